Background: an optimization exercise with open tools, aiming at small area and a short achievable clock period. Do not read the settings as production practice.
Where RTL was checked, it was by simulation tests only, not by an equivalence proof against the original.
Runs are listed by start time; runs that overlapped did not see each other's results, and the first one shown may already differ from the original design.
The series may have gaps, and a smaller design here may also do less where the tests do not look.
For runs 5 to 7, 9, 10, 12, 16 and 17, only the layout was checked, not whether the RTL still works.
Power and IR drop assume default switching activity.

[flow/design.v]
`timescale 1ns/1ps
package ex_pkg;
    typedef enum logic [6:0] {
        OPC_OP_IMM = 7'b0010011,
        OPC_OP     = 7'b0110011,
        OPC_LUI    = 7'b0110111,
        OPC_AUIPC  = 7'b0010111,
        OPC_JAL    = 7'b1101111,
        OPC_JALR   = 7'b1100111,
        OPC_BRANCH = 7'b1100011
    } opcode_e;
    typedef enum logic [3:0] {
        ALU_NONE, ALU_ADD, ALU_SUB, ALU_SLT, ALU_SLTU,
        ALU_XOR, ALU_OR, ALU_AND, ALU_SLL, ALU_SRL, ALU_SRA,
        ALU_LUI, ALU_AUIPC, ALU_LINK, ALU_BRANCH
    } alu_op_e;
    typedef enum logic [2:0] {
        BR_EQ, BR_NE, BR_LT, BR_GE, BR_LTU, BR_GEU, BR_ALWAYS
    } br_cond_e;
    typedef struct packed {
        logic [32-1:0]       pc;
        opcode_e                   opcode;
        logic [2:0]                funct3;
        logic [6:0]                funct7;
        logic [5-1:0] rd;
        logic [32-1:0]       imm;
        logic [32-1:0]       rs1_data;
        logic [32-1:0]       rs2_data;
    } ex_inst_t;
    typedef struct packed {
        alu_op_e                   op;
        br_cond_e                  cond;
        logic [32-1:0]       opa;
        logic [32-1:0]       opb;
        logic [32-1:0]       rs2_data;
        logic [32-1:0]       pc;
        logic [32-1:0]       imm;
        logic [5-1:0] rd;
    } ex_issue_t;
    typedef struct packed {
        logic [5-1:0] rd;
        logic [32-1:0]       data;
    } ex_wb_t;
    typedef struct packed {
        logic [32-1:0] target;
    } ex_jump_t;
endpackage
`timescale 1ns/1ps
import ex_pkg::*;
module ex_op_decode (
    input  logic                clk,
    input  logic                arst_n_i,
    input  logic                inst_valid_i,
    input  ex_pkg::ex_inst_t    inst_i,
    output logic                issue_valid_o,
    output ex_pkg::ex_issue_t   issue_o
);
    ex_pkg::ex_issue_t issue_d;
    function automatic ex_pkg::alu_op_e arith_op(input logic [2:0] funct3,
                                         input logic       alt,
                                         input logic       is_reg);
        ex_pkg::alu_op_e op;
        case (funct3)
            3'b000: op = (alt && is_reg) ? ALU_SUB : ALU_ADD;
            3'b001: op = ALU_SLL;
            3'b010: op = ALU_SLT;
            3'b011: op = ALU_SLTU;
            3'b100: op = ALU_XOR;
            3'b101: op = alt ? ALU_SRA : ALU_SRL;
            3'b110: op = ALU_OR;
            default: op = ALU_AND;
        endcase
        arith_op = op;
    endfunction
    always_comb begin
        issue_d.op       = ALU_NONE;
        issue_d.cond     = BR_ALWAYS;
        issue_d.pc       = inst_i.pc;
        issue_d.imm      = inst_i.imm;
        issue_d.rd       = inst_i.rd;
        issue_d.rs2_data = inst_i.rs2_data;
        issue_d.opa      = (inst_i.opcode == OPC_JAL) ? inst_i.pc : inst_i.rs1_data;
        issue_d.opb      = (inst_i.opcode == OPC_OP) ? inst_i.rs2_data : inst_i.imm;
        case (inst_i.opcode)
            OPC_OP_IMM: begin
                issue_d.op = arith_op(inst_i.funct3, inst_i.funct7[5], 1'b0);
            end
            OPC_OP: begin
                issue_d.op = arith_op(inst_i.funct3, inst_i.funct7[5], 1'b1);
            end
            OPC_LUI: begin
                issue_d.op = ALU_LUI;
            end
            OPC_AUIPC: begin
                issue_d.op = ALU_AUIPC;
            end
            OPC_JAL, OPC_JALR: begin
                issue_d.op = ALU_LINK;
            end
            OPC_BRANCH: begin
                issue_d.op = ALU_BRANCH;
                case (inst_i.funct3)
                    3'b000: issue_d.cond = BR_EQ;
                    3'b001: issue_d.cond = BR_NE;
                    3'b100: issue_d.cond = BR_LT;
                    3'b101: issue_d.cond = BR_GE;
                    3'b110: issue_d.cond = BR_LTU;
                    3'b111: issue_d.cond = BR_GEU;
                    default: issue_d.op = ALU_NONE;
                endcase
            end
            default: begin
                issue_d.op = ALU_NONE;
            end
        endcase
    end
    always_ff @(posedge clk or negedge arst_n_i) begin
        if (!arst_n_i) begin
            issue_valid_o <= 1'b0;
        end else begin
            issue_valid_o <= inst_valid_i;
        end
    end
    always_ff @(posedge clk) begin
        if (inst_valid_i) begin
            issue_o <= issue_d;
        end
    end
endmodule
`timescale 1ns/1ps
import ex_pkg::*;
module ex_alu (
    input  logic                clk,
    input  logic                arst_n_i,
    input  logic                issue_valid_i,
    input  ex_pkg::ex_issue_t   issue_i,
    output logic                wb_valid_o,
    output ex_pkg::ex_wb_t      wb_o
);
    logic [32-1:0]    result;
    logic [5-1:0] shamt;
    logic [32-1:0]    upper_imm;
    logic                   writes_rd;
    assign shamt     = issue_i.opb[5-1:0];
    assign upper_imm = issue_i.imm & 32'hffff_f000;
    assign writes_rd = (issue_i.op != ALU_NONE) && (issue_i.op != ALU_BRANCH);
    always_comb begin
        case (issue_i.op)
            ALU_ADD:   result = issue_i.opa + issue_i.opb;
            ALU_SUB:   result = issue_i.opa - issue_i.opb;
            ALU_SLT:   result = {{(32-1){1'b0}},
                                 $signed(issue_i.opa) < $signed(issue_i.opb)};
            ALU_SLTU:  result = {{(32-1){1'b0}}, issue_i.opa < issue_i.opb};
            ALU_XOR:   result = issue_i.opa ^ issue_i.opb;
            ALU_OR:    result = issue_i.opa | issue_i.opb;
            ALU_AND:   result = issue_i.opa & issue_i.opb;
            ALU_SLL:   result = issue_i.opa << shamt;
            ALU_SRL:   result = issue_i.opa >> shamt;
            ALU_SRA:   result = $signed(issue_i.opa) >>> shamt;
            ALU_LUI:   result = upper_imm;
            ALU_AUIPC: result = issue_i.pc + upper_imm;
            ALU_LINK:  result = issue_i.pc + 32'd4;
            default:   result = '0;
        endcase
    end
    always_ff @(posedge clk or negedge arst_n_i) begin
        if (!arst_n_i) begin
            wb_valid_o <= 1'b0;
        end else begin
            wb_valid_o <= issue_valid_i && writes_rd;
        end
    end
    always_ff @(posedge clk) begin
        if (issue_valid_i) begin
            wb_o.rd   <= issue_i.rd;
            wb_o.data <= result;
        end
    end
endmodule
`timescale 1ns/1ps
import ex_pkg::*;
module ex_branch (
    input  logic                clk,
    input  logic                arst_n_i,
    input  logic                issue_valid_i,
    input  ex_pkg::ex_issue_t   issue_i,
    output logic                jump_valid_o,
    output ex_pkg::ex_jump_t    jump_o
);
    logic                taken;
    logic                is_jump;
    logic [32-1:0] target;
    always_comb begin
        case (issue_i.cond)
            BR_EQ:     taken = issue_i.opa == issue_i.rs2_data;
            BR_NE:     taken = issue_i.opa != issue_i.rs2_data;
            BR_LT:     taken = $signed(issue_i.opa) < $signed(issue_i.rs2_data);
            BR_GE:     taken = $signed(issue_i.opa) >= $signed(issue_i.rs2_data);
            BR_LTU:    taken = issue_i.opa < issue_i.rs2_data;
            BR_GEU:    taken = issue_i.opa >= issue_i.rs2_data;
            BR_ALWAYS: taken = 1'b1;
            default:   taken = 1'b0;
        endcase
    end
    assign is_jump = (issue_i.op == ALU_LINK) || (issue_i.op == ALU_BRANCH);
    assign target = (issue_i.op == ALU_LINK) ? issue_i.opa + issue_i.imm
                                             : issue_i.pc + issue_i.imm;
    always_ff @(posedge clk or negedge arst_n_i) begin
        if (!arst_n_i) begin
            jump_valid_o <= 1'b0;
        end else begin
            jump_valid_o <= issue_valid_i && is_jump && taken;
        end
    end
    always_ff @(posedge clk) begin
        if (issue_valid_i) begin
            jump_o.target <= target;
        end
    end
endmodule
`timescale 1ns/1ps
import ex_pkg::*;
module ex_stage (
    input  logic        clk,
    input  logic        arst_n_i,
    input  logic        inst_valid_i,
    input  logic [31:0] inst_pc_i,
    input  logic [6:0]  inst_opcode_i,
    input  logic [2:0]  inst_funct3_i,
    input  logic [6:0]  inst_funct7_i,
    input  logic [4:0]  inst_rd_i,
    input  logic [31:0] inst_imm_i,
    input  logic [31:0] inst_rs1_data_i,
    input  logic [31:0] inst_rs2_data_i,
    output logic        wb_valid_o,
    output logic [4:0]  wb_rd_o,
    output logic [31:0] wb_data_o,
    output logic        jump_valid_o,
    output logic [31:0] jump_target_o
);
    ex_pkg::ex_inst_t  inst_i;
    ex_pkg::ex_wb_t    wb_o;
    ex_pkg::ex_jump_t  jump_o;
    logic      issue_valid;
    ex_pkg::ex_issue_t issue;
    assign inst_i.pc       = inst_pc_i;
    assign inst_i.opcode   = ex_pkg::opcode_e'(inst_opcode_i);
    assign inst_i.funct3   = inst_funct3_i;
    assign inst_i.funct7   = inst_funct7_i;
    assign inst_i.rd       = inst_rd_i;
    assign inst_i.imm      = inst_imm_i;
    assign inst_i.rs1_data = inst_rs1_data_i;
    assign inst_i.rs2_data = inst_rs2_data_i;
    assign wb_rd_o       = wb_o.rd;
    assign wb_data_o     = wb_o.data;
    assign jump_target_o = jump_o.target;
    ex_op_decode ex_op_decode_i (
        .clk           (clk),
        .arst_n_i      (arst_n_i),
        .inst_valid_i  (inst_valid_i),
        .inst_i        (inst_i),
        .issue_valid_o (issue_valid),
        .issue_o       (issue)
    );
    ex_alu ex_alu_i (
        .clk           (clk),
        .arst_n_i      (arst_n_i),
        .issue_valid_i (issue_valid),
        .issue_i       (issue),
        .wb_valid_o    (wb_valid_o),
        .wb_o          (wb_o)
    );
    ex_branch ex_branch_i (
        .clk           (clk),
        .arst_n_i      (arst_n_i),
        .issue_valid_i (issue_valid),
        .issue_i       (issue),
        .jump_valid_o  (jump_valid_o),
        .jump_o        (jump_o)
    );
endmodule
[flow/run.sh]
#!/bin/bash
# synth_recipe.tcl (not shown) runs the flow's synth.tcl, then flattens the netlist and writes it again
# the make line also repeats each setting of config.mk as NAME=value (left out here)
make -C /OpenROAD-flow-scripts/flow DESIGN_CONFIG=/design/flow/config.mk WORK_HOME=/design/flow/orfs CLKGATE_MAP_FILE= SYNTH_SCRIPT=/design/flow/synth_recipe.tcl finish
[flow/config.mk]
export PLATFORM = sky130hd
export DESIGN_NAME = ex_stage
export DESIGN_NICKNAME = ex_stage
export VERILOG_FILES = /design/flow/design.v
export SDC_FILE = /design/flow/constraint.sdc
export NUM_CORES = 4
export LEC_CHECK = 0
export CAP_MARGIN = 20
export CORE_MARGIN = 2
export CORE_UTILIZATION = 40
export SLEW_MARGIN = 20
[flow/constraint.sdc]
create_clock -name core_clock -period 5.0 [get_ports {clk}]
set_input_delay 1.0000 -clock core_clock [delete_from_list [all_inputs] [get_ports {clk}]]
set_output_delay 1.0000 -clock core_clock [all_outputs]
set_load 0.01 [all_outputs]
==> results of run 1 <==
==> worst reg2reg max path, stage by stage (launching register included) <==
cell and delay [ns]:
edfxtp_1 0.34, nand2_1 0.10, nor2_1 0.17, nand2_2 0.28
buf_4 0.31, nand2_1 0.08, o21ai_0 0.14, ha_1 0.41
nand4_1 0.14, o22ai_1 0.52, o21ba_2 0.24, nor4_2 0.04
buf_4 0.15, o21ai_1 0.34, a21oi_1 0.13, buf_4 0.16
o21ai_1 0.27, a221o_1 0.21, a21oi_1 0.07, buf_4 0.16
xnor2_1 0.12
==> routing by layer <==
layer	vias up	global-route usage	wire, um	part of all wire
li1	8945	-	-	-
met1	9717	0.435	38600	0.46
met2	906	0.449	36800	0.44
met3	129	0.0435	6270	0.074
met4	0	0.0873	2760	0.033
met5	-	0	0	0
==> state kept, by name, indices dropped and copies added, names as in the netlist <==
register / flops
ex_alu_i.wb_valid_o: 1
ex_alu_i.wb_o: 37
ex_op_decode_i.issue_o: 172
ex_branch_i.jump_o: 32
ex_op_decode_i.issue_valid_o: 1
ex_branch_i.jump_valid_o: 1
==> final timing paths <==
path                                                  start                      endpoint  slack (ns)
min in group asynchronous                          arst_n_i      ex_branch_i.jump_valid_o        0.60
worst max-delay path            ex_op_decode_i.issue_o[170]        ex_branch_i.jump_o[31]        0.36
max in group asynchronous                          arst_n_i  ex_op_decode_i.issue_valid_o        4.23
worst min register to register    ex_op_decode_i.issue_o[3]             ex_alu_i.wb_o[35]        0.42
worst max register to register  ex_op_decode_i.issue_o[170]        ex_branch_i.jump_o[31]        0.36
worst min-delay path              ex_op_decode_i.issue_o[3]             ex_alu_i.wb_o[35]        0.42
==> cells by family after synthesis <==
logic type | Yosys count | synth area share
AND/OR/NAND/NOR | 603 | 0.129
AO/OA/AOI/OAI | 719 | 0.223
adder cells (fa/ha/maj) | 184 | 0.109
buffers and inverters | 273 | 0.0520
XOR/XNOR | 77 | 0.0317
flip-flops | 244 | 0.343
multiplexers | 174 | 0.112
==> where the power goes <==
| group | total (mW) | switching, mW | internal [mW] |
|---|---|---|---|
| combinational | 2.81 | 1.64 | 1.17 |
| sequential | 2.74 | 0.200 | 2.54 |
| clock | 1.99 | 0.859 | 1.13 |
| total | 7.54 | 2.69 | 4.84 |
==> cell usage in the layout, fill, tap and decap left out, drive strengths merged, types with 18 or more instances in the layout <==
| master | count |
|---|---|
| a211oi | 27 |
| a21o | 52 |
| a21oi | 170 |
| a221o | 19 |
| a221oi | 34 |
| a22oi | 22 |
| a31oi | 23 |
| buf | 62 |
| clkbuf | 31 |
| clkdlybuf4s50 | 216 |
| edfxtp | 241 |
| ha | 180 |
| inv | 142 |
| mux2 | 70 |
| mux2i | 60 |
| mux4 | 44 |
| nand2 | 165 |
| nand2b | 35 |
| nand3 | 40 |
| nand4 | 21 |
| nor2 | 215 |
| nor3 | 46 |
| o211ai | 24 |
| o21ai | 183 |
| o21bai | 18 |
| o31ai | 18 |
| xnor2 | 44 |
| xor2 | 33 |
==> area by class of cell <==
| class | instances | area [sq um] | area share |
|---|---|---|---|
| timing repair buffer | 278 | 2700 | 0.107 |
| clock inverter | 20 | 165 | 0.00655 |
| sequential | 244 | 7320 | 0.290 |
| clock buffer | 31 | 712 | 0.0282 |
| tap | 688 | 861 | 0.0341 |
| inverter | 144 | 541 | 0.0214 |
| multi-input combinational | 1757 | 12900 | 0.512 |
==> impl_metrics.tcl, run 1 <==
set metrics [dict create \
    setup_tns_ns 0 \
    drv_cap 0 \
    routed_wl_mm 84.5 \
    leakage_nw 9.89 \
    post-route-drc-count 0 \
    wl_per_cell_um 26.7 \
    clk_pin_slew_ns 0.06 \
    report.final.slew_viol_count 0 \
    clock_skew_ns 0.0160 \
    grt_pass1_wl_mm 124 \
    cp-end-kind "flop" \
    crit_chain "nand2_1 -> nor2_1 -> nand2_2 -> buf_4 -> nand2_1 -> o21ai_0 -> ha_1 -> nand4_1 -> o22ai_1 -> o21ba_2 -> nor4_2 -> buf_4 -> o21ai_1 -> a21oi_1 -> buf_4 -> o21ai_1 -> a221o_1 -> a21oi_1 -> buf_4 -> xnor2_1" \
    nets 2790 \
    slew_headroom 0.218 \
    rsz0062_at_grt "false" \
    reg2reg_depth 20 \
    die_h_um 235 \
    required_ns 5.33 \
    yosysTopAreaCellShare 0.340 \
    ys_async_sr_fraction 0.0123 \
    outcome "no timing/DRC/antenna violations" \
    synth.ff_latch_count 244 \
    clockBufferDepth 3 \
    crit_arrival_ns 4.96 \
    worst_pin_slew_ns 1.16 \
    setup_viol 0 \
    fillers 4972 \
    p_total_mw 7.54 \
    synth_most_common_cell "edfxtp_1" \
    syn_area_sq_mm 0.0213 \
    initialDrtViolationCount 2323 \
    dr.pass1.iters 6 \
    worstPathMaxFanout 20 \
    grt_pass1_vias 18800 \
    io_buffers 217 \
    syn_inst 2274 \
    finalWorstSetupSlack_ns 0.364 \
    path_class "reg -> reg" \
    syn_area_per_cell_sq_um 9.37 \
    fp-row-count 84 \
    dp_slack_ns 0.479 \
    synth_ff_type "edfxtp_1" \
    cpMostUsedCell "buf_4" \
    vias 19700 \
    cts_resized 0 \
    final_cell_count_no_fill 3162 \
    dp_cells 3110 \
    yosys-top-cells-area "edfxtp_1, ha_1, mux4_2, o21ai_0, a21oi_1" \
    holdWs_ns 0.418 \
    ios 224 \
    gp_congestion 0.973 \
    core_sq_mm 0.0527 \
    worst-path-stages 20 \
    grt_use_total 0.296 \
    dieArea_sq_mm 0.0551 \
    yosysSeqAreaShare 0.343 \
    critPathMaxStageDelay_ns 0.52 \
    holdPathStages 0 \
    max-vdd-ir-drop_mv 0.294 \
    fin_util 0.479 \
    start_util 0.405 \
    grt_overflow_total 0 \
    fmax_mhz 216 \
    grt_max_degree 101 \
    numCtsBuffers 28 \
    antenna_found_initial 2 \
    place.detailed.hpwl_mm 64.2 \
    ctsHoldBuffers 0 \
    cts_tree "done" \
    cts-root-buf "clkbuf_16" \
    final-hold-violation-count 0 \
    synth_nets 2611 \
    post_cts_buffers 0 \
    p_per_area_mw_per_mm2 299 \
    yosysWarnings 3 \
    n_antenna_cell 0 \
    area_growth_pct 18.3 \
    dieWidth_um 235 \
    hold_class "reg -> reg" \
    vias_per_cell 6.23 \
    synth_top_area_cell "edfxtp_1" \
    yosysUniqueCellTypes 85 \
    yosys-top-cells-count "edfxtp_1, nor2_1, ha_1, o21ai_0, a21oi_1" \
    cp_top_family "compound AO/OA/AOI/OAI gates" \
    ant_nets 0 \
    timing.final.crit_share 0.927 \
    clk_latency_ns 0.58 \
    synth_edf_count 241 \
    min_period_ns 4.64 \
    layout-drive-gt1-share 0.101 \
    critPathBufInv 4 \
    dpl_cell_area_sq_mm 0.0243 \
    cp_slowest_cell "o22ai_1" \
    critPathLaunchType "flop" \
    final_cell_area_sq_mm 0.0252 \
    cts_sinks 244 \
    htree_levels 1 \
]
==> run 2, diff against run 1 <==
==> flow/design.v (replaced) <==
`timescale 1ns/1ps
package ex_pkg;
    typedef enum logic [6:0] {
        OPC_OP_IMM = 7'b0010011,
        OPC_OP     = 7'b0110011,
        OPC_LUI    = 7'b0110111,
        OPC_AUIPC  = 7'b0010111,
        OPC_JAL    = 7'b1101111,
        OPC_JALR   = 7'b1100111,
        OPC_BRANCH = 7'b1100011
    } opcode_e;
endpackage
`timescale 1ns/1ps
`timescale 1ns/1ps
`timescale 1ns/1ps
`timescale 1ns/1ps
import ex_pkg::*;
module ex_stage (
    input  logic        clk,
    input  logic        arst_n_i,
    input  logic        inst_valid_i,
    input  logic [31:0] inst_pc_i,
    input  logic [6:0]  inst_opcode_i,
    input  logic [2:0]  inst_funct3_i,
    input  logic [6:0]  inst_funct7_i,
    input  logic [4:0]  inst_rd_i,
    input  logic [31:0] inst_imm_i,
    input  logic [31:0] inst_rs1_data_i,
    input  logic [31:0] inst_rs2_data_i,
    output logic        wb_valid_o,
    output logic [4:0]  wb_rd_o,
    output logic [31:0] wb_data_o,
    output logic        jump_valid_o,
    output logic [31:0] jump_target_o
);
    localparam int BS = 4;           
    localparam int NB = 32 / BS;     
    logic is_op, is_opimm, is_alu, is_lui, is_auipc, is_jal, is_jalr, is_branch;
    logic [2:0] f3;
    logic       alt;
    assign f3        = inst_funct3_i;
    assign alt       = inst_funct7_i[5];
    assign is_op     = inst_opcode_i == OPC_OP;
    assign is_opimm  = inst_opcode_i == OPC_OP_IMM;
    assign is_alu    = is_op | is_opimm;
    assign is_lui    = inst_opcode_i == OPC_LUI;
    assign is_auipc  = inst_opcode_i == OPC_AUIPC;
    assign is_jal    = inst_opcode_i == OPC_JAL;
    assign is_jalr   = inst_opcode_i == OPC_JALR;
    assign is_branch = inst_opcode_i == OPC_BRANCH;
    logic [31:0] rs1, rs2, imm, pc, upper;
    assign rs1   = inst_rs1_data_i;
    assign rs2   = inst_rs2_data_i;
    assign imm   = inst_imm_i;
    assign pc    = inst_pc_i;
    assign upper = {imm[31:12], 12'h000};
    logic b6, b5, b2;
    assign b6 = inst_opcode_i[6];
    assign b5 = inst_opcode_i[5];
    assign b2 = inst_opcode_i[2];
    logic [31:0] opb;
    assign opb = b5 ? rs2 : imm;
    logic alu_slt, sub, use_adder;
    assign alu_slt   = is_alu & (f3[2:1] == 2'b01);
    assign sub       = ~b2 & (b6 | f3[1] | (b5 & alt));
    assign use_adder = b2 | b6 | (~f3[2] & (f3[1] | ~f3[0]));
    logic [31:0] add_a, add_b, add_b_raw;
    assign add_a = ~b2 ? rs1 : (pc & {32{b6 | ~b5}});
    always_comb begin
        for (int i = 0; i < 32; i++) begin
            if (!b2)
                add_b_raw[i] = opb[i];
            else if (b6)
                add_b_raw[i] = (i == 2);
            else
                add_b_raw[i] = (i >= 12) & imm[i];
        end
    end
    assign add_b = add_b_raw ^ {32{sub}};
    logic        shl, sh_fill;
    logic [31:0] sh_in, sh_out, sh_res;
    logic [32:0] sh_wide;
    assign shl = ~f3[2];
    always_comb begin
        for (int i = 0; i < 32; i++) sh_in[i] = shl ? rs1[31-i] : rs1[i];
    end
    assign sh_fill = ~shl & alt & rs1[31];
    assign sh_wide = $signed({sh_fill, sh_in}) >>> opb[4:0];
    assign sh_out  = sh_wide[31:0];
    always_comb begin
        for (int i = 0; i < 32; i++) sh_res[i] = shl ? sh_out[31-i] : sh_out[i];
    end
    logic [31:0] other;
    always_comb begin
        case (f3)
            3'b100:  other = rs1 ^ opb;
            3'b110:  other = rs1 | opb;
            3'b111:  other = rs1 & opb;
            default: other = sh_res;
        endcase
    end
    logic [31:0]   wsum, tsum;
    logic [NB-1:0] wgen, tgen;
    logic [31:0]   tgt_a, tgt_b;
    assign tgt_a = (b2 & ~inst_opcode_i[3]) ? rs1 : pc;
    assign tgt_b = imm;
    function automatic logic [BS:0] padd(input logic [BS-1:0] a, input logic [BS-1:0] b,
                                         input logic cin);
        logic [BS-1:0] p, g, gn, pn;
        p = a ^ b;
        g = a & b;
        g[0] = g[0] | (p[0] & cin);
        pn = p;
        for (int d = 1; d < BS; d = d * 2) begin
            gn = g;
            for (int i = d; i < BS; i++) begin
                gn[i] = g[i] | (pn[i] & g[i-d]);
            end
            for (int i = BS - 1; i >= d; i--) begin
                pn[i] = pn[i] & pn[i-d];
            end
            g = gn;
        end
        padd = {g[BS-1], p ^ {g[BS-2:0], cin}};
    endfunction
    for (genvar b = 0; b < NB; b++) begin : g_blk
        logic [BS:0] ws, ts;
        assign ws = padd(add_a[b*BS +: BS], add_b[b*BS +: BS], (b == 0) ? sub : 1'b0);
        assign ts = padd(tgt_a[b*BS +: BS], tgt_b[b*BS +: BS], 1'b0);
        assign wsum[b*BS +: BS] = use_adder ? ws[BS-1:0] : other[b*BS +: BS];
        assign wgen[b]          = use_adder & ws[BS];
        assign tsum[b*BS +: BS] = ts[BS-1:0];
        assign tgen[b]          = ts[BS];
    end
    logic eq, br_ok, s1_wb, s1_jmp, s1_brlt, s1_uns, s1_neg;
    assign eq      = rs1 == rs2;
    assign br_ok   = is_branch & (f3[2] | ~f3[1]);
    assign s1_wb   = inst_valid_i & (is_alu | is_lui | is_auipc | is_jal | is_jalr);
    assign s1_jmp  = inst_valid_i & (is_jal | is_jalr | (br_ok & ~f3[2] & (eq ^ f3[0])));
    assign s1_brlt = inst_valid_i & br_ok & f3[2];
    assign s1_uns  = is_branch ? f3[1] : f3[0];
    assign s1_neg  = f3[0];
    logic          wb_q, jmp_q, brlt_q;
    logic          uns_q, neg_q, slt_q, x31_q, a31_q;
    logic [4:0]    rd_q;
    logic [31:0]   wsum_q, tsum_q;
    logic [NB-1:0] wgen_q, tgen_q;
    always_ff @(posedge clk or negedge arst_n_i) begin
        if (!arst_n_i) begin
            wb_q   <= 1'b0;
            jmp_q  <= 1'b0;
            brlt_q <= 1'b0;
        end else begin
            wb_q   <= s1_wb;
            jmp_q  <= s1_jmp;
            brlt_q <= s1_brlt;
        end
    end
    always_ff @(posedge clk) begin
        uns_q  <= s1_uns;
        neg_q  <= s1_neg;
        slt_q  <= alu_slt;
        x31_q  <= rs1[31] ^ opb[31];
        a31_q  <= rs1[31];
        rd_q   <= inst_rd_i;
        wsum_q <= wsum;
        tsum_q <= tsum;
        wgen_q <= wgen;
        tgen_q <= tgen;
    end
    logic [NB:0]   wc, tc;
    logic [NB-1:0] wprop, tprop;
    logic [31:0]   wres, tres;
    function automatic logic [NB:0] carries(input logic [NB-1:0] gen, input logic [NB-1:0] prop);
        logic [NB-1:0] g, p, gn;
        g = gen;
        p = prop;
        for (int d = 1; d < NB; d = d * 2) begin
            gn = g;
            for (int i = d; i < NB; i++) begin
                gn[i] = g[i] | (p[i] & g[i-d]);
            end
            for (int i = NB - 1; i >= d; i--) begin
                p[i] = p[i] & p[i-d];
            end
            g = gn;
        end
        carries = {g, 1'b0};
    endfunction
    for (genvar b = 0; b < NB; b++) begin : g_prop
        assign wprop[b] = &wsum_q[b*BS +: BS];
        assign tprop[b] = &tsum_q[b*BS +: BS];
    end
    assign wc = carries(wgen_q, wprop);
    assign tc = carries(tgen_q, tprop);
    for (genvar b = 0; b < NB; b++) begin : g_inc
        assign wres[b*BS +: BS] = wsum_q[b*BS +: BS] + wc[b];
        assign tres[b*BS +: BS] = tsum_q[b*BS +: BS] + tc[b];
    end
    logic ltu, lts, lt, taken;
    assign ltu   = ~wc[NB];
    assign lts   = x31_q ? a31_q : ltu;
    assign lt    = uns_q ? ltu : lts;
    assign taken = lt ^ neg_q;
    always_ff @(posedge clk or negedge arst_n_i) begin
        if (!arst_n_i) begin
            wb_valid_o   <= 1'b0;
            jump_valid_o <= 1'b0;
        end else begin
            wb_valid_o   <= wb_q;
            jump_valid_o <= jmp_q | (brlt_q & taken);
        end
    end
    always_ff @(posedge clk) begin
        wb_rd_o       <= rd_q;
        wb_data_o     <= slt_q ? {31'b0, lt} : wres;
        jump_target_o <= tres;
    end
endmodule
--- a/flow/config.mk
+++ b/flow/config.mk
@@ -10,2 +10,3 @@
 export CORE_UTILIZATION = 40
+export SETUP_SLACK_MARGIN = 2.0
 export SLEW_MARGIN = 20
==> run 2 against run 1 <==
  * Still clean on timing, DRC and antenna
  * Wire length shrank 38%
  * Area after synthesis shrank 40%
  * Hold slack worse by 0.096 ns
  * Die area shrank 39%
  * Clock skew fell by 0.0027 ns
  * Register-to-register slack improved by 2.1 ns
  * Count of clock-buffer cells in the layout is 12 lower
  * Sequential power decreased by 36%
  * Fmax is 48% higher
  * First-iteration DRC count is 50% lower
  * Critical path type is now in -> reg
==> impl_metrics.tcl, run 2 <==
set metrics [dict create \
    outcome "no timing/DRC/antenna violations" \
    yosysSeqAreaShare 0.256 \
    ant_nets 0 \
    routed_wl_mm 52.6 \
    final-hold-violation-count 0 \
    leakage_nw 7.88 \
    p_total_mw 5.51 \
    report.final.slew_viol_count 0 \
    cts_tree "done" \
    fmax_mhz 320 \
    cts_sinks 163 \
    rsz0062_at_grt "true" \
    required_ns 5.30 \
    synth.ff_latch_count 163 \
    ios 224 \
    hold_class "reg -> reg" \
    drv_cap 0 \
    ff2ff_setup_slack_ns 2.45 \
    synth_most_common_cell "dfxtp_1" \
    slew_headroom 0.490 \
    numCtsBuffers 17 \
    ctsHoldBuffers 0 \
    dp_slack_ns 0.822 \
    cts-root-buf "clkbuf_16" \
    yosys-top-cells-area "dfxtp_1, ha_1, mux2i_1, mux4_2, o21ai_0" \
    area_growth_pct 39.9 \
    fp-row-count 65 \
    grt_use_total 0.313 \
    yosysWarnings 1 \
    worst_pin_slew_ns 0.763 \
    clk_pin_slew_ns 0.06 \
    layout-drive-gt1-share 0.199 \
    grt_pass1_wl_mm 77.2 \
    clock_skew_ns 0.0134 \
    final_cell_mix "clkdlybuf4s50_1, dfxtp_1, ha_1, nand2_1, o21ai_0" \
    crit_arrival_ns 3.42 \
    grt_overflow_total 0 \
    yosys-top-cells-count "dfxtp_1, ha_1, nand2_1, o21ai_0, mux2i_1" \
    syn_area_per_cell_sq_um 8.88 \
    dieArea_sq_mm 0.0336 \
    wl_per_cell_um 24.6 \
    finalWorstSetupSlack_ns 1.87 \
    antenna_found_initial 2 \
    syn_area_sq_mm 0.0129 \
    n_antenna_cell 0 \
    initialDrtViolationCount 1167 \
    synth_top_area_cell "dfxtp_1" \
    ys_async_sr_fraction 0.0307 \
    synth_edf_count 0 \
    fillers 2791 \
    synth_ff_type "dfxtp_1" \
    clk_latency_ns 0.46 \
    core_sq_mm 0.0316 \
    die_h_um 183 \
    syn_inst 1447 \
    yosysTopAreaCellShare 0.246 \
    gp_congestion 1.04 \
    max-vdd-ir-drop_mv 0.271 \
    cp-end-kind "flop" \
    nets 2048 \
    critPathLaunchType "input pin" \
    worstPathMaxFanout 6 \
    min_period_ns 3.13 \
    post-route-drc-count 0 \
    path_class "in -> reg" \
    vias 12700 \
    yosysUniqueCellTypes 69 \
    clockBufferDepth 2 \
    io_buffers 217 \
    grt_pass1_vias 12400 \
    grt_max_degree 69 \
    final_common_cell "clkdlybuf4s50_1" \
    dr.pass1.iters 6 \
    htree_levels 4 \
    setup_viol 0 \
    place.detailed.hpwl_mm 39.7 \
    start_util 0.406 \
    setup_tns_ns 0 \
    dieWidth_um 183 \
    vias_per_cell 5.92 \
    timing.final.crit_share 0.626 \
    synth_nets 1770 \
    p_per_area_mw_per_mm2 306 \
]
-- run 2: changes by cell type after synthesis, sizes merged, moves of 32 or more --
cell    before  now
nor2       215   76
dfxtp        0  158
a21oi      170   66
nor3        46    6
inv        141   75
buf         50   15
edfxtp     241    0
mux2        70    4
nand2b      35    3
o21ai      183  137
-- run 2: cell type report --
type / count / area (sq um) / area share
Clock buffer: 19 / 453 / 0.0252
Multi-Input combinational cell: 1131 / 9810 / 0.546
Timing Repair inverter: 1 / 6.26 / 0.000348
Timing Repair Buffer: 336 / 3420 / 0.190
Inverter: 75 / 315 / 0.0175
Sequential cell: 163 / 3290 / 0.183
Tap cell: 402 / 503 / 0.0280
Clock inverter: 13 / 186 / 0.0104
-- run 2: final timing paths --
kind | cells past startpoint | endpoint | from
max in group asynchronous | 1 | brlt_q | arst_n_i
max | 10 | wsum_q[7] | inst_opcode_i[5]
min reg2reg | 0 | wb_rd_o[4] | rd_q[4]
max reg2reg | 10 | jump_target_o[30] | tsum_q[5]
min | 0 | wb_rd_o[4] | rd_q[4]
min in group asynchronous | 1 | wb_valid_o | arst_n_i
-- run 2: per-layer routing --
layer	vias to the layer above	GRT usage	wire length [um]
li1	5769	-	-
met1	6052	0.401	21700
met2	705	0.476	22500
met3	133	0.100	5710
met4	4	0.154	2710
met5	-	0	30
-- run 2: power breakdown --
group	leakage (nW)	total, mW	switching, mW	internal, mW
Sequential	1.40	1.75	0.133	1.62
Combinational	6.16	2.34	1.20	1.14
Clock	0.316	1.42	0.593	0.830
Total	7.88	5.51	1.92	3.59
-- run 2: timing repair --
item | in CTS | in global routing
cloned | 8 | 0
pin swaps | 21 | 23
endpoints found under the setup margin | 60 | 50
gates resized for setup | 163 | 92
setup buffers | 50 | 19
-- run 2: kinds of logic after synthesis --
kind of cell | Yosys count | share of synthesized area
AOI/OAI and AO/OA | 395 | 0.197
xor gates and xnor gates | 126 | 0.0859
adders and majority gates | 170 | 0.175
buffers and inverters | 153 | 0.0467
DFF | 163 | 0.256
muxes | 120 | 0.128
and+or+nand+nor | 320 | 0.111
-- run 2: through the flow --
stage	hold slack [ns]	cells	cell area [sq um]	util
after CTS	0.323	2121	17500	0.552
after global routing	0.332	2140	18000	0.568
after detailed placement	0.312	2031	15700	0.497
after floorplan	0.310	1447	13100	-
after global placement	0.310	2031	15700	0.497
final	0.322	2140	18000	0.568
-- run 2: critical path, cell delays in order --
cell,delay [ns]
buf_12,0.10
mux2i_4,0.36
buf_12,0.17
buf_4,0.11
mux4_2,0.34
mux2i_2,0.24
o211ai_1,0.18
mux4_2,0.55
a221oi_2,0.30
a21oi_2,0.08
==> run 3, diff against run 2 <==
--- a/flow/design.v
+++ b/flow/design.v
@@ -37,2 +37,37 @@
     localparam int NB = 32 / BS;     
+    function automatic logic [BS:0] padd(input logic [BS-1:0] px, input logic [BS-1:0] gx,
+                                         input logic cin);
+        logic [BS-1:0] p, g, gn, pn;
+        p = px;
+        g = gx;
+        g[0] = g[0] | (p[0] & cin);
+        pn = p;
+        for (int d = 1; d < BS; d = d * 2) begin
+            gn = g;
+            for (int i = d; i < BS; i++) begin
+                gn[i] = g[i] | (pn[i] & g[i-d]);
+            end
+            for (int i = BS - 1; i >= d; i--) begin
+                pn[i] = pn[i] & pn[i-d];
+            end
+            g = gn;
+        end
+        padd = {g[BS-1], p ^ {g[BS-2:0], cin}};
+    endfunction
+    function automatic logic [NB:0] carries(input logic [NB-1:0] gen, input logic [NB-1:0] prop);
+        logic [NB-1:0] g, p, gn;
+        g = gen;
+        p = prop;
+        for (int d = 1; d < NB; d = d * 2) begin
+            gn = g;
+            for (int i = d; i < NB; i++) begin
+                gn[i] = g[i] | (p[i] & g[i-d]);
+            end
+            for (int i = NB - 1; i >= d; i--) begin
+                p[i] = p[i] & p[i-d];
+            end
+            g = gn;
+        end
+        carries = {g, 1'b0};
+    endfunction
     logic is_op, is_opimm, is_alu, is_lui, is_auipc, is_jal, is_jalr, is_branch;
@@ -50,8 +85,7 @@
     assign is_branch = inst_opcode_i == OPC_BRANCH;
-    logic [31:0] rs1, rs2, imm, pc, upper;
-    assign rs1   = inst_rs1_data_i;
-    assign rs2   = inst_rs2_data_i;
-    assign imm   = inst_imm_i;
-    assign pc    = inst_pc_i;
-    assign upper = {imm[31:12], 12'h000};
+    logic [31:0] rs1, rs2, imm, pc;
+    assign rs1 = inst_rs1_data_i;
+    assign rs2 = inst_rs2_data_i;
+    assign imm = inst_imm_i;
+    assign pc  = inst_pc_i;
     logic b6, b5, b2;
@@ -64,3 +98,3 @@
     assign alu_slt   = is_alu & (f3[2:1] == 2'b01);
-    assign sub       = ~b2 & (b6 | f3[1] | (b5 & alt));
+    assign sub       = ~b2 & (b6 | (~f3[2] & (f3[1] | (b5 & alt))));
     assign use_adder = b2 | b6 | (~f3[2] & (f3[1] | ~f3[0]));
@@ -80,3 +114,3 @@
     logic        shl, sh_fill;
-    logic [31:0] sh_in, sh_out, sh_res;
+    logic [31:0] sh_in, sh_out;
     logic [32:0] sh_wide;
@@ -87,14 +121,14 @@
     assign sh_fill = ~shl & alt & rs1[31];
-    assign sh_wide = $signed({sh_fill, sh_in}) >>> opb[4:0];
+    assign sh_wide = $signed({sh_fill, sh_in}) >>> {opb[4:2], 2'b00};
     assign sh_out  = sh_wide[31:0];
-    always_comb begin
-        for (int i = 0; i < 32; i++) sh_res[i] = shl ? sh_out[31-i] : sh_out[i];
-    end
     logic [31:0] other;
+    logic [31:0] bx, ba;
+    assign bx = add_a ^ add_b;
+    assign ba = add_a & add_b;
     always_comb begin
         case (f3)
-            3'b100:  other = rs1 ^ opb;
-            3'b110:  other = rs1 | opb;
-            3'b111:  other = rs1 & opb;
-            default: other = sh_res;
+            3'b100:  other = bx;
+            3'b110:  other = bx | ba;
+            3'b111:  other = ba;
+            default: other = sh_out;
         endcase
@@ -103,28 +137,8 @@
     logic [NB-1:0] wgen, tgen;
-    logic [31:0]   tgt_a, tgt_b;
+    logic [31:0]   tgt_a;
     assign tgt_a = (b2 & ~inst_opcode_i[3]) ? rs1 : pc;
-    assign tgt_b = imm;
-    function automatic logic [BS:0] padd(input logic [BS-1:0] a, input logic [BS-1:0] b,
-                                         input logic cin);
-        logic [BS-1:0] p, g, gn, pn;
-        p = a ^ b;
-        g = a & b;
-        g[0] = g[0] | (p[0] & cin);
-        pn = p;
-        for (int d = 1; d < BS; d = d * 2) begin
-            gn = g;
-            for (int i = d; i < BS; i++) begin
-                gn[i] = g[i] | (pn[i] & g[i-d]);
-            end
-            for (int i = BS - 1; i >= d; i--) begin
-                pn[i] = pn[i] & pn[i-d];
-            end
-            g = gn;
-        end
-        padd = {g[BS-1], p ^ {g[BS-2:0], cin}};
-    endfunction
     for (genvar b = 0; b < NB; b++) begin : g_blk
         logic [BS:0] ws, ts;
-        assign ws = padd(add_a[b*BS +: BS], add_b[b*BS +: BS], (b == 0) ? sub : 1'b0);
-        assign ts = padd(tgt_a[b*BS +: BS], tgt_b[b*BS +: BS], 1'b0);
+        assign ws = padd(bx[b*BS +: BS], ba[b*BS +: BS], (b == 0) ? sub : 1'b0);
+        assign ts = padd(tgt_a[b*BS +: BS] ^ imm[b*BS +: BS], tgt_a[b*BS +: BS] & imm[b*BS +: BS], 1'b0);
         assign wsum[b*BS +: BS] = use_adder ? ws[BS-1:0] : other[b*BS +: BS];
@@ -134,7 +148,7 @@
     end
-    logic eq, br_ok, s1_wb, s1_jmp, s1_brlt, s1_uns, s1_neg;
-    assign eq      = rs1 == rs2;
+    logic br_ok, s1_wb, s1_jmp, s1_breq, s1_brlt, s1_uns, s1_neg;
     assign br_ok   = is_branch & (f3[2] | ~f3[1]);
     assign s1_wb   = inst_valid_i & (is_alu | is_lui | is_auipc | is_jal | is_jalr);
-    assign s1_jmp  = inst_valid_i & (is_jal | is_jalr | (br_ok & ~f3[2] & (eq ^ f3[0])));
+    assign s1_jmp  = inst_valid_i & (is_jal | is_jalr);
+    assign s1_breq = inst_valid_i & br_ok & ~f3[2];
     assign s1_brlt = inst_valid_i & br_ok & f3[2];
@@ -142,4 +156,5 @@
     assign s1_neg  = f3[0];
-    logic          wb_q, jmp_q, brlt_q;
-    logic          uns_q, neg_q, slt_q, x31_q, a31_q;
+    logic          wb_q, jmp_q, breq_q, brlt_q;
+    logic          uns_q, neg_q, slt_q, sl_q, sr_q, x31_q, a31_q, fill_q;
+    logic [1:0]    fs_q;
     logic [4:0]    rd_q;
@@ -151,2 +166,3 @@
             jmp_q  <= 1'b0;
+            breq_q <= 1'b0;
             brlt_q <= 1'b0;
@@ -155,2 +171,3 @@
             jmp_q  <= s1_jmp;
+            breq_q <= s1_breq;
             brlt_q <= s1_brlt;
@@ -162,2 +179,6 @@
         slt_q  <= alu_slt;
+        sl_q   <= is_alu & (f3 == 3'b001);
+        sr_q   <= is_alu & (f3 == 3'b101);
+        fill_q <= sh_fill;
+        fs_q   <= opb[1:0];
         x31_q  <= rs1[31] ^ opb[31];
@@ -173,18 +194,2 @@
     logic [31:0]   wres, tres;
-    function automatic logic [NB:0] carries(input logic [NB-1:0] gen, input logic [NB-1:0] prop);
-        logic [NB-1:0] g, p, gn;
-        g = gen;
-        p = prop;
-        for (int d = 1; d < NB; d = d * 2) begin
-            gn = g;
-            for (int i = d; i < NB; i++) begin
-                gn[i] = g[i] | (p[i] & g[i-d]);
-            end
-            for (int i = NB - 1; i >= d; i--) begin
-                p[i] = p[i] & p[i-d];
-            end
-            g = gn;
-        end
-        carries = {g, 1'b0};
-    endfunction
     for (genvar b = 0; b < NB; b++) begin : g_prop
@@ -196,5 +201,17 @@
     for (genvar b = 0; b < NB; b++) begin : g_inc
-        assign wres[b*BS +: BS] = wsum_q[b*BS +: BS] + wc[b];
-        assign tres[b*BS +: BS] = tsum_q[b*BS +: BS] + tc[b];
-    end
+        logic [BS-1:0] winc, tinc;
+        assign winc = wsum_q[b*BS +: BS] + 1'b1;
+        assign tinc = tsum_q[b*BS +: BS] + 1'b1;
+        assign wres[b*BS +: BS] = wc[b] ? winc : wsum_q[b*BS +: BS];
+        assign tres[b*BS +: BS] = tc[b] ? tinc : tsum_q[b*BS +: BS];
+    end
+    logic [34:0] fwide;
+    logic [31:0] fsh, fsh_rev;
+    assign fwide = {{3{fill_q}}, wsum_q} >> fs_q;
+    assign fsh   = fwide[31:0];
+    always_comb begin
+        for (int i = 0; i < 32; i++) fsh_rev[i] = fsh[31-i];
+    end
+    logic eq;
+    assign eq = (wsum_q[BS-1:0] == '0) & wgen_q[0] & (&(wprop[NB-1:1] & ~wgen_q[NB-1:1]));
     logic ltu, lts, lt, taken;
@@ -210,3 +227,3 @@
             wb_valid_o   <= wb_q;
-            jump_valid_o <= jmp_q | (brlt_q & taken);
+            jump_valid_o <= jmp_q | (breq_q & (eq ^ neg_q)) | (brlt_q & taken);
         end
@@ -215,3 +232,6 @@
         wb_rd_o       <= rd_q;
-        wb_data_o     <= slt_q ? {31'b0, lt} : wres;
+        wb_data_o     <= slt_q ? {31'b0, lt} :
+                         sl_q  ? fsh_rev :
+                         sr_q  ? fsh :
+                                 wres;
         jump_target_o <= tres;
==> flow/flow/run.sh (new file) <==
#!/bin/bash
# The standard layout, except that the port buffers are the smallest
# buffer (sky130_fd_sc_hd__buf_1) instead of the default choice; repair still
# resizes any of them that need it. ORFS keeps each step's full log under
# orfs/logs; make's own output goes to standard.log here.
set -euo pipefail
bash standard.sh "BUFFER_PORTS_ARGS=-buffer_cell sky130_fd_sc_hd__buf_1" finish > standard.log 2>&1
==> flow/standard.sh (new file) <==
#!/bin/bash
# synth_recipe.tcl (not shown) runs the flow's synth.tcl, then flattens the netlist and writes it again
# the make line also repeats each setting of config.mk as NAME=value (left out here)
make -C /OpenROAD-flow-scripts/flow DESIGN_CONFIG=/design/flow/config.mk WORK_HOME=/design/flow/orfs CLKGATE_MAP_FILE= SYNTH_SCRIPT=/design/flow/synth_recipe.tcl "${@:-finish}"
--- a/flow/config.mk
+++ b/flow/config.mk
@@ -10,3 +10,3 @@
 export CORE_UTILIZATION = 40
-export SETUP_SLACK_MARGIN = 2.0
+export SETUP_SLACK_MARGIN = 2.3
 export SLEW_MARGIN = 20
removed: flow/run.sh
==> run 3 against run 2 <==
  * Clock skew is 0.0056 ns higher
  * Global-route usage down 4.3 points
  * Die area is 0.69% higher
  * Critical endpoint is now wgen_q[1]
  * Synthesized cell count up 6.9%
  * Final area fell by 10%
  * Critical path depth up 4
  * Highest routed layer unchanged
  * Core utilization decreased by 5.9 points
==> impl_metrics.tcl, run 3 <==
set metrics [dict create \
    synth_edf_count 0 \
    fp-row-count 65 \
    gp_congestion 0.950 \
    yosysTopAreaCellShare 0.252 \
    layout-drive-gt1-share 0.185 \
    grt_pass1_vias 12000 \
    outcome "no timing/DRC/antenna violations" \
    cp-end-kind "flop" \
    synth.ff_latch_count 169 \
    grt_max_degree 45 \
    clk_pin_slew_ns 0.07 \
    final_common_cell "buf_1" \
    crit_arrival_ns 3.08 \
    synth_ff_type "dfxtp_1" \
    setup_tns_ns 0 \
    ios 224 \
    crit_path_end "wgen_q[1]" \
    fillers 3039 \
    leakage_nw 7.04 \
    cts-root-buf "clkbuf_16" \
    syn_area_per_cell_sq_um 8.37 \
    final-hold-violation-count 0 \
    grt_pass1_wl_mm 69.4 \
    yosys-top-cells-area "dfxtp_1, ha_1, mux2i_1, nand2_1, o21ai_0" \
    ff2ff_setup_slack_ns 2.37 \
    yosys-top-cells-count "nand2_1, dfxtp_1, inv_1, o21ai_0, ha_1" \
    critPathLaunchType "input pin" \
    required_ns 5.35 \
    yosysWarnings 1 \
    clk_latency_ns 0.47 \
    min_from "tsum_q[0]" \
    ys_async_sr_fraction 0.0355 \
    core_sq_mm 0.0317 \
    area_growth_pct 24.8 \
    setup_viol 0 \
    multiInputGateArea_sq_mm 0.00934 \
    max-vdd-ir-drop_mv 0.259 \
    cts_sinks 169 \
    final_cell_area_sq_mm 0.0162 \
    numCtsBuffers 17 \
    dr.pass1.iters 5 \
    syn_inst 1547 \
    drv_cap 0 \
    yosysUniqueCellTypes 67 \
    clockBufferDepth 2 \
    worst_pin_slew_ns 0.812 \
    vias_per_cell 5.68 \
    synth_most_common_cell "nand2_1" \
    htree_levels 4 \
    syn_area_sq_mm 0.0129 \
    post-route-drc-count 0 \
    r2r_start "wsum_q[4]" \
    report.final.slew_viol_count 0 \
    synth_top_area_cell "dfxtp_1" \
    place.detailed.hpwl_mm 34.3 \
    initialDrtViolationCount 1084 \
    reg2reg_depth 7 \
    worstReg2RegEnd "jump_valid_o" \
    cts_tree "done" \
    dieWidth_um 184 \
    fmax_mhz 366 \
    ant_nets 0 \
    start_util 0.408 \
    routed_wl_mm 46.3 \
    clock_skew_ns 0.0190 \
    grtUsageMet3 0.0537 \
    min_period_ns 2.73 \
    dieArea_sq_mm 0.0338 \
    die_h_um 184 \
    vias 12500 \
    grt_overflow_total 0 \
    rsz0062_at_grt "true" \
    slew_headroom 0.455 \
    synth_nets 1825 \
    wl_per_cell_um 21.0 \
    nets 2060 \
    yosysSeqAreaShare 0.264 \
    timing.final.crit_share 0.546 \
    dpl_cell_area_sq_mm 0.0144 \
    worstPathMaxFanout 8 \
    register_area_sq_mm 0.00341 \
    hold_class "reg -> reg" \
    p_per_area_mw_per_mm2 342 \
    antenna_found_initial 5 \
    top_usage_layer "met2" \
    io_buffers 217 \
    grt_use_total 0.270 \
    crit_path_start "inst_opcode_i[2]" \
    path_class "in -> reg" \
    globalRouteMet2Util 0.443 \
    final_cell_mix "buf_1, nand2_1, dfxtp_1, inv_1, ha_1" \
    grt_use_met1 0.356 \
]
## run 3: layer usage
metal / part of all wire / wire (um) / vias to the layer above
met3: 0.070 / 3250 / 82
met5: 0.0015 / 70 / -
met4: 0.028 / 1300 / 4
li1: - / - / 5963
met1: 0.45 / 20600 / 5942
met2: 0.45 / 21000 / 504
## run 3: where the power goes
| part | internal (mW) | total (mW) | switching (mW) |
|---|---|---|---|
| logic | 0.950 | 2.19 | 1.24 |
| registers | 1.70 | 1.98 | 0.287 |
| clock network | 0.675 | 1.35 | 0.670 |
## run 3: repair_timing
action	in CTS	in global routing
resized for setup	80	94
setup buffers	27	27
pin swaps	25	54
hold buffers	0	0
cloned	4	5
endpoints found under the setup margin	70	47
## run 3: worst min path at each step
stage | end | slack (ns) | cells past startpoint
after floorplan | jump_target_o[0] | 0.31 | 0
after global placement | wb_rd_o[1] | 0.31 | 0
after detailed placement | jump_target_o[0] | 0.31 | 0
after CTS | jump_target_o[0] | 0.33 | 0
after global routing | jump_target_o[3] | 0.33 | 0
final | jump_target_o[0] | 0.33 | 0
## run 3: final cells by class
type / count / area share
Tap cell: 402 / 0.0311
Clock buffer: 17 / 0.0263
Sequential cell: 169 / 0.211
Clock inverter: 15 / 0.0108
Timing Repair Buffer: 303 / 0.109
Multi-Input combinational cell: 1150 / 0.578
Antenna cell: 3 / 0.000465
Inverter: 141 / 0.0331
## run 3: cells by family after synthesis
kind of cell	synth area share
compound gates	0.216
xor+xnor	0.0677
fa+ha+maj	0.130
mux	0.137
buf+inv	0.0690
simple gates	0.116
flops	0.264
## run 3: critical path: stages
cell        delay [ns]
buf_12            0.12
clkinvlp_4        0.11
buf_12            0.14
a21oi_4           0.17
buf_12            0.15
buf_16            0.14
nand2_1           0.07
o21ai_2           0.09
inv_2             0.06
buf_4             0.14
fa_2              0.39
nor2b_1           0.13
o21ai_1           0.07
a21oi_1           0.28
## run 3: per-stage QoR
step / instances / hold WS (ns) / util / total power [mW] / setup slack, ns
finish: 2200 / 0.325 / 0.509 / 5.52 / 2.27
global route: 2197 / 0.332 / 0.509 / 5.85 / 2.25
CTS: 2165 / 0.325 / 0.490 / 5.44 / 2.27
detailed placement: 2102 / 0.312 / 0.454 / 3.99 / 1.20
global placement: 2102 / 0.310 / 0.454 / 3.96 / 1.22
floorplan: 1547 / 0.310 / - / 3.30 / 2.01
==> run 4, diff against run 3 <==
--- a/flow/design.v
+++ b/flow/design.v
@@ -121,3 +121,3 @@
     assign sh_fill = ~shl & alt & rs1[31];
-    assign sh_wide = $signed({sh_fill, sh_in}) >>> {opb[4:2], 2'b00};
+    assign sh_wide = $signed({sh_fill, sh_in}) >>> {opb[4:3], 3'b000};
     assign sh_out  = sh_wide[31:0];
@@ -148,6 +148,6 @@
     end
-    logic br_ok, s1_wb, s1_jmp, s1_breq, s1_brlt, s1_uns, s1_neg;
+    logic br_ok, s1_wb, s1_jmp, s1_breq, s1_brlt, s1_uns, s1_neg, s1_cy, s1_brc;
     assign br_ok   = is_branch & (f3[2] | ~f3[1]);
     assign s1_wb   = inst_valid_i & (is_alu | is_lui | is_auipc | is_jal | is_jalr);
-    assign s1_jmp  = inst_valid_i & (is_jal | is_jalr);
+    assign s1_jmp  = inst_valid_i & (is_jal | is_jalr) | (s1_brlt & ~s1_cy & (rs1[31] ^ s1_neg));
     assign s1_breq = inst_valid_i & br_ok & ~f3[2];
@@ -156,5 +156,7 @@
     assign s1_neg  = f3[0];
-    logic          wb_q, jmp_q, breq_q, brlt_q;
-    logic          uns_q, neg_q, slt_q, sl_q, sr_q, x31_q, a31_q, fill_q;
-    logic [1:0]    fs_q;
+    assign s1_cy   = s1_uns | ~(rs1[31] ^ opb[31]);
+    assign s1_brc  = s1_brlt & s1_cy;
+    logic          wb_q, jmp_q, breq_q, brc_q;
+    logic          neg_q, slt_q, sl_q, sr_q, cy_q, a31_q, fill_q;
+    logic [2:0]    fs_q;
     logic [4:0]    rd_q;
@@ -167,3 +169,3 @@
             breq_q <= 1'b0;
-            brlt_q <= 1'b0;
+            brc_q  <= 1'b0;
         end else begin
@@ -172,3 +174,3 @@
             breq_q <= s1_breq;
-            brlt_q <= s1_brlt;
+            brc_q  <= s1_brc;
         end
@@ -176,3 +178,2 @@
     always_ff @(posedge clk) begin
-        uns_q  <= s1_uns;
         neg_q  <= s1_neg;
@@ -182,4 +183,4 @@
         fill_q <= sh_fill;
-        fs_q   <= opb[1:0];
-        x31_q  <= rs1[31] ^ opb[31];
+        fs_q   <= opb[2:0];
+        cy_q   <= s1_cy;
         a31_q  <= rs1[31];
@@ -207,5 +208,5 @@
     end
-    logic [34:0] fwide;
+    logic [38:0] fwide;
     logic [31:0] fsh, fsh_rev;
-    assign fwide = {{3{fill_q}}, wsum_q} >> fs_q;
+    assign fwide = {{7{fill_q}}, wsum_q} >> fs_q;
     assign fsh   = fwide[31:0];
@@ -216,7 +217,5 @@
     assign eq = (wsum_q[BS-1:0] == '0) & wgen_q[0] & (&(wprop[NB-1:1] & ~wgen_q[NB-1:1]));
-    logic ltu, lts, lt, taken;
+    logic ltu, lt;
     assign ltu   = ~wc[NB];
-    assign lts   = x31_q ? a31_q : ltu;
-    assign lt    = uns_q ? ltu : lts;
-    assign taken = lt ^ neg_q;
+    assign lt    = cy_q ? ltu : a31_q;
     always_ff @(posedge clk or negedge arst_n_i) begin
@@ -227,3 +226,3 @@
             wb_valid_o   <= wb_q;
-            jump_valid_o <= jmp_q | (breq_q & (eq ^ neg_q)) | (brlt_q & taken);
+            jump_valid_o <= jmp_q | (breq_q & (eq ^ neg_q)) | (brc_q & (ltu ^ neg_q));
         end
--- a/flow/config.mk
+++ b/flow/config.mk
@@ -9,3 +9,3 @@
 export CORE_MARGIN = 2
-export CORE_UTILIZATION = 40
+export CORE_UTILIZATION = 30
 export SETUP_SLACK_MARGIN = 2.3
==> run 4 against run 3 <==
  * Still clean on timing, DRC and antenna
  * Hold slack better by 0.0033 ns
  * First-iteration DRC count rose by 1.0%
  * Setup slack worse by 0.11 ns
  * Fmax down 3.9%
  * Cell count increased by 6.3%
  * Global-route usage shrank 6.4 points
  * Critical path type unchanged
  * Largest cell class unchanged
  * Largest power group unchanged
  * Highest routed layer is now met4
==> impl_metrics.tcl, run 4 <==
set metrics [dict create \
    outcome "no timing/DRC/antenna violations" \
    dp_cells 2254 \
    min_from "rd_q[1]" \
    fin_util 0.382 \
    numCtsBuffers 17 \
    yosysWarnings 1 \
    globalRouteMet2Util 0.318 \
    synth_edf_count 0 \
    dpl_cell_area_sq_mm 0.0146 \
    synth_fa_ha_area_frac 0.126 \
    synth_ff_type "dfxtp_1" \
    clockBufferDepth 2 \
    initialDrtViolationCount 1095 \
    setup_viol 0 \
    synth_comb_area_leader "compound AO/OA/AOI/OAI gates" \
    fp-row-count 76 \
    setup_tns_ns 0 \
    start_util 0.303 \
    cp_top_family "compound AO/OA/AOI/OAI gates" \
    grt_max_degree 68 \
    worst_pin_slew_ns 0.990 \
    yosys-mux-area-fraction 0.151 \
    rsz0062_at_grt "true" \
    slew_headroom 0.340 \
    cp_slowest_cell "a221o_1" \
    syn_area_per_cell_sq_um 8.56 \
    critPathBufInv 5 \
    vias 12300 \
    final_common_cell "buf_1" \
    clock_skew_ns 0.0246 \
    grt_overflow_total 0 \
    die_h_um 212 \
    synth_top_area_cell "dfxtp_1" \
    holdWs_ns 0.329 \
    routed_wl_mm 46.2 \
    synth_most_common_cell "nand2_1" \
    critPathLaunchType "input pin" \
    yosys-top-cells-area "dfxtp_1, ha_1, mux4_2, mux2i_1, o21ai_0" \
    grt_pass1_wl_mm 70.2 \
    ys_async_sr_fraction 0.0355 \
    yosysTopAreaCellShare 0.251 \
    final_cell_area_sq_mm 0.0164 \
    clk_latency_ns 0.48 \
    dp_slack_ns 0.878 \
    grt_pass1_vias 11900 \
    final_cell_mix "buf_1, nand2_1, dfxtp_1, inv_1, o21ai_0" \
    drv_cap 0 \
    area_growth_pct 26.1 \
    cts-root-buf "clkbuf_16" \
    yosys-top-cells-count "nand2_1, dfxtp_1, o21ai_0, inv_1, ha_1" \
    clk_pin_slew_ns 0.08 \
    ff2ff_setup_slack_ns 2.43 \
    grt_use_met1 0.278 \
    fmax_mhz 352 \
    wl_per_cell_um 19.8 \
    hold_class "reg -> reg" \
    ctsHoldBuffers 0 \
    p_per_area_mw_per_mm2 345 \
    final-hold-violation-count 0 \
    crit_path_start "inst_opcode_i[5]" \
    place.detailed.hpwl_mm 35.7 \
    timing.final.crit_share 0.568 \
    synth.ff_latch_count 169 \
    p_total_mw 5.65 \
    cts_tree "done" \
    critPathMaxStageDelay_ns 0.33 \
    yosysUniqueCellTypes 69 \
    layout-drive-gt1-share 0.175 \
    r2r_start "wsum_q[12]" \
    synth_xor_area_frac 0.0749 \
    min_period_ns 2.84 \
    dieArea_sq_mm 0.0450 \
    required_ns 5.39 \
    ios 224 \
    finalWorstSetupSlack_ns 2.16 \
    report.final.slew_viol_count 0 \
    worstPathMaxFanout 7 \
    vias_per_cell 5.24 \
    antenna_found_initial 3 \
    cpMostUsedCell "buf_12" \
    crit_chain "buf_12 -> a21o_1 -> a21o_1 -> nor2b_4 -> buf_12 -> buf_12 -> xor2_4 -> inv_1 -> ha_2 -> inv_2 -> mux2_4 -> nand2_1 -> o21ai_1 -> a221o_1 -> o21ai_1" \
    path_class "in -> reg" \
    gp_congestion 0.945 \
    synth-simple-area-share 0.116 \
    htree_levels 4 \
    final_cell_count_no_fill 2338 \
    max-vdd-ir-drop_mv 0.214 \
    ant_nets 0 \
    cts_sinks 169 \
    synth_nets 1795 \
    nets 2015 \
    synth_compound_area_frac 0.205 \
    top_usage_layer "met2" \
    dr.pass1.iters 6 \
    syn_area_sq_mm 0.0130 \
    io_buffers 217 \
    crit_arrival_ns 3.23 \
    post-route-drc-count 0 \
    grt_use_total 0.207 \
    syn_inst 1517 \
    core_sq_mm 0.0429 \
    leakage_nw 6.94 \
    dieWidth_um 212 \
    grtUsageMet3 0.0502 \
    yosysSeqAreaShare 0.263 \
    cp-end-kind "flop" \
]
-- run 4: power by group --
part	switching, mW	leakage (nW)	internal, mW
logic	1.26	5.21	1.01
registers	0.312	1.46	1.70
clock network	0.654	0.279	0.708
-- run 4: final cells by class --
type	count	area, sq um
well taps	585	732
repair buffers	288	1600
multi-input cells	1133	9540
clock inverters	14	159
diodes	3	7.51
fillers	4378	26500
inverters	128	488
flip-flops and latches	169	3420
clock buffers	18	429
-- run 4: per-layer routing --
layer  vias to the layer above  wire, um
met5                         -         0
met4                         0      1460
met3                        70      3730
met2                       515     20500
met1                      5881     20500
li1                       5794         -
-- run 4: timing repair --
action,in CTS,in global routing
pin swaps,12,43
resized for setup,80,88
setup buffers,23,23
cloned,3,0
endpoints found under the setup margin,81,47
-- run 4: cell families after synthesis --
family | after synthesis
buf+inv | 216
mux | 139
flops | 169
simple gates | 340
xor+xnor | 111
compound gates | 417
fa+ha+maj | 125
-- run 4: worst paths after layout --
path	endpoint	depth (start not counted)
worst max-delay path	wsum_q[19]	15
worst min-delay path	wb_rd_o[1]	0
worst max register to register	wb_data_o[21]	8
worst min register to register	wb_rd_o[1]	0
max in group asynchronous	jump_valid_o	1
min in group asynchronous	breq_q	1
-- run 4: worst register-to-register path: cells and delay by family, from the launching register on --
family,cells,cell delay [ns]
compound gates,5,1.12
buf+inv,1,0.17
fa+ha+maj,1,0.30
flops,1,0.40
mux,1,0.42
==> run 5, diff against run 4 <==
--- a/flow/design.v
+++ b/flow/design.v
@@ -121,3 +121,3 @@
     assign sh_fill = ~shl & alt & rs1[31];
-    assign sh_wide = $signed({sh_fill, sh_in}) >>> {opb[4:3], 3'b000};
+    assign sh_wide = $signed({sh_fill, sh_in}) >>> {opb[4:2], 2'b00};
     assign sh_out  = sh_wide[31:0];
@@ -160,3 +160,3 @@
     logic          neg_q, slt_q, sl_q, sr_q, cy_q, a31_q, fill_q;
-    logic [2:0]    fs_q;
+    logic [1:0]    fs_q;
     logic [4:0]    rd_q;
@@ -183,3 +183,3 @@
         fill_q <= sh_fill;
-        fs_q   <= opb[2:0];
+        fs_q   <= opb[1:0];
         cy_q   <= s1_cy;
@@ -208,5 +208,5 @@
     end
-    logic [38:0] fwide;
+    logic [34:0] fwide;
     logic [31:0] fsh, fsh_rev;
-    assign fwide = {{7{fill_q}}, wsum_q} >> fs_q;
+    assign fwide = {{3{fill_q}}, wsum_q} >> fs_q;
     assign fsh   = fwide[31:0];
==> run 5 against run 4 <==
  * Still clean
  * Non-clock buffer count down 5
  * Clock skew down 0.0080 ns
  * Sequential power down 3%
  * Die area down 0.79%
  * Power down 2.5%
  * Fmax up 3.3%
  * Synthesized cell count up 3.1%
  * Register-to-register slack better by 0.07 ns
  * Critical path type unchanged
  * Highest routed layer is now met5
==> impl_metrics.tcl, run 5 <==
set metrics [dict create \
    outcome "no timing/DRC/antenna violations" \
    setup_viol 0 \
    cp_top_family "compound AO/OA/AOI/OAI gates" \
    numCtsBuffers 17 \
    wl_per_cell_um 20.6 \
    slew_headroom 0.367 \
    synth_ff_type "dfxtp_1" \
    clk_latency_ns 0.47 \
    timing.final.crit_share 0.550 \
    report.final.slew_viol_count 0 \
    cp-end-kind "flop" \
    cts-root-buf "clkbuf_16" \
    drv_cap 0 \
    ys_async_sr_fraction 0.0357 \
    worst_pin_slew_ns 0.949 \
    nets 2061 \
    worstPathMaxFanout 8 \
    min_period_ns 2.75 \
    grt_overflow_total 0 \
    hold_class "reg -> reg" \
    synth_nets 1842 \
    yosysWarnings 1 \
    syn_inst 1564 \
    fp-row-count 75 \
    crit_chain "clkbuf_16 -> nor2b_4 -> a21oi_4 -> buf_12 -> clkbuf_16 -> a22oi_2 -> xnor2_4 -> ha_4 -> a21o_1 -> a21oi_2 -> xnor2_1 -> a21oi_2 -> o21ai_1" \
    gp_congestion 0.920 \
    leakage_nw 6.97 \
    dieArea_sq_mm 0.0446 \
    grt_max_degree 58 \
    die_h_um 211 \
    ctsHoldBuffers 0 \
    clockBufferDepth 2 \
    core_sq_mm 0.0421 \
    grt_pass1_vias 11800 \
    cts_sinks 168 \
    synth_edf_count 0 \
    grtUsageMet3 0.0434 \
    fin_util 0.384 \
    start_util 0.306 \
    dp_slack_ns 1.12 \
    rsz0062_at_grt "true" \
    final_cell_mix "buf_1, nand2_1, dfxtp_1, inv_1, o21ai_0" \
    yosys-top-cells-count "dfxtp_1, nand2_1, o21ai_0, inv_1, ha_1" \
    yosysUniqueCellTypes 69 \
    syn_area_per_cell_sq_um 8.23 \
    grt_use_total 0.206 \
    setup_tns_ns 0 \
    post-route-drc-count 0 \
    ant_nets 0 \
    globalRouteMet2Util 0.335 \
    vias_per_cell 5.30 \
    synth.ff_latch_count 168 \
    antenna_found_initial 5 \
    clock_skew_ns 0.0165 \
    clk_pin_slew_ns 0.08 \
    critPathLaunchType "input pin" \
    dp_cells 2255 \
    grt_pass1_wl_mm 69.1 \
    required_ns 5.36 \
    vias 12400 \
    grt_use_met1 0.261 \
    critPathMaxStageDelay_ns 0.26 \
    yosys-top-cells-area "dfxtp_1, ha_1, mux2i_1, o21ai_0, mux4_2" \
    finalWorstSetupSlack_ns 2.25 \
    htree_levels 4 \
    cp_slowest_cell "a22oi_2" \
    cts_tree "done" \
    fmax_mhz 364 \
    routed_wl_mm 48.2 \
    max-vdd-ir-drop_mv 0.255 \
    p_per_area_mw_per_mm2 341 \
    final_common_cell "buf_1" \
    final-hold-violation-count 0 \
    crit_arrival_ns 3.11 \
    io_buffers 217 \
    fillers 4278 \
    dieWidth_um 211 \
    yosysSeqAreaShare 0.263 \
    path_class "in -> reg" \
    area_growth_pct 25.6 \
    synth_top_area_cell "dfxtp_1" \
    place.detailed.hpwl_mm 34.8 \
    syn_area_sq_mm 0.0129 \
    ios 224 \
    final_cell_count_no_fill 2337 \
    yosysTopAreaCellShare 0.252 \
    layout-drive-gt1-share 0.153 \
    initialDrtViolationCount 891 \
    dr.pass1.iters 5 \
    top_usage_layer "met2" \
    critPathBufInv 3 \
]
[run 5: changes by cell type in the layout (fill, tap and decap cells not counted), moves of 9 or more]
cell and delta:
o21ai_2 -12, mux4_2 -15, a21oi_2 +9, nor2_1 +28, a221o_1 -19, nand3_1 +9, a21oi_1 +15, o21ai_0 +10
nor3_1 +10, buf_4 -10
[run 5: cell families after synthesis]
logic type / synth area share
compound gates: 0.205
xor+xnor: 0.0734
fa+ha+maj: 0.127
buf+inv: 0.0663
flops: 0.263
mux: 0.133
simple gates: 0.131
[run 5: layout make-up]
| class | count | area, sq um | area share |
|---|---|---|---|
| Tap cell | 539 | 674 | 0.0417 |
| Sequential cell | 168 | 3390 | 0.210 |
| Inverter | 130 | 495 | 0.0306 |
| Clock buffer | 18 | 439 | 0.0272 |
| Clock inverter | 14 | 136 | 0.00843 |
| Multi-Input combinational cell | 1183 | 9310 | 0.576 |
| Timing Repair Buffer | 283 | 1710 | 0.106 |
| Antenna cell | 2 | 5.00 | 0.000310 |
[run 5: final timing paths]
check / from / end / slack, ns / depth (start not counted)
max in group asynchronous: arst_n_i / jmp_q / 4.35 / 1
min reg2reg: tsum_q[1] / jump_target_o[1] / 0.33 / 0
min: tsum_q[1] / jump_target_o[1] / 0.33 / 0
max: inst_opcode_i[5] / wsum_q[15] / 2.25 / 13
max reg2reg: wsum_q[4] / wb_data_o[17] / 2.50 / 7
min in group asynchronous: arst_n_i / wb_valid_o / 0.40 / 1
[run 5: metal layers]
layer / up-vias / part of all wire
met5: - / 0.00081
met4: 6 / 0.043
met3: 103 / 0.071
met2: 503 / 0.46
met1: 5859 / 0.42
li1: 5912 / -
[run 5: per-stage QoR]
| stage | power [mW] | area (sq um) | hold slack [ns] |
|---|---|---|---|
| after floorplan | 3.31 | 13300 | 0.310 |
| after global placement | 3.98 | 14500 | 0.310 |
| after detailed placement | 4.00 | 14500 | 0.313 |
| after CTS | 5.44 | 15600 | 0.331 |
| after global routing | 5.83 | 16200 | 0.335 |
| final | 5.51 | 16200 | 0.330 |
[run 5: where the power goes]
part	total [mW]	switching [mW]	internal, mW
registers	1.95	0.264	1.69
logic	2.22	1.26	0.957
clock network	1.33	0.620	0.711
total	5.51	2.15	3.36
[run 5: timing repair]
| item | in CTS | in global routing |
|---|---|---|
| resized for setup | 48 | 59 |
| endpoints found under the setup margin | 58 | 37 |
| setup buffers | 14 | 21 |
| pin swaps | 7 | 24 |
| cloned | 6 | 7 |
==> run 6, diff against run 5 <==
--- a/flow/design.v
+++ b/flow/design.v
@@ -121,3 +121,3 @@
     assign sh_fill = ~shl & alt & rs1[31];
-    assign sh_wide = $signed({sh_fill, sh_in}) >>> {opb[4:2], 2'b00};
+    assign sh_wide = $signed({sh_fill, sh_in}) >>> {opb[4:3], 3'b000};
     assign sh_out  = sh_wide[31:0];
@@ -151,3 +151,6 @@
     assign s1_wb   = inst_valid_i & (is_alu | is_lui | is_auipc | is_jal | is_jalr);
-    assign s1_jmp  = inst_valid_i & (is_jal | is_jalr) | (s1_brlt & ~s1_cy & (rs1[31] ^ s1_neg));
+    logic eq;
+    assign eq = &bx;
+    assign s1_jmp  = inst_valid_i & (is_jal | is_jalr) | (s1_breq & (eq ^ s1_neg)) |
+                     (s1_brlt & ~s1_cy & (rs1[31] ^ s1_neg));
     assign s1_breq = inst_valid_i & br_ok & ~f3[2];
@@ -158,5 +161,5 @@
     assign s1_brc  = s1_brlt & s1_cy;
-    logic          wb_q, jmp_q, breq_q, brc_q;
+    logic          wb_q, jmp_q, brc_q;
     logic          neg_q, slt_q, sl_q, sr_q, cy_q, a31_q, fill_q;
-    logic [1:0]    fs_q;
+    logic [2:0]    fs_q;
     logic [4:0]    rd_q;
@@ -168,3 +171,2 @@
             jmp_q  <= 1'b0;
-            breq_q <= 1'b0;
             brc_q  <= 1'b0;
@@ -173,3 +175,2 @@
             jmp_q  <= s1_jmp;
-            breq_q <= s1_breq;
             brc_q  <= s1_brc;
@@ -183,3 +184,3 @@
         fill_q <= sh_fill;
-        fs_q   <= opb[1:0];
+        fs_q   <= opb[2:0];
         cy_q   <= s1_cy;
@@ -208,5 +209,5 @@
     end
-    logic [34:0] fwide;
+    logic [38:0] fwide;
     logic [31:0] fsh, fsh_rev;
-    assign fwide = {{3{fill_q}}, wsum_q} >> fs_q;
+    assign fwide = {{7{fill_q}}, wsum_q} >> fs_q;
     assign fsh   = fwide[31:0];
@@ -215,4 +216,2 @@
     end
-    logic eq;
-    assign eq = (wsum_q[BS-1:0] == '0) & wgen_q[0] & (&(wprop[NB-1:1] & ~wgen_q[NB-1:1]));
     logic ltu, lt;
@@ -226,3 +225,3 @@
             wb_valid_o   <= wb_q;
-            jump_valid_o <= jmp_q | (breq_q & (eq ^ neg_q)) | (brc_q & (ltu ^ neg_q));
+            jump_valid_o <= jmp_q | (brc_q & (ltu ^ neg_q));
         end
--- a/flow/config.mk
+++ b/flow/config.mk
@@ -9,3 +9,3 @@
 export CORE_MARGIN = 2
-export CORE_UTILIZATION = 30
+export CORE_UTILIZATION = 40
 export SETUP_SLACK_MARGIN = 2.3
==> run 6 against run 5 <==
  * Flip-flop and latch count stayed put
  * Die area is 24% lower
  * Critical path depth is 3 higher
  * Clock power hardly changed
  * Core utilization is 12 points higher
  * Synthesized cell count is 3.2% lower
  * Critical endpoint is now jmp_q
  * Area after synthesis is 0.15% higher
==> impl_metrics.tcl, run 6 <==
set metrics [dict create \
    outcome "no timing/DRC/antenna violations" \
    syn_area_sq_mm 0.0129 \
    timing.final.crit_share 0.666 \
    critPathBufInv 5 \
    final_cell_area_sq_mm 0.0160 \
    ctsHoldBuffers 0 \
    cpMostUsedCell "buf_4" \
    worstReg2RegEnd "wb_data_o[20]" \
    slew_headroom 0.267 \
    critPathMaxStageDelay_ns 0.33 \
    final_cell_mix "buf_1, nand2_1, dfxtp_1, inv_1, o21ai_0" \
    finalWorstSetupSlack_ns 1.67 \
    synth_top_area_cell "dfxtp_1" \
    numCtsBuffers 17 \
    synth_nets 1792 \
    yosysSeqAreaShare 0.263 \
    synth.ff_latch_count 168 \
    wl_per_cell_um 19.7 \
    cp_top_family "simple AND/OR/NAND/NOR gates" \
    grt_max_degree 84 \
    vias_per_cell 5.61 \
    p_total_mw 5.59 \
    pwr-share-comb 0.414 \
    dp_cells 2062 \
    report.final.slew_viol_count 0 \
    cts_sinks 168 \
    setup_viol 0 \
    clockBufferDepth 2 \
    start_util 0.408 \
    yosysUniqueCellTypes 70 \
    layout-drive-gt1-share 0.165 \
    leakage_nw 6.83 \
    place.detailed.hpwl_mm 31.9 \
    p_per_area_mw_per_mm2 349 \
    dieArea_sq_mm 0.0337 \
    grt_overflow_total 0 \
    antenna_found_initial 1 \
    cts-root-buf "clkbuf_16" \
    path_class "in -> reg" \
    post-route-drc-count 0 \
    clock_skew_ns 0.00854 \
    p_seq_frac 0.349 \
    holdPathEnd "jump_target_o[1]" \
    cp-end-kind "flop" \
    holdPathStages 0 \
    intPower_mw 3.42 \
    gp_congestion 0.928 \
    fp-row-count 65 \
    ios 224 \
    yosys-top-cells-area "dfxtp_1, ha_1, mux2i_1, xnor2_1, mux4_2" \
    dr.pass1.iters 6 \
    drv_cap 0 \
    syn_area_per_cell_sq_um 8.52 \
    nets 2008 \
    holdWs_ns 0.327 \
    crit_arrival_ns 3.71 \
    yosysTopAreaCellShare 0.253 \
    min_period_ns 3.33 \
    synth_edf_count 0 \
    fin_util 0.507 \
    p_sw_mw 2.16 \
    clk_latency_ns 0.46 \
    core_sq_mm 0.0316 \
    io_buffers 217 \
    grt_pass1_wl_mm 64.6 \
    ant_nets 0 \
    hold_class "reg -> reg" \
    clk_pin_slew_ns 0.07 \
    htree_levels 4 \
    grt_pass1_vias 11400 \
    worst_pin_slew_ns 1.10 \
    setup_tns_ns 0 \
    min_from "tsum_q[1]" \
    reg2reg_depth 8 \
    final_cell_count_no_fill 2146 \
    p_sw_frac 0.387 \
    dpl_cell_area_sq_mm 0.0142 \
    initialDrtViolationCount 981 \
    grt_use_total 0.249 \
    r2r_start "wsum_q[4]" \
    ff2ff_setup_slack_ns 2.49 \
    area_growth_pct 24.3 \
    cts_tree "done" \
    crit_chain "clkbuf_16 -> a21oi_4 -> o21ai_4 -> nor2b_4 -> buf_12 -> buf_16 -> buf_4 -> xnor2_2 -> ha_4 -> nand4_1 -> nor4_2 -> buf_4 -> nand2_1 -> xor2_1 -> or3_1 -> a31oi_1" \
    dieWidth_um 184 \
    routed_wl_mm 42.4 \
    max-vdd-ir-drop_mv 0.277 \
    synth_most_common_cell "nand2_1" \
    die_h_um 184 \
    final-hold-violation-count 0 \
    syn_inst 1514 \
    critPathLaunchType "input pin" \
    dp_slack_ns 0.578 \
    clockPowerShare 0.237 \
    rsz0062_at_grt "true" \
    synth_ff_type "dfxtp_1" \
    worstPathMaxFanout 5 \
    final_common_cell "buf_1" \
    fmax_mhz 300 \
    ys_async_sr_fraction 0.0298 \
    yosysWarnings 1 \
    cp_slowest_cell "or3_1" \
    vias 12000 \
    required_ns 5.38 \
    yosys-top-cells-count "nand2_1, dfxtp_1, inv_1, o21ai_0, ha_1" \
]
run 6: cell types whose count changed after synthesis, sizes merged, moves of 15 or more:
cell | before | now
a21o | 33 | 48
a21oi | 117 | 98
nor2 | 109 | 76
o21ai | 146 | 128
o22ai | 18 | 33
run 6: logic make-up after synthesis:
kind of cell,count (synthesis),synth area share
AO/OA/AOI/OAI,438,0.221
XOR/XNOR,110,0.0747
adder cells (fa/ha/maj),125,0.131
buffers and inverters,218,0.0690
flip-flops,168,0.263
multiplexers,134,0.134
AND/OR/NAND/NOR,321,0.108
run 6: worst register-to-register path, cell delays in order (launching register included):
cell and delay [ns]:
dfxtp_1 0.38, ha_1 0.26, a41o_2 0.33, a41o_4 0.34, a221o_1 0.39, xnor2_1 0.16, nor2_1 0.12, a211oi_1 0.07
a211oi_1 0.35
run 6: final cells by class:
cell class	instances	area [sq um]
inverter	126	473
fill	3024	15600
multi-input combinational	1129	9450
clock inverter	13	139
timing repair buffer	288	1640
tap	402	503
clock buffer	19	433
sequential	168	3390
antenna	1	2.50
run 6: power groups by stage:
stage | combinational, mW | clock [mW] | sequential [mW]
after floorplan | 1.35 | 0 | 1.99
after global routing | 2.53 | 1.41 | 1.99
after detailed placement | 2.03 | 0 | 1.98
after CTS | 2.15 | 1.36 | 1.95
after global placement | 2.02 | 0 | 1.97
final | 2.31 | 1.33 | 1.95
run 6: worst max-delay path by stage:
stage,from,end,slack (ns),cells after the start
after floorplan,inst_opcode_i[5],jmp_q,1.72,13
after global placement,inst_opcode_i[6],jmp_q,0.60,14
after detailed placement,inst_opcode_i[6],jmp_q,0.58,14
after CTS,inst_opcode_i[5],jmp_q,1.76,14
after global routing,inst_opcode_i[5],jmp_q,1.57,14
final,inst_opcode_i[5],jmp_q,1.67,16
run 6: repair_timing:
| action | CTS | global route |
|---|---|---|
| cloned | 3 | 1 |
| gates resized for setup | 60 | 88 |
| setup buffers | 23 | 23 |
| pin swaps | 24 | 39 |
| setup endpoints to repair | 72 | 42 |
run 6: metal layers:
layer	wire (um)	vias up	global-route usage
met1	18000	5709	0.323
met4	1270	2	0.0922
met2	19900	487	0.407
li1	-	5780	-
met3	3190	64	0.0509
met5	11	-	0
==> run 7, diff against run 6 <==
--- a/flow/config.mk
+++ b/flow/config.mk
@@ -9,3 +9,3 @@
 export CORE_MARGIN = 2
-export CORE_UTILIZATION = 40
+export CORE_UTILIZATION = 30
 export SETUP_SLACK_MARGIN = 2.3
==> run 7 against run 6 <==
  * Sequential share of layout area rose by 0.066 points
  * Clock skew up 0.0057 ns
  * Fmax is 2.8% higher
  * Global-route usage decreased by 4.8 points
  * Count of clock-buffer cells in the layout fell by 1
  * First-iteration DRC count up 14%
  * Cell count is 6.2% higher
  * Non-clock buffer count down 5
  * Clock power rose by 7%
  * Critical path depth fell by 3
  * Sequential power hardly changed
  * Still clean on timing, DRC and antenna
  * Via count is 0.30% lower
==> impl_metrics.tcl, run 7 <==
set metrics [dict create \
    outcome "no timing/DRC/antenna violations" \
    final_common_cell "buf_1" \
    dr.pass1.iters 5 \
    ys_async_sr_fraction 0.0298 \
    register_area_sq_mm 0.00339 \
    syn_area_sq_mm 0.0129 \
    wl_per_cell_um 20.2 \
    worstReg2RegEnd "jump_target_o[29]" \
    routed_wl_mm 46.0 \
    r2r_start "tsum_q[4]" \
    multiInputGateArea_sq_mm 0.00922 \
    grt_overflow_total 0 \
    area_growth_pct 23.9 \
    timing.final.crit_share 0.648 \
    yosys-top-cells-count "nand2_1, dfxtp_1, inv_1, o21ai_0, ha_1" \
    clock_skew_ns 0.0142 \
    yosysTopAreaCellShare 0.253 \
    final_cell_mix "buf_1, nand2_1, dfxtp_1, inv_1, o21ai_0" \
    cp_top_family "simple AND/OR/NAND/NOR gates" \
    clockBufferDepth 2 \
    cts_tree "done" \
    crit_arrival_ns 3.65 \
    die_h_um 211 \
    p_per_area_mw_per_mm2 354 \
    dp_slack_ns 0.752 \
    yosys-mux-area-fraction 0.134 \
    nets 2004 \
    setup_tns_ns 0 \
    clk_latency_ns 0.49 \
    cp-end-kind "flop" \
    critPathBufInv 2 \
    grt_pass1_wl_mm 67.8 \
    report.final.slew_viol_count 0 \
    synth.ff_latch_count 168 \
    final-hold-violation-count 0 \
    ff2ff_setup_slack_ns 2.48 \
    slew_headroom 0.267 \
    finalWorstSetupSlack_ns 1.76 \
    layout-drive-gt1-share 0.155 \
    required_ns 5.41 \
    ctsHoldBuffers 0 \
    synth_compound_area_frac 0.221 \
    fillers 4329 \
    yosys-top-cells-area "dfxtp_1, ha_1, mux2i_1, xnor2_1, mux4_2" \
    ant_nets 0 \
    critPathMaxStageDelay_ns 0.40 \
    reg2reg_depth 7 \
    synth_top_area_cell "dfxtp_1" \
    core_sq_mm 0.0422 \
    synth_fa_ha_area_frac 0.131 \
    cts_sinks 168 \
    max-vdd-ir-drop_mv 0.244 \
    yosysSeqAreaShare 0.263 \
    synth-simple-area-share 0.108 \
    syn_area_per_cell_sq_um 8.52 \
    cp_slowest_cell "ha_1" \
    setup_viol 0 \
    vias 12000 \
    numCtsBuffers 17 \
    hold_class "reg -> reg" \
    fp-row-count 75 \
    synth_comb_area_leader "compound AO/OA/AOI/OAI gates" \
    drv_cap 0 \
    synth_most_common_cell "nand2_1" \
    yosysUniqueCellTypes 70 \
    leakage_nw 6.77 \
    worst_pin_slew_ns 1.10 \
    clk_pin_slew_ns 0.07 \
    vias_per_cell 5.27 \
    min_from "rd_q[4]" \
    synth_edf_count 0 \
    grt_max_degree 83 \
    path_class "in -> reg" \
    holdPathEnd "wb_rd_o[4]" \
    synth_xor_area_frac 0.0747 \
    grt_use_total 0.201 \
    critPathLaunchType "input pin" \
    holdPathStages 0 \
    ios 224 \
    io_buffers 217 \
    dieArea_sq_mm 0.0447 \
    htree_levels 4 \
    gp_congestion 0.936 \
    rsz0062_at_grt "true" \
    synth_ff_type "dfxtp_1" \
    synth_nets 1792 \
    worstPathMaxFanout 10 \
    crit_chain "clkbuf_16 -> a21oi_4 -> o21ai_4 -> nor2b_4 -> buf_12 -> xnor2_1 -> ha_1 -> nand4_1 -> nor4_2 -> nand2_1 -> xor2_1 -> or3_1 -> a31oi_1" \
    min_period_ns 3.24 \
    fin_util 0.378 \
    place.detailed.hpwl_mm 34.7 \
    dieWidth_um 211 \
    yosysWarnings 1 \
    post-route-drc-count 0 \
    grt_pass1_vias 11600 \
    syn_inst 1514 \
    fmax_mhz 309 \
    initialDrtViolationCount 1118 \
    start_util 0.305 \
    cts-root-buf "clkbuf_16" \
    antenna_found_initial 4 \
]
==> run 7: kinds of logic after synthesis <==
| group | Yosys count |
|---|---|
| buffers and inverters | 218 |
| flip-flops | 168 |
| adder cells (fa/ha/maj) | 125 |
| multiplexers | 134 |
| AND/OR/NAND/NOR | 321 |
| AO/OA/AOI/OAI | 438 |
| XOR/XNOR | 110 |
==> run 7: area by class of cell <==
class | count | share of cell area
timing repair buffer | 283 | 0.0999
tap | 539 | 0.0422
multi-input combinational | 1130 | 0.577
inverter | 126 | 0.0298
clock inverter | 14 | 0.0108
sequential | 168 | 0.212
clock buffer | 18 | 0.0282
antenna | 1 | 0.000157
==> run 7: what timing repair did <==
action,in CTS,in global routing
setup buffers,16,18
gates resized for setup,53,64
gates cloned,2,5
endpoints found under the setup margin,54,31
pin swaps,7,27
==> run 7: worst max path at each step <==
stage	endpoint	cells after the start	slack (ns)	from
2_1_floorplan	jmp_q	13	1.72	inst_opcode_i[5]
3_3_place_gp	jmp_q	14	0.77	inst_opcode_i[6]
3_5_place_dp	jmp_q	14	0.75	inst_opcode_i[6]
4_1_cts	jmp_q	15	1.82	inst_opcode_i[5]
5_1_grt	jmp_q	16	1.57	inst_opcode_i[2]
6_report	jmp_q	13	1.76	inst_opcode_i[5]
==> run 7: stage by stage <==
step           total power, mW  instances  hold WS (ns)  cell area, sq um
2_1_floorplan             3.34       1514         0.310             13200
6_report                  5.65       2279         0.326             16000
4_1_cts                   5.59       2255         0.319             15500
5_1_grt                   5.98       2279         0.333             16000
3_5_place_dp              4.06       2205         0.312             14400
3_3_place_gp              4.03       2205         0.310             14400
==> run 7: power breakdown <==
group          total, mW  switching (mW)  internal, mW
clock               1.42           0.677         0.746
sequential          1.95           0.263          1.69
combinational       2.28            1.29         0.987
total               5.65            2.23          3.42
==> run 7: worst register-to-register path: stages (launching register included) <==
cell and delay (ns):
dfxtp_1 0.34, ha_1 0.22, a41o_1 0.33, a41oi_4 0.40
o21ai_2 0.18, a31o_4 0.30, a41oi_4 0.29, mux2_2 0.36
==> run 7: layer usage <==
layer,vias up,share of wire,track usage,wire length (um)
li1,5773,-,-,-
met1,5672,0.43,0.257,19600
met2,466,0.47,0.321,21400
met3,89,0.071,0.0510,3290
met4,6,0.036,0.0835,1660
met5,-,0.00096,0,44
==> run 8, diff against run 7 <==
--- a/flow/design.v
+++ b/flow/design.v
@@ -35,3 +35,3 @@
 );
-    localparam int BS = 4;           
+    localparam int BS = 2;           
     localparam int NB = 32 / BS;     
@@ -151,6 +151,3 @@
     assign s1_wb   = inst_valid_i & (is_alu | is_lui | is_auipc | is_jal | is_jalr);
-    logic eq;
-    assign eq = &bx;
-    assign s1_jmp  = inst_valid_i & (is_jal | is_jalr) | (s1_breq & (eq ^ s1_neg)) |
-                     (s1_brlt & ~s1_cy & (rs1[31] ^ s1_neg));
+    assign s1_jmp  = inst_valid_i & (is_jal | is_jalr) | (s1_brlt & ~s1_cy & (rs1[31] ^ s1_neg));
     assign s1_breq = inst_valid_i & br_ok & ~f3[2];
@@ -161,3 +158,3 @@
     assign s1_brc  = s1_brlt & s1_cy;
-    logic          wb_q, jmp_q, brc_q;
+    logic          wb_q, jmp_q, breq_q, brc_q;
     logic          neg_q, slt_q, sl_q, sr_q, cy_q, a31_q, fill_q;
@@ -171,2 +168,3 @@
             jmp_q  <= 1'b0;
+            breq_q <= 1'b0;
             brc_q  <= 1'b0;
@@ -175,2 +173,3 @@
             jmp_q  <= s1_jmp;
+            breq_q <= s1_breq;
             brc_q  <= s1_brc;
@@ -216,2 +215,4 @@
     end
+    logic eq;
+    assign eq = (wsum_q[BS-1:0] == '0) & wgen_q[0] & (&(wprop[NB-1:1] & ~wgen_q[NB-1:1]));
     logic ltu, lt;
@@ -225,3 +226,3 @@
             wb_valid_o   <= wb_q;
-            jump_valid_o <= jmp_q | (brc_q & (ltu ^ neg_q));
+            jump_valid_o <= jmp_q | (breq_q & (eq ^ neg_q)) | (brc_q & (ltu ^ neg_q));
         end
==> run 8 against run 7 <==
  * Still clean
  * Fmax grew 21%
  * Sequential share of layout area grew 1.5 points
  * Count of clock-buffer cells in the layout grew 2
  * Register-to-register slack lost 0.08 ns
  * Die area grew 3.3%
  * Highest routed layer is now met4
==> impl_metrics.tcl, run 8 <==
set metrics [dict create \
    grt_use_total 0.211 \
    crit_arrival_ns 3.07 \
    grt_pass1_wl_mm 73.0 \
    area_growth_pct 23.5 \
    numCtsBuffers 17 \
    cts_sinks 185 \
    r2r_start "wsum_q[10]" \
    start_util 0.303 \
    wl_per_cell_um 20.9 \
    setup_tns_ns 0 \
    antenna_found_initial 1 \
    final-hold-violation-count 0 \
    synth.ff_latch_count 185 \
    io_buffers 217 \
    die_h_um 215 \
    final_cell_count_no_fill 2344 \
    place.detailed.hpwl_mm 37.6 \
    synth_nets 1818 \
    htree_levels 4 \
    max-vdd-ir-drop_mv 0.185 \
    vias_per_cell 5.24 \
    critPathLaunchType "input pin" \
    yosys-top-cells-area "dfxtp_1, ha_1, mux4_2, inv_1, o21ai_0" \
    clockBufferDepth 2 \
    dp_slack_ns 1.14 \
    timing.final.crit_share 0.537 \
    worst_pin_slew_ns 0.871 \
    synth_top_area_cell "dfxtp_1" \
    clk_latency_ns 0.49 \
    min_period_ns 2.69 \
    synth_most_common_cell "inv_1" \
    yosysUniqueCellTypes 69 \
    post-route-drc-count 0 \
    fin_util 0.374 \
    yosysWarnings 1 \
    synth_comb_area_leader "compound AO/OA/AOI/OAI gates" \
    reg2reg_depth 7 \
    drv_cap 0 \
    slew_headroom 0.419 \
    ctsHoldBuffers 0 \
    ios 224 \
    final_common_cell "buf_1" \
    yosys-mux-area-fraction 0.150 \
    cp-end-kind "flop" \
    synth_edf_count 0 \
    gp_congestion 0.916 \
    nets 2031 \
    finalWorstSetupSlack_ns 2.31 \
    core_sq_mm 0.0440 \
    initialDrtViolationCount 1051 \
    dp_cells 2273 \
    yosysTopAreaCellShare 0.269 \
    synth-simple-area-share 0.108 \
    dr.pass1.iters 5 \
    synth_compound_area_frac 0.189 \
    syn_area_sq_mm 0.0133 \
    fp-row-count 77 \
    leakage_nw 7.04 \
    ys_async_sr_fraction 0.0324 \
    ant_nets 0 \
    routed_wl_mm 48.9 \
    holdPathStages 0 \
    dieArea_sq_mm 0.0461 \
    setup_viol 0 \
    cts_tree "done" \
    required_ns 5.38 \
    synth_fa_ha_area_frac 0.149 \
    final_cell_mix "buf_1, inv_1, dfxtp_1, nand2_1, o21ai_0" \
    grt_max_degree 40 \
    vias 12300 \
    grt_pass1_vias 12100 \
    synth_xor_area_frac 0.0434 \
    grt_use_met1 0.284 \
    path_class "in -> reg" \
    grtUsageMet3 0.0519 \
    min_from "rd_q[0]" \
    globalRouteMet2Util 0.318 \
    report.final.slew_viol_count 0 \
    fmax_mhz 372 \
    rsz0062_at_grt "true" \
    hold_class "reg -> reg" \
    layout-drive-gt1-share 0.171 \
    syn_area_per_cell_sq_um 8.74 \
    syn_inst 1525 \
    synth_ff_type "dfxtp_1" \
    outcome "no timing/DRC/antenna violations" \
    grt_overflow_total 0 \
    top_usage_layer "met2" \
    clock_skew_ns 0.0180 \
    cts-root-buf "clkbuf_16" \
    crit_path_start "inst_opcode_i[5]" \
    clk_pin_slew_ns 0.07 \
    p_per_area_mw_per_mm2 338 \
    dieWidth_um 215 \
    yosysSeqAreaShare 0.280 \
    yosys-top-cells-count "inv_1, dfxtp_1, nand2_1, o21ai_0, ha_1" \
    worstPathMaxFanout 10 \
]
run 8: changes by cell type after synthesis, sizes merged, moves of 16 or more:
cell   previous run  this run
mux4             28        50
mux2i            81        53
o22ai            33        14
dfxtp           163       179
xnor2            73        38
inv             125       196
a21o             48        18
run 8: power by group:
group / leakage, nW / total (mW) / internal, mW / switching [mW]
Clock: 0.285 / 1.37 / 0.728 / 0.647
Sequential: 1.59 / 2.07 / 1.81 / 0.263
Combinational: 5.17 / 2.11 / 0.915 / 1.20
run 8: logic make-up (layout without fill, tap and decap cells):
family,Yosys count,after routing
other cells,0,1
xor+xnor,66,66
compound gates,395,395
mux,133,133
flops,185,185
buf+inv,279,505
fa+ha+maj,140,140
simple gates,327,327
run 8: path summary, 6_finish.rpt:
| path | slack [ns] | end |
|---|---|---|
| min reg2reg | 0.33 | wb_rd_o[0] |
| max | 2.31 | wsum_q[29] |
| min | 0.33 | wb_rd_o[0] |
| min in group asynchronous | 0.39 | brc_q |
| max in group asynchronous | 4.36 | wb_q |
| max reg2reg | 2.40 | jump_valid_o |
run 8: through the flow:
step	power [mW]	cell area (sq um)	hold slack (ns)
final	5.56	16500	0.330
after global routing	5.90	16500	0.339
after CTS	5.55	16100	0.332
after detailed placement	4.08	15100	0.314
after global placement	4.05	15100	0.310
after floorplan	3.34	13800	0.310
run 8: repair_timing:
action,CTS,global route
setup buffers,13,19
gates resized for setup,53,58
gates cloned,4,2
pin swaps,6,17
endpoints found under the setup margin,55,35
run 8: per-layer routing:
metal,part of all wire,wire [um],up-vias
li1,-,-,5722
met2,0.44,21600,579
met1,0.43,21200,5914
met3,0.088,4280,74
met4,0.037,1820,0
met5,0,0,-
run 8: layout make-up:
class / instances / area, sq um
clock buffers: 20 / 457
clock inverters: 12 / 133
fillers: 4537 / 27600
diodes: 1 / 2.50
inverters: 196 / 739
repair buffers: 277 / 1550
multi-input cells: 1061 / 9090
flip-flops and latches: 185 / 3750
well taps: 592 / 741
run 8: critical path, stage by stage:
cell	delay, ns
buf_8	0.14
nor2b_4	0.19
buf_12	0.17
a21oi_4	0.06
buf_12	0.16
a22oi_2	0.27
xnor2_4	0.16
ha_2	0.20
inv_2	0.04
fa_1	0.44
a21oi_1	0.22
==> run 9, diff against run 8 <==
--- a/flow/design.v
+++ b/flow/design.v
@@ -37,2 +37,4 @@
     localparam int NB = 32 / BS;     
+    localparam int BT = 4;           
+    localparam int NT = 32 / BT;     
     function automatic logic [BS:0] padd(input logic [BS-1:0] px, input logic [BS-1:0] gx,
@@ -71,2 +73,37 @@
         carries = {g, 1'b0};
+    endfunction
+    function automatic logic [BT:0] padd_t(input logic [BT-1:0] px, input logic [BT-1:0] gx,
+                                         input logic cin);
+        logic [BT-1:0] p, g, gn, pn;
+        p = px;
+        g = gx;
+        g[0] = g[0] | (p[0] & cin);
+        pn = p;
+        for (int d = 1; d < BT; d = d * 2) begin
+            gn = g;
+            for (int i = d; i < BT; i++) begin
+                gn[i] = g[i] | (pn[i] & g[i-d]);
+            end
+            for (int i = BT - 1; i >= d; i--) begin
+                pn[i] = pn[i] & pn[i-d];
+            end
+            g = gn;
+        end
+        padd_t = {g[BT-1], p ^ {g[BT-2:0], cin}};
+    endfunction
+    function automatic logic [NT:0] carries_t(input logic [NT-1:0] gen, input logic [NT-1:0] prop);
+        logic [NT-1:0] g, p, gn;
+        g = gen;
+        p = prop;
+        for (int d = 1; d < NT; d = d * 2) begin
+            gn = g;
+            for (int i = d; i < NT; i++) begin
+                gn[i] = g[i] | (p[i] & g[i-d]);
+            end
+            for (int i = NT - 1; i >= d; i--) begin
+                p[i] = p[i] & p[i-d];
+            end
+            g = gn;
+        end
+        carries_t = {g, 1'b0};
     endfunction
@@ -136,3 +173,4 @@
     logic [31:0]   wsum, tsum;
-    logic [NB-1:0] wgen, tgen;
+    logic [NB-1:0] wgen;
+    logic [NT-1:0] tgen;
     logic [31:0]   tgt_a;
@@ -140,9 +178,12 @@
     for (genvar b = 0; b < NB; b++) begin : g_blk
-        logic [BS:0] ws, ts;
+        logic [BS:0] ws;
         assign ws = padd(bx[b*BS +: BS], ba[b*BS +: BS], (b == 0) ? sub : 1'b0);
-        assign ts = padd(tgt_a[b*BS +: BS] ^ imm[b*BS +: BS], tgt_a[b*BS +: BS] & imm[b*BS +: BS], 1'b0);
         assign wsum[b*BS +: BS] = use_adder ? ws[BS-1:0] : other[b*BS +: BS];
         assign wgen[b]          = use_adder & ws[BS];
-        assign tsum[b*BS +: BS] = ts[BS-1:0];
-        assign tgen[b]          = ts[BS];
+    end
+    for (genvar b = 0; b < NT; b++) begin : g_tblk
+        logic [BT:0] ts;
+        assign ts = padd_t(tgt_a[b*BT +: BT] ^ imm[b*BT +: BT], tgt_a[b*BT +: BT] & imm[b*BT +: BT], 1'b0);
+        assign tsum[b*BT +: BT] = ts[BT-1:0];
+        assign tgen[b]          = ts[BT];
     end
@@ -163,3 +204,4 @@
     logic [31:0]   wsum_q, tsum_q;
-    logic [NB-1:0] wgen_q, tgen_q;
+    logic [NB-1:0] wgen_q;
+    logic [NT-1:0] tgen_q;
     always_ff @(posedge clk or negedge arst_n_i) begin
@@ -192,18 +234,14 @@
     end
-    logic [NB:0]   wc, tc;
-    logic [NB-1:0] wprop, tprop;
-    logic [31:0]   wres, tres;
-    for (genvar b = 0; b < NB; b++) begin : g_prop
+    logic [NB:0]   wc;
+    logic [NT:0]   tc;
+    logic [NB-1:0] wprop;
+    logic [NT-1:0] tprop;
+    for (genvar b = 0; b < NB; b++) begin : g_wprop
         assign wprop[b] = &wsum_q[b*BS +: BS];
-        assign tprop[b] = &tsum_q[b*BS +: BS];
+    end
+    for (genvar b = 0; b < NT; b++) begin : g_tprop
+        assign tprop[b] = &tsum_q[b*BT +: BT];
     end
     assign wc = carries(wgen_q, wprop);
-    assign tc = carries(tgen_q, tprop);
-    for (genvar b = 0; b < NB; b++) begin : g_inc
-        logic [BS-1:0] winc, tinc;
-        assign winc = wsum_q[b*BS +: BS] + 1'b1;
-        assign tinc = tsum_q[b*BS +: BS] + 1'b1;
-        assign wres[b*BS +: BS] = wc[b] ? winc : wsum_q[b*BS +: BS];
-        assign tres[b*BS +: BS] = tc[b] ? tinc : tsum_q[b*BS +: BS];
-    end
+    assign tc = carries_t(tgen_q, tprop);
     logic [38:0] fwide;
@@ -220,2 +258,5 @@
     assign lt    = cy_q ? ltu : a31_q;
+    logic [31:0]   wd_q, td_q;
+    logic [NB-1:0] wcar_q;
+    logic [NT-1:0] tcar_q;
     always_ff @(posedge clk or negedge arst_n_i) begin
@@ -230,8 +271,20 @@
     always_ff @(posedge clk) begin
-        wb_rd_o       <= rd_q;
-        wb_data_o     <= slt_q ? {31'b0, lt} :
-                         sl_q  ? fsh_rev :
-                         sr_q  ? fsh :
-                                 wres;
-        jump_target_o <= tres;
+        wb_rd_o <= rd_q;
+        wd_q    <= slt_q ? {31'b0, lt} :
+                   sl_q  ? fsh_rev :
+                   sr_q  ? fsh :
+                           wsum_q;
+        wcar_q  <= wc[NB-1:0] & {NB{~slt_q}};
+        td_q    <= tsum_q;
+        tcar_q  <= tc[NT-1:0];
+    end
+    for (genvar b = 0; b < NB; b++) begin : g_winc
+        logic [BS-1:0] winc;
+        assign winc = wd_q[b*BS +: BS] + 1'b1;
+        assign wb_data_o[b*BS +: BS] = wcar_q[b] ? winc : wd_q[b*BS +: BS];
+    end
+    for (genvar b = 0; b < NT; b++) begin : g_tinc
+        logic [BT-1:0] tinc;
+        assign tinc = td_q[b*BT +: BT] + 1'b1;
+        assign jump_target_o[b*BT +: BT] = tcar_q[b] ? tinc : td_q[b*BT +: BT];
     end
==> run 9 against run 8 <==
  * Core utilization shrank 0.38 points
  * Sequential share of layout area grew 1.8 points
  * Sequential power grew 8%
==> impl_metrics.tcl, run 9 <==
set metrics [dict create \
    yosys-top-cells-area "dfxtp_1, ha_1, mux4_2, o21ai_0, nand2_1" \
    min_period_ns 2.74 \
    vias 12100 \
    clk_latency_ns 0.46 \
    synth.ff_latch_count 199 \
    dieArea_sq_mm 0.0464 \
    r2r_start "wsum_q[25]" \
    crit_path_start "inst_opcode_i[5]" \
    setup_tns_ns 0 \
    wl_per_cell_um 20.7 \
    path_class "in -> reg" \
    cts_sinks 199 \
    vias_per_cell 5.23 \
    dp_slack_ns 0.528 \
    clk_pin_slew_ns 0.07 \
    cp_slowest_cell "fa_1" \
    yosys-top-cells-count "dfxtp_1, nand2_1, o21ai_0, inv_1, ha_1" \
    cts_tree "done" \
    start_util 0.304 \
    dieWidth_um 215 \
    dpl_cell_area_sq_mm 0.0148 \
    intPower_mw 3.51 \
    clock_skew_ns 0.0121 \
    p_sw_frac 0.371 \
    p_total_mw 5.59 \
    gp_congestion 0.931 \
    grt_use_total 0.200 \
    syn_inst 1493 \
    critPathLaunchType "input pin" \
    critPathBufInv 4 \
    ctsHoldBuffers 0 \
    antenna_found_initial 3 \
    htree_levels 4 \
    place.detailed.hpwl_mm 35.4 \
    drv_cap 0 \
    synth_edf_count 0 \
    min_from "tsum_q[3]" \
    rsz0062_at_grt "true" \
    setup_viol 0 \
    ys_async_sr_fraction 0.0302 \
    core_sq_mm 0.0441 \
    pwr-share-comb 0.347 \
    final-hold-violation-count 0 \
    critPathMaxStageDelay_ns 0.50 \
    leakage_nw 6.91 \
    yosysTopAreaCellShare 0.288 \
    max-vdd-ir-drop_mv 0.240 \
    worstPathMaxFanout 9 \
    post-route-drc-count 0 \
    crit_arrival_ns 3.09 \
    clockPowerShare 0.254 \
    synth_top_area_cell "dfxtp_1" \
    p_seq_frac 0.399 \
    timing.final.crit_share 0.548 \
    layout-drive-gt1-share 0.153 \
    cpMostUsedCell "buf_4" \
    outcome "no timing/DRC/antenna violations" \
    slew_headroom 0.316 \
    finalWorstSetupSlack_ns 2.26 \
    clockBufferDepth 2 \
    syn_area_per_cell_sq_um 8.98 \
    ant_nets 0 \
    yosysSeqAreaShare 0.300 \
    dr.pass1.iters 5 \
    yosysWarnings 1 \
    p_per_area_mw_per_mm2 342 \
    hold_class "reg -> reg" \
    syn_area_sq_mm 0.0134 \
    report.final.slew_viol_count 0 \
    worst_pin_slew_ns 1.03 \
    final_cell_area_sq_mm 0.0163 \
    fillers 4563 \
    holdWs_ns 0.329 \
    synth_ff_type "dfxtp_1" \
    crit_chain "buf_8 -> buf_12 -> nor2b_4 -> buf_4 -> a22oi_1 -> xor2_1 -> buf_4 -> fa_1 -> nor2_1 -> a31o_2" \
    io_buffers 217 \
    nets 1984 \
    fmax_mhz 365 \
    final_common_cell "buf_1" \
    fp-row-count 77 \
    required_ns 5.35 \
    numCtsBuffers 17 \
    grt_pass1_vias 11800 \
    cp-end-kind "flop" \
    die_h_um 215 \
    cts-root-buf "clkbuf_16" \
    routed_wl_mm 47.8 \
    grt_overflow_total 0 \
    grt_pass1_wl_mm 70.6 \
    cp_top_family "buffers and inverters" \
    ios 224 \
    area_growth_pct 21.9 \
    synth_nets 1772 \
    initialDrtViolationCount 1079 \
    p_sw_mw 2.08 \
    final_cell_mix "buf_1, dfxtp_1, nand2_1, o21ai_0, inv_1" \
    grt_max_degree 71 \
    yosysUniqueCellTypes 61 \
    synth_most_common_cell "dfxtp_1" \
]
run 9: changes by cell type after synthesis, sizes merged, moves of 12 or more:
| cell | change |
|---|---|
| a21o | +14 |
| a21oi | -38 |
| a31oi | +12 |
| dfxtp | +14 |
| inv | -63 |
| mux2 | -16 |
| nand4 | +15 |
| nor2 | -15 |
| nor2b | +13 |
| o211ai | -18 |
| o21ai | +13 |
| o22ai | +22 |
| xnor2 | +18 |
| xor2 | +19 |
run 9: logic make-up (layout without fill, tap and decap cells):
logic type	Yosys count	after routing	synth area share
xor+xnor	103	103	0.0673
simple gates	347	350	0.118
fa+ha+maj	126	126	0.131
compound gates	368	369	0.171
flops	199	199	0.300
other cells	0	1	0
buf+inv	225	445	0.0686
mux	125	125	0.144
run 9: cell type report:
type                            count  area [sq um]  share of cell area
Antenna cell                        1          2.50            0.000153
Clock buffer                       17           425              0.0260
Clock inverter                     14           164              0.0100
Timing Repair inverter              1          7.51            0.000460
Tap cell                          592           741              0.0454
Multi-Input combinational cell   1073          8920               0.546
Inverter                          133           503              0.0308
Sequential cell                   199          4020               0.246
Timing Repair Buffer              280          1550              0.0951
run 9: through the flow:
stage / utilization / cells
2_1_floorplan: - / 1493
3_3_place_gp: 0.335 / 2228
3_5_place_dp: 0.335 / 2228
4_1_cts: 0.360 / 2290
5_1_grt: 0.370 / 2309
6_report: 0.370 / 2310
run 9: path summary, 6_finish.rpt:
kind / to / slack [ns] / depth (start not counted)
worst max-delay path: wsum_q[19] / 2.26 / 10
worst min-delay path: td_q[3] / 0.33 / 0
worst min register to register: td_q[3] / 0.33 / 0
worst max register to register: jump_valid_o / 2.53 / 5
max in group asynchronous: brc_q / 4.34 / 1
min in group asynchronous: wb_valid_o / 0.41 / 1
run 9: worst register-to-register path: cells and delay by family, from the launching register on:
family	cells	cell delay, ns
AO/OA/AOI/OAI	2	0.47
flip-flops	1	0.56
AND/OR/NAND/NOR	3	1.35
run 9: timing repair:
action	in CTS	in global routing
setup buffers	26	15
setup endpoints to repair	80	41
gates resized for setup	41	79
pin swaps	10	19
cloned	5	4
run 9: routing by layer:
layer	track usage	part of all wire	up-vias
li1	-	-	5649
met1	0.259	0.43	5781
met2	0.328	0.46	568
met3	0.0467	0.077	87
met4	0.0676	0.035	4
met5	0	0.00042	-
run 9: power groups by stage:
stage / Combinational, mW / Sequential (mW) / Clock (mW)
5_1_grt: 2.12 / 2.27 / 1.51
2_1_floorplan: 1.26 / 2.11 / 0
3_3_place_gp: 1.78 / 2.25 / 0
3_5_place_dp: 1.80 / 2.26 / 0
4_1_cts: 1.88 / 2.22 / 1.46
6_report: 1.94 / 2.23 / 1.42
==> run 10, diff against run 9 <==
--- a/flow/design.v
+++ b/flow/design.v
@@ -158,3 +158,3 @@
     assign sh_fill = ~shl & alt & rs1[31];
-    assign sh_wide = $signed({sh_fill, sh_in}) >>> {opb[4:3], 3'b000};
+    assign sh_wide = $signed({sh_fill, sh_in}) >>> {opb[4], 4'b0000};
     assign sh_out  = sh_wide[31:0];
@@ -201,3 +201,3 @@
     logic          neg_q, slt_q, sl_q, sr_q, cy_q, a31_q, fill_q;
-    logic [2:0]    fs_q;
+    logic [3:0]    fs_q;
     logic [4:0]    rd_q;
@@ -225,3 +225,3 @@
         fill_q <= sh_fill;
-        fs_q   <= opb[2:0];
+        fs_q   <= opb[3:0];
         cy_q   <= s1_cy;
@@ -246,5 +246,5 @@
     assign tc = carries_t(tgen_q, tprop);
-    logic [38:0] fwide;
+    logic [46:0] fwide;
     logic [31:0] fsh, fsh_rev;
-    assign fwide = {{7{fill_q}}, wsum_q} >> fs_q;
+    assign fwide = {{15{fill_q}}, wsum_q} >> fs_q;
     assign fsh   = fwide[31:0];
--- a/flow/config.mk
+++ b/flow/config.mk
@@ -10,3 +10,3 @@
 export CORE_UTILIZATION = 30
-export SETUP_SLACK_MARGIN = 2.3
+export SETUP_SLACK_MARGIN = 2.6
 export SLEW_MARGIN = 20
==> run 10 against run 9 <==
  * Still clean
  * Via count grew 5.6%
  * Count of clock-buffer cells in the layout grew 1
  * Critical endpoint unchanged
  * Critical path type unchanged
  * Fmax grew 5.4%
  * Critical path depth grew 5
  * Synthesized cell count grew 4.0%
==> impl_metrics.tcl, run 10 <==
set metrics [dict create \
    yosysSeqAreaShare 0.297 \
    cp_slowest_cell "nor2b_4" \
    grt_max_degree 57 \
    report.final.slew_viol_count 0 \
    critPathLaunchType "input pin" \
    vias 12800 \
    critPathBufInv 4 \
    grt_use_total 0.214 \
    pwr-share-comb 0.386 \
    worstPathMaxFanout 6 \
    max-vdd-ir-drop_mv 0.238 \
    core_sq_mm 0.0444 \
    timing.final.crit_share 0.520 \
    htree_levels 4 \
    cpMostUsedCell "buf_12" \
    final_common_cell "buf_1" \
    clock_skew_ns 0.0142 \
    area_growth_pct 32.5 \
    syn_area_per_cell_sq_um 8.73 \
    dr.pass1.iters 9 \
    rsz0062_at_grt "true" \
    fmax_mhz 385 \
    leakage_nw 7.49 \
    drv_cap 0 \
    final-hold-violation-count 0 \
    die_h_um 217 \
    initialDrtViolationCount 1114 \
    ios 224 \
    p_sw_mw 2.27 \
    yosys-top-cells-count "dfxtp_1, nand2_1, inv_1, o21ai_0, ha_1" \
    min_period_ns 2.60 \
    clockPowerShare 0.231 \
    antenna_found_initial 3 \
    nets 2064 \
    cts_tree "done" \
    clk_pin_slew_ns 0.07 \
    fp-row-count 77 \
    synth_top_area_cell "dfxtp_1" \
    dieArea_sq_mm 0.0469 \
    p_sw_frac 0.379 \
    dieWidth_um 217 \
    crit_arrival_ns 2.94 \
    cts-root-buf "clkbuf_16" \
    clk_latency_ns 0.46 \
    synth.ff_latch_count 200 \
    vias_per_cell 5.34 \
    crit_chain "buf_12 -> a21oi_4 -> o21ai_4 -> nor2b_4 -> buf_12 -> buf_12 -> xor2_4 -> inv_1 -> ha_2 -> nand2_1 -> o211ai_1 -> o21ai_1 -> nand2_1 -> a21oi_1 -> a21oi_1" \
    synth_most_common_cell "dfxtp_1" \
    required_ns 5.34 \
    yosysUniqueCellTypes 60 \
    intPower_mw 3.72 \
    cp-end-kind "flop" \
    post-route-drc-count 0 \
    fillers 4397 \
    setup_tns_ns 0 \
    layout-drive-gt1-share 0.252 \
    io_buffers 217 \
    yosysWarnings 1 \
    p_per_area_mw_per_mm2 333 \
    path_class "in -> reg" \
    setup_viol 0 \
    fin_util 0.405 \
    synth_nets 1832 \
    grt_pass1_vias 12800 \
    grt_pass1_wl_mm 76.1 \
    yosys-top-cells-area "dfxtp_1, ha_1, mux4_2, o21ai_0, mux2i_1" \
    worst_pin_slew_ns 0.884 \
    synth_ff_type "dfxtp_1" \
    yosysTopAreaCellShare 0.286 \
    slew_headroom 0.409 \
    start_util 0.305 \
    routed_wl_mm 51.2 \
    place.detailed.hpwl_mm 36.7 \
    syn_inst 1553 \
    hold_class "reg -> reg" \
    outcome "no timing/DRC/antenna violations" \
    grt_overflow_total 0 \
    cts_sinks 200 \
    ys_async_sr_fraction 0.0300 \
    critPathMaxStageDelay_ns 0.26 \
    syn_area_sq_mm 0.0136 \
    p_seq_frac 0.383 \
    gp_congestion 0.936 \
    synth_edf_count 0 \
    numCtsBuffers 17 \
    clockBufferDepth 2 \
    ant_nets 0 \
    cp_top_family "compound AO/OA/AOI/OAI gates" \
    final_cell_mix "buf_1, dfxtp_1, nand2_1, inv_1, nor2_1" \
    wl_per_cell_um 21.4 \
]
run 10: cell types whose count changed in the layout (fill, tap and decap cells not counted), sizes merged, moves of 8 or more:
cell	before	now
o22ai	36	8
mux4	51	42
a221oi	10	18
o21ai	148	124
o221ai	0	9
nand2	168	155
inv	138	149
a211oi	18	35
buf	272	299
nor2b	34	24
nor2	67	101
o21a	4	12
a21oi	46	94
run 10: stage by stage:
stage	hold WS [ns]	worst slack (ns)	cell area, sq um	cells	power (mW)
finish	0.326	2.40	18000	2393	5.99
global route	0.332	2.35	18000	2392	6.30
CTS	0.330	2.46	17200	2368	5.85
detailed placement	0.313	1.12	15100	2281	4.20
global placement	0.312	1.16	15100	2281	4.18
floorplan	0.310	2.06	14000	1553	3.48
run 10: routing by layer:
metal / part of all wire / global-route usage / up-vias
li1: - / - / 5881
met1: 0.40 / 0.266 / 6117
met2: 0.47 / 0.346 / 648
met3: 0.088 / 0.0561 / 126
met4: 0.042 / 0.0984 / 0
met5: 0 / 0 / -
run 10: what timing repair did:
action	CTS	global route
setup endpoints to repair	141	76
gates cloned	9	2
hold endpoints to repair	0	0
resized for setup	212	143
setup buffers	47	19
pin swaps	34	52
hold buffers	0	0
run 10: layout make-up:
| class | instances | area, sq um | share of cell area |
|---|---|---|---|
| flip-flops and latches | 200 | 4080 | 0.227 |
| clock buffers | 18 | 439 | 0.0244 |
| well taps | 592 | 741 | 0.0412 |
| clock inverters | 13 | 138 | 0.00766 |
| inverters | 143 | 539 | 0.0300 |
| diodes | 4 | 10.0 | 0.000557 |
| multi-input cells | 1113 | 9930 | 0.553 |
| repair buffers | 310 | 2080 | 0.116 |
run 10: path summary, 6_finish.rpt:
path / start / to / slack, ns / cells after the start
setup / recovery: inst_opcode_i[5] / wsum_q[19] / 2.40 / 15
hold / removal: rd_q[3] / wb_rd_o[3] / 0.33 / 0
setup reg to reg: wsum_q[14] / wd_q[0] / 2.70 / 6
hold reg to reg: rd_q[3] / wb_rd_o[3] / 0.33 / 0
max in group asynchronous: arst_n_i / breq_q / 4.29 / 1
min in group asynchronous: arst_n_i / jump_valid_o / 0.43 / 1
run 10: power groups by stage:
stage	registers [mW]	clock network [mW]	logic [mW]
2_1_floorplan	2.12	0	1.36
3_3_place_gp	2.29	0	1.88
3_5_place_dp	2.30	0	1.90
4_1_cts	2.27	1.41	2.17
5_1_grt	2.32	1.48	2.50
6_report	2.29	1.39	2.31
run 10: kinds of logic after synthesis:
family          share of synthesized area
flops                               0.297
mux                                 0.129
fa+ha+maj                           0.130
buf+inv                            0.0731
compound gates                      0.191
xor+xnor                           0.0659
simple gates                        0.114
==> run 11, diff against run 10 <==
==> flow/design.v: back to that of run 8 <==
--- a/flow/config.mk
+++ b/flow/config.mk
@@ -10,3 +10,4 @@
 export CORE_UTILIZATION = 30
-export SETUP_SLACK_MARGIN = 2.6
+export SETUP_SLACK_MARGIN = 2.4
 export SLEW_MARGIN = 20
+export TNS_END_PERCENT = 20
==> run 11 against run 10 <==
  * Still clean
  * Count of clock-buffer cells in the layout rose by 2
  * Via count shrank 3.5%
  * Area after synthesis decreased by 1.7%
  * Sequential share of layout area is 0.38 points lower
  * Critical path depth fell by 8
  * Core utilization down 2.3 points
  * Critical path type is now reg -> reg
  * Critical endpoint is now wb_data_o[29]
==> impl_metrics.tcl, run 11 <==
set metrics [dict create \
    ff2ff_setup_slack_ns 2.23 \
    setup_viol 0 \
    synth.ff_latch_count 185 \
    ys_async_sr_fraction 0.0324 \
    fp-row-count 77 \
    initialDrtViolationCount 1059 \
    clockBufferDepth 2 \
    cts_sinks 185 \
    crit_path_start "wsum_q[14]" \
    p_per_area_mw_per_mm2 333 \
    clock_skew_ns 0.0145 \
    synth_top_area_cell "dfxtp_1" \
    synth_edf_count 0 \
    vias 12300 \
    dr.pass1.iters 5 \
    syn_area_per_cell_sq_um 8.74 \
    setup_tns_ns 0 \
    grt_pass1_vias 12100 \
    p_sw_frac 0.385 \
    gp_congestion 0.930 \
    cts_tree "done" \
    yosys-top-cells-area "dfxtp_1, ha_1, mux4_2, inv_1, o21ai_0" \
    htree_levels 4 \
    min_from "rd_q[0]" \
    report.final.slew_viol_count 0 \
    start_util 0.303 \
    intPower_mw 3.44 \
    crit_arrival_ns 3.11 \
    required_ns 5.33 \
    yosysSeqAreaShare 0.280 \
    n_antenna_cell 0 \
    reg2reg_depth 7 \
    worstReg2RegEnd "wb_data_o[29]" \
    hold_class "reg -> reg" \
    vias_per_cell 5.22 \
    pwr-share-comb 0.387 \
    yosysTopAreaCellShare 0.269 \
    cts-root-buf "clkbuf_16" \
    nets 2050 \
    final_common_cell "buf_1" \
    holdPathEnd "wb_rd_o[0]" \
    core_sq_mm 0.0440 \
    post-route-drc-count 0 \
    p_seq_frac 0.373 \
    clk_pin_slew_ns 0.07 \
    grt_max_degree 59 \
    ant_nets 0 \
    die_h_um 215 \
    layout-drive-gt1-share 0.203 \
    dp_slack_ns 0.989 \
    io_buffers 217 \
    outcome "no timing/DRC/antenna violations" \
    multiInputGateArea_sq_mm 0.00926 \
    fillers 4541 \
    leakage_nw 7.14 \
    final-hold-violation-count 0 \
    timing.final.crit_share 0.554 \
    finalWorstSetupSlack_ns 2.23 \
    yosysWarnings 1 \
    r2r_start "wsum_q[14]" \
    path_class "reg -> reg" \
    antenna_found_initial 0 \
    clk_latency_ns 0.49 \
    worst_pin_slew_ns 0.861 \
    p_total_mw 5.59 \
    holdPathStages 0 \
    yosysUniqueCellTypes 69 \
    place.detailed.hpwl_mm 37.9 \
    syn_area_sq_mm 0.0133 \
    yosys-top-cells-count "inv_1, dfxtp_1, nand2_1, o21ai_0, ha_1" \
    routed_wl_mm 49.6 \
    p_sw_mw 2.15 \
    syn_inst 1525 \
    grt_pass1_wl_mm 73.5 \
    synth_ff_type "dfxtp_1" \
    min_period_ns 2.77 \
    cp-end-kind "flop" \
    ctsHoldBuffers 0 \
    dp_cells 2276 \
    ios 224 \
    final_cell_count_no_fill 2362 \
    max-vdd-ir-drop_mv 0.284 \
    register_area_sq_mm 0.00375 \
    slew_headroom 0.425 \
    rsz0062_at_grt "true" \
    worstPathMaxFanout 7 \
    synth_nets 1818 \
    numCtsBuffers 17 \
    dieWidth_um 215 \
    clockPowerShare 0.240 \
    grt_overflow_total 0 \
    fmax_mhz 361 \
    area_growth_pct 26.0 \
    grt_use_total 0.212 \
    critPathLaunchType "flop" \
    drv_cap 0 \
    synth_most_common_cell "inv_1" \
    wl_per_cell_um 21.0 \
    final_cell_mix "buf_1, inv_1, dfxtp_1, nand2_1, o21ai_0" \
    dieArea_sq_mm 0.0461 \
]
-- run 11: metal layers --
| metal | vias to the layer above | part of all wire | global-route usage |
|---|---|---|---|
| li1 | 5755 | - | - |
| met4 | 0 | 0.037 | 0.0870 |
| met3 | 86 | 0.078 | 0.0423 |
| met1 | 5905 | 0.44 | 0.288 |
| met5 | - | 0 | 0 |
| met2 | 580 | 0.44 | 0.327 |
-- run 11: worst max-delay path, stage by stage, from the launching register on --
cell,delay (ns)
dfxtp_1,0.39
ha_1,0.29
a21oi_2,0.37
o21ai_0,0.16
a21o_2,0.24
a211oi_1,0.57
mux2i_1,0.43
o32ai_1,0.18
-- run 11: through the flow --
stage	hold slack, ns	utilization	instance area, sq um
3_3_place_gp	0.310	0.343	15100
2_1_floorplan	0.310	-	13800
6_report	0.329	0.381	16800
5_1_grt	0.335	0.381	16800
3_5_place_dp	0.314	0.343	15100
4_1_cts	0.331	0.367	16200
-- run 11: power groups by stage --
| stage | registers (mW) | clock network, mW | logic [mW] |
|---|---|---|---|
| after floorplan | 2.10 | 0 | 1.25 |
| after global placement | 2.10 | 0 | 1.96 |
| after detailed placement | 2.11 | 0 | 1.98 |
| after CTS | 2.08 | 1.38 | 2.06 |
| after global routing | 2.12 | 1.43 | 2.37 |
| final | 2.09 | 1.34 | 2.17 |
-- run 11: how the worst max path moves through the flow --
stage,endpoint,cells past startpoint
floorplan,wsum_q[31],10
global placement,wsum_q[19],13
detailed placement,wsum_q[21],13
CTS,wsum_q[9],8
global route,wsum_q[21],11
finish,wb_data_o[29],7
-- run 11: kinds of logic (layout without fill, tap and decap cells) --
| family | after synthesis | after routing | share of synthesized area |
|---|---|---|---|
| compound gates | 395 | 395 | 0.189 |
| xor+xnor | 66 | 66 | 0.0434 |
| fa+ha+maj | 140 | 140 | 0.149 |
| buf+inv | 279 | 524 | 0.0811 |
| flops | 185 | 185 | 0.280 |
| mux | 133 | 133 | 0.150 |
| simple gates | 327 | 327 | 0.108 |
-- run 11: cell type report --
type / count / share of cell area
timing repair buffer: 296 / 0.104
tap: 592 / 0.0441
sequential: 185 / 0.223
inverter: 196 / 0.0440
multi-input combinational: 1061 / 0.551
clock buffer: 20 / 0.0272
clock inverter: 12 / 0.00611
-- run 11: timing repair --
item	CTS	global route
endpoints found under the setup margin	102	51
resized for setup	72	119
gates cloned	3	3
pin swaps	29	31
setup buffers	20	28
==> run 12, diff against run 11 <==
==> flow/design.v: back to that of run 10 <==
--- a/flow/config.mk
+++ b/flow/config.mk
@@ -10,4 +10,3 @@
 export CORE_UTILIZATION = 30
-export SETUP_SLACK_MARGIN = 2.4
+export SETUP_SLACK_MARGIN = 2.3
 export SLEW_MARGIN = 20
-export TNS_END_PERCENT = 20
==> run 12 against run 11 <==
  * Clock skew rose by 0.0022 ns
  * Final area decreased by 1.3%
  * Core utilization is 0.81 points lower
  * Highest routed layer is now met5
==> impl_metrics.tcl, run 12 <==
set metrics [dict create \
    final_common_cell "buf_1" \
    htree_levels 4 \
    grt_pass1_vias 12500 \
    worstReg2RegEnd "wcar_q[13]" \
    cts_tree "done" \
    syn_area_sq_mm 0.0136 \
    dieArea_sq_mm 0.0469 \
    outcome "no timing/DRC/antenna violations" \
    numCtsBuffers 17 \
    syn_area_per_cell_sq_um 8.73 \
    synth_edf_count 0 \
    hold_class "reg -> reg" \
    setup_tns_ns 0 \
    cp_slowest_cell "fa_1" \
    ant_nets 0 \
    synth_compound_area_frac 0.191 \
    required_ns 5.35 \
    synth_most_common_cell "dfxtp_1" \
    layout-drive-gt1-share 0.148 \
    critPathMaxStageDelay_ns 0.50 \
    nets 2041 \
    crit_chain "buf_8 -> buf_6 -> a21oi_4 -> o21ai_4 -> buf_12 -> nor2b_4 -> clkbuf_16 -> xnor2_4 -> ha_4 -> inv_2 -> fa_1 -> nor2_1 -> a31o_2" \
    critPathBufInv 5 \
    final_cell_mix "buf_1, dfxtp_1, nand2_1, inv_1, o21ai_0" \
    synth_ff_type "dfxtp_1" \
    final_cell_count_no_fill 2368 \
    ios 224 \
    clock_skew_ns 0.0167 \
    ff2ff_setup_slack_ns 2.45 \
    grt_overflow_total 0 \
    synth_xor_area_frac 0.0659 \
    min_period_ns 2.76 \
    dp_slack_ns 0.925 \
    ys_async_sr_fraction 0.0300 \
    vias 12500 \
    finalWorstSetupSlack_ns 2.24 \
    reg2reg_depth 6 \
    place.detailed.hpwl_mm 36.4 \
    timing.final.crit_share 0.553 \
    yosysTopAreaCellShare 0.286 \
    holdPathEnd "td_q[0]" \
    synth_nets 1832 \
    rsz0062_at_grt "true" \
    r2r_start "wsum_q[2]" \
    synth.ff_latch_count 200 \
    max-vdd-ir-drop_mv 0.244 \
    dp_cells 2284 \
    grt_use_total 0.204 \
    gp_congestion 0.927 \
    syn_inst 1553 \
    setup_viol 0 \
    cp-end-kind "flop" \
    dpl_cell_area_sq_mm 0.0150 \
    dr.pass1.iters 7 \
    initialDrtViolationCount 1046 \
    holdWs_ns 0.325 \
    synth_comb_area_leader "compound AO/OA/AOI/OAI gates" \
    yosysSeqAreaShare 0.297 \
    io_buffers 217 \
    grt_pass1_wl_mm 73.2 \
    yosys-top-cells-count "dfxtp_1, nand2_1, inv_1, o21ai_0, ha_1" \
    holdPathStages 0 \
    slew_headroom 0.231 \
    ctsHoldBuffers 0 \
    yosysWarnings 1 \
    core_sq_mm 0.0444 \
    yosys-top-cells-area "dfxtp_1, ha_1, mux4_2, o21ai_0, mux2i_1" \
    post-route-drc-count 0 \
    synth_fa_ha_area_frac 0.130 \
    wl_per_cell_um 20.7 \
    fmax_mhz 362 \
    final-hold-violation-count 0 \
    report.final.slew_viol_count 0 \
    cp_top_family "adder cells" \
    routed_wl_mm 48.9 \
    fp-row-count 77 \
    crit_arrival_ns 3.11 \
    area_growth_pct 22.3 \
    clk_pin_slew_ns 0.07 \
    grt_max_degree 62 \
    yosysUniqueCellTypes 60 \
    p_per_area_mw_per_mm2 341 \
    antenna_found_initial 5 \
    vias_per_cell 5.28 \
    worstPathMaxFanout 6 \
    critPathLaunchType "input pin" \
    synth_top_area_cell "dfxtp_1" \
    synth-simple-area-share 0.114 \
    drv_cap 0 \
    start_util 0.305 \
    die_h_um 217 \
    dieWidth_um 217 \
    min_from "tsum_q[0]" \
    final_cell_area_sq_mm 0.0166 \
    clk_latency_ns 0.47 \
    cts-root-buf "clkbuf_16" \
    worst_pin_slew_ns 1.15 \
    cts_sinks 200 \
    clockBufferDepth 2 \
    path_class "in -> reg" \
    leakage_nw 7.03 \
    yosys-mux-area-fraction 0.129 \
]
run 12: cell families after synthesis:
kind of cell / Yosys count
adder cells (fa/ha/maj): 126
multiplexers: 117
AND/OR/NAND/NOR: 349
XOR/XNOR: 102
AO/OA/AOI/OAI: 413
buffers and inverters: 246
flip-flops: 200
run 12: per-layer routing:
layer / wire (um) / up-vias / GRT usage
met5: 28 / - / 0
met4: 1840 / 4 / 0.0836
met3: 3750 / 98 / 0.0480
met2: 22900 / 598 / 0.336
met1: 20400 / 5986 / 0.256
li1: - / 5821 / -
run 12: timing repair:
| action | 4_1_cts | 5_1_grt |
|---|---|---|
| gates resized for setup | 56 | 69 |
| endpoints found under the setup margin | 88 | 36 |
| cloned | 3 | 3 |
| pin swaps | 18 | 35 |
| setup buffers | 32 | 13 |
run 12: stage by stage:
stage	utilization	power, mW
after CTS	0.363	5.60
after global placement	0.338	4.14
after floorplan	-	3.46
final	0.373	5.66
after detailed placement	0.338	4.16
after global routing	0.373	5.97
run 12: area by class of cell:
type                    instances  area (sq um)
fillers                      4537         27800
multi-input cells            1109          9060
flip-flops and latches        200          4040
repair buffers                291          1640
well taps                     592           741
inverters                     143           537
clock buffers                  19           443
clock inverters                12           116
diodes                          2          5.00
run 12: power breakdown:
group / switching, mW / internal [mW]
registers: 0.362 / 1.91
logic: 1.12 / 0.920
clock network: 0.653 / 0.703
total: 2.13 / 3.53
run 12: worst max path at each step:
stage                           startpoint          to  slack [ns]  depth (start not counted)
after detailed placement  inst_opcode_i[6]  wsum_q[29]        0.93                         12
after floorplan           inst_opcode_i[5]  wsum_q[29]        2.06                         12
after CTS                 inst_opcode_i[5]  wsum_q[29]        2.26                         13
final                     inst_opcode_i[5]  wsum_q[13]        2.24                         13
after global routing      inst_opcode_i[5]  wsum_q[13]        2.21                         13
after global placement    inst_opcode_i[6]  wsum_q[23]        1.03                         12
==> run 13, diff against run 12 <==
==> flow/design.v: back to that of run 8 <==
--- a/flow/config.mk
+++ b/flow/config.mk
@@ -9,3 +9,3 @@
 export CORE_MARGIN = 2
-export CORE_UTILIZATION = 30
+export CORE_UTILIZATION = 25
 export SETUP_SLACK_MARGIN = 2.3
==> run 13 against run 12 <==
  * Power down 0.65%
  * Final area down 0.94%
  * Clock power up 6%
  * Clock skew up 0.0068 ns
  * Sequential share of layout area down 1.6 points
  * Sequential power down 8%
  * Critical path depth down 4
  * Register-to-register slack worse by 0.08 ns
  * Via count down 2.0%
  * First-iteration DRC count up 6.4%
  * Core utilization down 6.1 points
  * Flip-flop and latch count down 15
==> impl_metrics.tcl, run 13 <==
set metrics [dict create \
    die_h_um 235 \
    timing.final.crit_share 0.542 \
    ff2ff_setup_slack_ns 2.37 \
    setup_viol 0 \
    gp_congestion 0.948 \
    grt_max_degree 67 \
    clk_latency_ns 0.50 \
    fmax_mhz 369 \
    fp-row-count 84 \
    n_antenna_cell 0 \
    min_period_ns 2.71 \
    start_util 0.253 \
    yosys-top-cells-count "inv_1, dfxtp_1, nand2_1, o21ai_0, ha_1" \
    crit_chain "clkbuf_2 -> buf_12 -> nand3_1 -> inv_1 -> nor2_1 -> a211oi_1 -> a21oi_1 -> a221o_1 -> o21ai_0" \
    yosys-top-cells-area "dfxtp_1, ha_1, mux4_2, inv_1, o21ai_0" \
    ios 224 \
    syn_area_per_cell_sq_um 8.74 \
    synth.ff_latch_count 185 \
    worstReg2RegEnd "jump_valid_o" \
    report.final.slew_viol_count 0 \
    final_cell_count_no_fill 2426 \
    holdPathEnd "jump_target_o[1]" \
    dr.pass1.iters 5 \
    antenna_found_initial 3 \
    grt_pass1_wl_mm 74.5 \
    nets 2018 \
    p_per_area_mw_per_mm2 342 \
    yosysWarnings 1 \
    critPathMaxStageDelay_ns 0.37 \
    cts_sinks 185 \
    place.detailed.hpwl_mm 40.1 \
    final_cell_area_sq_mm 0.0164 \
    clockBufferDepth 2 \
    cp-end-kind "flop" \
    yosysTopAreaCellShare 0.269 \
    reg2reg_depth 7 \
    ctsHoldBuffers 0 \
    dpl_cell_area_sq_mm 0.0152 \
    slew_headroom 0.423 \
    required_ns 5.36 \
    critPathLaunchType "input pin" \
    leakage_nw 6.94 \
    grt_pass1_vias 11800 \
    yosysSeqAreaShare 0.280 \
    ant_nets 0 \
    grt_overflow_total 0 \
    crit_path_start "inst_funct3_i[2]" \
    worstPathMaxFanout 33 \
    wl_per_cell_um 20.8 \
    hold_class "reg -> reg" \
    ys_async_sr_fraction 0.0324 \
    holdPathStages 0 \
    max-vdd-ir-drop_mv 0.246 \
    dieWidth_um 235 \
    clock_skew_ns 0.0235 \
    r2r_start "wsum_q[11]" \
    syn_inst 1525 \
    clk_pin_slew_ns 0.07 \
    synth_top_area_cell "dfxtp_1" \
    io_buffers 217 \
    final_cell_mix "buf_1, inv_1, dfxtp_1, nand2_1, o21ai_0" \
    core_sq_mm 0.0527 \
    synth_edf_count 0 \
    area_growth_pct 23.3 \
    min_from "tsum_q[1]" \
    initialDrtViolationCount 1113 \
    synth_ff_type "dfxtp_1" \
    dieArea_sq_mm 0.0552 \
    worst_pin_slew_ns 0.864 \
    vias 12300 \
    outcome "no timing/DRC/antenna violations" \
    cp_slowest_cell "a221o_1" \
    htree_levels 4 \
    cts_tree "done" \
    rsz0062_at_grt "true" \
    vias_per_cell 5.05 \
    drv_cap 0 \
    setup_tns_ns 0 \
    p_total_mw 5.63 \
    yosysUniqueCellTypes 69 \
    numCtsBuffers 17 \
    dp_cells 2370 \
    post-route-drc-count 0 \
    final_common_cell "buf_1" \
    routed_wl_mm 50.5 \
    path_class "in -> reg" \
    final-hold-violation-count 0 \
    synth_nets 1818 \
    cts-root-buf "clkbuf_16" \
    grt_use_total 0.179 \
    synth_most_common_cell "inv_1" \
    layout-drive-gt1-share 0.151 \
    syn_area_sq_mm 0.0133 \
    crit_arrival_ns 3.07 \
]
-- run 13: critical path, delay by kind of cell --
kind	cells	cell delay, ns
AOI/OAI and AO/OA	4	0.90
buffers and inverters	3	0.79
and+or+nand+nor	2	0.35
-- run 13: kinds of logic (layout without fill, tap and decap cells) --
family,count (synthesis),after routing,share of synthesized area
xor+xnor,66,66,0.0434
mux,133,133,0.150
simple gates,327,327,0.108
buf+inv,279,492,0.0811
fa+ha+maj,140,140,0.149
compound gates,395,395,0.189
flops,185,185,0.280
-- run 13: worst max path at each step --
stage / to / slack (ns) / cells after the start
after floorplan: wsum_q[31] / 2.13 / 10
after global placement: wsum_q[23] / 1.14 / 13
after detailed placement: wsum_q[13] / 1.09 / 11
after CTS: wsum_q[13] / 2.30 / 12
after global routing: jump_valid_o / 2.21 / 7
final: wsum_q[11] / 2.29 / 9
-- run 13: layout make-up --
cell class,instances,area [sq um]
clock inverters,15,206
flip-flops and latches,185,3740
inverters,196,739
well taps,688,861
clock buffers,17,425
fillers,5540,36200
repair buffers,264,1380
multi-input cells,1061,9080
-- run 13: stage by stage --
stage	setup WS [ns]	utilization	hold slack, ns
final	2.29	0.312	0.330
after detailed placement	1.09	0.289	0.312
after floorplan	2.13	-	0.310
after global placement	1.14	0.289	0.310
after CTS	2.30	0.306	0.331
after global routing	2.21	0.312	0.340
-- run 13: repair_timing --
action,CTS,global route
pin swaps,4,2
gates resized for setup,33,36
gates cloned,0,3
setup buffers,13,8
endpoints found under the setup margin,67,30
-- run 13: power breakdown --
group          switching (mW)  total (mW)  internal (mW)  leakage [nW]
clock network           0.747        1.44          0.697         0.305
registers               0.269        2.08           1.81          1.59
logic                    1.21        2.10          0.894          5.05
total                    2.23        5.63           3.40          6.94
-- run 13: metal layers --
metal / wire length [um] / GRT usage / part of all wire
met5: 11 / 0 / 0.00022
met4: 1100 / 0.0512 / 0.022
met3: 3720 / 0.0341 / 0.074
met2: 23000 / 0.279 / 0.45
met1: 22700 / 0.250 / 0.45
==> run 14, diff against run 13 <==
--- a/flow/config.mk
+++ b/flow/config.mk
@@ -9,3 +9,3 @@
 export CORE_MARGIN = 2
-export CORE_UTILIZATION = 25
+export CORE_UTILIZATION = 20
 export SETUP_SLACK_MARGIN = 2.3
==> run 14 against run 13 <==
  * Area after synthesis unchanged
  * Critical path depth up 1
  * Core utilization down 5.8 points
  * Cell count up 7.4%
  * Combinational power up 2%
  * Sequential power about the same
  * Global-route usage down 3.1 points
  * Sequential share of layout area down 0.36 points
  * Largest power group unchanged
==> impl_metrics.tcl, run 14 <==
set metrics [dict create \
    setup_tns_ns 0 \
    synth_edf_count 0 \
    max-vdd-ir-drop_mv 0.279 \
    vias 12100 \
    drv_cap 0 \
    synth.ff_latch_count 185 \
    synth_ff_type "dfxtp_1" \
    r2r_start "wsum_q[10]" \
    syn_area_per_cell_sq_um 8.74 \
    p_sw_frac 0.400 \
    outcome "no timing/DRC/antenna violations" \
    worstPathMaxFanout 8 \
    clk_latency_ns 0.50 \
    critPathLaunchType "input pin" \
    report.final.slew_viol_count 0 \
    rsz0062_at_grt "true" \
    pwr-share-comb 0.379 \
    multiInputGateArea_sq_mm 0.00917 \
    crit_arrival_ns 3.10 \
    final_cell_area_sq_mm 0.0167 \
    p_per_area_mw_per_mm2 338 \
    setup_viol 0 \
    start_util 0.202 \
    timing.final.crit_share 0.545 \
    register_area_sq_mm 0.00375 \
    fin_util 0.254 \
    p_sw_mw 2.26 \
    path_class "in -> reg" \
    cts-root-buf "clkbuf_16" \
    ios 224 \
    crit_path_start "inst_opcode_i[5]" \
    place.detailed.hpwl_mm 40.6 \
    leakage_nw 6.95 \
    routed_wl_mm 51.2 \
    dpl_cell_area_sq_mm 0.0155 \
    nets 2017 \
    dp_slack_ns 1.38 \
    dieWidth_um 262 \
    syn_area_sq_mm 0.0133 \
    final_common_cell "buf_1" \
    synth_most_common_cell "inv_1" \
    yosysUniqueCellTypes 69 \
    dieArea_sq_mm 0.0687 \
    synth_top_area_cell "dfxtp_1" \
    grt_use_total 0.147 \
    p_seq_frac 0.367 \
    synth_nets 1818 \
    ys_async_sr_fraction 0.0324 \
    clockBufferDepth 2 \
    post-route-drc-count 0 \
    holdPathStages 0 \
    met3_length_mm 4.90 \
    fillers 7155 \
    yosysSeqAreaShare 0.280 \
    wl_met2_mm 21.8 \
    core_sq_mm 0.0659 \
    grt_max_degree 42 \
    wl_per_cell_um 19.6 \
    reg2reg_depth 7 \
    ant_nets 0 \
    antenna_found_initial 17 \
    cp-end-kind "flop" \
    area_growth_pct 25.7 \
    gp_congestion 0.943 \
    yosysTopAreaCellShare 0.269 \
    yosysWarnings 1 \
    min_period_ns 2.73 \
    numCtsBuffers 17 \
    hold_class "reg -> reg" \
    intPower_mw 3.40 \
    vias_per_cell 4.64 \
    finalWorstSetupSlack_ns 2.27 \
    cts_sinks 185 \
    die_h_um 262 \
    grt_pass1_wl_mm 73.8 \
    worstReg2RegEnd "wb_data_o[31]" \
    grt_pass1_vias 11500 \
    clockPowerShare 0.254 \
    clk_pin_slew_ns 0.09 \
    final_cell_mix "buf_1, inv_1, dfxtp_1, nand2_1, o21ai_0" \
    clock_skew_ns 0.0153 \
    cts_tree "done" \
    htree_levels 4 \
    top_layer "met5" \
    yosys-top-cells-count "inv_1, dfxtp_1, nand2_1, o21ai_0, ha_1" \
    syn_inst 1525 \
    layout-drive-gt1-share 0.163 \
    ff2ff_setup_slack_ns 2.34 \
    min_from "rd_q[0]" \
    dr.pass1.iters 5 \
    io_buffers 217 \
    holdPathEnd "wb_rd_o[0]" \
    slew_headroom 0.470 \
    fp-row-count 94 \
    grt_overflow_total 0 \
    required_ns 5.37 \
    initialDrtViolationCount 1115 \
    final-hold-violation-count 0 \
    fmax_mhz 367 \
    met1_length_mm 22.5 \
    worst_pin_slew_ns 0.794 \
    yosys-top-cells-area "dfxtp_1, ha_1, mux4_2, inv_1, o21ai_0" \
]
==> run 14: cell counts after synthesis <==
No cell type changed its count.
==> run 14: what timing repair did <==
item	in CTS	in global routing
setup endpoints to repair	75	36
endpoints found under the hold margin	0	0
gates resized for setup	40	57
setup buffers	6	10
cloned	1	3
hold buffers	0	0
pin swaps	0	6
==> run 14: cells by family (layout without fill, tap and decap cells) <==
| family | after synthesis | in the layout | share of synthesized area |
|---|---|---|---|
| compound gates | 395 | 395 | 0.189 |
| xor+xnor | 66 | 66 | 0.0434 |
| fa+ha+maj | 140 | 140 | 0.149 |
| buf+inv | 279 | 491 | 0.0811 |
| flops | 185 | 185 | 0.280 |
| mux | 133 | 133 | 0.150 |
| other cells | 0 | 5 | 0 |
| simple gates | 327 | 327 | 0.108 |
==> run 14: layer usage <==
metal	up-vias	global-route usage
met5	-	0
met4	12	0.0621
li1	5694	-
met1	5694	0.199
met3	104	0.0499
met2	589	0.213
==> run 14: worst max path at each step <==
stage,depth (start not counted),endpoint,slack (ns)
floorplan,10,wsum_q[31],2.13
global placement,12,wsum_q[13],1.40
detailed placement,12,wsum_q[13],1.38
CTS,10,wsum_q[5],2.26
global route,12,wsum_q[3],2.24
finish,10,wsum_q[12],2.27
==> run 14: power by group through the flow <==
stage / logic [mW] / registers (mW) / clock network [mW]
after floorplan: 1.25 / 2.10 / 0
after global placement: 2.03 / 2.10 / 0
after detailed placement: 2.03 / 2.10 / 0
after CTS: 2.08 / 2.07 / 1.50
after global routing: 2.36 / 2.12 / 1.56
final: 2.14 / 2.08 / 1.44
==> run 14: worst max-delay path, stage by stage <==
cell,delay [ns]
buf_8,0.14
buf_12,0.17
buf_4,0.16
nor3_4,0.20
a21o_1,0.17
mux2_2,0.38
nor2_4,0.14
o21ai_4,0.13
buf_6,0.19
a221o_1,0.40
==> run 14: final cells by class <==
class	instances	share of cell area
multi-input cells	1061	0.547
flip-flops and latches	185	0.224
repair buffers	263	0.0827
well taps	864	0.0646
inverters	196	0.0439
clock buffers	17	0.0254
clock inverters	15	0.0112
diodes	5	0.000747
==> run 14: stage by stage <==
step	power, mW	hold slack, ns	std cells
2_1_floorplan	3.34	0.310	1525
3_3_place_gp	4.13	0.310	2549
3_5_place_dp	4.14	0.313	2549
6_report	5.66	0.329	2606
5_1_grt	6.04	0.338	2604
4_1_cts	5.66	0.333	2588
==> run 15, diff against run 14 <==
--- a/flow/design.v
+++ b/flow/design.v
@@ -37,2 +37,4 @@
     localparam int NB = 32 / BS;     
+    localparam int BT = 4;           
+    localparam int NT = 32 / BT;     
     function automatic logic [BS:0] padd(input logic [BS-1:0] px, input logic [BS-1:0] gx,
@@ -71,2 +73,37 @@
         carries = {g, 1'b0};
+    endfunction
+    function automatic logic [BT:0] padd_t(input logic [BT-1:0] px, input logic [BT-1:0] gx,
+                                         input logic cin);
+        logic [BT-1:0] p, g, gn, pn;
+        p = px;
+        g = gx;
+        g[0] = g[0] | (p[0] & cin);
+        pn = p;
+        for (int d = 1; d < BT; d = d * 2) begin
+            gn = g;
+            for (int i = d; i < BT; i++) begin
+                gn[i] = g[i] | (pn[i] & g[i-d]);
+            end
+            for (int i = BT - 1; i >= d; i--) begin
+                pn[i] = pn[i] & pn[i-d];
+            end
+            g = gn;
+        end
+        padd_t = {g[BT-1], p ^ {g[BT-2:0], cin}};
+    endfunction
+    function automatic logic [NT:0] carries_t(input logic [NT-1:0] gen, input logic [NT-1:0] prop);
+        logic [NT-1:0] g, p, gn;
+        g = gen;
+        p = prop;
+        for (int d = 1; d < NT; d = d * 2) begin
+            gn = g;
+            for (int i = d; i < NT; i++) begin
+                gn[i] = g[i] | (p[i] & g[i-d]);
+            end
+            for (int i = NT - 1; i >= d; i--) begin
+                p[i] = p[i] & p[i-d];
+            end
+            g = gn;
+        end
+        carries_t = {g, 1'b0};
     endfunction
@@ -136,3 +173,4 @@
     logic [31:0]   wsum, tsum;
-    logic [NB-1:0] wgen, tgen;
+    logic [NB-1:0] wgen;
+    logic [NT-1:0] tgen;
     logic [31:0]   tgt_a;
@@ -140,9 +178,12 @@
     for (genvar b = 0; b < NB; b++) begin : g_blk
-        logic [BS:0] ws, ts;
+        logic [BS:0] ws;
         assign ws = padd(bx[b*BS +: BS], ba[b*BS +: BS], (b == 0) ? sub : 1'b0);
-        assign ts = padd(tgt_a[b*BS +: BS] ^ imm[b*BS +: BS], tgt_a[b*BS +: BS] & imm[b*BS +: BS], 1'b0);
         assign wsum[b*BS +: BS] = use_adder ? ws[BS-1:0] : other[b*BS +: BS];
         assign wgen[b]          = use_adder & ws[BS];
-        assign tsum[b*BS +: BS] = ts[BS-1:0];
-        assign tgen[b]          = ts[BS];
+    end
+    for (genvar b = 0; b < NT; b++) begin : g_tblk
+        logic [BT:0] ts;
+        assign ts = padd_t(tgt_a[b*BT +: BT] ^ imm[b*BT +: BT], tgt_a[b*BT +: BT] & imm[b*BT +: BT], 1'b0);
+        assign tsum[b*BT +: BT] = ts[BT-1:0];
+        assign tgen[b]          = ts[BT];
     end
@@ -163,3 +204,4 @@
     logic [31:0]   wsum_q, tsum_q;
-    logic [NB-1:0] wgen_q, tgen_q;
+    logic [NB-1:0] wgen_q;
+    logic [NT-1:0] tgen_q;
     always_ff @(posedge clk or negedge arst_n_i) begin
@@ -192,4 +234,6 @@
     end
-    logic [NB:0]   wc, tc;
-    logic [NB-1:0] wprop, tprop;
+    logic [NB:0]   wc;
+    logic [NT:0]   tc;
+    logic [NB-1:0] wprop;
+    logic [NT-1:0] tprop;
     logic [31:0]   wres, tres;
@@ -197,12 +241,17 @@
         assign wprop[b] = &wsum_q[b*BS +: BS];
-        assign tprop[b] = &tsum_q[b*BS +: BS];
+    end
+    for (genvar b = 0; b < NT; b++) begin : g_tprop
+        assign tprop[b] = &tsum_q[b*BT +: BT];
     end
     assign wc = carries(wgen_q, wprop);
-    assign tc = carries(tgen_q, tprop);
+    assign tc = carries_t(tgen_q, tprop);
     for (genvar b = 0; b < NB; b++) begin : g_inc
-        logic [BS-1:0] winc, tinc;
+        logic [BS-1:0] winc;
         assign winc = wsum_q[b*BS +: BS] + 1'b1;
-        assign tinc = tsum_q[b*BS +: BS] + 1'b1;
         assign wres[b*BS +: BS] = wc[b] ? winc : wsum_q[b*BS +: BS];
-        assign tres[b*BS +: BS] = tc[b] ? tinc : tsum_q[b*BS +: BS];
+    end
+    for (genvar b = 0; b < NT; b++) begin : g_tinc
+        logic [BT-1:0] tinc;
+        assign tinc = tsum_q[b*BT +: BT] + 1'b1;
+        assign tres[b*BT +: BT] = tc[b] ? tinc : tsum_q[b*BT +: BT];
     end
--- a/flow/config.mk
+++ b/flow/config.mk
@@ -9,3 +9,3 @@
 export CORE_MARGIN = 2
-export CORE_UTILIZATION = 20
+export CORE_UTILIZATION = 30
 export SETUP_SLACK_MARGIN = 2.3
==> run 15 against run 14 <==
  * Power decreased by 4.1%
  * Largest power group unchanged
  * Critical path depth increased by 2
  * Via count increased by 0.26%
  * Clock power decreased by about 10%
  * Critical endpoint is now wsum_q[19]
  * Flip-flop and latch count decreased by 8
  * Sequential power decreased by 4%
  * Final area decreased by 4.9%
  * First-iteration DRC count decreased by 19%
  * Clock skew increased by 0.0033 ns
  * Combinational power about the same
  * Global-route usage increased by 5.5 points
  * Wire length decreased by 9.8%
==> impl_metrics.tcl, run 15 <==
set metrics [dict create \
    outcome "no timing/DRC/antenna violations" \
    setup_tns_ns 0 \
    cpMostUsedCell "buf_12" \
    clk_latency_ns 0.48 \
    grt_use_total 0.202 \
    yosysSeqAreaShare 0.274 \
    antenna_found_initial 3 \
    synth_nets 1824 \
    final-hold-violation-count 0 \
    yosys-top-cells-area "dfxtp_1, ha_1, o21ai_0, mux2i_1, nand2_1" \
    cts-root-buf "clkbuf_16" \
    grt_pass1_wl_mm 67.8 \
    start_util 0.304 \
    cp_slowest_cell "fa_1" \
    clockPowerShare 0.237 \
    nets 2029 \
    worst_pin_slew_ns 0.695 \
    wl_per_cell_um 19.8 \
    max-vdd-ir-drop_mv 0.245 \
    intPower_mw 3.32 \
    ios 224 \
    worstPathMaxFanout 9 \
    dieWidth_um 213 \
    setup_viol 0 \
    holdPathEnd "jump_target_o[1]" \
    cts_sinks 177 \
    crit_arrival_ns 3.06 \
    min_from "tsum_q[1]" \
    reg2reg_depth 8 \
    numCtsBuffers 17 \
    hold_class "reg -> reg" \
    fp-row-count 76 \
    ff2ff_setup_slack_ns 2.46 \
    clockBufferDepth 2 \
    synth_most_common_cell "dfxtp_1" \
    post-route-drc-count 0 \
    leakage_nw 6.90 \
    rsz0062_at_grt "true" \
    syn_area_per_cell_sq_um 8.54 \
    syn_area_sq_mm 0.0131 \
    p_seq_frac 0.369 \
    cp-end-kind "flop" \
    synth_edf_count 0 \
    syn_inst 1530 \
    vias_per_cell 5.19 \
    htree_levels 4 \
    io_buffers 217 \
    grt_max_degree 65 \
    layout-drive-gt1-share 0.131 \
    worstReg2RegEnd "wb_data_o[27]" \
    ant_nets 0 \
    initialDrtViolationCount 907 \
    timing.final.crit_share 0.536 \
    crit_chain "buf_12 -> nor2b_4 -> a21oi_4 -> buf_12 -> buf_6 -> a22oi_2 -> xnor2_2 -> ha_2 -> inv_2 -> fa_1 -> nor2_1 -> a31o_2" \
    critPathLaunchType "input pin" \
    synth_top_area_cell "dfxtp_1" \
    final_common_cell "buf_1" \
    yosysWarnings 1 \
    cts_tree "done" \
    yosysTopAreaCellShare 0.262 \
    pwr-share-comb 0.395 \
    p_sw_frac 0.388 \
    holdPathStages 0 \
    required_ns 5.38 \
    synth.ff_latch_count 177 \
    critPathMaxStageDelay_ns 0.47 \
    synth_ff_type "dfxtp_1" \
    p_per_area_mw_per_mm2 341 \
    yosys-top-cells-count "dfxtp_1, nand2_1, o21ai_0, inv_1, ha_1" \
    drv_cap 0 \
    core_sq_mm 0.0430 \
    grt_overflow_total 0 \
    final_cell_mix "buf_1, dfxtp_1, nand2_1, o21ai_0, inv_1" \
    path_class "in -> reg" \
    die_h_um 213 \
    place.detailed.hpwl_mm 35.9 \
    min_period_ns 2.68 \
    routed_wl_mm 46.2 \
    slew_headroom 0.536 \
    r2r_start "wsum_q[2]" \
    vias 12100 \
    dr.pass1.iters 6 \
    dieArea_sq_mm 0.0452 \
    grt_pass1_vias 11700 \
    fmax_mhz 373 \
    fillers 4463 \
    ys_async_sr_fraction 0.0339 \
    report.final.slew_viol_count 0 \
    yosysUniqueCellTypes 68 \
    clk_pin_slew_ns 0.08 \
    area_growth_pct 21.9 \
    gp_congestion 0.918 \
    clock_skew_ns 0.0187 \
    ctsHoldBuffers 0 \
    dp_slack_ns 1.02 \
    finalWorstSetupSlack_ns 2.32 \
    p_sw_mw 2.11 \
]
[run 15: changes by cell type in the layout (fill, tap and decap cells not counted), sizes merged, moves of 9 or more]
cell	delta
a21o	+19
xor2	+12
buf	+10
inv	-54
mux4	-23
o21ai	+27
a211oi	-9
xnor2	+9
mux2i	+24
[run 15: power by group through the flow]
stage               Combinational, mW  Clock (mW)  Sequential, mW
floorplan                        1.24           0            2.05
global placement                 1.96           0            2.02
detailed placement               1.99           0            2.03
CTS                              2.05        1.33            2.00
global route                     2.35        1.38            2.04
finish                           2.14        1.29            2.00
[run 15: critical path: cells and delay by family]
family	cells	cell delay, ns
adder cells (fa/ha/maj)	2	0.68
AND/OR/NAND/NOR	2	0.19
AO/OA/AOI/OAI	3	0.55
buffers and inverters	4	0.45
XOR/XNOR	1	0.17
[run 15: cell type report]
type / count / area (sq um) / share of cell area
clock buffer: 19 / 453 / 0.0285
multi-input combinational: 1121 / 8990 / 0.565
tap: 585 / 732 / 0.0460
clock inverter: 12 / 97.6 / 0.00613
inverter: 143 / 537 / 0.0337
sequential: 177 / 3580 / 0.225
antenna: 3 / 7.51 / 0.000472
timing repair buffer: 275 / 1520 / 0.0954
[run 15: worst max-delay path by stage]
stage / from / endpoint / slack [ns] / depth (start not counted)
global route: inst_funct7_i[5] / wsum_q[13] / 2.25 / 11
CTS: inst_funct7_i[5] / wsum_q[13] / 2.23 / 11
finish: inst_opcode_i[5] / wsum_q[19] / 2.32 / 12
global placement: inst_opcode_i[5] / wsum_q[2] / 1.11 / 7
floorplan: inst_funct3_i[2] / wsum_q[17] / 2.00 / 11
detailed placement: inst_opcode_i[5] / wsum_q[0] / 1.02 / 8
[run 15: through the flow]
step / utilization / cells / power (mW) / hold WS, ns / area (sq um)
floorplan: - / 1530 / 3.28 / 0.310 / 13300
global placement: 0.340 / 2272 / 3.98 / 0.310 / 14600
detailed placement: 0.340 / 2272 / 4.02 / 0.314 / 14600
CTS: 0.359 / 2315 / 5.37 / 0.330 / 15400
global route: 0.370 / 2332 / 5.77 / 0.340 / 15900
finish: 0.370 / 2335 / 5.43 / 0.328 / 15900
[run 15: kinds of logic after synthesis]
logic type                 Yosys count  synth area share
and+or+nand+nor                    339             0.114
adders and majority gates          141             0.149
muxes                              131             0.129
buffers and inverters              232            0.0694
AOI/OAI and AO/OA                  423             0.207
DFF                                177             0.274
xor gates and xnor gates            87            0.0584
[run 15: timing repair]
item / 4_1_cts / 5_1_grt
setup endpoints to repair: 54 / 45
setup buffers: 11 / 13
pin swaps: 2 / 10
gates cloned: 1 / 4
resized for setup: 31 / 63
[run 15: layer usage]
layer  GRT usage  vias to the layer above  share of wire
met3      0.0486                       96          0.074
met4      0.0904                        0          0.043
met2       0.316                      529           0.45
met1       0.263                     5760           0.43
li1            -                     5740              -
met5           0                        -              0
==> run 16, diff against run 15 <==
--- a/flow/design.v
+++ b/flow/design.v
@@ -37,3 +37,3 @@
     localparam int NB = 32 / BS;     
-    localparam int BT = 4;           
+    localparam int BT = 8;           
     localparam int NT = 32 / BT;     
==> run 16 against run 15 <==
  * Area after synthesis fell by 0.19%
  * Cell count is 1.7% higher
  * Combinational power grew 3%
  * Wire length rose by 3.1%
  * Critical endpoint is now wsum_q[17]
  * Largest power group unchanged
  * Highest routed layer is now met5
==> impl_metrics.tcl, run 16 <==
set metrics [dict create \
    outcome "no timing/DRC/antenna violations" \
    ys_async_sr_fraction 0.0347 \
    reg2reg_depth 8 \
    clk_pin_slew_ns 0.07 \
    path_class "in -> reg" \
    numCtsBuffers 17 \
    ff2ff_setup_slack_ns 2.42 \
    wl_per_cell_um 20.0 \
    io_buffers 217 \
    slew_headroom 0.239 \
    synth_ff_type "dfxtp_1" \
    yosys-top-cells-count "nand2_1, dfxtp_1, inv_1, o21ai_0, ha_1" \
    min_from "rd_q[1]" \
    cp-end-kind "flop" \
    worst_pin_slew_ns 1.13 \
    holdWs_ns 0.326 \
    vias_per_cell 5.22 \
    nets 2063 \
    clockBufferDepth 2 \
    final_common_cell "buf_1" \
    core_sq_mm 0.0430 \
    yosys-top-cells-area "dfxtp_1, ha_1, mux2i_1, o21ai_0, nand2_1" \
    grt_overflow_total 0 \
    grt_pass1_vias 12000 \
    clock_skew_ns 0.0186 \
    htree_levels 4 \
    timing.final.crit_share 0.544 \
    r2r_start "wsum_q[6]" \
    setup_viol 0 \
    synth_nets 1851 \
    cts_tree "done" \
    vias 12400 \
    ios 224 \
    synth_top_area_cell "dfxtp_1" \
    synth_most_common_cell "nand2_1" \
    min_period_ns 2.72 \
    worstReg2RegEnd "wb_data_o[23]" \
    routed_wl_mm 47.6 \
    crit_path_start "inst_opcode_i[6]" \
    critPathLaunchType "input pin" \
    worstPathMaxFanout 5 \
    fp-row-count 76 \
    hold_class "reg -> reg" \
    grt_max_degree 86 \
    syn_inst 1565 \
    yosysUniqueCellTypes 66 \
    fmax_mhz 368 \
    max-vdd-ir-drop_mv 0.242 \
    leakage_nw 6.91 \
    yosysTopAreaCellShare 0.257 \
    yosysSeqAreaShare 0.268 \
    gp_congestion 0.951 \
    rsz0062_at_grt "true" \
    syn_area_sq_mm 0.0130 \
    yosysWarnings 1 \
    final-hold-violation-count 0 \
    cts_sinks 173 \
    clk_latency_ns 0.49 \
    report.final.slew_viol_count 0 \
    drv_cap 0 \
    grt_pass1_wl_mm 69.9 \
    ant_nets 0 \
    required_ns 5.37 \
    cts-root-buf "clkbuf_16" \
    holdPathStages 0 \
    place.detailed.hpwl_mm 36.4 \
    ctsHoldBuffers 0 \
    final_cell_mix "buf_1, nand2_1, dfxtp_1, inv_1, o21ai_0" \
    area_growth_pct 24.5 \
    start_util 0.303 \
    setup_tns_ns 0 \
    dieArea_sq_mm 0.0451 \
    synth.ff_latch_count 173 \
    syn_area_per_cell_sq_um 8.33 \
    initialDrtViolationCount 946 \
    grt_use_total 0.208 \
    die_h_um 212 \
    dr.pass1.iters 5 \
    holdPathEnd "wb_rd_o[1]" \
    p_per_area_mw_per_mm2 342 \
    dieWidth_um 212 \
    synth_edf_count 0 \
    n_antenna_cell 0 \
    layout-drive-gt1-share 0.163 \
    antenna_found_initial 3 \
    crit_arrival_ns 3.09 \
    post-route-drc-count 0 \
]
## run 16: changes by cell type after synthesis, moves of 7 or more
cell,before,now
nor2_1,77,110
a21o_1,37,20
o21ai_0,158,143
xnor2_1,47,59
a221o_1,16,6
o211ai_1,18,8
a211oi_1,18,27
a21oi_1,90,97
a221oi_1,10,17
nand2_1,168,175
## run 16: cell families after synthesis
kind of cell | count (synthesis) | synth area share
adders and majority gates | 133 | 0.139
AOI/OAI and AO/OA | 398 | 0.193
muxes | 130 | 0.131
buffers and inverters | 236 | 0.0704
and+or+nand+nor | 402 | 0.137
xor gates and xnor gates | 93 | 0.0625
DFF | 173 | 0.268
## run 16: through the flow
step | instance area (sq um) | worst slack [ns] | total power, mW | utilization | cells
3_5_place_dp | 14800 | 1.14 | 4.05 | 0.345 | 2308
6_report | 16200 | 2.28 | 5.55 | 0.378 | 2375
4_1_cts | 15700 | 2.19 | 5.49 | 0.365 | 2353
2_1_floorplan | 13500 | 2.01 | 3.31 | - | 1565
5_1_grt | 16200 | 2.20 | 5.88 | 0.378 | 2375
3_3_place_gp | 14800 | 1.14 | 4.03 | 0.345 | 2308
## run 16: layer usage
| layer | vias to the layer above | track usage | part of all wire |
|---|---|---|---|
| li1 | 5862 | - | - |
| met1 | 5929 | 0.271 | 0.43 |
| met2 | 516 | 0.330 | 0.45 |
| met3 | 93 | 0.0459 | 0.072 |
| met4 | 6 | 0.0931 | 0.040 |
| met5 | - | 0 | 0.00090 |
## run 16: worst max-delay path by stage
stage,endpoint,slack [ns]
CTS,wsum_q[5],2.19
finish,wsum_q[17],2.28
detailed placement,wsum_q[21],1.14
global route,wsum_q[15],2.20
global placement,wsum_q[21],1.14
floorplan,wsum_q[17],2.01
## run 16: report_power, final
group	leakage (nW)	total, mW	internal [mW]	switching, mW
clock	0.281	1.35	0.721	0.631
sequential	1.49	1.98	1.73	0.251
combinational	5.14	2.21	0.926	1.29
total	6.91	5.55	3.38	2.17
## run 16: what timing repair did
item	CTS	global route
pin swaps	4	26
resized for setup	31	79
endpoints found under the setup margin	60	50
setup buffers	10	19
cloned	3	3
endpoints found under the hold margin	0	0
## run 16: final cells by class
cell class	count	area, sq um
Clock buffer	20	457
Clock inverter	12	128
Fill cell	4474	26800
Inverter	146	552
Multi-Input combinational cell	1159	9320
Sequential cell	173	3500
Tap cell	585	732
Timing Repair Buffer	280	1540
## run 16: critical path: stages
cell and delay, ns:
clkbuf_2 0.09, buf_6 0.11, clkinvlp_4 0.14, o21ai_4 0.10, nor2b_4 0.19, buf_12 0.13, buf_12 0.13, buf_6 0.10
xnor2_2 0.11, ha_2 0.21, inv_2 0.04, fa_1 0.47, nor2_1 0.04, a31o_2 0.22
==> run 17, diff against run 16 <==
--- a/flow/design.v
+++ b/flow/design.v
@@ -37,3 +37,3 @@
     localparam int NB = 32 / BS;     
-    localparam int BT = 8;           
+    localparam int BT = 4;           
     localparam int NT = 32 / BT;     
@@ -158,3 +158,3 @@
     assign sh_fill = ~shl & alt & rs1[31];
-    assign sh_wide = $signed({sh_fill, sh_in}) >>> {opb[4:3], 3'b000};
+    assign sh_wide = $signed({sh_fill, sh_in}) >>> {opb[4], 4'b0000};
     assign sh_out  = sh_wide[31:0];
@@ -201,3 +201,3 @@
     logic          neg_q, slt_q, sl_q, sr_q, cy_q, a31_q, fill_q;
-    logic [2:0]    fs_q;
+    logic [3:0]    fs_q;
     logic [4:0]    rd_q;
@@ -225,3 +225,3 @@
         fill_q <= sh_fill;
-        fs_q   <= opb[2:0];
+        fs_q   <= opb[3:0];
         cy_q   <= s1_cy;
@@ -257,5 +257,5 @@
     end
-    logic [38:0] fwide;
+    logic [46:0] fwide;
     logic [31:0] fsh, fsh_rev;
-    assign fwide = {{7{fill_q}}, wsum_q} >> fs_q;
+    assign fwide = {{15{fill_q}}, wsum_q} >> fs_q;
     assign fsh   = fwide[31:0];
==> run 17 against run 16 <==
  * Area after synthesis rose by 5.7%
  * Cell count rose by 0.80%
  * Count of clock-buffer cells in the layout fell by 1
  * Combinational power rose by 3%
  * Hold slack barely moved
  * Die area rose by 5.6%
  * Setup slack improved by 0.040 ns
  * Still clean
==> impl_metrics.tcl, run 17 <==
set metrics [dict create \
    cp-end-kind "flop" \
    nets 2072 \
    area_growth_pct 20.4 \
    timing.final.crit_share 0.536 \
    leakage_nw 7.02 \
    slew_headroom 0.264 \
    initialDrtViolationCount 1476 \
    path_class "in -> reg" \
    ys_async_sr_fraction 0.0337 \
    dieArea_sq_mm 0.0476 \
    top_usage_layer "met2" \
    syn_area_per_cell_sq_um 8.71 \
    max-vdd-ir-drop_mv 0.334 \
    die_h_um 218 \
    fmax_mhz 373 \
    grt_overflow_total 0 \
    grt_use_total 0.209 \
    grtUsageMet3 0.0530 \
    setup_viol 0 \
    wl_per_cell_um 21.0 \
    dr.pass1.iters 7 \
    grt_pass1_wl_mm 74.9 \
    yosys-top-cells-area "dfxtp_1, ha_1, mux4_2, o21ai_0, mux2i_1" \
    yosysUniqueCellTypes 74 \
    rsz0062_at_grt "true" \
    syn_inst 1581 \
    outcome "no timing/DRC/antenna violations" \
    clockBufferDepth 2 \
    synth_ff_type "dfxtp_1" \
    yosysTopAreaCellShare 0.250 \
    yosysWarnings 1 \
    start_util 0.304 \
    ios 224 \
    clk_pin_slew_ns 0.07 \
    synth_nets 1875 \
    yosysSeqAreaShare 0.261 \
    p_per_area_mw_per_mm2 348 \
    holdWs_ns 0.327 \
    min_period_ns 2.68 \
    report.final.slew_viol_count 0 \
    hold_class "reg -> reg" \
    final_common_cell "buf_1" \
    vias 13100 \
    worst_pin_slew_ns 1.10 \
    synth_top_area_cell "dfxtp_1" \
    vias_per_cell 5.46 \
    required_ns 5.34 \
    cts_sinks 178 \
    ant_nets 0 \
    post-route-drc-count 0 \
    yosys-top-cells-count "dfxtp_1, o21ai_0, nand2_1, inv_1, ha_1" \
    io_buffers 217 \
    core_sq_mm 0.0454 \
    grt_pass1_vias 12500 \
    syn_area_sq_mm 0.0138 \
    antenna_found_initial 4 \
    worstPathMaxFanout 10 \
    routed_wl_mm 50.4 \
    globalRouteMet2Util 0.337 \
    place.detailed.hpwl_mm 38.0 \
    synth.ff_latch_count 178 \
    drv_cap 0 \
    synth_most_common_cell "dfxtp_1" \
    gp_congestion 0.901 \
    setup_tns_ns 0 \
    clock_skew_ns 0.0155 \
    dieWidth_um 218 \
    critPathLaunchType "input pin" \
    numCtsBuffers 17 \
    clk_latency_ns 0.49 \
    grt_use_met1 0.271 \
    cts-root-buf "clkbuf_16" \
    final-hold-violation-count 0 \
    layout-drive-gt1-share 0.144 \
    grt_max_degree 82 \
    cts_tree "done" \
    synth_edf_count 0 \
    fp-row-count 78 \
    final_cell_mix "buf_1, dfxtp_1, nand2_1, o21ai_0, inv_1" \
    htree_levels 4 \
    crit_arrival_ns 3.02 \
]
-- run 17: cell count changes after synthesis, moves of 7 or more --
cell	before	now
a21oi_1	97	65
nand2_1	175	147
a21o_1	20	41
mux4_2	28	49
a211oi_1	27	38
nor2_1	110	100
xnor2_1	59	50
o21a_1	3	11
o21ai_0	143	151
inv_1	146	139
nor2b_1	27	20
nor3_1	15	8
nor3b_1	1	8
-- run 17: stage by stage --
stage / std cells / utilization / area, sq um / power, mW / setup WS (ns)
after floorplan: 1581 / - / 14100 / 3.50 / 2.04
after global placement: 2323 / 0.338 / 15300 / 4.27 / 1.21
after detailed placement: 2323 / 0.338 / 15300 / 4.30 / 1.16
after CTS: 2365 / 0.357 / 16200 / 5.73 / 2.27
after global routing: 2391 / 0.365 / 16600 / 6.11 / 2.26
final: 2394 / 0.366 / 16600 / 5.77 / 2.32
-- run 17: path summary, 6_finish.rpt --
check,from,to,slack [ns],depth (start not counted)
max in group asynchronous,arst_n_i,breq_q,4.36,1
hold reg to reg,rd_q[4],wb_rd_o[4],0.33,0
hold / removal,rd_q[4],wb_rd_o[4],0.33,0
setup / recovery,inst_opcode_i[6],wsum_q[19],2.32,11
setup reg to reg,tsum_q[4],jump_target_o[29],2.37,7
min in group asynchronous,arst_n_i,jump_valid_o,0.38,1
-- run 17: worst max-delay path, cell delays in order --
cell      delay [ns]
buf_2           0.16
inv_1           0.13
a21boi_4        0.25
buf_4           0.16
buf_6           0.16
nand2_1         0.06
o21ai_0         0.22
ha_1            0.27
inv_1           0.06
fa_1            0.48
a21oi_1         0.06
-- run 17: timing repair --
action | 4_1_cts | 5_1_grt
pin swaps | 3 | 6
endpoints found under the setup margin | 88 | 41
gates resized for setup | 33 | 39
setup buffers | 7 | 23
hold buffers | 0 | 0
gates cloned | 3 | 3
-- run 17: kinds of logic after synthesis --
| logic type | Yosys count | synth area share |
|---|---|---|
| AOI/OAI and AO/OA | 446 | 0.212 |
| and+or+nand+nor | 353 | 0.115 |
| buffers and inverters | 239 | 0.0682 |
| DFF | 178 | 0.261 |
| muxes | 144 | 0.152 |
| adders and majority gates | 141 | 0.141 |
| xor gates and xnor gates | 80 | 0.0509 |
-- run 17: cell type report --
class | instances | area [sq um]
Antenna cell | 3 | 7.51
Clock inverter | 13 | 125
Inverter | 141 | 533
Timing Repair Buffer | 274 | 1430
Multi-Input combinational cell | 1166 | 9690
Clock buffer | 19 | 453
Tap cell | 600 | 751
Fill cell | 4686 | 28800
Sequential cell | 178 | 3600
-- run 17: layer usage --
layer | wire length [um] | up-vias
li1 | - | 6019
met5 | 13 | -
met2 | 23100 | 663
met1 | 20900 | 6297
met4 | 1610 | 2
met3 | 4740 | 93
-- run 17: power by group --
group | leakage [nW] | switching [mW] | internal (mW)
Clock | 0.281 | 0.642 | 0.717
Combinational | 5.21 | 1.27 | 1.02
Sequential | 1.53 | 0.360 | 1.76
==> run 18, diff against run 17 <==
--- a/flow/design.v
+++ b/flow/design.v
@@ -158,3 +158,3 @@
     assign sh_fill = ~shl & alt & rs1[31];
-    assign sh_wide = $signed({sh_fill, sh_in}) >>> {opb[4], 4'b0000};
+    assign sh_wide = $signed({sh_fill, sh_in}) >>> {opb[4:3], 3'b000};
     assign sh_out  = sh_wide[31:0];
@@ -201,3 +201,3 @@
     logic          neg_q, slt_q, sl_q, sr_q, cy_q, a31_q, fill_q;
-    logic [3:0]    fs_q;
+    logic [2:0]    fs_q;
     logic [4:0]    rd_q;
@@ -225,3 +225,3 @@
         fill_q <= sh_fill;
-        fs_q   <= opb[3:0];
+        fs_q   <= opb[2:0];
         cy_q   <= s1_cy;
@@ -257,5 +257,5 @@
     end
-    logic [46:0] fwide;
+    logic [38:0] fwide;
     logic [31:0] fsh, fsh_rev;
-    assign fwide = {{15{fill_q}}, wsum_q} >> fs_q;
+    assign fwide = {{7{fill_q}}, wsum_q} >> fs_q;
     assign fsh   = fwide[31:0];
--- a/flow/config.mk
+++ b/flow/config.mk
@@ -9,3 +9,3 @@
 export CORE_MARGIN = 2
-export CORE_UTILIZATION = 30
+export CORE_UTILIZATION = 40
 export SETUP_SLACK_MARGIN = 2.3
==> run 18 against run 17 <==
  * Combinational power decreased by 8%
  * Flip-flop and latch count shrank 1
  * Power is 5.0% lower
  * Setup slack worse by 0.067 ns
  * Critical path type unchanged
==> impl_metrics.tcl, run 18 <==
set metrics [dict create \
    clk_pin_slew_ns 0.07 \
    yosys-top-cells-area "dfxtp_1, ha_1, o21ai_0, mux2i_1, nand2_1" \
    cts-root-buf "clkbuf_16" \
    critPathLaunchType "input pin" \
    grt_pass1_wl_mm 65.7 \
    synth_ff_type "dfxtp_1" \
    dr.pass1.iters 6 \
    leakage_nw 6.90 \
    synth_nets 1824 \
    clockPowerShare 0.256 \
    worstPathMaxFanout 18 \
    p_total_mw 5.48 \
    vias_per_cell 5.53 \
    critPathMaxStageDelay_ns 0.47 \
    clockBufferDepth 2 \
    outcome "no timing/DRC/antenna violations" \
    final_cell_mix "buf_1, dfxtp_1, nand2_1, inv_1, o21ai_0" \
    critPathBufInv 4 \
    final_common_cell "buf_1" \
    syn_area_per_cell_sq_um 8.54 \
    cp_top_family "adder cells" \
    min_period_ns 2.74 \
    yosys-mux-area-fraction 0.129 \
    grtUsageMet3 0.0607 \
    yosysWarnings 1 \
    antenna_found_initial 3 \
    htree_levels 4 \
    worst_pin_slew_ns 0.672 \
    ctsHoldBuffers 0 \
    timing.final.crit_share 0.549 \
    crit_arrival_ns 3.08 \
    path_class "in -> reg" \
    core_sq_mm 0.0324 \
    min_from "rd_q[2]" \
    p_per_area_mw_per_mm2 348 \
    place.detailed.hpwl_mm 32.8 \
    routed_wl_mm 43.8 \
    setup_tns_ns 0 \
    cp-end-kind "flop" \
    pwr-share-comb 0.381 \
    ios 224 \
    yosysSeqAreaShare 0.274 \
    slew_headroom 0.551 \
    dieWidth_um 185 \
    required_ns 5.34 \
    report.final.slew_viol_count 0 \
    setup_viol 0 \
    p_seq_frac 0.364 \
    gp_congestion 0.915 \
    synth_top_area_cell "dfxtp_1" \
    grt_pass1_vias 11600 \
    cts_tree "done" \
    r2r_start "wsum_q[2]" \
    synth-simple-area-share 0.114 \
    dieArea_sq_mm 0.0341 \
    area_growth_pct 20.6 \
    vias 12100 \
    grt_overflow_total 0 \
    synth.ff_latch_count 177 \
    holdPathEnd "wb_rd_o[2]" \
    cts_sinks 177 \
    synth_fa_ha_area_frac 0.149 \
    wl_per_cell_um 20.0 \
    grt_max_degree 54 \
    fp-row-count 66 \
    clk_latency_ns 0.46 \
    p_sw_frac 0.377 \
    layout-drive-gt1-share 0.143 \
    reg2reg_depth 9 \
    synth_xor_area_frac 0.0584 \
    ant_nets 0 \
    hold_class "reg -> reg" \
    grt_use_total 0.255 \
    p_sw_mw 2.07 \
    synth_compound_area_frac 0.207 \
    start_util 0.403 \
    top_usage_layer "met2" \
    syn_inst 1530 \
    intPower_mw 3.41 \
    initialDrtViolationCount 1059 \
    worstReg2RegEnd "wb_data_o[25]" \
    cp_slowest_cell "fa_1" \
    grt_use_met1 0.341 \
    post-route-drc-count 0 \
    syn_area_sq_mm 0.0131 \
    io_buffers 217 \
    synth_comb_area_leader "compound AO/OA/AOI/OAI gates" \
    max-vdd-ir-drop_mv 0.273 \
    holdPathStages 0 \
    globalRouteMet2Util 0.394 \
    final-hold-violation-count 0 \
    nets 2028 \
    clock_skew_ns 0.0150 \
    ff2ff_setup_slack_ns 2.46 \
    die_h_um 185 \
    yosys-top-cells-count "dfxtp_1, nand2_1, o21ai_0, inv_1, ha_1" \
    numCtsBuffers 17 \
    yosysTopAreaCellShare 0.262 \
    synth_edf_count 0 \
    drv_cap 0 \
    crit_chain "buf_4 -> buf_12 -> nor2b_4 -> a21oi_4 -> buf_12 -> a22oi_2 -> xnor2_2 -> ha_2 -> inv_2 -> fa_1 -> nor2_1 -> a31o_2" \
    yosysUniqueCellTypes 68 \
    rsz0062_at_grt "true" \
    fmax_mhz 364 \
    cpMostUsedCell "buf_12" \
    ys_async_sr_fraction 0.0339 \
    synth_most_common_cell "dfxtp_1" \
]
==> run 18: changes by cell type in the layout (fill, tap and decap cells not counted), sizes merged, moves of 16 or more <==
cell / delta
mux4: -22
a221o: +16
nor2: -23
a211oi: -20
a21oi: +26
nand2: +21
==> run 18: layout make-up <==
cell class	count	area (sq um)
Sequential cell	177	3580
Timing Repair Buffer	272	1420
Inverter	143	537
Antenna cell	1	2.50
Clock buffer	19	443
Multi-Input combinational cell	1123	9050
Tap cell	442	553
Clock inverter	13	168
Fill cell	3162	16600
==> run 18: timing repair <==
item / 4_1_cts / 5_1_grt
endpoints found under the setup margin: 83 / 47
pin swaps: 10 / 11
cloned: 4 / 1
gates resized for setup: 53 / 63
endpoints found under the hold margin: 0 / 0
setup buffers: 14 / 11
==> run 18: through the flow <==
step / utilization / instances / instance area (sq um) / hold WS [ns] / setup slack, ns
detailed placement: 0.445 / 2127 / 14400 / 0.312 / 1.20
global placement: 0.445 / 2127 / 14400 / 0.310 / 1.22
floorplan: - / 1530 / 13300 / 0.310 / 2.00
CTS: 0.477 / 2177 / 15400 / 0.327 / 2.23
finish: 0.487 / 2190 / 15700 / 0.326 / 2.26
global route: 0.486 / 2189 / 15700 / 0.340 / 2.15
==> run 18: power groups by stage <==
stage | Clock (mW) | Sequential, mW | Combinational [mW]
5_1_grt | 1.50 | 2.03 | 2.29
4_1_cts | 1.44 | 1.99 | 2.01
3_5_place_dp | 0 | 2.02 | 1.94
3_3_place_gp | 0 | 2.01 | 1.92
2_1_floorplan | 0 | 2.05 | 1.24
6_report | 1.40 | 1.99 | 2.09
==> run 18: worst max-delay path by stage <==
| stage | end | cells past startpoint | from | slack [ns] |
|---|---|---|---|---|
| after floorplan | wsum_q[17] | 11 | inst_funct3_i[2] | 2.00 |
| after global placement | wsum_q[29] | 14 | inst_opcode_i[6] | 1.22 |
| after detailed placement | wsum_q[29] | 14 | inst_opcode_i[6] | 1.20 |
| after CTS | wsum_q[23] | 11 | inst_opcode_i[5] | 2.23 |
| after global routing | wsum_q[31] | 15 | inst_opcode_i[5] | 2.15 |
| final | wsum_q[17] | 12 | inst_opcode_i[5] | 2.26 |
==> run 18: cells by family after synthesis <==
logic type               Yosys count
AO/OA/AOI/OAI                    423
AND/OR/NAND/NOR                  339
buffers and inverters            232
flip-flops                       177
adder cells (fa/ha/maj)          141
multiplexers                     131
XOR/XNOR                          87
==> run 18: metal layers <==
layer,share of wire,vias to the layer above
met5,0.00059,-
met4,0.039,4
met3,0.078,93
met2,0.44,547
met1,0.44,5722
li1,-,5745
==> run 19, diff against run 18 <==
--- a/flow/config.mk
+++ b/flow/config.mk
@@ -9,3 +9,3 @@
 export CORE_MARGIN = 2
-export CORE_UTILIZATION = 40
+export CORE_UTILIZATION = 25
 export SETUP_SLACK_MARGIN = 2.3
==> run 19 against run 18 <==
  * Largest power group unchanged
  * Critical path depth rose by 2
  * Wire length is 14% higher
  * Die area increased by 59%
  * Area after synthesis unchanged
  * Synthesized cell count unchanged
  * Cell count grew 12%
  * Core utilization decreased by 16 points
  * Count of clock-buffer cells in the layout unchanged
  * Clock power rose by 4%
  * Global-route usage down 7.1 points
==> impl_metrics.tcl, run 19 <==
set metrics [dict create \
    outcome "no timing/DRC/antenna violations" \
    synth_ff_type "dfxtp_1" \
    cts_tree "done" \
    grt_pass1_wl_mm 73.9 \
    post-route-drc-count 0 \
    die_h_um 233 \
    ant_nets 0 \
    required_ns 5.38 \
    fillers 5456 \
    ff2ff_setup_slack_ns 2.41 \
    slew_headroom 0.492 \
    final_common_cell "buf_1" \
    routed_wl_mm 50.1 \
    numCtsBuffers 17 \
    antenna_found_initial 2 \
    place.detailed.hpwl_mm 37.9 \
    leakage_nw 7.13 \
    fin_util 0.323 \
    grt_pass1_vias 12100 \
    synth_nets 1824 \
    critPathLaunchType "input pin" \
    vias 12300 \
    cts-root-buf "clkbuf_16" \
    worstPathMaxFanout 7 \
    crit_arrival_ns 3.20 \
    synth.ff_latch_count 177 \
    nets 2056 \
    ios 224 \
    layout-drive-gt1-share 0.168 \
    reg2reg_depth 9 \
    synth_edf_count 0 \
    grt_use_total 0.184 \
    fmax_mhz 355 \
    yosysUniqueCellTypes 68 \
    yosysWarnings 1 \
    grt_overflow_total 0 \
    area_growth_pct 27.6 \
    vias_per_cell 5.03 \
    yosysTopAreaCellShare 0.262 \
    dr.pass1.iters 5 \
    yosys-mux-area-fraction 0.129 \
    io_buffers 217 \
    n_antenna_cell 0 \
    crit_path_end "wsum_q[19]" \
    synth_compound_area_frac 0.207 \
    setup_viol 0 \
    gp_congestion 0.923 \
    holdWs_ns 0.320 \
    min_period_ns 2.82 \
    syn_inst 1530 \
    p_per_area_mw_per_mm2 343 \
    fp-row-count 83 \
    clock_skew_ns 0.0131 \
    max-vdd-ir-drop_mv 0.259 \
    timing.final.crit_share 0.564 \
    min_from "rd_q[1]" \
    synth_fa_ha_area_frac 0.149 \
    yosys-top-cells-area "dfxtp_1, ha_1, o21ai_0, mux2i_1, nand2_1" \
    clk_latency_ns 0.48 \
    drv_cap 0 \
    final-hold-violation-count 0 \
    hold_class "reg -> reg" \
    synth_most_common_cell "dfxtp_1" \
    yosysSeqAreaShare 0.274 \
    worst_pin_slew_ns 0.761 \
    setup_tns_ns 0 \
    start_util 0.254 \
    register_area_sq_mm 0.00358 \
    dieWidth_um 233 \
    initialDrtViolationCount 1131 \
    clockBufferDepth 2 \
    syn_area_sq_mm 0.0131 \
    core_sq_mm 0.0515 \
    synth-simple-area-share 0.114 \
    yosys-top-cells-count "dfxtp_1, nand2_1, o21ai_0, inv_1, ha_1" \
    report.final.slew_viol_count 0 \
    worstReg2RegEnd "wb_data_o[25]" \
    syn_area_per_cell_sq_um 8.54 \
    path_class "in -> reg" \
    r2r_start "wsum_q[2]" \
    dieArea_sq_mm 0.0541 \
    cp-end-kind "flop" \
    cts_sinks 177 \
    synth_comb_area_leader "compound AO/OA/AOI/OAI gates" \
    crit_path_start "inst_opcode_i[5]" \
    htree_levels 4 \
    wl_per_cell_um 20.4 \
    clk_pin_slew_ns 0.07 \
    rsz0062_at_grt "true" \
    grt_max_degree 49 \
    synth_top_area_cell "dfxtp_1" \
    ys_async_sr_fraction 0.0339 \
    final_cell_mix "buf_1, dfxtp_1, nand2_1, inv_1, o21ai_0" \
    multiInputGateArea_sq_mm 0.00921 \
    synth_xor_area_frac 0.0584 \
]
-- run 19: critical path: stages --
cell	delay (ns)
clkbuf_16	0.14
buf_4	0.14
a21oi_4	0.14
o21ai_4	0.08
nor2b_4	0.14
buf_12	0.14
buf_12	0.15
buf_12	0.13
xnor2_4	0.21
ha_4	0.17
inv_2	0.03
fa_1	0.47
nor2_1	0.04
a31o_2	0.21
-- run 19: final cells by class --
class | count | area share
Clock buffer | 19 | 0.0260
Inverter | 143 | 0.0326
Tap cell | 680 | 0.0511
Multi-Input combinational cell | 1121 | 0.553
Timing Repair Buffer | 302 | 0.112
Clock inverter | 13 | 0.0104
Sequential cell | 177 | 0.215
-- run 19: timing repair --
item                                    in CTS  in global routing
hold buffers                                 0                  0
resized for setup                           92                 88
endpoints found under the setup margin      75                 53
pin swaps                                   18                 32
gates cloned                                 5                  1
setup buffers                               38                 16
-- run 19: routing by layer --
metal / vias to the layer above / GRT usage / wire length, um
met5: - / 0 / 25
met4: 4 / 0.0657 / 1680
met3: 82 / 0.0527 / 4150
met2: 531 / 0.294 / 22900
met1: 5930 / 0.236 / 21400
li1: 5801 / - / -
-- run 19: worst min path at each step --
stage	depth (start not counted)	to	slack [ns]
global route	0	wb_rd_o[3]	0.33
floorplan	0	jump_target_o[0]	0.31
global placement	0	wb_rd_o[4]	0.31
CTS	0	wb_rd_o[1]	0.32
finish	0	wb_rd_o[1]	0.32
detailed placement	0	jump_target_o[1]	0.31
-- run 19: power by group --
| part | switching [mW] | internal [mW] |
|---|---|---|
| registers | 0.264 | 1.76 |
| clock network | 0.656 | 0.796 |
| logic | 1.29 | 0.962 |
| total | 2.21 | 3.52 |
-- run 19: per-stage QoR --
stage	std cells	power (mW)	setup slack (ns)	area (sq um)
after floorplan	1530	3.28	2.00	13300
after global placement	2363	4.01	0.738	14700
after detailed placement	2363	4.05	0.710	14700
after CTS	2438	5.66	2.28	16200
after global routing	2455	6.07	2.17	16700
final	2455	5.72	2.18	16700
-- run 19: cell families (layout without fill, tap and decap cells) --
family,after synthesis,count (layout)
AOI/OAI and AO/OA,423,423
and+or+nand+nor,339,339
buffers and inverters,232,477
DFF,177,177
adders and majority gates,141,141
muxes,131,131
xor gates and xnor gates,87,87

-- afterwards: timing with drivers on the ports --
Ports are ideal in the flow. The routed layouts listed here were re-timed in OpenROAD.
Step 1 sets driving cells, clkbuf_16 on the clock port and buf_2 on the other inputs (assumed; they add their load-dependent delay and slew).
Step 2 moves the port delays by t, midway between the first and last clock arrival at a register: inputs arrive t later, outputs are due t later. That takes back most of the time a late clock gives input paths.
Slacks: no drivers / after step 1 / after step 2; pairs: no drivers / after step 1.
| run | shift t [ns] | setup WS [ns] | hold WS [ns] | worst setup path at the end | worst data-port slew with drivers (ns) |
|---|---|---|---|---|---|
| run 1 | 0.627 | 0.364 / 0.364 / 0.364 | 0.418 / 0.418 / 0.418 | register to register | 0.06 |
| run 2 | 0.500 | 1.872 / 1.852 / 1.352 | 0.322 / 0.322 / 0.322 | input to register | 0.09 |
| run 3 | 0.512 | 2.270 / 2.243 / 1.731 | 0.325 / 0.325 / 0.325 | input to register | 0.10 |
| run 4 | 0.516 | 2.160 / 2.166 / 1.650 | 0.329 / 0.329 / 0.329 | input to register | 0.09 |
| run 5 | 0.522 | 2.252 / 2.241 / 1.720 | 0.330 / 0.330 / 0.330 | input to register | 0.09 |
| run 6 | 0.508 | 1.671 / 1.670 / 1.162 | 0.327 / 0.327 / 0.327 | input to register | 0.09 |
| run 7 | 0.536 | 1.761 / 1.757 / 1.222 | 0.326 / 0.321 / 0.326 | input to register | 0.11 |
| run 8 | 0.538 | 2.314 / 2.322 / 1.784 | 0.330 / 0.330 / 0.330 | input to register | 0.13 |
| run 9 | 0.514 | 2.258 / 2.264 / 1.750 | 0.329 / 0.329 / 0.329 | input to register | 0.09 |
| run 10 | 0.506 | 2.399 / 2.330 / 1.824 | 0.326 / 0.326 / 0.326 | input to register | 0.15 |
| run 11 | 0.532 | 2.228 / 2.196 / 1.664 | 0.329 / 0.329 / 0.329 | input to register | 0.11 |
| run 12 | 0.511 | 2.237 / 2.217 / 1.706 | 0.325 / 0.325 / 0.325 | input to register | 0.15 |
| run 13 | 0.544 | 2.289 / 2.310 / 1.766 | 0.330 / 0.330 / 0.330 | input to register | 0.12 |
| run 14 | 0.550 | 2.273 / 2.287 / 1.738 | 0.329 / 0.329 / 0.329 | input to register | 0.15 |
| run 15 | 0.524 | 2.321 / 2.321 / 1.797 | 0.328 / 0.328 / 0.328 | input to register | 0.10 |
| run 16 | 0.534 | 2.282 / 2.279 / 1.744 | 0.326 / 0.326 / 0.326 | input to register | 0.07 |
| run 17 | 0.540 | 2.322 / 2.315 / 1.774 | 0.327 / 0.327 / 0.327 | input to register | 0.13 |
| run 18 | 0.504 | 2.256 / 2.281 / 1.778 | 0.326 / 0.326 / 0.326 | input to register | 0.08 |
| run 19 | 0.530 | 2.182 / 2.192 / 1.662 | 0.320 / 0.320 / 0.320 | input to register | 0.08 |
After both steps every run listed still meets setup and hold. The setup slack of run 10, which loses most, moves by -0.069 ns with the drivers and by -0.575 ns with both steps.
